This is an optimization exercise on Yosys and OpenROAD, whose aim is small area, a short achievable clock period and few clock cycles per item, not a production implementation. At most, simulation tests tie the RTL to the original design; equivalence was not proved. Runs are listed by start time; runs that overlapped did not see each other's results, and the first one shown may already differ from the original design. The series may have gaps, and a smaller design here may also do less where the tests do not look. For runs 3 and 5, only the layout was checked, not whether the RTL still works. No activity file was given, so power comes from the tool's default toggle rates.

[flow/config.mk]
export PLATFORM = sky130hd
export DESIGN_NAME = weighted_random_neighbor_pick
export DESIGN_NICKNAME = weighted_random_neighbor_pick
export VERILOG_FILES = /design/flow/design.v
export SDC_FILE = /design/flow/constraint.sdc
export NUM_CORES = 4
export LEC_CHECK = 0
export CAP_MARGIN = 20
export CORE_MARGIN = 2
export CORE_UTILIZATION = 40
export SLEW_MARGIN = 20
[flow/constraint.sdc]
create_clock -name core_clock -period 11.0 [get_ports {clk}]
set_input_delay 2.2000 -clock core_clock [delete_from_list [all_inputs] [get_ports {clk}]]
set_output_delay 2.2000 -clock core_clock [all_outputs]
set_load 0.01 [all_outputs]
[flow/design.v]
`default_nettype none
package wrnp_pkg;
  localparam int SIDE_COUNT = 17;
  localparam int COUNT_BITS = 16;
  localparam int SIDE_W     = $clog2(SIDE_COUNT);
  localparam int CFG_W      = 16;
  localparam int VAL_W      = (COUNT_BITS > CFG_W) ? COUNT_BITS : CFG_W;
  localparam int WEIGHT_W   = VAL_W + 2;
  localparam int TOTAL_W    = WEIGHT_W + 5;
  localparam int RV_W       = 31;
  localparam int RV_CNT_W   = $clog2(RV_W);
  localparam int SITE_W     = 8;
  localparam logic [CFG_W-1:0]  MAXD_RESET   = 16'd255;
  localparam logic [SITE_W-1:0] SITE_INVALID = 8'hFF;
  localparam logic [SITE_W-1:0] SITE_LAST    = 8'h0F;
  localparam logic MODE_WRITE = 1'b0;
  localparam logic MODE_PICK  = 1'b1;
  typedef struct packed {
    logic                  nonempty;
    logic [COUNT_BITS-1:0] distance;
    logic [COUNT_BITS-1:0] active;
    logic                  target_valid;
  } entry_t;
  localparam int ENTRY_W = 1 + COUNT_BITS + COUNT_BITS + 1;
  function automatic logic site_listed(input logic [3:0] site, input logic [SIDE_W-1:0] side);
    logic hit;
    hit = 1'b0;
    case (site)
      4'd2:    hit = (side == 5'd4 || side == 5'd13 || side == 5'd14);
      4'd3:    hit = (side == 5'd12 || side == 5'd13 || side == 5'd14);
      4'd4:    hit = (side == 5'd2 || side == 5'd12 || side == 5'd13);
      4'd12:   hit = (side == 5'd3 || side == 5'd4 || side == 5'd14);
      4'd13:   hit = (side == 5'd2 || side == 5'd3 || side == 5'd4);
      4'd14:   hit = (side == 5'd2 || side == 5'd3 || side == 5'd12);
      default: hit = 1'b0;
    endcase
    site_listed = hit;
  endfunction
  function automatic logic [WEIGHT_W-1:0] side_weight(
    input logic [3:0]        site,
    input logic [SIDE_W-1:0] side,
    input entry_t            e,
    input logic [CFG_W-1:0]  maxd,
    input logic              node,
    input logic              uni
  );
    logic [WEIGHT_W-1:0] plus;
    logic [WEIGHT_W-1:0] minus;
    logic [WEIGHT_W-1:0] w;
    plus  = WEIGHT_W'(maxd) + WEIGHT_W'(e.active);
    minus = WEIGHT_W'(e.distance);
    w     = '0;
    if (site == 4'd0) begin
      if (e.nonempty && (side == 5'd2 || side == 5'd3 || side == 5'd4 || side == 5'd12 || side == 5'd13 || side == 5'd14))
        w = WEIGHT_W'(1);
    end else if (site == 4'd2 || site == 4'd3 || site == 4'd4 || site == 4'd12 || site == 4'd13 || site == 4'd14) begin
      if (site_listed(site, side))
        w = (plus > minus) ? plus - minus : '0;
      else if (side == 5'd8 && node)
        w = plus;
      else if (side == 5'd16 && e.target_valid)
        w = WEIGHT_W'(maxd);
    end
    if (uni && w != '0)
      w = WEIGHT_W'(1);
    side_weight = w;
  endfunction
endpackage
`default_nettype wire
`default_nettype none
module wrnp_ram #(
  parameter int WIDTH = 8,
  parameter int DEPTH = 16
) (
  input  wire logic                     clk,
  input  wire logic                     we,
  input  wire logic [$clog2(DEPTH)-1:0] waddr,
  input  wire logic [WIDTH-1:0]         wdata,
  input  wire logic [$clog2(DEPTH)-1:0] raddr,
  output logic      [WIDTH-1:0]         rdata
);
  logic [WIDTH-1:0] mem [DEPTH];
  always_ff @(posedge clk) begin
    if (we)
      mem[waddr] <= wdata;
    rdata <= mem[raddr];
  end
endmodule
`default_nettype wire
`default_nettype none
module wrnp_div (
  input  wire logic                          clk,
  input  wire logic                          rst,
  input  wire logic                          start,
  input  wire logic [wrnp_pkg::RV_W-1:0]     dividend,
  input  wire logic [wrnp_pkg::TOTAL_W-1:0]  divisor,
  output logic                               done,
  output logic      [wrnp_pkg::TOTAL_W-1:0]  rem
);
  logic                             busy;
  logic [wrnp_pkg::RV_CNT_W-1:0]    cnt;
  logic [wrnp_pkg::RV_W-1:0]        quo;
  logic [wrnp_pkg::TOTAL_W:0]       trial;
  logic [wrnp_pkg::TOTAL_W-1:0]     rem_next;
  assign trial = {rem, quo[wrnp_pkg::RV_W-1]};
  always_comb begin
    if (trial >= {1'b0, divisor})
      rem_next = wrnp_pkg::TOTAL_W'(trial - {1'b0, divisor});
    else
      rem_next = trial[wrnp_pkg::TOTAL_W-1:0];
  end
  always_ff @(posedge clk) begin
    if (rst) begin
      busy <= 1'b0;
      done <= 1'b0;
      cnt  <= '0;
    end else begin
      done <= 1'b0;
      if (start) begin
        busy <= 1'b1;
        cnt  <= wrnp_pkg::RV_CNT_W'(wrnp_pkg::RV_W - 1);
        quo  <= dividend;
        rem  <= '0;
      end else if (busy) begin
        rem <= rem_next;
        quo <= {quo[wrnp_pkg::RV_W-2:0], 1'b0};
        cnt <= cnt - 1'b1;
        if (cnt == '0) begin
          busy <= 1'b0;
          done <= 1'b1;
        end
      end
    end
  end
endmodule
`default_nettype wire
`default_nettype none
module weighted_random_neighbor_pick (
  input  wire logic                              clk,
  input  wire logic                              rst,
  input  wire logic                              in_valid,
  output logic                                   in_ready,
  input  wire logic                              mode,
  input  wire logic [4:0]                        entry_index,
  input  wire logic                              entry_nonempty,
  input  wire logic [15:0]                       entry_distance,
  input  wire logic [15:0]                       entry_active,
  input  wire logic                              entry_target_valid,
  input  wire logic [wrnp_pkg::SITE_W-1:0]       start_site,
  input  wire logic                              at_node,
  input  wire logic                              uniform_weights,
  input  wire logic [wrnp_pkg::RV_W-1:0]         random_value,
  output logic                                   out_valid,
  input  wire logic                              out_ready,
  output logic      [wrnp_pkg::SITE_W-1:0]       next_site,
  output logic                                   moved,
  input  wire logic                              cfg_we,
  input  wire logic [wrnp_pkg::CFG_W-1:0]        cfg_wdata
);
  typedef enum logic [2:0] {S_IDLE, S_SUM, S_DIV, S_PICK, S_FINISH} state_t;
  state_t                              state;
  logic [wrnp_pkg::SIDE_W-1:0]         cnt;
  logic                                rd_pend;
  logic [wrnp_pkg::SIDE_W-1:0]         rd_side;
  logic [3:0]                          site;
  logic                                node;
  logic                                uni;
  logic [wrnp_pkg::RV_W-1:0]           rv;
  logic [wrnp_pkg::TOTAL_W-1:0]        total;
  logic [wrnp_pkg::TOTAL_W-1:0]        run;
  logic [wrnp_pkg::TOTAL_W-1:0]        rem_val;
  logic [wrnp_pkg::SITE_W-1:0]         res_site;
  logic                                res_moved;
  logic [wrnp_pkg::CFG_W-1:0]          maxd;
  logic [wrnp_pkg::SIDE_COUNT-1:0]     valid;
  logic                                div_start;
  logic                                accept;
  logic                                wr_en;
  wrnp_pkg::entry_t                    wr_entry;
  logic [wrnp_pkg::ENTRY_W-1:0]        ram_q;
  wrnp_pkg::entry_t                    entry;
  logic [wrnp_pkg::WEIGHT_W-1:0]       w;
  logic [wrnp_pkg::TOTAL_W-1:0]        total_next;
  logic [wrnp_pkg::TOTAL_W-1:0]        run_next;
  logic                                div_done;
  logic [wrnp_pkg::TOTAL_W-1:0]        div_rem;
  logic                                last_side;
  assign in_ready = (state == S_IDLE);
  assign accept   = in_valid && in_ready;
  assign wr_en    = accept && (mode == wrnp_pkg::MODE_WRITE) &&
                    (entry_index < wrnp_pkg::SIDE_W'(wrnp_pkg::SIDE_COUNT));
  always_comb begin
    wr_entry.nonempty     = entry_nonempty;
    wr_entry.distance     = wrnp_pkg::COUNT_BITS'(entry_distance);
    wr_entry.active       = wrnp_pkg::COUNT_BITS'(entry_active);
    wr_entry.target_valid = entry_target_valid;
  end
  wrnp_ram #(
    .WIDTH (wrnp_pkg::ENTRY_W),
    .DEPTH (wrnp_pkg::SIDE_COUNT)
  ) u_table (
    .clk   (clk),
    .we    (wr_en),
    .waddr (entry_index),
    .wdata (wr_entry),
    .raddr (cnt),
    .rdata (ram_q)
  );
  assign entry      = valid[rd_side] ? wrnp_pkg::entry_t'(ram_q) : '0;
  assign w          = wrnp_pkg::side_weight(site, rd_side, entry, maxd, node, uni);
  assign total_next = total + wrnp_pkg::TOTAL_W'(w);
  assign run_next   = run + wrnp_pkg::TOTAL_W'(w);
  assign last_side  = (rd_side == wrnp_pkg::SIDE_W'(wrnp_pkg::SIDE_COUNT - 1));
  wrnp_div u_div (
    .clk      (clk),
    .rst      (rst),
    .start    (div_start),
    .dividend (rv),
    .divisor  (total),
    .done     (div_done),
    .rem      (div_rem)
  );
  always_ff @(posedge clk) begin
    if (rst) begin
      state     <= S_IDLE;
      out_valid <= 1'b0;
      valid     <= '0;
      maxd      <= wrnp_pkg::MAXD_RESET;
      div_start <= 1'b0;
      rd_pend   <= 1'b0;
      cnt       <= '0;
    end else begin
      if (cfg_we)
        maxd <= cfg_wdata;
      if (out_valid && out_ready)
        out_valid <= 1'b0;
      div_start <= 1'b0;
      if (state == S_SUM || state == S_PICK) begin
        if (cnt < wrnp_pkg::SIDE_W'(wrnp_pkg::SIDE_COUNT)) begin
          cnt     <= cnt + 1'b1;
          rd_pend <= 1'b1;
          rd_side <= cnt;
        end else begin
          rd_pend <= 1'b0;
        end
      end
      case (state)
        S_IDLE: begin
          if (accept) begin
            if (mode == wrnp_pkg::MODE_WRITE) begin
              if (wr_en)
                valid[entry_index] <= 1'b1;
              res_site  <= '0;
              res_moved <= 1'b0;
              state     <= S_FINISH;
            end else if (start_site > wrnp_pkg::SITE_LAST) begin
              res_site  <= wrnp_pkg::SITE_INVALID;
              res_moved <= 1'b0;
              state     <= S_FINISH;
            end else begin
              site    <= start_site[3:0];
              node    <= at_node;
              uni     <= uniform_weights;
              rv      <= random_value;
              total   <= '0;
              cnt     <= '0;
              rd_pend <= 1'b0;
              state   <= S_SUM;
            end
          end
        end
        S_SUM: begin
          if (rd_pend) begin
            total <= total_next;
            if (last_side) begin
              rd_pend <= 1'b0;
              if (total_next == '0) begin
                res_site  <= wrnp_pkg::SITE_W'(site);
                res_moved <= 1'b0;
                state     <= S_FINISH;
              end else begin
                div_start <= 1'b1;
                state     <= S_DIV;
              end
            end
          end
        end
        S_DIV: begin
          if (div_done) begin
            rem_val <= div_rem;
            run     <= '0;
            cnt     <= '0;
            rd_pend <= 1'b0;
            state   <= S_PICK;
          end
        end
        S_PICK: begin
          if (rd_pend) begin
            run <= run_next;
            if (run_next > rem_val) begin
              rd_pend <= 1'b0;
              state   <= S_FINISH;
              if (rd_side != '0) begin
                res_site  <= wrnp_pkg::SITE_W'(rd_side);
                res_moved <= 1'b1;
              end else begin
                res_site  <= wrnp_pkg::SITE_W'(site);
                res_moved <= 1'b0;
              end
            end else if (last_side) begin
              rd_pend   <= 1'b0;
              res_site  <= wrnp_pkg::SITE_W'(site);
              res_moved <= 1'b0;
              state     <= S_FINISH;
            end
          end
        end
        S_FINISH: begin
          if (!out_valid || out_ready) begin
            out_valid <= 1'b1;
            next_site <= res_site;
            moved     <= res_moved;
            state     <= S_IDLE;
          end
        end
        default: state <= S_IDLE;
      endcase
    end
  end
endmodule
`default_nettype wire
[flow/run.sh]
#!/bin/bash
# synth_recipe.tcl (not shown) runs the flow's synth.tcl, then flattens the netlist and writes it again
# the make line also repeats each setting of config.mk as NAME=value (left out here)
make -C /OpenROAD-flow-scripts/flow DESIGN_CONFIG=/design/flow/config.mk WORK_HOME=/design/flow/orfs CLKGATE_MAP_FILE= SYNTH_SCRIPT=/design/flow/synth_recipe.tcl finish
==> results of run 1 <==
[cell type report]
type | instances | area [um2] | share of cell area
sequential | 842 | 24400 | 0.561
multi-input combinational | 1403 | 12800 | 0.294
clock buffer | 117 | 2410 | 0.0553
tap | 1254 | 1570 | 0.0360
timing repair buffer | 165 | 1510 | 0.0348
clock inverter | 45 | 465 | 0.0107
inverter | 87 | 327 | 0.00750
[cells in the final DEF (no fill, tap or decap), types with 10 or more instances in the layout]
cell type | synthesis | routed
edfxtp_1 | 757 | 757
mux4_2 | 175 | 175
nor2_1 | 172 | 165
ha_1 | 122 | 122
clkdlybuf4s50_1 | 0 | 111
nand2_1 | 109 | 108
a21oi_1 | 108 | 104
clkbuf_16 | 0 | 90
inv_1 | 86 | 86
dfxtp_1 | 85 | 79
mux2_2 | 65 | 65
xnor2_1 | 60 | 60
o21ai_0 | 55 | 53
buf_4 | 4 | 53
a21o_1 | 41 | 41
mux2i_1 | 36 | 36
and2_1 | 34 | 34
nor2b_1 | 33 | 33
nor3_1 | 37 | 32
nand3_1 | 32 | 32
xor2_1 | 28 | 28
and3_1 | 32 | 23
nand2b_1 | 22 | 22
o21a_1 | 21 | 20
clkbuf_1 | 66 | 19
nand4_1 | 18 | 18
clkinv_1 | 1 | 18
a211oi_1 | 15 | 13
o211ai_1 | 12 | 12
a31oi_1 | 14 | 12
clkinv_2 | 0 | 10
[where the power goes]
group	internal, mW	switching (mW)	total (mW)
registers	3.59	0.0802	3.67
clock network	1.69	1.25	2.94
logic	0.483	0.473	0.956
[timing repair]
action                                 4_1_cts  5_1_grt
endpoints found under the hold margin        0        0
gates resized for setup                      0       22
setup endpoints to repair                    0       18
setup buffers                                0        1
[through the flow]
stage          power (mW)  setup TNS, ps
2_1_floorplan        4.40              0
3_3_place_gp         4.69              0
3_5_place_dp         4.70              0
4_1_cts              7.66              0
5_1_grt              7.87           -297
6_report             7.57              0
[metal layers]
layer / vias to the layer above / track usage / wire [um]
met4: 4 / 0.0550 / 2220
met2: 597 / 0.321 / 46000
met3: 138 / 0.0323 / 4990
li1: 9827 / - / -
met5: - / 0 / 23
met1: 11100 / 0.252 / 39700
[cell families after synthesis]
logic type	synth area share
fa+ha+maj	0.0423
simple gates	0.0713
mux	0.133
flops	0.647
xor+xnor	0.0204
compound gates	0.0670
buf+inv	0.0188
[cells in the mapped netlist, drive strengths merged (29+ instances only)]
cell type    n  share of area
a21o        41         0.0082
a21oi      108          0.014
and2        34         0.0056
and3        32         0.0053
buf         29         0.0036
clkbuf      66         0.0066
dfxtp       85          0.045
edfxtp     757           0.60
ha         122          0.040
inv         86         0.0085
mux2        65          0.019
mux2i       36         0.0095
mux4       175           0.10
nand2      109          0.011
nand3       32         0.0042
nor2       172          0.017
nor2b       33         0.0055
nor3        37         0.0049
o21ai       59         0.0079
xnor2       60          0.014
[registers in the layout, summed over array words and instances, names as in the netlist, 17 cells and up]
signal         count
rem_val           23
rv                31
run               23
u_div.rem         23
u_div.quo         31
total             23
valid             17
u_table.rdata     34
u_table.mem      578
[critical path: cells and delay by family (launching register included)]
family	cells	cell delay (ps)
flip-flops	1	490
AO/OA/AOI/OAI	21	4690
buffers and inverters	4	710
multiplexers	2	1020
adder cells (fa/ha/maj)	4	1310
AND/OR/NAND/NOR	12	1590
XOR/XNOR	2	300
[worst min-delay path by stage]
stage	start	to	slack, ps	depth (start not counted)
floorplan	res_moved	moved	400	0
global placement	res_site[6]	next_site[6]	420	0
detailed placement	res_site[2]	next_site[2]	420	0
CTS	res_site[2]	next_site[2]	440	0
global route	res_site[4]	next_site[4]	450	0
finish	res_site[6]	next_site[6]	440	0
==> results.sh, run 1 <==
export IMPL_min_path_type="reg -> reg"
export IMPL_netlist_area_mm2=0.0378
export IMPL_synth_edff_count=757
export IMPL_initial_core_util=0.404
export IMPL_routed_wirelength_um=92900
export IMPL_cts_root_buf="clkbuf_16"
export IMPL_hold_viol=0
export IMPL_slowest_stage="mux4_2"
export IMPL_port_buffers=112
export IMPL_timing_final_ws_setup_ps=579
export IMPL_reg2reg_slack_ps=580
export IMPL_hold_slack_ps=436
export IMPL_place_gp_congestion=0.918
export IMPL_end_kind="flip-flop"
export IMPL_critPathKind="reg -> reg"
export IMPL_yosys_warnings=3
export IMPL_die_h_um=311
export IMPL_antenna_cells=0
export IMPL_cts_hold_buffers=0
export IMPL_max_slew_margin=0.268
export IMPL_clock_skew_ps=38.6
export IMPL_slew_violations=0
export IMPL_layout_drive_gt1_share=0.183
export IMPL_fin_util=0.466
export IMPL_yosysUniqueCellTypes=88
export IMPL_grt_total_usage=0.190
export IMPL_crit_path_start="rd_side[0]"
export IMPL_min_period_ps=10420
export IMPL_finalSetupViolations=0
export IMPL_pre_cts_slack_ps=284
export IMPL_clock_fmax_mhz=96.0
export IMPL_viasPerCell=5.54
export IMPL_timing_rr_end="res_site[0]"
export IMPL_antenna_found_initial=3
export IMPL_r2r_start="rd_side[0]"
export IMPL_post_drt_wl_per_cell_um=23.7
export IMPL_start_kind="flip-flop"
export IMPL_first_pass_iters=6
export IMPL_worstMarginPinSlew_ps=1090
export IMPL_crit_fanout=25
export IMPL_dp_cells=3750
export IMPL_yosysSeqAreaShare=0.647
export IMPL_cts_buffers=89
export IMPL_die_x_um=311
export IMPL_nNetsFinal=2815
export IMPL_p_leak_nw=14.9
export IMPL_drv_cap=0
export IMPL_cts_max_level=3
export IMPL_clk_pin_slew_ps=60
export IMPL_async_flop_share=0
export IMPL_cts_tree="built"
export IMPL_clock_sinks=842
export IMPL_status="timing/DRC/antenna clean"
export IMPL_crit_path_end="res_site[0]"
export IMPL_clockBufferDepth=3
export IMPL_fp_row_count=112
export IMPL_ant_nets=0
export IMPL_clock_latency_ps=670
export IMPL_avgSynthCellArea_um2=15.6
export IMPL_dpl_hpwl_um=57700
export IMPL_reg2regPathDepth=45
export IMPL_post_route_period_util=0.947
export IMPL_io_pins=113
export IMPL_area_growth_syn_to_layout_pct=15.3
export IMPL_syn_num_nets=2654
export IMPL_cp_required_ps=11350
export IMPL_critPathMaxStageDelay_ps=540
export IMPL_synth_seq_cells=842
export IMPL_worst_ep_arrival_time_ps=10780
export IMPL_overflow=0
export IMPL_ir_worst_vdd_mv=0.152
export IMPL_synthCells=2427
export IMPL_drt_iter0_drc=1901
export IMPL_placed_cell_area_mm2=0.0406
export IMPL_coreArea_mm2=0.0935
export IMPL_via_count=21700
export IMPL_drc=0
export IMPL_finalInstanceArea_mm2=0.0435
export IMPL_synth_main_ff_cell="edfxtp_1"
export IMPL_nFillCells=8071
export IMPL_power_density_mw_per_mm2=174
export IMPL_grt_max_degree=65
export IMPL_die_area_mm2=0.0969
export IMPL_grt_pass1_wl_um=139000
export IMPL_grt_pass1_vias=22100
export IMPL_instances_no_fill=3913
Testbench counts, summed over its fixed seeds: cycles 302,326, items 8,000.
==> inputs of run 2 (changes only) <==
==> flow/design.v (replaced) <==
`default_nettype none
package wrnp_pkg;
  localparam int SITE_W = 8;
  localparam int CFG_W  = 16;
  localparam int RV_W   = 31;
  localparam int DIFF_W = 17;    
  localparam int WGT_W  = 17;    
  localparam int TOT_W  = 20;    
  localparam logic [CFG_W-1:0] MAXD_RESET = 16'd255;
endpackage
`default_nettype wire
`default_nettype none
module wrnp_ram (
  input  wire logic                        clk,
  input  wire logic                        clr,
  input  wire logic                        we,
  input  wire logic [4:0]                  idx,
  input  wire logic                        nonempty,
  input  wire logic [15:0]                 distance,
  input  wire logic [15:0]                 active,
  input  wire logic                        target_valid,
  output logic      [5:0]                  ne,
  output logic      [6*wrnp_pkg::DIFF_W-1:0] df,
  output logic      [15:0]                 a8,
  output logic                             tv16
);
  logic [wrnp_pkg::DIFF_W-1:0] diff;
  assign diff = {1'b0, active} - {1'b0, distance};
  function automatic logic [2:0] trio_slot(input logic [4:0] i);
    case (i)
      5'd2:    trio_slot = 3'd0;
      5'd3:    trio_slot = 3'd1;
      5'd4:    trio_slot = 3'd2;
      5'd12:   trio_slot = 3'd3;
      5'd13:   trio_slot = 3'd4;
      5'd14:   trio_slot = 3'd5;
      default: trio_slot = 3'd7;
    endcase
  endfunction
  always_ff @(posedge clk) begin
    if (clr) begin
      ne   <= '0;
      df   <= '0;
      a8   <= '0;
      tv16 <= 1'b0;
    end else if (we) begin
      for (int k = 0; k < 6; k++) begin
        if (trio_slot(idx) == 3'(k)) begin
          ne[k] <= nonempty;
          df[k*wrnp_pkg::DIFF_W +: wrnp_pkg::DIFF_W] <= diff;
        end
      end
      if (idx == 5'd8)
        a8 <= active;
      if (idx == 5'd16)
        tv16 <= target_valid;
    end
  end
endmodule
`default_nettype wire
`default_nettype none
module wrnp_div #(
  parameter int K = 3
) (
  input  wire logic [wrnp_pkg::TOT_W-1:0] divisor,
  input  wire logic [wrnp_pkg::TOT_W-1:0] rem_in,
  input  wire logic [K-1:0]               bits_in,    
  output logic      [wrnp_pkg::TOT_W-1:0] rem_out
);
  always_comb begin
    logic [wrnp_pkg::TOT_W:0] t;
    logic [wrnp_pkg::TOT_W:0] d;
    logic [wrnp_pkg::TOT_W-1:0] r;
    r = rem_in;
    for (int i = K - 1; i >= 0; i--) begin
      t = {r, bits_in[i]};
      d = t - {1'b0, divisor};
      if (!d[wrnp_pkg::TOT_W])
        r = d[wrnp_pkg::TOT_W-1:0];
      else
        r = t[wrnp_pkg::TOT_W-1:0];
    end
    rem_out = r;
  end
endmodule
`default_nettype wire
`default_nettype none
module weighted_random_neighbor_pick (
  input  wire logic                              clk,
  input  wire logic                              rst,
  input  wire logic                              in_valid,
  output logic                                   in_ready,
  input  wire logic                              mode,
  input  wire logic [4:0]                        entry_index,
  input  wire logic                              entry_nonempty,
  input  wire logic [15:0]                       entry_distance,
  input  wire logic [15:0]                       entry_active,
  input  wire logic                              entry_target_valid,
  input  wire logic [wrnp_pkg::SITE_W-1:0]       start_site,
  input  wire logic                              at_node,
  input  wire logic                              uniform_weights,
  input  wire logic [wrnp_pkg::RV_W-1:0]         random_value,
  output logic                                   out_valid,
  input  wire logic                              out_ready,
  output logic      [wrnp_pkg::SITE_W-1:0]       next_site,
  output logic                                   moved,
  input  wire logic                              cfg_we,
  input  wire logic [wrnp_pkg::CFG_W-1:0]        cfg_wdata
);
  localparam int K  = 3;
  localparam int WW = wrnp_pkg::WGT_W;
  localparam int TW = wrnp_pkg::TOT_W;
  localparam int DW = wrnp_pkg::DIFF_W;
  logic        rst_q;
  logic [15:0] maxd;
  always_ff @(posedge clk) begin
    rst_q <= rst;
    if (cfg_we && !rst)
      maxd <= cfg_wdata;
    else if (rst_q)
      maxd <= wrnp_pkg::MAXD_RESET;
  end
  logic        s0_valid;
  logic        s0_mode;
  logic [4:0]  s0_idx;
  logic        s0_ne;
  logic [15:0] s0_dist;
  logic [15:0] s0_act;
  logic        s0_tv;
  logic [3:0]  s0_site;
  logic        s0_sinv;
  logic        s0_node;
  logic        s0_uni;
  logic [30:0] s0_rv;
  logic        job_busy;
  logic        job_fin;
  logic        room;
  logic        adv;
  logic        load;
  assign adv      = !job_busy || (job_fin && room);
  assign in_ready = !s0_valid || adv;
  assign load     = adv && s0_valid;
  always_ff @(posedge clk) begin
    if (rst) begin
      s0_valid <= 1'b0;
    end else if (in_ready) begin
      s0_valid <= in_valid;
    end
    if (in_ready) begin
      s0_mode <= mode;
      s0_idx  <= entry_index;
      s0_ne   <= entry_nonempty;
      s0_dist <= entry_distance;
      s0_act  <= entry_active;
      s0_tv   <= entry_target_valid;
      s0_site <= start_site[3:0];
      s0_sinv <= |start_site[7:4];
      s0_node <= at_node;
      s0_uni  <= uniform_weights;
      s0_rv   <= random_value;
    end
  end
  logic [5:0]      t_ne;
  logic [6*DW-1:0] t_df;
  logic [15:0]     t_a8;
  logic            t_tv16;
  wrnp_ram u_table (
    .clk          (clk),
    .clr          (rst_q),
    .we           (load && !s0_mode),
    .idx          (s0_idx),
    .nonempty     (s0_ne),
    .distance     (s0_dist),
    .active       (s0_act),
    .target_valid (s0_tv),
    .ne           (t_ne),
    .df           (t_df),
    .a8           (t_a8),
    .tv16         (t_tv16)
  );
  function automatic logic [DW-1:0] dsel(input logic [6*DW-1:0] d, input logic [2:0] k);
    dsel = d[k*DW +: DW];
  endfunction
  logic        is_trio;
  logic [2:0]  ia, ib, ic;
  logic [1:0]  pos8;
  always_comb begin
    is_trio = 1'b1;
    ia = 3'd0; ib = 3'd0; ic = 3'd0; pos8 = 2'd0;
    case (s0_site)
      4'd2:    begin ia = 3'd2; ib = 3'd4; ic = 3'd5; pos8 = 2'd1; end
      4'd3:    begin ia = 3'd3; ib = 3'd4; ic = 3'd5; pos8 = 2'd0; end
      4'd4:    begin ia = 3'd0; ib = 3'd3; ic = 3'd4; pos8 = 2'd1; end
      4'd12:   begin ia = 3'd1; ib = 3'd2; ic = 3'd5; pos8 = 2'd2; end
      4'd13:   begin ia = 3'd0; ib = 3'd1; ic = 3'd2; pos8 = 2'd3; end
      4'd14:   begin ia = 3'd0; ib = 3'd1; ic = 3'd3; pos8 = 2'd2; end
      default: is_trio = 1'b0;
    endcase
  end
  function automatic logic [WW-1:0] clampw(input logic [DW-1:0] d, input logic [15:0] b);
    logic [DW:0] s;
    s = {d[DW-1], d} + {2'b00, b};
    clampw = s[DW] ? '0 : s[WW-1:0];
  endfunction
  logic [WW-1:0] wa, wb, wc, w8, w16;
  logic [WW-1:0] x1, x2, x3, x4;
  logic [WW-1:0] w_or;
  logic [TW-1:0] tot;
  always_comb begin
    wa  = clampw(dsel(t_df, ia), maxd);
    wb  = clampw(dsel(t_df, ib), maxd);
    wc  = clampw(dsel(t_df, ic), maxd);
    w8  = s0_node ? {1'b0, maxd} + {1'b0, t_a8} : '0;
    w16 = t_tv16 ? {1'b0, maxd} : '0;
    case (pos8)
      2'd0:    begin x1 = w8; x2 = wa; x3 = wb; x4 = wc; end
      2'd1:    begin x1 = wa; x2 = w8; x3 = wb; x4 = wc; end
      2'd2:    begin x1 = wa; x2 = wb; x3 = w8; x4 = wc; end
      default: begin x1 = wa; x2 = wb; x3 = wc; x4 = w8; end
    endcase
    w_or = wa | wb | wc | w8 | w16;
    tot = TW'(wa) + TW'(wb) + TW'(wc) + TW'(w8) + TW'(w16);
  end
  logic [5:0] smask;
  logic [2:0] scnt;
  logic [2:0] sr;
  logic [1:0] m3;
  logic [2:0] m5;
  logic [2:0] sj;
  logic       is_small;
  function automatic logic [1:0] mod3(input logic [30:0] v);
    logic [5:0] s1;
    logic [3:0] s2;
    s1 = '0;
    for (int i = 0; i < 16; i++)
      s1 = s1 + 6'((i == 15) ? {1'b0, v[30]} : v[2*i +: 2]);
    s2 = 4'(s1[1:0]) + 4'(s1[3:2]) + 4'(s1[5:4]);
    mod3 = 2'(s2 % 4'd3);
  endfunction
  function automatic logic [2:0] mod5(input logic [30:0] v);
    logic [6:0] s1;
    logic [4:0] s2;
    s1 = '0;
    for (int i = 0; i < 8; i++)
      s1 = s1 + 7'((i == 7) ? {1'b0, v[30:28]} : v[4*i +: 4]);
    s2 = 5'(s1[3:0]) + 5'(s1[6:4]);
    mod5 = 3'(s2 % 5'd5);
  endfunction
  always_comb begin
    if (s0_site == 4'd0)
      smask = t_ne;
    else
      smask = {1'b0, w16 != '0, x4 != '0, x3 != '0, x2 != '0, x1 != '0};
    is_small = (s0_site == 4'd0) || s0_uni || (w_or[WW-1:1] == '0);
    scnt  = 3'(smask[0]) + 3'(smask[1]) + 3'(smask[2]) +
            3'(smask[3]) + 3'(smask[4]) + 3'(smask[5]);
    m3 = mod3(s0_rv);
    m5 = mod5(s0_rv);
    case (scnt)
      3'd2:    sr = {2'b00, s0_rv[0]};
      3'd3:    sr = {1'b0, m3};
      3'd4:    sr = {1'b0, s0_rv[1:0]};
      3'd5:    sr = m5;
      3'd6: begin
        case ({s0_rv[0], m3})
          3'b0_00: sr = 3'd0;
          3'b1_01: sr = 3'd1;
          3'b0_10: sr = 3'd2;
          3'b1_00: sr = 3'd3;
          3'b0_01: sr = 3'd4;
          default: sr = 3'd5;
        endcase
      end
      default: sr = 3'd0;
    endcase
    sj = 3'd0;
    begin
      logic [2:0] c;
      logic       found;
      c = 3'd0;
      found = 1'b0;
      for (int i = 0; i < 6; i++) begin
        if (smask[i] && !found) begin
          if (c == sr) begin
            sj = 3'(i);
            found = 1'b1;
          end
          c = c + 3'd1;
        end
      end
    end
  end
  function automatic logic [4:0] slot_side(input logic [3:0] site, input logic [2:0] j);
    logic [4:0] s;
    s = 5'd16;
    case (site)
      4'd0:  case (j) 3'd0: s = 5'd2;  3'd1: s = 5'd3;  3'd2: s = 5'd4;
                      3'd3: s = 5'd12; 3'd4: s = 5'd13; default: s = 5'd14; endcase
      4'd2:  case (j) 3'd0: s = 5'd4;  3'd1: s = 5'd8;  3'd2: s = 5'd13; 3'd3: s = 5'd14; default: s = 5'd16; endcase
      4'd3:  case (j) 3'd0: s = 5'd8;  3'd1: s = 5'd12; 3'd2: s = 5'd13; 3'd3: s = 5'd14; default: s = 5'd16; endcase
      4'd4:  case (j) 3'd0: s = 5'd2;  3'd1: s = 5'd8;  3'd2: s = 5'd12; 3'd3: s = 5'd13; default: s = 5'd16; endcase
      4'd12: case (j) 3'd0: s = 5'd3;  3'd1: s = 5'd4;  3'd2: s = 5'd8;  3'd3: s = 5'd14; default: s = 5'd16; endcase
      4'd13: case (j) 3'd0: s = 5'd2;  3'd1: s = 5'd3;  3'd2: s = 5'd4;  3'd3: s = 5'd8;  default: s = 5'd16; endcase
      4'd14: case (j) 3'd0: s = 5'd2;  3'd1: s = 5'd3;  3'd2: s = 5'd8;  3'd3: s = 5'd12; default: s = 5'd16; endcase
      default: s = 5'd16;
    endcase
    slot_side = s;
  endfunction
  logic          job_div;      
  logic [3:0]    cnt;
  logic [3:0]    j_site;
  logic [7:0]    res_site;
  logic          res_moved;
  logic [WW-1:0] r_x1, r_x2, r_x3, r_x4;
  logic [TW-1:0] r_tot;
  logic [TW-1:0] r_rem;
  logic [30:0]   r_q;
  logic [4:0]    lsel;         
  logic [3:0]    ncyc;
  always_comb begin
    if (w_or[16])              begin lsel = 5'd16; ncyc = 4'd4; end
    else if (|w_or[15:13])     begin lsel = 5'd13; ncyc = 4'd5; end
    else if (|w_or[12:10])     begin lsel = 5'd10; ncyc = 4'd6; end
    else if (|w_or[9:7])       begin lsel = 5'd7;  ncyc = 4'd7; end
    else if (|w_or[6:4])       begin lsel = 5'd4;  ncyc = 4'd8; end
    else                      begin lsel = 5'd1;  ncyc = 4'd9; end
  end
  logic [TW-1:0] rem_next;
  wrnp_div #(.K(K)) u_div (
    .divisor (r_tot),
    .rem_in  (r_rem),
    .bits_in (r_q[30 -: K]),
    .rem_out (rem_next)
  );
  logic [TW-1:0] p1, p2, p3, p4;
  logic [2:0]    dj;
  always_comb begin
    p1 = TW'(r_x1);
    p2 = p1 + TW'(r_x2);
    p3 = p2 + TW'(r_x3);
    p4 = p3 + TW'(r_x4);
    if (r_rem < p1)      dj = 3'd0;
    else if (r_rem < p2) dj = 3'd1;
    else if (r_rem < p3) dj = 3'd2;
    else if (r_rem < p4) dj = 3'd3;
    else                 dj = 3'd4;
  end
  logic       push;
  logic [7:0] push_site;
  logic       push_moved;
  assign push       = job_busy && job_fin && room;
  assign push_site  = job_div ? {3'b000, slot_side(j_site, dj)} : res_site;
  assign push_moved = job_div ? 1'b1 : res_moved;
  always_ff @(posedge clk) begin
    if (rst) begin
      job_busy <= 1'b0;
      job_fin  <= 1'b0;
      job_div  <= 1'b0;
    end else if (adv) begin
      job_busy <= s0_valid;
      job_fin  <= 1'b1;
      job_div  <= 1'b0;
      if (s0_valid && s0_mode && !s0_sinv && is_trio && !is_small) begin
        job_fin <= 1'b0;
        job_div <= 1'b1;
      end
    end else if (job_busy && !job_fin) begin
      if (cnt == '0)
        job_fin <= 1'b1;
    end
  end
  always_ff @(posedge clk) begin
    if (load) begin
      j_site <= s0_site;
      cnt    <= ncyc;
      r_x1   <= x1;
      r_x2   <= x2;
      r_x3   <= x3;
      r_x4   <= x4;
      r_tot  <= tot;
      r_rem  <= TW'(s0_rv >> (31 - lsel));
      r_q    <= s0_rv << lsel;
      if (!s0_mode) begin
        res_site  <= 8'd0;
        res_moved <= 1'b0;
      end else if (s0_sinv) begin
        res_site  <= 8'hFF;
        res_moved <= 1'b0;
      end else if ((s0_site == 4'd0 || is_trio) && is_small && scnt != 3'd0) begin
        res_site  <= {3'b000, slot_side(s0_site, sj)};
        res_moved <= 1'b1;
      end else begin
        res_site  <= {4'h0, s0_site};
        res_moved <= 1'b0;
      end
    end else if (job_busy && !job_fin) begin
      cnt   <= cnt - 1'b1;
      r_rem <= rem_next;
      r_q   <= r_q << K;
    end
  end
  logic       sk_valid;
  logic [7:0] sk_site;
  logic       sk_moved;
  assign room = !sk_valid;
  always_ff @(posedge clk) begin
    if (rst) begin
      out_valid <= 1'b0;
      sk_valid  <= 1'b0;
    end else if (!out_valid || out_ready) begin
      if (sk_valid) begin
        out_valid <= 1'b1;
        sk_valid  <= 1'b0;
      end else begin
        out_valid <= push;
      end
    end else if (push) begin
      sk_valid <= 1'b1;
    end
    if (!out_valid || out_ready) begin
      if (sk_valid) begin
        next_site <= sk_site;
        moved     <= sk_moved;
      end else begin
        next_site <= push_site;
        moved     <= push_moved;
      end
    end
    if (push) begin
      sk_site  <= push_site;
      sk_moved <= push_moved;
    end
  end
endmodule
`default_nettype wire
==> run 2 against run 1 <==
- now fails the layout checks on negative setup slack
- count of clock-buffer cells in the layout shrank 63
- worst setup slack lost 600 ps
- critical path depth grew 7
- clock skew shrank 7.1 ps
- via count grew 56%
- sequential cell count shrank 448
- design area grew 0.64%
- global-route usage grew 8.8 points
- wire length grew 45%
- synthesized area shrank 4.7%
- critical path type unchanged
- critical endpoint is now res_site[3]
- highest routed layer unchanged
==> results.sh, run 2 <==
export IMPL_critPathMaxStageDelay_ps=520
export IMPL_clock_latency_ps=610
export IMPL_io_pins=113
export IMPL_layout_common_cells="nand2_1, buf_4, inv_1, a21oi_1, ha_1"
export IMPL_grt_pass1_vias=31700
export IMPL_die_h_um=304
export IMPL_pre_cts_slack_ps=-381
export IMPL_cp_required_ps=11330
export IMPL_fp_row_count=109
export IMPL_crit_fanout=8
export IMPL_routed_wirelength_um=134000
export IMPL_area_growth_syn_to_layout_pct=21.8
export IMPL_synth_main_ff_cell="edfxtp_1"
export IMPL_min_path_type="reg -> reg"
export IMPL_die_x_um=304
export IMPL_clockBufferDepth=3
export IMPL_cts_max_level=2
export IMPL_drt_iter0_drc=3349
export IMPL_largest_reg_flops=102
export IMPL_first_pass_iters=8
export IMPL_synth_edff_count=262
export IMPL_reg2regPathDepth=52
export IMPL_yosysMostFrequentCell="nand2_1"
export IMPL_cts_hold_buffers=0
export IMPL_layout_drive_gt1_share=0.157
export IMPL_cts_buffers=46
export IMPL_post_route_period_util=1.00
export IMPL_end_kind="flip-flop"
export IMPL_antenna_found_initial=6
export IMPL_finalSetupViolations=2
export IMPL_layout_commonest_cell="nand2_1"
export IMPL_multi_input_area_mm2=0.0242
export IMPL_seq_area_mm2=0.0105
export IMPL_status="finished with violations"
export IMPL_reg2reg_slack_ps=-20
export IMPL_yosysSeqAreaShare=0.292
export IMPL_initial_core_util=0.405
export IMPL_worst_path_most_repeated_cell="buf_4"
export IMPL_min_period_ps=11020
export IMPL_hold_depth=2
export IMPL_rsz0062_at_grt="true"
export IMPL_clk_pin_slew_ps=60
export IMPL_largestRegisters="u_table.df: 102 flops, r_q: 31 flops, s0_rv: 31 flops"
export IMPL_grt_max_degree=101
export IMPL_via_count=33800
export IMPL_cts_tree="built"
export IMPL_grt_total_usage=0.278
export IMPL_r2r_start="s0_site[1]"
export IMPL_overflow=0
export IMPL_yosysUniqueCellTypes=97
export IMPL_hold_viol=0
export IMPL_place_gp_congestion=1.05
export IMPL_grt_pass1_wl_um=198000
export IMPL_port_buffers=112
export IMPL_slew_violations=0
export IMPL_whs_endpoint="u_table.df[92]"
export IMPL_clock_skew_ps=31.6
export IMPL_die_area_mm2=0.0924
export IMPL_synth_top_area_frac=0.219
export IMPL_timing_rr_end="res_site[3]"
export IMPL_syn_num_nets=4806
export IMPL_coreArea_mm2=0.0888
export IMPL_hp_start="u_table.df[92]"
export IMPL_start_kind="flip-flop"
export IMPL_post_drt_wl_per_cell_um=22.8
export IMPL_drc=0
export IMPL_slowest_stage="fa_1"
export IMPL_critPathKind="reg -> reg"
export IMPL_synthTopCellsByArea="edfxtp_1, ha_1, dfxtp_1, nand2_1, fa_1"
export IMPL_worstMarginPinSlew_ps=1170
export IMPL_yosys_warnings=3
export IMPL_synthCells=4260
export IMPL_largest_register="u_table.df"
export IMPL_nFillCells=8510
export IMPL_clock_fmax_mhz=90.7
export IMPL_so_faults="negative setup slack"
export IMPL_avgSynthCellArea_um2=8.45
export IMPL_cts_root_buf="clkbuf_16"
export IMPL_async_flop_share=0
export IMPL_max_slew_margin=0.216
export IMPL_synth_seq_cells=394
export IMPL_timing_final_ws_setup_ps=-24.6
export IMPL_ant_nets=0
export IMPL_worst_ep_arrival_time_ps=11360
export IMPL_drv_cap=0
export IMPL_dpl_hpwl_um=107000
export IMPL_synth_top_cells_by_count="nand2_1, inv_1, a21oi_1"
export IMPL_netlist_area_mm2=0.0360
export IMPL_synth_top_cell_by_area="edfxtp_1"
export IMPL_clock_sinks=394
export IMPL_nNetsFinal=5243
export IMPL_hold_slack_ps=452
export IMPL_viasPerCell=5.73
==> run 2: worst max path at each step <==
stage,start,end,slack [ps],depth (start not counted)
6_report,s0_site[1],res_site[3],-20,52
3_5_place_dp,s0_site[3],res_site[3],-380,44
2_1_floorplan,s0_site[3],res_site[3],20,52
5_1_grt,s0_site[1],res_site[3],-370,49
4_1_cts,s0_site[1],res_site[3],10,49
3_3_place_gp,s0_site[1],res_site[3],-330,47
==> run 2: cell families after synthesis <==
logic type	after synthesis	share of synthesized area
other cells	1	0.000104
xor+xnor	157	0.0382
mux	136	0.0393
compound gates	1178	0.215
fa+ha+maj	444	0.178
flops	394	0.292
simple gates	1395	0.178
buf+inv	555	0.0591
==> run 2: area by class of cell <==
class | count | area share
tap | 1165 | 0.0333
clock inverter | 31 | 0.00465
multi-input combinational | 3313 | 0.552
inverter | 377 | 0.0324
antenna | 1 | 0.0000571
timing repair buffer | 565 | 0.110
sequential | 394 | 0.240
clock buffer | 54 | 0.0274
==> run 2: routing by layer <==
metal,vias to the layer above,part of all wire,routed length (um),global-route usage
met5,-,0.00038,51,0
met4,8,0.050,6720,0.123
met3,249,0.064,8660,0.0376
met2,1226,0.44,59100,0.435
met1,16100,0.45,59800,0.382
li1,16200,-,-,-
==> run 2: what timing repair did <==
action,in CTS,in global routing
hold endpoints to repair,0,0
pin swaps,6,75
setup buffers,1,49
gates cloned,0,4
endpoints found under the setup margin,5,25
gates resized for setup,19,165
==> run 2: metrics by stage <==
step | instance area, um2 | std cells | utilization | setup TNS, ps
after global routing | 43800 | 5899 | 0.493 | -1270
after floorplan | 36000 | 4260 | - | 0
final | 43800 | 5900 | 0.494 | -34.5
after CTS | 42600 | 5844 | 0.480 | 0
after detailed placement | 41100 | 5758 | 0.463 | -1380
after global placement | 41100 | 5758 | 0.463 | -1100
==> run 2: worst max-delay path, delay by kind of cell, from the launching register on <==
kind,cells,cell delay (ps)
AOI/OAI and AO/OA,22,4080
xor gates and xnor gates,1,200
adders and majority gates,8,2820
buffers and inverters,11,1480
DFF,1,420
muxes,1,180
and+or+nand+nor,9,1550
Testbench counts for the RTL of run 2, summed over its fixed seeds: cycles 25,117, items 8,000.
Power of run 2 is not shown: default switching activity piles up to over one toggle a cycle in this logic, so the estimate is an artifact.
==> inputs of run 3 (changes only) <==
==> flow/design.v (replaced) <==
`default_nettype none
package wrnp_pkg;
  localparam int SITE_W = 8;
  localparam int CFG_W  = 16;
  localparam int RV_W   = 31;
  localparam int DIFF_W = 17;    
  localparam int WGT_W  = 17;    
  localparam int TOT_W  = 20;    
  localparam logic [CFG_W-1:0] MAXD_RESET = 16'd255;
endpackage
`default_nettype wire
`default_nettype none
module wrnp_ram (
  input  wire logic                        clk,
  input  wire logic                        clr,
  input  wire logic                        we,
  input  wire logic [4:0]                  idx,
  input  wire logic                        nonempty,
  input  wire logic [15:0]                 distance,
  input  wire logic [15:0]                 active,
  input  wire logic                        target_valid,
  output logic      [5:0]                  ne,
  output logic      [6*wrnp_pkg::DIFF_W-1:0] df,
  output logic      [15:0]                 a8,
  output logic                             tv16
);
  logic [wrnp_pkg::DIFF_W-1:0] diff;
  assign diff = {1'b0, active} - {1'b0, distance};
  function automatic logic [2:0] trio_slot(input logic [4:0] i);
    case (i)
      5'd2:    trio_slot = 3'd0;
      5'd3:    trio_slot = 3'd1;
      5'd4:    trio_slot = 3'd2;
      5'd12:   trio_slot = 3'd3;
      5'd13:   trio_slot = 3'd4;
      5'd14:   trio_slot = 3'd5;
      default: trio_slot = 3'd7;
    endcase
  endfunction
  always_ff @(posedge clk) begin
    if (clr) begin
      ne   <= '0;
      df   <= '0;
      a8   <= '0;
      tv16 <= 1'b0;
    end else if (we) begin
      for (int k = 0; k < 6; k++) begin
        if (trio_slot(idx) == 3'(k)) begin
          ne[k] <= nonempty;
          df[k*wrnp_pkg::DIFF_W +: wrnp_pkg::DIFF_W] <= diff;
        end
      end
      if (idx == 5'd8)
        a8 <= active;
      if (idx == 5'd16)
        tv16 <= target_valid;
    end
  end
endmodule
`default_nettype wire
`default_nettype none
module wrnp_div #(
  parameter int K = 3
) (
  input  wire logic [wrnp_pkg::TOT_W-1:0] divisor,
  input  wire logic [wrnp_pkg::TOT_W-1:0] rem_in,
  input  wire logic [K-1:0]               bits_in,    
  output logic      [wrnp_pkg::TOT_W-1:0] rem_out
);
  always_comb begin
    logic [wrnp_pkg::TOT_W:0] t;
    logic [wrnp_pkg::TOT_W:0] d;
    logic [wrnp_pkg::TOT_W-1:0] r;
    r = rem_in;
    for (int i = K - 1; i >= 0; i--) begin
      t = {r, bits_in[i]};
      d = t - {1'b0, divisor};
      if (!d[wrnp_pkg::TOT_W])
        r = d[wrnp_pkg::TOT_W-1:0];
      else
        r = t[wrnp_pkg::TOT_W-1:0];
    end
    rem_out = r;
  end
endmodule
`default_nettype wire
`default_nettype none
module weighted_random_neighbor_pick (
  input  wire logic                              clk,
  input  wire logic                              rst,
  input  wire logic                              in_valid,
  output logic                                   in_ready,
  input  wire logic                              mode,
  input  wire logic [4:0]                        entry_index,
  input  wire logic                              entry_nonempty,
  input  wire logic [15:0]                       entry_distance,
  input  wire logic [15:0]                       entry_active,
  input  wire logic                              entry_target_valid,
  input  wire logic [wrnp_pkg::SITE_W-1:0]       start_site,
  input  wire logic                              at_node,
  input  wire logic                              uniform_weights,
  input  wire logic [wrnp_pkg::RV_W-1:0]         random_value,
  output logic                                   out_valid,
  input  wire logic                              out_ready,
  output logic      [wrnp_pkg::SITE_W-1:0]       next_site,
  output logic                                   moved,
  input  wire logic                              cfg_we,
  input  wire logic [wrnp_pkg::CFG_W-1:0]        cfg_wdata
);
  localparam int K  = 2;
  localparam int WW = wrnp_pkg::WGT_W;
  localparam int TW = wrnp_pkg::TOT_W;
  localparam int DW = wrnp_pkg::DIFF_W;
  localparam logic [1:0] J_IDLE = 2'd0;
  localparam logic [1:0] J_W    = 2'd1;
  localparam logic [1:0] J_D    = 2'd2;
  localparam logic [1:0] J_F    = 2'd3;
  logic        rst_q;
  logic [15:0] maxd;
  always_ff @(posedge clk) begin
    rst_q <= rst;
    if (cfg_we && !rst)
      maxd <= cfg_wdata;
    else if (rst_q)
      maxd <= wrnp_pkg::MAXD_RESET;
  end
  logic        s0_valid;
  logic        s0_mode;
  logic [38:0] s0_d;
  logic [1:0]  st;
  logic        room;
  logic        adv;
  logic        load;
  assign adv      = (st == J_IDLE) || (st == J_F && room);
  assign in_ready = !s0_valid || adv;
  assign load     = adv && s0_valid;
  always_ff @(posedge clk) begin
    if (rst)
      s0_valid <= 1'b0;
    else if (in_ready)
      s0_valid <= in_valid;
    if (in_ready) begin
      s0_mode <= mode;
      if (mode)
        s0_d <= {1'b0, uniform_weights, at_node, |start_site[7:4], start_site[3:0], random_value};
      else
        s0_d <= {entry_target_valid, entry_nonempty, entry_active, entry_distance, entry_index};
    end
  end
  logic [4:0]  s0_idx;
  logic [3:0]  s0_site;
  logic        s0_sinv, s0_node, s0_uni;
  logic [30:0] s0_rv;
  assign s0_idx  = s0_d[4:0];
  assign s0_rv   = s0_d[30:0];
  assign s0_site = s0_d[34:31];
  assign s0_sinv = s0_d[35];
  assign s0_node = s0_d[36];
  assign s0_uni  = s0_d[37];
  logic [5:0]      t_ne;
  logic [6*DW-1:0] t_df;
  logic [15:0]     t_a8;
  logic            t_tv16;
  wrnp_ram u_table (
    .clk          (clk),
    .clr          (rst_q),
    .we           (load && !s0_mode),
    .idx          (s0_idx),
    .nonempty     (s0_d[37]),
    .distance     (s0_d[20:5]),
    .active       (s0_d[36:21]),
    .target_valid (s0_d[38]),
    .ne           (t_ne),
    .df           (t_df),
    .a8           (t_a8),
    .tv16         (t_tv16)
  );
  logic        is_trio;
  logic        is_zero_site;
  logic [5:0]  sa, sb, sc;      
  logic [1:0]  pos8;
  always_comb begin
    is_trio = 1'b1;
    sa = 6'd0; sb = 6'd0; sc = 6'd0; pos8 = 2'd0;
    case (s0_site)
      4'd2:    begin sa = 6'b000100; sb = 6'b010000; sc = 6'b100000; pos8 = 2'd1; end
      4'd3:    begin sa = 6'b001000; sb = 6'b010000; sc = 6'b100000; pos8 = 2'd0; end
      4'd4:    begin sa = 6'b000001; sb = 6'b001000; sc = 6'b010000; pos8 = 2'd1; end
      4'd12:   begin sa = 6'b000010; sb = 6'b000100; sc = 6'b100000; pos8 = 2'd2; end
      4'd13:   begin sa = 6'b000001; sb = 6'b000010; sc = 6'b000100; pos8 = 2'd3; end
      4'd14:   begin sa = 6'b000001; sb = 6'b000010; sc = 6'b001000; pos8 = 2'd2; end
      default: is_trio = 1'b0;
    endcase
    is_zero_site = !is_trio && (s0_site != 4'd0);
  end
  function automatic logic [DW-1:0] dsel(input logic [6*DW-1:0] d, input logic [5:0] oh);
    logic [DW-1:0] v;
    v = '0;
    for (int k = 0; k < 6; k++)
      v = v | (d[k*DW +: DW] & {DW{oh[k]}});
    dsel = v;
  endfunction
  function automatic logic [WW-1:0] clampw(input logic [DW-1:0] d, input logic [15:0] b);
    logic [DW:0] s;
    s = {d[DW-1], d} + {2'b00, b};
    clampw = s[DW] ? '0 : s[WW-1:0];
  endfunction
  logic [WW-1:0] wa, wb, wc, w8;
  logic [WW-1:0] x1n, x2n, x3n, x4n;
  always_comb begin
    wa = clampw(dsel(t_df, sa), maxd);
    wb = clampw(dsel(t_df, sb), maxd);
    wc = clampw(dsel(t_df, sc), maxd);
    w8 = s0_node ? {1'b0, maxd} + {1'b0, t_a8} : '0;
    case (pos8)
      2'd0:    begin x1n = w8; x2n = wa; x3n = wb; x4n = wc; end
      2'd1:    begin x1n = wa; x2n = w8; x3n = wb; x4n = wc; end
      2'd2:    begin x1n = wa; x2n = wb; x3n = w8; x4n = wc; end
      default: begin x1n = wa; x2n = wb; x3n = wc; x4n = w8; end
    endcase
  end
  logic [3:0]    j_site;
  logic          j_uni;
  logic          j_s0;          
  logic          j_div;         
  logic [3:0]    cnt;
  logic [1:0]    pcnt;
  logic [7:0]    res_site;
  logic          res_moved;
  logic [WW-1:0] x1;            
  logic [WW:0]   x2;
  logic [WW+1:0] x3;
  logic [TW-1:0] x4;
  logic [TW-1:0] r_tot;
  logic [TW-1:0] r_rem;
  logic [30:0]   r_q;
  logic [WW-1:0] w16;
  assign w16 = t_tv16 ? {1'b0, maxd} : '0;
  logic [TW-1:0] tot;
  assign tot = TW'(x1) + TW'(x2) + TW'(x3) + x4 + TW'(w16);
  logic [5:0] smask;
  logic [2:0] scnt;
  logic [2:0] sr;
  logic [1:0] m3;
  logic [2:0] m5;
  logic [2:0] sj;
  logic       is_small;
  logic [WW-1:0] w_or;
  logic       coh_zero;
  assign coh_zero = (smask == 6'd0);
  function automatic logic [1:0] add3(input logic [1:0] a, input logic [1:0] b);
    logic [1:0] r;
    r = '0;
    case ({a, b})
      4'd0: r = 2'd0;
      4'd1: r = 2'd1;
      4'd2: r = 2'd2;
      4'd4: r = 2'd1;
      4'd5: r = 2'd2;
      4'd6: r = 2'd0;
      4'd8: r = 2'd2;
      4'd9: r = 2'd0;
      4'd10: r = 2'd1;
      default: r = '0;
    endcase
    add3 = r;
  endfunction
  function automatic logic [2:0] add5(input logic [2:0] a, input logic [2:0] b);
    logic [2:0] r;
    r = '0;
    case ({a, b})
      6'd0: r = 3'd0;
      6'd1: r = 3'd1;
      6'd2: r = 3'd2;
      6'd3: r = 3'd3;
      6'd4: r = 3'd4;
      6'd8: r = 3'd1;
      6'd9: r = 3'd2;
      6'd10: r = 3'd3;
      6'd11: r = 3'd4;
      6'd12: r = 3'd0;
      6'd16: r = 3'd2;
      6'd17: r = 3'd3;
      6'd18: r = 3'd4;
      6'd19: r = 3'd0;
      6'd20: r = 3'd1;
      6'd24: r = 3'd3;
      6'd25: r = 3'd4;
      6'd26: r = 3'd0;
      6'd27: r = 3'd1;
      6'd28: r = 3'd2;
      6'd32: r = 3'd4;
      6'd33: r = 3'd0;
      6'd34: r = 3'd1;
      6'd35: r = 3'd2;
      6'd36: r = 3'd3;
      default: r = '0;
    endcase
    add5 = r;
  endfunction
  function automatic logic [2:0] nib5(input logic [3:0] a);
    logic [2:0] r;
    case (a)
      4'd0: r = 3'd0;
      4'd1: r = 3'd1;
      4'd2: r = 3'd2;
      4'd3: r = 3'd3;
      4'd4: r = 3'd4;
      4'd5: r = 3'd0;
      4'd6: r = 3'd1;
      4'd7: r = 3'd2;
      4'd8: r = 3'd3;
      4'd9: r = 3'd4;
      4'd10: r = 3'd0;
      4'd11: r = 3'd1;
      4'd12: r = 3'd2;
      4'd13: r = 3'd3;
      4'd14: r = 3'd4;
      4'd15: r = 3'd0;
      default: r = '0;
    endcase
    nib5 = r;
  endfunction
  function automatic logic [1:0] mod3(input logic [30:0] v);
    logic [1:0] r [16];
    logic [31:0] w;
    w = {1'b0, v};
    for (int i = 0; i < 16; i++)
      r[i] = (w[2*i +: 2] == 2'd3) ? 2'd0 : w[2*i +: 2];    
    for (int n = 8; n >= 1; n = n / 2)
      for (int i = 0; i < n; i++)
        r[i] = add3(r[2*i], r[2*i+1]);
    mod3 = r[0];
  endfunction
  function automatic logic [2:0] mod5(input logic [30:0] v);
    logic [2:0] r [8];
    logic [31:0] w;
    w = {1'b0, v};
    for (int i = 0; i < 8; i++)
      r[i] = nib5(w[4*i +: 4]);                        
    for (int n = 4; n >= 1; n = n / 2)
      for (int i = 0; i < n; i++)
        r[i] = add5(r[2*i], r[2*i+1]);
    mod5 = r[0];
  endfunction
  always_comb begin
    logic [6:0] coh;      
    logic [5:0] roh;      
    w_or = x1 | x2[WW-1:0] | x3[WW-1:0] | x4[WW-1:0] | w16;
    if (j_s0)
      smask = t_ne;
    else
      smask = {1'b0, w16 != '0, x4 != '0, x3 != '0, x2 != '0, x1 != '0};
    is_small = j_s0 || j_uni || (w_or[WW-1:1] == '0);
    coh = 7'd1;
    for (int i = 0; i < 6; i++)
      if (smask[i]) coh = {coh[5:0], 1'b0};
    scnt = 3'd0;
    for (int i = 0; i < 7; i++)
      if (coh[i]) scnt = 3'(i);
    m3 = mod3(r_q);
    m5 = mod5(r_q);
    sr = 3'd0;
    if (coh[2]) sr = {2'b00, r_q[0]};
    if (coh[3]) sr = {1'b0, m3};
    if (coh[4]) sr = {1'b0, r_q[1:0]};
    if (coh[5]) sr = m5;
    if (coh[6]) begin
      case ({r_q[0], m3})
        3'b0_00: sr = 3'd0;
        3'b1_01: sr = 3'd1;
        3'b0_10: sr = 3'd2;
        3'b1_00: sr = 3'd3;
        3'b0_01: sr = 3'd4;
        default: sr = 3'd5;
      endcase
    end
    roh = 6'd0;
    for (int i = 0; i < 6; i++)
      if (sr == 3'(i)) roh[i] = 1'b1;
    sj = 3'd0;
    for (int i = 0; i < 6; i++) begin
      if (smask[i] && roh[0])
        sj = 3'(i);
      if (smask[i])
        roh = {1'b0, roh[5:1]};
    end
  end
  function automatic logic [4:0] slot_side(input logic [3:0] site, input logic [2:0] j);
    logic [4:0] s;
    s = 5'd16;
    case (site)
      4'd0:  case (j) 3'd0: s = 5'd2;  3'd1: s = 5'd3;  3'd2: s = 5'd4;
                      3'd3: s = 5'd12; 3'd4: s = 5'd13; default: s = 5'd14; endcase
      4'd2:  case (j) 3'd0: s = 5'd4;  3'd1: s = 5'd8;  3'd2: s = 5'd13; 3'd3: s = 5'd14; default: s = 5'd16; endcase
      4'd3:  case (j) 3'd0: s = 5'd8;  3'd1: s = 5'd12; 3'd2: s = 5'd13; 3'd3: s = 5'd14; default: s = 5'd16; endcase
      4'd4:  case (j) 3'd0: s = 5'd2;  3'd1: s = 5'd8;  3'd2: s = 5'd12; 3'd3: s = 5'd13; default: s = 5'd16; endcase
      4'd12: case (j) 3'd0: s = 5'd3;  3'd1: s = 5'd4;  3'd2: s = 5'd8;  3'd3: s = 5'd14; default: s = 5'd16; endcase
      4'd13: case (j) 3'd0: s = 5'd2;  3'd1: s = 5'd3;  3'd2: s = 5'd4;  3'd3: s = 5'd8;  default: s = 5'd16; endcase
      4'd14: case (j) 3'd0: s = 5'd2;  3'd1: s = 5'd3;  3'd2: s = 5'd8;  3'd3: s = 5'd12; default: s = 5'd16; endcase
      default: s = 5'd16;
    endcase
    slot_side = s;
  endfunction
  logic [3:0] ncyc;
  always_comb begin
    if (|w_or[16:16])      ncyc = 4'd7;    
    else if (|w_or[15:14]) ncyc = 4'd8;    
    else if (|w_or[13:12]) ncyc = 4'd9;    
    else if (|w_or[11:10]) ncyc = 4'd10;   
    else if (|w_or[9:8])   ncyc = 4'd11;   
    else if (|w_or[7:6])   ncyc = 4'd12;   
    else if (|w_or[5:4])   ncyc = 4'd13;   
    else                   ncyc = 4'd14;   
  end
  logic [TW-1:0] rem_next;
  wrnp_div #(.K(K)) u_div (
    .divisor (r_tot),
    .rem_in  (r_rem),
    .bits_in (r_q[30 -: K]),
    .rem_out (rem_next)
  );
  logic [2:0] dj;
  always_comb begin
    if (r_rem < TW'(x1))      dj = 3'd0;
    else if (r_rem < TW'(x2)) dj = 3'd1;
    else if (r_rem < TW'(x3)) dj = 3'd2;
    else if (r_rem < x4)      dj = 3'd3;
    else                      dj = 3'd4;
  end
  logic [TW-1:0] psum;
  always_comb begin
    case (pcnt)
      2'd0:    psum = TW'(x1) + TW'(x2);
      2'd1:    psum = TW'(x2) + TW'(x3);
      default: psum = TW'(x3) + x4;
    endcase
  end
  logic       push;
  logic [7:0] push_site;
  logic       push_moved;
  assign push       = (st == J_F) && room;
  assign push_site  = j_div ? {3'b000, slot_side(j_site, dj)} : res_site;
  assign push_moved = j_div ? 1'b1 : res_moved;
  always_ff @(posedge clk) begin
    if (rst) begin
      st <= J_IDLE;
    end else if (adv) begin
      if (!s0_valid)
        st <= J_IDLE;
      else if (s0_mode && !s0_sinv && !is_zero_site)
        st <= J_W;
      else
        st <= J_F;
    end else if (st == J_W) begin
      st <= is_small ? J_F : J_D;
    end else if (st == J_D) begin
      if (cnt == '0)
        st <= J_F;
    end
  end
  always_ff @(posedge clk) begin
    if (load) begin
      j_site <= s0_site;
      j_uni  <= s0_uni;
      j_s0   <= (s0_site == 4'd0);
      j_div  <= 1'b0;
      x1     <= x1n;
      x2     <= (WW+1)'(x2n);
      x3     <= (WW+2)'(x3n);
      x4     <= TW'(x4n);
      r_q    <= s0_rv;
      if (!s0_mode) begin
        res_site  <= 8'd0;
        res_moved <= 1'b0;
      end else if (s0_sinv) begin
        res_site  <= 8'hFF;
        res_moved <= 1'b0;
      end else begin
        res_site  <= {4'h0, s0_site};
        res_moved <= 1'b0;
      end
    end else if (st == J_W) begin
      r_tot <= tot;
      cnt   <= ncyc;
      pcnt  <= 2'd0;
      j_div <= !is_small;
      if (is_small && !coh_zero) begin
        res_site  <= {3'b000, slot_side(j_site, sj)};
        res_moved <= 1'b1;
      end
      if (|w_or[16:16])      begin r_rem <= TW'(r_q[30:16]); r_q <= {r_q[15:0], 15'd0}; end
      else if (|w_or[15:14]) begin r_rem <= TW'(r_q[30:18]); r_q <= {r_q[17:0], 13'd0}; end
      else if (|w_or[13:12]) begin r_rem <= TW'(r_q[30:20]); r_q <= {r_q[19:0], 11'd0}; end
      else if (|w_or[11:10]) begin r_rem <= TW'(r_q[30:22]); r_q <= {r_q[21:0],  9'd0}; end
      else if (|w_or[9:8])   begin r_rem <= TW'(r_q[30:24]); r_q <= {r_q[23:0],  7'd0}; end
      else if (|w_or[7:6])   begin r_rem <= TW'(r_q[30:26]); r_q <= {r_q[25:0],  5'd0}; end
      else if (|w_or[5:4])   begin r_rem <= TW'(r_q[30:28]); r_q <= {r_q[27:0],  3'd0}; end
      else                   begin r_rem <= TW'(r_q[30:30]); r_q <= {r_q[29:0],  1'd0}; end
    end else if (st == J_D) begin
      cnt   <= cnt - 1'b1;
      r_rem <= rem_next;
      r_q   <= r_q << K;
      if (pcnt != 2'd3) begin
        pcnt <= pcnt + 1'b1;
        case (pcnt)
          2'd0:    x2 <= (WW+1)'(psum);
          2'd1:    x3 <= (WW+2)'(psum);
          default: x4 <= psum;
        endcase
      end
    end
  end
  logic       sk_valid;
  logic [7:0] sk_site;
  logic       sk_moved;
  assign room = !sk_valid;
  always_ff @(posedge clk) begin
    if (rst) begin
      out_valid <= 1'b0;
      sk_valid  <= 1'b0;
    end else if (!out_valid || out_ready) begin
      if (sk_valid) begin
        out_valid <= 1'b1;
        sk_valid  <= 1'b0;
      end else begin
        out_valid <= push;
      end
    end else if (push) begin
      sk_valid <= 1'b1;
    end
    if (!out_valid || out_ready) begin
      if (sk_valid) begin
        next_site <= sk_site;
        moved     <= sk_moved;
      end else begin
        next_site <= push_site;
        moved     <= push_moved;
      end
    end
    if (push) begin
      sk_site  <= push_site;
      sk_moved <= push_moved;
    end
  end
endmodule
`default_nettype wire
--- a/flow/config.mk
+++ b/flow/config.mk
@@ -8,4 +8,5 @@
 export CAP_MARGIN = 20
 export CORE_MARGIN = 2
 export CORE_UTILIZATION = 40
+export SETUP_SLACK_MARGIN = 5
 export SLEW_MARGIN = 20
==> run 3 against run 2 <==
- now clean on timing, DRC and antenna
- maximum frequency rose by 57%
- worst hold slack improved by 2.5 ps
- global-route usage fell by 1.6 points
- sequential share of layout area rose by 0.37 points
- sequential cell count fell by 4
- non-clock buffer count fell by 285
- clock skew rose by 28 ps
- critical path type unchanged
==> results.sh, run 3 <==
export IMPL_status="timing/DRC/antenna clean"
export IMPL_largest_register="u_table.df"
export IMPL_post_drt_wl_per_cell_um=21.8
export IMPL_cp_required_ps=11330
export IMPL_layout_common_cells="nand2_1, inv_1, a21oi_1, nor2_1, ha_1"
export IMPL_crit_family="compound AO/OA/AOI/OAI gates"
export IMPL_clockBufferDepth=3
export IMPL_start_kind="flip-flop"
export IMPL_nNetsFinal=4945
export IMPL_largest_reg_flops=102
export IMPL_critPathKind="reg -> reg"
export IMPL_post_route_period_util=0.640
export IMPL_synth_adder_area_share=0.145
export IMPL_worst_ep_arrival_time_ps=7380
export IMPL_place_gp_congestion=0.955
export IMPL_synthCells=4373
export IMPL_cts_root_buf="clkbuf_16"
export IMPL_routed_wirelength_um=124000
export IMPL_coreArea_mm2=0.0885
export IMPL_end_kind="flip-flop"
export IMPL_overflow=0
export IMPL_yosys_warnings=5
export IMPL_rsz0062_at_grt="true"
export IMPL_r2r_start="r_q[30]"
export IMPL_worstPathBufferInverterCount=3
export IMPL_synthSimpleGateAreaFrac=0.171
export IMPL_layout_drive_gt1_share=0.118
export IMPL_synthXorXnorAreaFrac=0.0406
export IMPL_synth_main_ff_cell="edfxtp_1"
export IMPL_hold_depth=2
export IMPL_critPathMaxStageDelay_ps=410
export IMPL_netlist_area_mm2=0.0358
export IMPL_clock_latency_ps=650
export IMPL_antenna_cells=0
export IMPL_crit_path_start="r_q[30]"
export IMPL_area_growth_syn_to_layout_pct=15.5
export IMPL_synth_mux_area_frac=0.0632
export IMPL_die_h_um=303
export IMPL_worstMarginPinSlew_ps=1140
export IMPL_synth_edff_count=227
export IMPL_io_pins=113
export IMPL_synth_top_cells_by_count="nand2_1, a21oi_1, inv_1"
export IMPL_cts_tree="built"
export IMPL_layout_commonest_cell="nand2_1"
export IMPL_ant_nets=0
export IMPL_slew_violations=0
export IMPL_yosysMostFrequentCell="nand2_1"
export IMPL_grt_pass1_vias=31100
export IMPL_synth_compound_area_share=0.234
export IMPL_synthTopCellsByArea="edfxtp_1, ha_1, dfxtp_1, nand2_1, a21oi_1"
export IMPL_crit_path_end="r_rem[7]"
export IMPL_drc=0
export IMPL_min_period_ps=7040
export IMPL_synth_seq_cells=390
export IMPL_viasPerCell=5.93
export IMPL_via_count=33600
export IMPL_synth_comb_area_leader="compound AO/OA/AOI/OAI gates"
export IMPL_clock_fmax_mhz=142
export IMPL_grt_pass1_wl_um=187000
export IMPL_reg2regPathDepth=39
export IMPL_min_path_type="reg -> reg"
export IMPL_reg2reg_slack_ps=3960
export IMPL_port_buffers=112
export IMPL_initial_core_util=0.405
export IMPL_async_flop_share=0
export IMPL_antenna_found_initial=4
export IMPL_first_pass_iters=7
export IMPL_dpl_hpwl_um=89500
export IMPL_timing_rr_end="r_rem[7]"
export IMPL_finalSetupViolations=0
export IMPL_grt_max_degree=78
export IMPL_drv_cap=0
export IMPL_avgSynthCellArea_um2=8.19
export IMPL_crit_fanout=7
export IMPL_synth_top_cell_by_area="edfxtp_1"
export IMPL_clk_pin_slew_ps=60
export IMPL_drt_iter0_drc=3771
export IMPL_syn_num_nets=4863
export IMPL_yosysSeqAreaShare=0.281
export IMPL_critical_path_depth=39
export IMPL_largestRegisters="u_table.df: 102 flops, s0_d: 39 flops, r_q: 31 flops"
export IMPL_clock_skew_ps=59.3
export IMPL_yosysUniqueCellTypes=101
export IMPL_die_area_mm2=0.0920
export IMPL_max_slew_margin=0.243
export IMPL_clock_sinks=390
export IMPL_die_x_um=303
export IMPL_cts_max_level=2
export IMPL_grt_total_usage=0.261
export IMPL_slowest_stage="edfxtp_1"
export IMPL_hold_viol=0
export IMPL_synth_top_area_frac=0.190
export IMPL_tns_ps=0
export IMPL_fp_row_count=109
export IMPL_worst_path_most_repeated_cell="o21ai_2"
export IMPL_cts_buffers=49
-- run 3: cell types whose count changed in the layout (fill, tap and decap cells not counted), sizes merged, moves of 20 or more --
cell    delta
buf      -284
nand2    -107
nor2      +78
fa        -70
a211oi    +52
mux2      +51
a31oi     -35
edfxtp    -35
o21ai     +35
dfxtp     +31
a222oi    +30
o21bai    +25
nand3     -21
a22oi     +20
-- run 3: kinds of logic after synthesis --
group | after synthesis
mux | 206
fa+ha+maj | 388
compound gates | 1273
xor+xnor | 166
flops | 390
simple gates | 1328
buf+inv | 622
-- run 3: layout make-up --
class	count	area [um2]
fill	8495	47100
multi-input combinational	3363	24200
sequential	390	10100
timing repair buffer	280	2500
tap	1165	1460
clock buffer	65	1400
inverter	371	1400
clock inverter	27	395
-- run 3: through the flow --
step	hold WS (ps)	setup slack [ps]	util	instance area, um2	instances
finish	455	3960	0.468	41400	5661
global placement	442	2840	0.430	38000	5449
CTS	455	3900	0.457	40500	5595
detailed placement	447	3030	0.430	38000	5449
floorplan	420	4210	-	36000	4373
global route	469	3540	0.468	41400	5661
-- run 3: worst reg2reg max path, delay by kind of cell, from the launching register on --
kind	cells	cell delay (ps)
xor gates and xnor gates	2	340
DFF	1	410
AOI/OAI and AO/OA	26	4160
adders and majority gates	3	700
muxes	1	320
buffers and inverters	3	290
and+or+nand+nor	4	570
-- run 3: metal layers --
layer  share of wire  track usage  up-vias
met3           0.077       0.0347      245
met1            0.44        0.366    16000
met5        0.000065            0        -
met2            0.44        0.412     1361
li1                -            -    15900
met4           0.037       0.0924        2
-- run 3: worst min path at each step --
| stage | start | endpoint |
|---|---|---|
| finish | u_table.df[98] | u_table.df[98] |
| global route | u_table.df[98] | u_table.df[98] |
| global placement | u_table.df[101] | u_table.df[101] |
| detailed placement | u_table.df[98] | u_table.df[98] |
| CTS | u_table.df[98] | u_table.df[98] |
| floorplan | res_moved | res_moved |
-- run 3: what timing repair did --
action | CTS | global route
hold buffers | 0 | 0
pin swaps | 59 | 49
setup buffers | 51 | 64
setup endpoints to repair | 92 | 93
gates resized for setup | 40 | 92
gates cloned | 3 | 2
Power of run 3 is not shown: the default activity estimate is doubtful for this run.
==> inputs of run 4 (changes only) <==
==> flow/design.v (replaced) <==
`default_nettype none
package wrnp_pkg;
  localparam int SITE_W = 8;
  localparam int CFG_W  = 16;
  localparam int RV_W   = 31;
  localparam int E_W    = 18;    
  localparam int WGT_W  = 17;    
  localparam int TOT_W  = 20;    
  localparam int SRT_W  = 23;    
  localparam logic [CFG_W-1:0] MAXD_RESET = 16'd255;
endpackage
`default_nettype wire
`default_nettype none
module wrnp_ram (
  input  wire logic                          clk,
  input  wire logic                          rst,
  input  wire logic                          we,
  input  wire logic [4:0]                    idx,
  input  wire logic                          nonempty,
  input  wire logic                          target_valid,
  input  wire logic                          upd,
  input  wire logic [2:0]                    upd_k,
  input  wire logic [wrnp_pkg::E_W-1:0]      val,
  output logic      [5:0]                    ne,
  output logic      [6*wrnp_pkg::E_W-1:0]    e,
  output logic      [wrnp_pkg::WGT_W-1:0]    e8,
  output logic                               tv16
);
  localparam int EW = wrnp_pkg::E_W;
  function automatic logic [2:0] slot_of(input logic [4:0] i);
    case (i)
      5'd2:    slot_of = 3'd0;
      5'd3:    slot_of = 3'd1;
      5'd4:    slot_of = 3'd2;
      5'd12:   slot_of = 3'd3;
      5'd13:   slot_of = 3'd4;
      5'd14:   slot_of = 3'd5;
      5'd8:    slot_of = 3'd6;
      default: slot_of = 3'd7;
    endcase
  endfunction
  logic [2:0] k;
  assign k = upd ? upd_k : slot_of(idx);
  always_ff @(posedge clk) begin
    if (rst) begin
      ne   <= '0;
      e    <= {6{EW'(wrnp_pkg::MAXD_RESET)}};
      e8   <= wrnp_pkg::WGT_W'(wrnp_pkg::MAXD_RESET);
      tv16 <= 1'b0;
    end else if (we || upd) begin
      for (int j = 0; j < 6; j++) begin
        if (k == 3'(j)) begin
          e[j*EW +: EW] <= val;
          if (!upd)
            ne[j] <= nonempty;
        end
      end
      if (k == 3'd6)
        e8 <= val[wrnp_pkg::WGT_W-1:0];
      if (we && idx == 5'd16)
        tv16 <= target_valid;
    end
  end
endmodule
`default_nettype wire
`default_nettype none
module wrnp_div (
  input  wire logic [21:0] t,
  input  wire logic [19:0] d,
  input  wire logic [21:0] c1,
  input  wire logic        neg1,
  output logic      [19:0] rem_out
);
  logic [22:0] c2, c3;
  logic [22:0] x, y, z, cs, cc;
  assign c2 = {1'b0, t} + ~{2'b00, d, 1'b0} + 23'd1;
  assign x  = {1'b0, t};
  assign y  = ~{2'b00, d, 1'b0};
  assign z  = ~{3'b000, d};
  assign cs = x ^ y ^ z;
  assign cc = {((x[21:0] & y[21:0]) | (x[21:0] & z[21:0]) | (y[21:0] & z[21:0])), 1'b0};
  assign c3 = cs + cc + 23'd2;
  always_comb begin
    if (!c3[22])
      rem_out = c3[19:0];
    else if (!c2[22])
      rem_out = c2[19:0];
    else if (!neg1)
      rem_out = c1[19:0];
    else
      rem_out = t[19:0];
  end
endmodule
`default_nettype wire
`default_nettype none
module weighted_random_neighbor_pick (
  input  wire logic                              clk,
  input  wire logic                              rst,
  input  wire logic                              in_valid,
  output logic                                   in_ready,
  input  wire logic                              mode,
  input  wire logic [4:0]                        entry_index,
  input  wire logic                              entry_nonempty,
  input  wire logic [15:0]                       entry_distance,
  input  wire logic [15:0]                       entry_active,
  input  wire logic                              entry_target_valid,
  input  wire logic [wrnp_pkg::SITE_W-1:0]       start_site,
  input  wire logic                              at_node,
  input  wire logic                              uniform_weights,
  input  wire logic [wrnp_pkg::RV_W-1:0]         random_value,
  output logic                                   out_valid,
  input  wire logic                              out_ready,
  output logic      [wrnp_pkg::SITE_W-1:0]       next_site,
  output logic                                   moved,
  input  wire logic                              cfg_we,
  input  wire logic [wrnp_pkg::CFG_W-1:0]        cfg_wdata
);
  localparam int WW = wrnp_pkg::WGT_W;
  localparam int EW = wrnp_pkg::E_W;
  localparam int S_T = 0;    
  localparam int S_N = 1;    
  localparam int S_D = 2;    
  localparam int S_U = 3;    
  localparam int S_P = 4;    
  localparam int S_F = 5;    
  logic        s0_valid;
  logic        s0_mode;
  logic [38:0] s0_d;
  logic [5:0]  st;            
  logic        room;
  logic        adv;
  logic        load;
  logic        cfg_busy;
  logic [2:0]  ck;
  logic [15:0] maxd;
  assign adv      = (st == 6'd0) || (st[S_F] && room);
  assign in_ready = !cfg_busy && !cfg_pend && (!s0_valid || adv);
  assign load     = adv && s0_valid;
  always_ff @(posedge clk) begin
    if (rst)
      s0_valid <= 1'b0;
    else if (in_ready)
      s0_valid <= in_valid;
    if (in_ready || cfg_we) begin
      s0_mode <= mode;
      if (cfg_we)
        s0_d <= {23'd0, cfg_wdata};
      else if (mode)
        s0_d <= {1'b0, uniform_weights, at_node, |start_site[7:4], start_site[3:0], random_value};
      else
        s0_d <= {entry_target_valid, entry_nonempty, entry_active, entry_distance, entry_index};
    end
  end
  logic [4:0]  s0_idx;
  logic [3:0]  s0_site;
  logic        s0_sinv, s0_node, s0_uni;
  logic [30:0] s0_rv;
  assign s0_idx  = s0_d[4:0];
  assign s0_rv   = s0_d[30:0];
  assign s0_site = s0_d[34:31];
  assign s0_sinv = s0_d[35];
  assign s0_node = s0_d[36];
  assign s0_uni  = s0_d[37];
  logic [5:0]      t_ne;
  logic [6*EW-1:0] t_e;
  logic [WW-1:0]   t_e8;
  logic            t_tv16;
  logic [EW-1:0]   t_val;
  logic            wr;
  assign wr = load && !s0_mode;
  logic [2:0]    rd_code;
  logic [EW-1:0] rd_e;
  always_comb begin
    rd_e = {1'b0, t_e8};
    for (int k = 0; k < 6; k++)
      if (rd_code == 3'(k)) rd_e = t_e[k*EW +: EW];
  end
  always_comb begin
    logic [EW-1:0] x, y, z, cs_s, cs_c;
    if (cfg_busy) begin
      x = wq;
      y = {2'b00, maxd};
      z = ~{2'b00, b_app};
    end else begin
      x = {2'b00, maxd};
      y = {2'b00, s0_d[36:21]};
      z = (s0_idx == 5'd8) ? '1 : ~{2'b00, s0_d[20:5]};
    end
    cs_s  = x ^ y ^ z;
    cs_c  = {((x[EW-2:0] & y[EW-2:0]) | (x[EW-2:0] & z[EW-2:0]) | (y[EW-2:0] & z[EW-2:0])), 1'b1};
    t_val = cs_s + cs_c;
  end
  wrnp_ram u_table (
    .clk          (clk),
    .rst          (rst),
    .we           (wr),
    .idx          (s0_idx),
    .nonempty     (s0_d[37]),
    .target_valid (s0_d[38]),
    .upd          (cfg_busy && ck != 3'd0),
    .upd_k        (ck - 3'd1),
    .val          (t_val),
    .ne           (t_ne),
    .e            (t_e),
    .e8           (t_e8),
    .tv16         (t_tv16)
  );
  logic [15:0] b_app;
  logic        cfg_pend;
  always_ff @(posedge clk) begin
    if (rst) begin
      cfg_busy <= 1'b0;
      cfg_pend <= 1'b0;
      ck       <= 3'd0;
      maxd     <= wrnp_pkg::MAXD_RESET;
      b_app    <= wrnp_pkg::MAXD_RESET;
    end else begin
      if (cfg_we)
        cfg_pend <= 1'b1;
      if (cfg_busy) begin
        ck <= ck + 3'd1;
        if (ck == 3'd7) begin
          cfg_busy <= 1'b0;
          b_app    <= maxd;
        end
      end else if (cfg_pend) begin
        cfg_busy <= 1'b1;
        ck       <= 3'd0;
        maxd     <= s0_d[15:0];
        if (!cfg_we)
          cfg_pend <= 1'b0;
      end
    end
  end
  logic [5:0] e_pos, e_le1;
  logic       e8_pos, e8_le1, b_pos, b_le1;
  always_comb begin
    for (int k = 0; k < 6; k++) begin
      e_pos[k] = !t_e[k*EW + EW - 1] && (t_e[k*EW +: WW] != '0);
      e_le1[k] =  t_e[k*EW + EW - 1] || (t_e[k*EW + 1 +: WW - 1] == '0);
    end
    e8_pos = (t_e8 != '0);
    e8_le1 = (t_e8[WW-1:1] == '0);
    b_pos  = (maxd != '0);
    b_le1  = (maxd[15:1] == '0);
  end
  function automatic logic [2:0] slot_code(input logic [3:0] site, input logic [1:0] j);
    logic [11:0] c;
    case (site)
      4'd2:    c = {3'd5, 3'd4, 3'd6, 3'd2};
      4'd3:    c = {3'd5, 3'd4, 3'd3, 3'd6};
      4'd4:    c = {3'd4, 3'd3, 3'd6, 3'd0};
      4'd12:   c = {3'd5, 3'd6, 3'd2, 3'd1};
      4'd13:   c = {3'd6, 3'd2, 3'd1, 3'd0};
      4'd14:   c = {3'd3, 3'd6, 3'd1, 3'd0};
      default: c = '0;
    endcase
    slot_code = c[j*3 +: 3];
  endfunction
  function automatic logic is_listed(input logic [3:0] site);
    is_listed = (site == 4'd2) || (site == 4'd3) || (site == 4'd4) ||
                (site == 4'd12) || (site == 4'd13) || (site == 4'd14);
  endfunction
  function automatic logic [4:0] slot_flags(input logic [3:0] site, input logic node,
                                            input logic [5:0] fe, input logic f8,
                                            input logic f16);
    logic [4:0] m;
    for (int j = 0; j < 4; j++) begin
      logic [2:0] c;
      c = slot_code(site, 2'(j));
      m[j] = (c == 3'd6) ? (node & f8) : fe[c];
    end
    m[4] = f16;
    slot_flags = m;
  endfunction
  logic [3:0] s0_sitel;
  logic       is_trio, is_s0;
  logic [4:0] nz5, le5;
  assign is_trio = is_listed(s0_site);
  assign is_s0   = (s0_site == 4'd0);
  assign nz5 = slot_flags(s0_site, s0_node, e_pos, e8_pos, t_tv16 & b_pos);
  assign le5 = ~slot_flags(s0_site, s0_node, ~e_le1, ~e8_le1, t_tv16 & !b_le1);
  function automatic logic [3:0] fold15(input logic [6:0] a);
    logic [3:0] r;
    case (a)
      7'd0: r = 4'd0;
      7'd1: r = 4'd1;
      7'd2: r = 4'd2;
      7'd3: r = 4'd3;
      7'd4: r = 4'd4;
      7'd5: r = 4'd5;
      7'd6: r = 4'd6;
      7'd7: r = 4'd7;
      7'd8: r = 4'd8;
      7'd9: r = 4'd9;
      7'd10: r = 4'd10;
      7'd11: r = 4'd11;
      7'd12: r = 4'd12;
      7'd13: r = 4'd13;
      7'd14: r = 4'd14;
      7'd15: r = 4'd0;
      7'd16: r = 4'd1;
      7'd17: r = 4'd2;
      7'd18: r = 4'd3;
      7'd19: r = 4'd4;
      7'd20: r = 4'd5;
      7'd21: r = 4'd6;
      7'd22: r = 4'd7;
      7'd23: r = 4'd8;
      7'd24: r = 4'd9;
      7'd25: r = 4'd10;
      7'd26: r = 4'd11;
      7'd27: r = 4'd12;
      7'd28: r = 4'd13;
      7'd29: r = 4'd14;
      7'd30: r = 4'd0;
      7'd31: r = 4'd1;
      7'd32: r = 4'd2;
      7'd33: r = 4'd3;
      7'd34: r = 4'd4;
      7'd35: r = 4'd5;
      7'd36: r = 4'd6;
      7'd37: r = 4'd7;
      7'd38: r = 4'd8;
      7'd39: r = 4'd9;
      7'd40: r = 4'd10;
      7'd41: r = 4'd11;
      7'd42: r = 4'd12;
      7'd43: r = 4'd13;
      7'd44: r = 4'd14;
      7'd45: r = 4'd0;
      7'd46: r = 4'd1;
      7'd47: r = 4'd2;
      7'd48: r = 4'd3;
      7'd49: r = 4'd4;
      7'd50: r = 4'd5;
      7'd51: r = 4'd6;
      7'd52: r = 4'd7;
      7'd53: r = 4'd8;
      7'd54: r = 4'd9;
      7'd55: r = 4'd10;
      7'd56: r = 4'd11;
      7'd57: r = 4'd12;
      7'd58: r = 4'd13;
      7'd59: r = 4'd14;
      7'd60: r = 4'd0;
      7'd61: r = 4'd1;
      7'd62: r = 4'd2;
      7'd63: r = 4'd3;
      7'd64: r = 4'd4;
      7'd65: r = 4'd5;
      7'd66: r = 4'd6;
      7'd67: r = 4'd7;
      7'd68: r = 4'd8;
      7'd69: r = 4'd9;
      7'd70: r = 4'd10;
      7'd71: r = 4'd11;
      7'd72: r = 4'd12;
      7'd73: r = 4'd13;
      7'd74: r = 4'd14;
      7'd75: r = 4'd0;
      7'd76: r = 4'd1;
      7'd77: r = 4'd2;
      7'd78: r = 4'd3;
      7'd79: r = 4'd4;
      7'd80: r = 4'd5;
      7'd81: r = 4'd6;
      7'd82: r = 4'd7;
      7'd83: r = 4'd8;
      7'd84: r = 4'd9;
      7'd85: r = 4'd10;
      7'd86: r = 4'd11;
      7'd87: r = 4'd12;
      7'd88: r = 4'd13;
      7'd89: r = 4'd14;
      7'd90: r = 4'd0;
      7'd91: r = 4'd1;
      7'd92: r = 4'd2;
      7'd93: r = 4'd3;
      7'd94: r = 4'd4;
      7'd95: r = 4'd5;
      7'd96: r = 4'd6;
      7'd97: r = 4'd7;
      7'd98: r = 4'd8;
      7'd99: r = 4'd9;
      7'd100: r = 4'd10;
      7'd101: r = 4'd11;
      7'd102: r = 4'd12;
      7'd103: r = 4'd13;
      7'd104: r = 4'd14;
      7'd105: r = 4'd0;
      7'd106: r = 4'd1;
      7'd107: r = 4'd2;
      7'd108: r = 4'd3;
      7'd109: r = 4'd4;
      7'd110: r = 4'd5;
      7'd111: r = 4'd6;
      7'd112: r = 4'd7;
      7'd113: r = 4'd8;
      7'd114: r = 4'd9;
      7'd115: r = 4'd10;
      7'd116: r = 4'd11;
      7'd117: r = 4'd12;
      7'd118: r = 4'd13;
      7'd119: r = 4'd14;
      7'd120: r = 4'd0;
      7'd121: r = 4'd1;
      7'd122: r = 4'd2;
      7'd123: r = 4'd3;
      7'd124: r = 4'd4;
      7'd125: r = 4'd5;
      7'd126: r = 4'd6;
      7'd127: r = 4'd7;
      default: r = '0;
    endcase
    fold15 = r;
  endfunction
  function automatic logic [1:0] res3(input logic [3:0] a);
    logic [1:0] r;
    case (a)
      4'd0: r = 2'd0;
      4'd1: r = 2'd1;
      4'd2: r = 2'd2;
      4'd3: r = 2'd0;
      4'd4: r = 2'd1;
      4'd5: r = 2'd2;
      4'd6: r = 2'd0;
      4'd7: r = 2'd1;
      4'd8: r = 2'd2;
      4'd9: r = 2'd0;
      4'd10: r = 2'd1;
      4'd11: r = 2'd2;
      4'd12: r = 2'd0;
      4'd13: r = 2'd1;
      4'd14: r = 2'd2;
      4'd15: r = 2'd0;
      default: r = '0;
    endcase
    res3 = r;
  endfunction
  function automatic logic [2:0] res5(input logic [3:0] a);
    logic [2:0] r;
    case (a)
      4'd0: r = 3'd0;
      4'd1: r = 3'd1;
      4'd2: r = 3'd2;
      4'd3: r = 3'd3;
      4'd4: r = 3'd4;
      4'd5: r = 3'd0;
      4'd6: r = 3'd1;
      4'd7: r = 3'd2;
      4'd8: r = 3'd3;
      4'd9: r = 3'd4;
      4'd10: r = 3'd0;
      4'd11: r = 3'd1;
      4'd12: r = 3'd2;
      4'd13: r = 3'd3;
      4'd14: r = 3'd4;
      4'd15: r = 3'd0;
      default: r = '0;
    endcase
    res5 = r;
  endfunction
  function automatic logic [3:0] mod15(input logic [30:0] v);
    logic [31:0] w;
    logic [6:0]  t;
    w = {1'b0, v};
    t = (7'(5'(w[3:0]) + 5'(w[7:4])) + 7'(5'(w[11:8]) + 5'(w[15:12]))) +
        (7'(5'(w[19:16]) + 5'(w[23:20])) + 7'(5'(w[27:24]) + 5'(w[31:28])));
    mod15 = fold15(t);
  endfunction
  logic [5:0] smask;
  logic [6:0] coh;        
  logic       is_small;
  always_comb begin
    if (is_s0)
      smask = t_ne;
    else
      smask = {1'b0, nz5};
    coh = 7'd1;
    for (int i = 0; i < 6; i++)
      if (smask[i]) coh = {coh[5:0], 1'b0};
    is_small = is_s0 || s0_uni || (le5 == 5'b11111) || coh[0] || coh[1];
  end
  function automatic logic [4:0] small_side(input logic [3:0] site, input logic [5:0] m,
                                            input logic [3:0] r15, input logic [1:0] r4);
    logic [6:0] c;
    logic [2:0] sr, sj;
    logic [5:0] roh;
    logic [1:0] m3;
    logic [2:0] m5;
    c = 7'd1;
    for (int i = 0; i < 6; i++)
      if (m[i]) c = {c[5:0], 1'b0};
    m3 = res3(r15);
    m5 = res5(r15);
    sr = 3'd0;
    if (c[2]) sr = {2'b00, r4[0]};
    if (c[3]) sr = {1'b0, m3};
    if (c[4]) sr = {1'b0, r4};
    if (c[5]) sr = m5;
    if (c[6]) begin
      case ({r4[0], m3})
        3'b0_00: sr = 3'd0;
        3'b1_01: sr = 3'd1;
        3'b0_10: sr = 3'd2;
        3'b1_00: sr = 3'd3;
        3'b0_01: sr = 3'd4;
        default: sr = 3'd5;
      endcase
    end
    roh = 6'd0;
    for (int i = 0; i < 6; i++)
      if (sr == 3'(i)) roh[i] = 1'b1;
    sj = 3'd0;
    for (int i = 0; i < 6; i++) begin
      if (m[i] && roh[0])
        sj = 3'(i);
      if (m[i])
        roh = {1'b0, roh[5:1]};
    end
    small_side = slot_side(site, sj);
  endfunction
  function automatic logic [4:0] slot_side(input logic [3:0] site, input logic [2:0] j);
    logic [4:0] s;
    s = 5'd16;
    case (site)
      4'd0:  case (j) 3'd0: s = 5'd2;  3'd1: s = 5'd3;  3'd2: s = 5'd4;
                      3'd3: s = 5'd12; 3'd4: s = 5'd13; default: s = 5'd14; endcase
      4'd2:  case (j) 3'd0: s = 5'd4;  3'd1: s = 5'd8;  3'd2: s = 5'd13; 3'd3: s = 5'd14; default: s = 5'd16; endcase
      4'd3:  case (j) 3'd0: s = 5'd8;  3'd1: s = 5'd12; 3'd2: s = 5'd13; 3'd3: s = 5'd14; default: s = 5'd16; endcase
      4'd4:  case (j) 3'd0: s = 5'd2;  3'd1: s = 5'd8;  3'd2: s = 5'd12; 3'd3: s = 5'd13; default: s = 5'd16; endcase
      4'd12: case (j) 3'd0: s = 5'd3;  3'd1: s = 5'd4;  3'd2: s = 5'd8;  3'd3: s = 5'd14; default: s = 5'd16; endcase
      4'd13: case (j) 3'd0: s = 5'd2;  3'd1: s = 5'd3;  3'd2: s = 5'd4;  3'd3: s = 5'd8;  default: s = 5'd16; endcase
      4'd14: case (j) 3'd0: s = 5'd2;  3'd1: s = 5'd3;  3'd2: s = 5'd8;  3'd3: s = 5'd12; default: s = 5'd16; endcase
      default: s = 5'd16;
    endcase
    slot_side = s;
  endfunction
  logic [3:0]  j_site;
  logic [4:0]  j_nz;          
  logic        j_small;       
  logic [4:0]  rm;            
  logic [21:0] rr;            
  logic [30:0] rq;            
  logic [19:0] dv;            
  logic [4:0]  nsh;           
  logic [3:0]  cnt;
  logic [7:0]  res_site;
  logic        res_moved;
  logic [2:0]    jn, jn2;
  logic          rm_last;     
  logic [EW-1:0] wq;          
  logic [2:0]    wj_n;        
  logic [EW-1:0] wj;
  logic [3:0]    wsite;
  always_comb begin
    logic [4:0] rest;
    jn = 3'd4;
    for (int i = 3; i >= 0; i--)
      if (rm[i]) jn = 3'(i);
    rest = rm & ~(5'd1 << jn);
    jn2 = 3'd4;
    for (int i = 3; i >= 0; i--)
      if (rest[i]) jn2 = 3'(i);
    rm_last = (rest == 5'd0);
  end
  always_comb begin
    wj_n = 3'd4;
    if (st == 6'd0 || st[S_F]) begin
      wsite = s0_site;
      for (int i = 3; i >= 0; i--)
        if (nz5[i]) wj_n = 3'(i);
    end else if (st[S_U]) begin
      wsite = j_site;
      for (int i = 3; i >= 0; i--)
        if (j_nz[i]) wj_n = 3'(i);
    end else begin
      wsite = j_site;
      wj_n  = jn2;
    end
    rd_code = cfg_busy ? ck : slot_code(wsite, wj_n[1:0]);
    if (cfg_busy)
      wj = rd_e;
    else if (wj_n[2])
      wj = {2'b00, maxd};
    else
      wj = rd_e[EW-1] ? '0 : {1'b0, rd_e[WW-1:0]};
  end
  logic [4:0] lz;
  always_comb begin
    lz = 5'd0;
    for (int i = 0; i < 20; i++)
      if (rr[i]) lz = 5'(19 - i);
  end
  logic [19:0] sh_in, sh_out, rrev;
  always_comb begin
    for (int i = 0; i < 20; i++)
      rrev[i] = rr[19 - i];
    sh_in  = st[S_U] ? rrev : rr[19:0];
    sh_out = sh_in << (st[S_U] ? nsh : lz);
  end
  logic [21:0] t4;
  logic [22:0] a_sum;
  logic [21:0] a_y;
  logic        a_neg;
  logic        a_sub;
  logic [21:0] a_a, a_b;
  assign t4 = {rr[19:0], rq[30:29]};
  always_comb begin
    a_sub = !st[S_T];
    a_a   = st[S_D] ? t4 : rr;
    a_b   = st[S_D] ? {2'b00, dv} : {5'd0, wq[WW-1:0]};
    a_sum = {1'b0, a_a} + {1'b0, a_sub ? ~a_b : a_b} + 23'(a_sub);
    a_y   = a_sum[21:0];
    a_neg = a_sub && !a_sum[22];
  end
  logic [19:0] div_rem;
  wrnp_div u_div (
    .t       (t4),
    .d       (dv),
    .c1      (a_y),
    .neg1    (a_neg),
    .rem_out (div_rem)
  );
  logic       push;
  logic [7:0] push_site;
  logic       push_moved;
  assign push       = st[S_F] && room;
  assign push_site  = j_small ? {3'b000, small_side(j_site, rr[11:6], rr[3:0], rr[5:4])} : res_site;
  assign push_moved = j_small ? 1'b1 : res_moved;
  logic go_div;
  assign go_div = s0_mode && !s0_sinv && is_trio && !is_small;
  always_ff @(posedge clk) begin
    if (rst) begin
      st <= 6'd0;
    end else if (adv) begin
      if (!s0_valid)
        st <= 6'd0;
      else if (go_div)
        st <= 6'd1 << S_T;
      else
        st <= 6'd1 << S_F;
    end else begin
      if (st[S_T] && rm_last) st <= 6'd1 << S_N;
      if (st[S_N])            st <= 6'd1 << S_D;
      if (st[S_D] && cnt == 4'd0) st <= 6'd1 << S_U;
      if (st[S_U])            st <= 6'd1 << S_P;
      if (st[S_P] && (rm_last || a_neg)) st <= 6'd1 << S_F;
    end
  end
  always_ff @(posedge clk) begin
    if (load) begin
      j_site  <= s0_site;
      j_nz    <= nz5;
      j_small <= s0_mode && !s0_sinv && (is_s0 || is_trio) && smask != 6'd0 && !go_div;
      rm      <= nz5;
      rr      <= {10'd0, smask, s0_rv[1:0], mod15(s0_rv)};
      rq      <= s0_rv;
      wq      <= wj;
      res_moved <= 1'b0;
      if (!s0_mode)
        res_site <= 8'd0;
      else if (s0_sinv)
        res_site <= 8'hFF;
      else
        res_site <= {4'h0, s0_site};
    end else begin
      if (st[S_T]) begin
        rr <= (st == (6'd1 << S_T) && rm == j_nz) ? {5'd0, wq[WW-1:0]} : a_y;
        rm <= rm & ~(5'd1 << jn);
        wq <= wj;
      end
      if (st[S_N]) begin
        nsh <= lz;
        dv  <= sh_out;
        cnt <= 4'(5'd5 + ((lz + 5'd1) >> 1));
        if (lz[0]) begin
          rr <= 22'(rq[30:13]);
          rq <= {rq[12:0], 18'd0};
        end else begin
          rr <= 22'(rq[30:12]);
          rq <= {rq[11:0], 19'd0};
        end
      end
      if (st[S_D]) begin
        cnt <= cnt - 4'd1;
        rq  <= {rq[28:0], 2'b00};
        rr  <= 22'(div_rem);
      end
      if (st[S_U]) begin
        for (int i = 0; i < 20; i++)
          rr[i] <= sh_out[19 - i];
        rr[21:20] <= 2'b00;
        rm <= j_nz;
        wq <= wj;
      end
      if (st[S_P]) begin
        if (rm_last || a_neg) begin
          res_site  <= {3'b000, slot_side(j_site, jn)};
          res_moved <= 1'b1;
        end else begin
          rr <= a_y;
          rm <= rm & ~(5'd1 << jn);
          wq <= wj;
        end
      end
      if (st == 6'd0 && cfg_busy)
        wq <= wj;
    end
  end
  logic       sk_valid;
  logic [7:0] sk_site;
  logic       sk_moved;
  assign room = !sk_valid;
  always_ff @(posedge clk) begin
    if (rst) begin
      out_valid <= 1'b0;
      sk_valid  <= 1'b0;
    end else if (!out_valid || out_ready) begin
      if (sk_valid) begin
        out_valid <= 1'b1;
        sk_valid  <= 1'b0;
      end else begin
        out_valid <= push;
      end
    end else if (push) begin
      sk_valid <= 1'b1;
    end
    if (!out_valid || out_ready) begin
      if (sk_valid) begin
        next_site <= sk_site;
        moved     <= sk_moved;
      end else begin
        next_site <= push_site;
        moved     <= push_moved;
      end
    end
    if (push) begin
      sk_site  <= push_site;
      sk_moved <= push_moved;
    end
  end
endmodule
`default_nettype wire
==> run 4 against run 3 <==
- still clean on timing, DRC and antenna
- worst setup slack better by 1100 ps
- utilization down 1.2 points
- first-iteration DRC count down 27%
- die area down 19%
- cell count down 19%
- synthesized area down 20%
- sequential cell count down 31
- non-clock buffer count down 73
- synthesized cell count down 19%
- via count down 18%
- critical path type unchanged
==> results.sh, run 4 <==
export IMPL_synth_main_ff_cell="dfxtp_1"
export IMPL_viasPerCell=6.03
export IMPL_first_pass_iters=6
export IMPL_worstMarginPinSlew_ps=1180
export IMPL_synthXorXnorAreaFrac=0.0317
export IMPL_synthCells=3562
export IMPL_syn_num_nets=3854
export IMPL_clk_pin_slew_ps=70
export IMPL_initial_core_util=0.403
export IMPL_post_drt_wl_per_cell_um=22.8
export IMPL_port_buffers=112
export IMPL_worst_ep_arrival_time_ps=6390
export IMPL_synth_mux_area_frac=0.0891
export IMPL_hold_slack_ps=457
export IMPL_antenna_found_initial=2
export IMPL_crit_fanout=6
export IMPL_async_flop_share=0
export IMPL_netlist_area_mm2=0.0288
export IMPL_avgSynthCellArea_um2=8.08
export IMPL_status="timing/DRC/antenna clean"
export IMPL_synth_adder_area_share=0.0992
export IMPL_grt_total_usage=0.273
export IMPL_layout_common_cells="nand2_1, a21oi_1, nor2_1, dfxtp_1, mux2i_1"
export IMPL_synth_seq_cells=359
export IMPL_drc=0
export IMPL_cts_tree="built"
export IMPL_synth_compound_area_share=0.240
export IMPL_die_h_um=272
export IMPL_cts_buffers=43
export IMPL_synth_comb_area_leader="compound AO/OA/AOI/OAI gates"
export IMPL_synthSimpleGateAreaFrac=0.186
export IMPL_die_x_um=272
export IMPL_clock_latency_ps=590
export IMPL_ant_nets=0
export IMPL_routed_wirelength_um=104000
export IMPL_largest_reg_flops=108
export IMPL_tns_ps=0
export IMPL_slew_violations=0
export IMPL_synth_edff_count=130
export IMPL_die_area_mm2=0.0741
export IMPL_drt_iter0_drc=2750
export IMPL_hold_viol=0
export IMPL_place_gp_congestion=0.976
export IMPL_clockBufferDepth=3
export IMPL_clock_skew_ps=23.1
export IMPL_synth_top_area_frac=0.159
export IMPL_grt_pass1_vias=26000
export IMPL_fp_row_count=98
export IMPL_largestRegisters="u_table.e: 108 flops, s0_d: 39 flops, rq: 31 flops"
export IMPL_area_growth_syn_to_layout_pct=13.1
export IMPL_layout_drive_gt1_share=0.0809
export IMPL_via_count=27500
export IMPL_start_kind="flip-flop"
export IMPL_critPathKind="reg -> reg"
export IMPL_yosysMostFrequentCell="nand2_1"
export IMPL_synth_top_cells_by_count="nand2_1, a21oi_1, nor2_1"
export IMPL_post_route_period_util=0.537
export IMPL_max_slew_margin=0.215
export IMPL_cts_max_level=2
export IMPL_grt_max_degree=99
export IMPL_coreArea_mm2=0.0714
export IMPL_cp_required_ps=11480
export IMPL_largest_register="u_table.e"
export IMPL_layout_commonest_cell="nand2_1"
export IMPL_nNetsFinal=3866
export IMPL_yosys_warnings=3
export IMPL_synthTopCellsByArea="dfxtp_1, edfxtp_1, mux2i_1, nand2_1, ha_1"
export IMPL_min_path_type="reg -> reg"
export IMPL_overflow=0
export IMPL_clock_sinks=359
export IMPL_grt_pass1_wl_um=158000
export IMPL_rsz0062_at_grt="true"
export IMPL_clock_fmax_mhz=169
export IMPL_synth_top_cell_by_area="dfxtp_1"
export IMPL_yosysSeqAreaShare=0.295
export IMPL_cts_hold_buffers=0
export IMPL_drv_cap=0
export IMPL_dpl_hpwl_um=75100
export IMPL_yosysUniqueCellTypes=103
export IMPL_end_kind="flip-flop"
export IMPL_cts_root_buf="clkbuf_16"
export IMPL_io_pins=113
export IMPL_min_period_ps=5910
export IMPL_finalSetupViolations=0
[run 4: cell count changes in the layout (fill, tap and decap cells not counted), sizes merged, moves of 61 or more]
cell / delta
ha: -215
inv: -178
mux2i: +105
edfxtp: -97
nor2: -96
buf: -68
dfxtp: +66
o211ai: +61
[run 4: what timing repair did]
action	4_1_cts	5_1_grt
endpoints found under the setup margin	25	35
setup buffers	15	12
hold endpoints to repair	0	0
pin swaps	6	10
gates resized for setup	18	17
[run 4: worst paths after layout]
| path | depth (start not counted) | slack, ps | end | start |
|---|---|---|---|---|
| max | 20 | 5090 | flip-flop | s0_d[14] |
| min reg2reg | 2 | 460 | b_app[8] | b_app[8] |
| min | 2 | 460 | b_app[8] | b_app[8] |
| max reg2reg | 20 | 5090 | flip-flop | s0_d[14] |
[run 4: per-layer routing]
layer  wire [um]  part of all wire  vias to the layer above  track usage
met4        4820             0.046                        0        0.112
met5           0                 0                        -            0
met3        8700             0.084                      255       0.0473
met1       42600              0.41                    13100        0.355
li1            -                 -                    13000            -
met2       47800              0.46                     1183        0.447
[run 4: stage by stage]
stage / setup WS (ps) / util / instance area (um2) / std cells
2_1_floorplan: 5020 / - / 28800 / 3562
3_3_place_gp: 4410 / 0.430 / 30700 / 4452
3_5_place_dp: 4250 / 0.430 / 30700 / 4452
4_1_cts: 5010 / 0.454 / 32400 / 4547
5_1_grt: 4870 / 0.456 / 32500 / 4559
6_report: 5090 / 0.456 / 32500 / 4560
[run 4: worst max-delay path: stages (launching register included)]
cell      delay, ps
edfxtp_1        420
fa_1            550
inv_1            60
fa_1            550
fa_1            440
fa_1            490
inv_1            40
ha_2            180
fa_2            450
a21o_1          210
a21o_1          230
o21ai_0         350
mux2_2          380
nand2_1          60
o311a_1         200
a21oi_1          60
nand2_1         190
inv_1           110
ha_1            320
a221oi_1        260
a21bo_2         250
[run 4: logic make-up (layout without fill, tap and decap cells)]
logic type | after synthesis | in the layout
AOI/OAI and AO/OA | 1050 | 1050
xor gates and xnor gates | 104 | 104
adders and majority gates | 192 | 192
buffers and inverters | 437 | 484
DFF | 359 | 359
muxes | 250 | 250
other | 0 | 1
and+or+nand+nor | 1170 | 1170
[run 4: layout make-up]
cell class	instances	area [um2]
Timing Repair Buffer	207	1870
Clock buffer	67	1290
Tap cell	950	1190
Antenna cell	1	2.50
Multi-Input combinational cell	2766	18800
Clock inverter	13	159
Sequential cell	359	8500
Fill cell	7213	38800
Inverter	197	744
Testbench counts for the RTL of run 4, summed over its fixed seeds: cycles 46,530, items 8,000.
Power of run 4 is not shown: the default activity estimate is doubtful for this run.
==> inputs of run 5 (changes only) <==
--- a/flow/design.v
+++ b/flow/design.v
@@ -118,22 +118,20 @@
   localparam int WW = wrnp_pkg::WGT_W;
   localparam int EW = wrnp_pkg::E_W;
   localparam int S_T = 0;    
-  localparam int S_N = 1;    
-  localparam int S_D = 2;    
-  localparam int S_U = 3;    
-  localparam int S_P = 4;    
-  localparam int S_F = 5;    
+  localparam int S_D = 1;    
+  localparam int S_P = 2;    
+  localparam int S_F = 3;    
   logic        s0_valid;
   logic        s0_mode;
   logic [38:0] s0_d;
-  logic [5:0]  st;            
+  logic [3:0]  st;            
   logic        room;
   logic        adv;
   logic        load;
   logic        cfg_busy;
   logic [2:0]  ck;
   logic [15:0] maxd;
-  assign adv      = (st == 6'd0) || (st[S_F] && room);
+  assign adv      = (st == 4'd0) || (st[S_F] && room);
   assign in_ready = !cfg_busy && !cfg_pend && (!s0_valid || adv);
   assign load     = adv && s0_valid;
   always_ff @(posedge clk) begin
@@ -567,11 +565,11 @@
   end
   always_comb begin
     wj_n = 3'd4;
-    if (st == 6'd0 || st[S_F]) begin
+    if (st == 4'd0 || st[S_F]) begin
       wsite = s0_site;
       for (int i = 3; i >= 0; i--)
         if (nz5[i]) wj_n = 3'(i);
-    end else if (st[S_U]) begin
+    end else if (st[S_D]) begin
       wsite = j_site;
       for (int i = 3; i >= 0; i--)
         if (j_nz[i]) wj_n = 3'(i);
@@ -587,19 +585,6 @@
     else
       wj = rd_e[EW-1] ? '0 : {1'b0, rd_e[WW-1:0]};
   end
-  logic [4:0] lz;
-  always_comb begin
-    lz = 5'd0;
-    for (int i = 0; i < 20; i++)
-      if (rr[i]) lz = 5'(19 - i);
-  end
-  logic [19:0] sh_in, sh_out, rrev;
-  always_comb begin
-    for (int i = 0; i < 20; i++)
-      rrev[i] = rr[19 - i];
-    sh_in  = st[S_U] ? rrev : rr[19:0];
-    sh_out = sh_in << (st[S_U] ? nsh : lz);
-  end
   logic [21:0] t4;
   logic [22:0] a_sum;
   logic [21:0] a_y;
@@ -616,6 +601,19 @@
     a_neg = a_sub && !a_sum[22];
   end
   logic [19:0] div_rem;
+  logic [4:0] lz;
+  always_comb begin
+    lz = 5'd0;
+    for (int i = 0; i < 20; i++)
+      if (a_y[i]) lz = 5'(19 - i);
+  end
+  logic [19:0] sh_in, sh_out, rrev;
+  always_comb begin
+    for (int i = 0; i < 20; i++)
+      rrev[i] = div_rem[19 - i];
+    sh_in  = st[S_D] ? rrev : a_y[19:0];
+    sh_out = sh_in << (st[S_D] ? nsh : lz);
+  end
   wrnp_div u_div (
     .t       (t4),
     .d       (dv),
@@ -633,20 +631,18 @@
   assign go_div = s0_mode && !s0_sinv && is_trio && !is_small;
   always_ff @(posedge clk) begin
     if (rst) begin
-      st <= 6'd0;
+      st <= 4'd0;
     end else if (adv) begin
       if (!s0_valid)
-        st <= 6'd0;
+        st <= 4'd0;
       else if (go_div)
-        st <= 6'd1 << S_T;
+        st <= 4'd1 << S_T;
       else
-        st <= 6'd1 << S_F;
+        st <= 4'd1 << S_F;
     end else begin
-      if (st[S_T] && rm_last) st <= 6'd1 << S_N;
-      if (st[S_N])            st <= 6'd1 << S_D;
-      if (st[S_D] && cnt == 4'd0) st <= 6'd1 << S_U;
-      if (st[S_U])            st <= 6'd1 << S_P;
-      if (st[S_P] && (rm_last || a_neg)) st <= 6'd1 << S_F;
+      if (st[S_T] && rm_last) st <= 4'd1 << S_D;
+      if (st[S_D] && cnt == 4'd0) st <= 4'd1 << S_P;
+      if (st[S_P] && (rm_last || a_neg)) st <= 4'd1 << S_F;
     end
   end
   always_ff @(posedge clk) begin
@@ -655,7 +651,7 @@
       j_nz    <= nz5;
       j_small <= s0_mode && !s0_sinv && (is_s0 || is_trio) && smask != 6'd0 && !go_div;
       rm      <= nz5;
-      rr      <= {10'd0, smask, s0_rv[1:0], mod15(s0_rv)};
+      rr      <= go_div ? 22'd0 : {10'd0, smask, s0_rv[1:0], mod15(s0_rv)};
       rq      <= s0_rv;
       wq      <= wj;
       res_moved <= 1'b0;
@@ -667,33 +663,35 @@
         res_site <= {4'h0, s0_site};
     end else begin
       if (st[S_T]) begin
-        rr <= (st == (6'd1 << S_T) && rm == j_nz) ? {5'd0, wq[WW-1:0]} : a_y;
         rm <= rm & ~(5'd1 << jn);
         wq <= wj;
-      end
-      if (st[S_N]) begin
-        nsh <= lz;
-        dv  <= sh_out;
-        cnt <= 4'(5'd5 + ((lz + 5'd1) >> 1));
-        if (lz[0]) begin
-          rr <= 22'(rq[30:13]);
-          rq <= {rq[12:0], 18'd0};
+        if (!rm_last) begin
+          rr <= a_y;
         end else begin
-          rr <= 22'(rq[30:12]);
-          rq <= {rq[11:0], 19'd0};
+          nsh <= lz;
+          dv  <= sh_out;
+          cnt <= 4'(5'd5 + ((lz + 5'd1) >> 1));
+          if (lz[0]) begin
+            rr <= 22'(rq[30:13]);
+            rq <= {rq[12:0], 18'd0};
+          end else begin
+            rr <= 22'(rq[30:12]);
+            rq <= {rq[11:0], 19'd0};
+          end
         end
       end
       if (st[S_D]) begin
         cnt <= cnt - 4'd1;
         rq  <= {rq[28:0], 2'b00};
-        rr  <= 22'(div_rem);
-      end
-      if (st[S_U]) begin
-        for (int i = 0; i < 20; i++)
-          rr[i] <= sh_out[19 - i];
-        rr[21:20] <= 2'b00;
-        rm <= j_nz;
-        wq <= wj;
+        if (cnt != 4'd0) begin
+          rr <= 22'(div_rem);
+        end else begin
+          for (int i = 0; i < 20; i++)
+            rr[i] <= sh_out[19 - i];
+          rr[21:20] <= 2'b00;
+          rm <= j_nz;
+          wq <= wj;
+        end
       end
       if (st[S_P]) begin
         if (rm_last || a_neg) begin
@@ -705,7 +703,7 @@
           wq <= wj;
         end
       end
-      if (st == 6'd0 && cfg_busy)
+      if (st == 4'd0 && cfg_busy)
         wq <= wj;
     end
   end
==> run 5 against run 4 <==
- sequential cell count shrank 2
- critical path type unchanged
- global-route usage increased by 3.1 points
- synthesized cell count rose by 4.8%
- critical path depth stayed put
- design area is 9.3% higher
- largest cell class unchanged
- first-iteration DRC count up 45%
==> results.sh, run 5 <==
export IMPL_layout_commonest_cell="nand2_1"
export IMPL_reg2regPathDepth=20
export IMPL_viasPerCell=6.33
export IMPL_clk_pin_slew_ps=60
export IMPL_r2r_start="rr[5]"
export IMPL_tns_ps=0
export IMPL_first_pass_iters=8
export IMPL_yosysSeqAreaShare=0.282
export IMPL_async_flop_share=0
export IMPL_fin_util=0.480
export IMPL_die_area_mm2=0.0770
export IMPL_max_slew_margin=0.181
export IMPL_synth_top_cells_by_count="nand2_1, a21oi_1, nor2_1"
export IMPL_clockBufferDepth=3
export IMPL_cp_cell_sequence="buf_4, ha_1, or3_1, and3_1, a22o_1, o211ai_1, nand2_4, or4_1, a22oi_2, mux2i_1, o221ai_2, a22o_1, a21oi_2, a22oi_2, o21ai_2, a21o_2, buf_6, ha_4, inv_2, mux4_2"
export IMPL_layout_drive_gt1_share=0.144
export IMPL_drv_cap=0
export IMPL_overflow=0
export IMPL_clock_fmax_mhz=161
export IMPL_crit_fanout=16
export IMPL_yosys_warnings=3
export IMPL_fp_row_count=100
export IMPL_initial_core_util=0.403
export IMPL_place_gp_congestion=1.07
export IMPL_worst_ep_arrival_time_ps=6690
export IMPL_cts_hold_buffers=0
export IMPL_grt_pass1_vias=27800
export IMPL_routed_wirelength_um=122000
export IMPL_clock_skew_ps=27.9
export IMPL_synthTopCellsByArea="dfxtp_1, edfxtp_1, nand2_1, ha_1, mux2i_1"
export IMPL_largest_register="u_table.e"
export IMPL_synth_top_area_frac=0.152
export IMPL_finalInstanceArea_mm2=0.0356
export IMPL_die_h_um=277
export IMPL_port_buffers=112
export IMPL_hold_viol=0
export IMPL_finalSetupViolations=0
export IMPL_clock_sinks=357
export IMPL_io_pins=113
export IMPL_avgSynthCellArea_um2=8.01
export IMPL_cts_root_buf="clkbuf_16"
export IMPL_p_leak_nw=13.7
export IMPL_grt_pass1_wl_um=180000
export IMPL_grt_max_degree=86
export IMPL_cp_required_ps=11490
export IMPL_largestRegisters="u_table.e: 108 flops, s0_d: 39 flops, rq: 31 flops"
export IMPL_layout_common_cells="nand2_1, a21oi_1, nor2_1, dfxtp_1, o21ai_0"
export IMPL_slew_violations=0
export IMPL_dpl_hpwl_um=88500
export IMPL_cts_max_level=2
export IMPL_drc=0
export IMPL_slowest_stage="or4_1"
export IMPL_crit_path_start="rr[5]"
export IMPL_die_x_um=277
export IMPL_cts_tree="built"
export IMPL_worstMarginPinSlew_ps=1220
export IMPL_via_count=30500
export IMPL_min_path_type="reg -> reg"
export IMPL_ant_nets=0
export IMPL_critPathMaxStageDelay_ps=740
export IMPL_yosysUniqueCellTypes=126
export IMPL_reg2reg_slack_ps=4800
export IMPL_min_period_ps=6200
export IMPL_post_drt_wl_per_cell_um=25.3
export IMPL_coreArea_mm2=0.0742
export IMPL_clock_latency_ps=620
export IMPL_grt_total_usage=0.304
export IMPL_area_growth_syn_to_layout_pct=18.9
export IMPL_synth_top_cell_by_area="dfxtp_1"
export IMPL_critPathKind="reg -> reg"
export IMPL_cts_buffers=45
export IMPL_synth_main_ff_cell="dfxtp_1"
export IMPL_nNetsFinal=4099
export IMPL_largest_reg_flops=108
export IMPL_drt_iter0_drc=3989
export IMPL_status="timing/DRC/antenna clean"
export IMPL_post_route_period_util=0.564
export IMPL_end_kind="flip-flop"
export IMPL_yosysMostFrequentCell="nand2_1"
export IMPL_antenna_found_initial=1
export IMPL_syn_num_nets=4026
export IMPL_start_kind="flip-flop"
export IMPL_synth_seq_cells=357
export IMPL_rsz0062_at_grt="true"
export IMPL_hold_depth=2
export IMPL_power_density_mw_per_mm2=295
export IMPL_ir_worst_vdd_mv=0.917
export IMPL_netlist_area_mm2=0.0299
export IMPL_synth_edff_count=130
export IMPL_synthCells=3734
export IMPL_placed_cell_area_mm2=0.0318
run 5: how the worst min path moves through the flow:
stage	slack (ps)	start	end
2_1_floorplan	420	s0_d[33]	j_site[2]
3_3_place_gp	440	b_app[13]	b_app[13]
3_5_place_dp	450	b_app[9]	b_app[9]
4_1_cts	460	b_app[9]	b_app[9]
5_1_grt	470	b_app[9]	b_app[9]
6_report	460	b_app[9]	b_app[9]
run 5: routing by layer:
metal  wire, um  up-vias  GRT usage
met5         13        -          0
met2      52200     1642      0.466
met4       8190        2      0.151
met3      11400      361     0.0609
met1      50000    14500      0.405
li1           -    14000          -
run 5: layout make-up:
cell class / instances / area [um2]
Antenna cell: 1 / 2.50
Clock buffer: 59 / 1230
Clock inverter: 24 / 384
Fill cell: 7216 / 38600
Inverter: 174 / 691
Multi-Input combinational cell: 2954 / 21000
Sequential cell: 357 / 8470
Tap cell: 969 / 1210
Timing Repair Buffer: 275 / 2550
run 5: repair_timing:
item                                   in CTS  in global routing
endpoints found under the hold margin       0                  0
gates resized for setup                   154                104
cloned                                      2                  2
pin swaps                                  38                 24
setup endpoints to repair                  88                 67
setup buffers                              65                 42
run 5: cell families (layout without fill, tap and decap cells):
| kind of cell | after synthesis | in the layout | synth area share |
|---|---|---|---|
| AO/OA/AOI/OAI | 1170 | 1171 | 0.265 |
| buffers and inverters | 425 | 532 | 0.0567 |
| adder cells (fa/ha/maj) | 193 | 193 | 0.0955 |
| multiplexers | 197 | 197 | 0.0694 |
| XOR/XNOR | 86 | 86 | 0.0252 |
| other | 0 | 1 | 0 |
| flip-flops | 357 | 357 | 0.282 |
| AND/OR/NAND/NOR | 1306 | 1307 | 0.206 |
run 5: per-stage QoR:
step / std cells / power (mW) / hold slack [ps] / worst slack (ps)
after floorplan: 3734 / 5.79 / 421 / 5000
after global placement: 4618 / 7.60 / 443 / 2950
after detailed placement: 4618 / 7.57 / 447 / 2730
after CTS: 4768 / 9.77 / 456 / 4860
after global routing: 4812 / 11.0 / 470 / 4610
final: 4813 / 10.5 / 455 / 4800
run 5: critical path: cells and delay by family (launching register included):
family / cells / cell delay, ps
AOI/OAI and AO/OA: 9 / 2370
adders and majority gates: 2 / 530
buffers and inverters: 3 / 430
DFF: 1 / 420
muxes: 2 / 640
and+or+nand+nor: 4 / 1670
run 5: power by group:
| group | internal [mW] | switching, mW | leakage [nW] |
|---|---|---|---|
| clock network | 0.965 | 0.667 | 0.778 |
| registers | 1.52 | 0.181 | 3.12 |
| logic | 2.76 | 4.40 | 9.83 |
==> inputs of run 6 (changes only) <==
--- a/flow/design.v
+++ b/flow/design.v
@@ -278,194 +278,281 @@
   assign is_s0   = (s0_site == 4'd0);
   assign nz5 = slot_flags(s0_site, s0_node, e_pos, e8_pos, t_tv16 & b_pos);
   assign le5 = ~slot_flags(s0_site, s0_node, ~e_le1, ~e8_le1, t_tv16 & !b_le1);
-  function automatic logic [3:0] fold15(input logic [6:0] a);
-    logic [3:0] r;
-    case (a)
-      7'd0: r = 4'd0;
-      7'd1: r = 4'd1;
-      7'd2: r = 4'd2;
-      7'd3: r = 4'd3;
-      7'd4: r = 4'd4;
-      7'd5: r = 4'd5;
-      7'd6: r = 4'd6;
-      7'd7: r = 4'd7;
-      7'd8: r = 4'd8;
-      7'd9: r = 4'd9;
-      7'd10: r = 4'd10;
-      7'd11: r = 4'd11;
-      7'd12: r = 4'd12;
-      7'd13: r = 4'd13;
-      7'd14: r = 4'd14;
-      7'd15: r = 4'd0;
-      7'd16: r = 4'd1;
-      7'd17: r = 4'd2;
-      7'd18: r = 4'd3;
-      7'd19: r = 4'd4;
-      7'd20: r = 4'd5;
-      7'd21: r = 4'd6;
-      7'd22: r = 4'd7;
-      7'd23: r = 4'd8;
-      7'd24: r = 4'd9;
-      7'd25: r = 4'd10;
-      7'd26: r = 4'd11;
-      7'd27: r = 4'd12;
-      7'd28: r = 4'd13;
-      7'd29: r = 4'd14;
-      7'd30: r = 4'd0;
-      7'd31: r = 4'd1;
-      7'd32: r = 4'd2;
-      7'd33: r = 4'd3;
-      7'd34: r = 4'd4;
-      7'd35: r = 4'd5;
-      7'd36: r = 4'd6;
-      7'd37: r = 4'd7;
-      7'd38: r = 4'd8;
-      7'd39: r = 4'd9;
-      7'd40: r = 4'd10;
-      7'd41: r = 4'd11;
-      7'd42: r = 4'd12;
-      7'd43: r = 4'd13;
-      7'd44: r = 4'd14;
-      7'd45: r = 4'd0;
-      7'd46: r = 4'd1;
-      7'd47: r = 4'd2;
-      7'd48: r = 4'd3;
-      7'd49: r = 4'd4;
-      7'd50: r = 4'd5;
-      7'd51: r = 4'd6;
-      7'd52: r = 4'd7;
-      7'd53: r = 4'd8;
-      7'd54: r = 4'd9;
-      7'd55: r = 4'd10;
-      7'd56: r = 4'd11;
-      7'd57: r = 4'd12;
-      7'd58: r = 4'd13;
-      7'd59: r = 4'd14;
-      7'd60: r = 4'd0;
-      7'd61: r = 4'd1;
-      7'd62: r = 4'd2;
-      7'd63: r = 4'd3;
-      7'd64: r = 4'd4;
-      7'd65: r = 4'd5;
-      7'd66: r = 4'd6;
-      7'd67: r = 4'd7;
-      7'd68: r = 4'd8;
-      7'd69: r = 4'd9;
-      7'd70: r = 4'd10;
-      7'd71: r = 4'd11;
-      7'd72: r = 4'd12;
-      7'd73: r = 4'd13;
-      7'd74: r = 4'd14;
-      7'd75: r = 4'd0;
-      7'd76: r = 4'd1;
-      7'd77: r = 4'd2;
-      7'd78: r = 4'd3;
-      7'd79: r = 4'd4;
-      7'd80: r = 4'd5;
-      7'd81: r = 4'd6;
-      7'd82: r = 4'd7;
-      7'd83: r = 4'd8;
-      7'd84: r = 4'd9;
-      7'd85: r = 4'd10;
-      7'd86: r = 4'd11;
-      7'd87: r = 4'd12;
-      7'd88: r = 4'd13;
-      7'd89: r = 4'd14;
-      7'd90: r = 4'd0;
-      7'd91: r = 4'd1;
-      7'd92: r = 4'd2;
-      7'd93: r = 4'd3;
-      7'd94: r = 4'd4;
-      7'd95: r = 4'd5;
-      7'd96: r = 4'd6;
-      7'd97: r = 4'd7;
-      7'd98: r = 4'd8;
-      7'd99: r = 4'd9;
-      7'd100: r = 4'd10;
-      7'd101: r = 4'd11;
-      7'd102: r = 4'd12;
-      7'd103: r = 4'd13;
-      7'd104: r = 4'd14;
-      7'd105: r = 4'd0;
-      7'd106: r = 4'd1;
-      7'd107: r = 4'd2;
-      7'd108: r = 4'd3;
-      7'd109: r = 4'd4;
-      7'd110: r = 4'd5;
-      7'd111: r = 4'd6;
-      7'd112: r = 4'd7;
-      7'd113: r = 4'd8;
-      7'd114: r = 4'd9;
-      7'd115: r = 4'd10;
-      7'd116: r = 4'd11;
-      7'd117: r = 4'd12;
-      7'd118: r = 4'd13;
-      7'd119: r = 4'd14;
-      7'd120: r = 4'd0;
-      7'd121: r = 4'd1;
-      7'd122: r = 4'd2;
-      7'd123: r = 4'd3;
-      7'd124: r = 4'd4;
-      7'd125: r = 4'd5;
-      7'd126: r = 4'd6;
-      7'd127: r = 4'd7;
-      default: r = '0;
-    endcase
-    fold15 = r;
-  endfunction
-  function automatic logic [1:0] res3(input logic [3:0] a);
+  function automatic logic [1:0] res3(input logic [6:0] a);
     logic [1:0] r;
     case (a)
-      4'd0: r = 2'd0;
-      4'd1: r = 2'd1;
-      4'd2: r = 2'd2;
-      4'd3: r = 2'd0;
-      4'd4: r = 2'd1;
-      4'd5: r = 2'd2;
-      4'd6: r = 2'd0;
-      4'd7: r = 2'd1;
-      4'd8: r = 2'd2;
-      4'd9: r = 2'd0;
-      4'd10: r = 2'd1;
-      4'd11: r = 2'd2;
-      4'd12: r = 2'd0;
-      4'd13: r = 2'd1;
-      4'd14: r = 2'd2;
-      4'd15: r = 2'd0;
+      7'd0: r = 2'd0;
+      7'd1: r = 2'd1;
+      7'd2: r = 2'd2;
+      7'd3: r = 2'd0;
+      7'd4: r = 2'd1;
+      7'd5: r = 2'd2;
+      7'd6: r = 2'd0;
+      7'd7: r = 2'd1;
+      7'd8: r = 2'd2;
+      7'd9: r = 2'd0;
+      7'd10: r = 2'd1;
+      7'd11: r = 2'd2;
+      7'd12: r = 2'd0;
+      7'd13: r = 2'd1;
+      7'd14: r = 2'd2;
+      7'd15: r = 2'd0;
+      7'd16: r = 2'd1;
+      7'd17: r = 2'd2;
+      7'd18: r = 2'd0;
+      7'd19: r = 2'd1;
+      7'd20: r = 2'd2;
+      7'd21: r = 2'd0;
+      7'd22: r = 2'd1;
+      7'd23: r = 2'd2;
+      7'd24: r = 2'd0;
+      7'd25: r = 2'd1;
+      7'd26: r = 2'd2;
+      7'd27: r = 2'd0;
+      7'd28: r = 2'd1;
+      7'd29: r = 2'd2;
+      7'd30: r = 2'd0;
+      7'd31: r = 2'd1;
+      7'd32: r = 2'd2;
+      7'd33: r = 2'd0;
+      7'd34: r = 2'd1;
+      7'd35: r = 2'd2;
+      7'd36: r = 2'd0;
+      7'd37: r = 2'd1;
+      7'd38: r = 2'd2;
+      7'd39: r = 2'd0;
+      7'd40: r = 2'd1;
+      7'd41: r = 2'd2;
+      7'd42: r = 2'd0;
+      7'd43: r = 2'd1;
+      7'd44: r = 2'd2;
+      7'd45: r = 2'd0;
+      7'd46: r = 2'd1;
+      7'd47: r = 2'd2;
+      7'd48: r = 2'd0;
+      7'd49: r = 2'd1;
+      7'd50: r = 2'd2;
+      7'd51: r = 2'd0;
+      7'd52: r = 2'd1;
+      7'd53: r = 2'd2;
+      7'd54: r = 2'd0;
+      7'd55: r = 2'd1;
+      7'd56: r = 2'd2;
+      7'd57: r = 2'd0;
+      7'd58: r = 2'd1;
+      7'd59: r = 2'd2;
+      7'd60: r = 2'd0;
+      7'd61: r = 2'd1;
+      7'd62: r = 2'd2;
+      7'd63: r = 2'd0;
+      7'd64: r = 2'd1;
+      7'd65: r = 2'd2;
+      7'd66: r = 2'd0;
+      7'd67: r = 2'd1;
+      7'd68: r = 2'd2;
+      7'd69: r = 2'd0;
+      7'd70: r = 2'd1;
+      7'd71: r = 2'd2;
+      7'd72: r = 2'd0;
+      7'd73: r = 2'd1;
+      7'd74: r = 2'd2;
+      7'd75: r = 2'd0;
+      7'd76: r = 2'd1;
+      7'd77: r = 2'd2;
+      7'd78: r = 2'd0;
+      7'd79: r = 2'd1;
+      7'd80: r = 2'd2;
+      7'd81: r = 2'd0;
+      7'd82: r = 2'd1;
+      7'd83: r = 2'd2;
+      7'd84: r = 2'd0;
+      7'd85: r = 2'd1;
+      7'd86: r = 2'd2;
+      7'd87: r = 2'd0;
+      7'd88: r = 2'd1;
+      7'd89: r = 2'd2;
+      7'd90: r = 2'd0;
+      7'd91: r = 2'd1;
+      7'd92: r = 2'd2;
+      7'd93: r = 2'd0;
+      7'd94: r = 2'd1;
+      7'd95: r = 2'd2;
+      7'd96: r = 2'd0;
+      7'd97: r = 2'd1;
+      7'd98: r = 2'd2;
+      7'd99: r = 2'd0;
+      7'd100: r = 2'd1;
+      7'd101: r = 2'd2;
+      7'd102: r = 2'd0;
+      7'd103: r = 2'd1;
+      7'd104: r = 2'd2;
+      7'd105: r = 2'd0;
+      7'd106: r = 2'd1;
+      7'd107: r = 2'd2;
+      7'd108: r = 2'd0;
+      7'd109: r = 2'd1;
+      7'd110: r = 2'd2;
+      7'd111: r = 2'd0;
+      7'd112: r = 2'd1;
+      7'd113: r = 2'd2;
+      7'd114: r = 2'd0;
+      7'd115: r = 2'd1;
+      7'd116: r = 2'd2;
+      7'd117: r = 2'd0;
+      7'd118: r = 2'd1;
+      7'd119: r = 2'd2;
+      7'd120: r = 2'd0;
+      7'd121: r = 2'd1;
+      7'd122: r = 2'd2;
+      7'd123: r = 2'd0;
+      7'd124: r = 2'd1;
+      7'd125: r = 2'd2;
+      7'd126: r = 2'd0;
+      7'd127: r = 2'd1;
       default: r = '0;
     endcase
     res3 = r;
   endfunction
-  function automatic logic [2:0] res5(input logic [3:0] a);
+  function automatic logic [2:0] res5(input logic [6:0] a);
     logic [2:0] r;
     case (a)
-      4'd0: r = 3'd0;
-      4'd1: r = 3'd1;
-      4'd2: r = 3'd2;
-      4'd3: r = 3'd3;
-      4'd4: r = 3'd4;
-      4'd5: r = 3'd0;
-      4'd6: r = 3'd1;
-      4'd7: r = 3'd2;
-      4'd8: r = 3'd3;
-      4'd9: r = 3'd4;
-      4'd10: r = 3'd0;
-      4'd11: r = 3'd1;
-      4'd12: r = 3'd2;
-      4'd13: r = 3'd3;
-      4'd14: r = 3'd4;
-      4'd15: r = 3'd0;
+      7'd0: r = 3'd0;
+      7'd1: r = 3'd1;
+      7'd2: r = 3'd2;
+      7'd3: r = 3'd3;
+      7'd4: r = 3'd4;
+      7'd5: r = 3'd0;
+      7'd6: r = 3'd1;
+      7'd7: r = 3'd2;
+      7'd8: r = 3'd3;
+      7'd9: r = 3'd4;
+      7'd10: r = 3'd0;
+      7'd11: r = 3'd1;
+      7'd12: r = 3'd2;
+      7'd13: r = 3'd3;
+      7'd14: r = 3'd4;
+      7'd15: r = 3'd0;
+      7'd16: r = 3'd1;
+      7'd17: r = 3'd2;
+      7'd18: r = 3'd3;
+      7'd19: r = 3'd4;
+      7'd20: r = 3'd0;
+      7'd21: r = 3'd1;
+      7'd22: r = 3'd2;
+      7'd23: r = 3'd3;
+      7'd24: r = 3'd4;
+      7'd25: r = 3'd0;
+      7'd26: r = 3'd1;
+      7'd27: r = 3'd2;
+      7'd28: r = 3'd3;
+      7'd29: r = 3'd4;
+      7'd30: r = 3'd0;
+      7'd31: r = 3'd1;
+      7'd32: r = 3'd2;
+      7'd33: r = 3'd3;
+      7'd34: r = 3'd4;
+      7'd35: r = 3'd0;
+      7'd36: r = 3'd1;
+      7'd37: r = 3'd2;
+      7'd38: r = 3'd3;
+      7'd39: r = 3'd4;
+      7'd40: r = 3'd0;
+      7'd41: r = 3'd1;
+      7'd42: r = 3'd2;
+      7'd43: r = 3'd3;
+      7'd44: r = 3'd4;
+      7'd45: r = 3'd0;
+      7'd46: r = 3'd1;
+      7'd47: r = 3'd2;
+      7'd48: r = 3'd3;
+      7'd49: r = 3'd4;
+      7'd50: r = 3'd0;
+      7'd51: r = 3'd1;
+      7'd52: r = 3'd2;
+      7'd53: r = 3'd3;
+      7'd54: r = 3'd4;
+      7'd55: r = 3'd0;
+      7'd56: r = 3'd1;
+      7'd57: r = 3'd2;
+      7'd58: r = 3'd3;
+      7'd59: r = 3'd4;
+      7'd60: r = 3'd0;
+      7'd61: r = 3'd1;
+      7'd62: r = 3'd2;
+      7'd63: r = 3'd3;
+      7'd64: r = 3'd4;
+      7'd65: r = 3'd0;
+      7'd66: r = 3'd1;
+      7'd67: r = 3'd2;
+      7'd68: r = 3'd3;
+      7'd69: r = 3'd4;
+      7'd70: r = 3'd0;
+      7'd71: r = 3'd1;
+      7'd72: r = 3'd2;
+      7'd73: r = 3'd3;
+      7'd74: r = 3'd4;
+      7'd75: r = 3'd0;
+      7'd76: r = 3'd1;
+      7'd77: r = 3'd2;
+      7'd78: r = 3'd3;
+      7'd79: r = 3'd4;
+      7'd80: r = 3'd0;
+      7'd81: r = 3'd1;
+      7'd82: r = 3'd2;
+      7'd83: r = 3'd3;
+      7'd84: r = 3'd4;
+      7'd85: r = 3'd0;
+      7'd86: r = 3'd1;
+      7'd87: r = 3'd2;
+      7'd88: r = 3'd3;
+      7'd89: r = 3'd4;
+      7'd90: r = 3'd0;
+      7'd91: r = 3'd1;
+      7'd92: r = 3'd2;
+      7'd93: r = 3'd3;
+      7'd94: r = 3'd4;
+      7'd95: r = 3'd0;
+      7'd96: r = 3'd1;
+      7'd97: r = 3'd2;
+      7'd98: r = 3'd3;
+      7'd99: r = 3'd4;
+      7'd100: r = 3'd0;
+      7'd101: r = 3'd1;
+      7'd102: r = 3'd2;
+      7'd103: r = 3'd3;
+      7'd104: r = 3'd4;
+      7'd105: r = 3'd0;
+      7'd106: r = 3'd1;
+      7'd107: r = 3'd2;
+      7'd108: r = 3'd3;
+      7'd109: r = 3'd4;
+      7'd110: r = 3'd0;
+      7'd111: r = 3'd1;
+      7'd112: r = 3'd2;
+      7'd113: r = 3'd3;
+      7'd114: r = 3'd4;
+      7'd115: r = 3'd0;
+      7'd116: r = 3'd1;
+      7'd117: r = 3'd2;
+      7'd118: r = 3'd3;
+      7'd119: r = 3'd4;
+      7'd120: r = 3'd0;
+      7'd121: r = 3'd1;
+      7'd122: r = 3'd2;
+      7'd123: r = 3'd3;
+      7'd124: r = 3'd4;
+      7'd125: r = 3'd0;
+      7'd126: r = 3'd1;
+      7'd127: r = 3'd2;
       default: r = '0;
     endcase
     res5 = r;
   endfunction
-  function automatic logic [3:0] mod15(input logic [30:0] v);
+  function automatic logic [6:0] nibsum(input logic [30:0] v);
     logic [31:0] w;
-    logic [6:0]  t;
     w = {1'b0, v};
-    t = (7'(5'(w[3:0]) + 5'(w[7:4])) + 7'(5'(w[11:8]) + 5'(w[15:12]))) +
-        (7'(5'(w[19:16]) + 5'(w[23:20])) + 7'(5'(w[27:24]) + 5'(w[31:28])));
-    mod15 = fold15(t);
+    nibsum = (7'(5'(w[3:0]) + 5'(w[7:4])) + 7'(5'(w[11:8]) + 5'(w[15:12]))) +
+             (7'(5'(w[19:16]) + 5'(w[23:20])) + 7'(5'(w[27:24]) + 5'(w[31:28])));
   endfunction
   logic [5:0] smask;
   logic [6:0] coh;        
@@ -481,7 +568,7 @@
     is_small = is_s0 || s0_uni || (le5 == 5'b11111) || coh[0] || coh[1];
   end
   function automatic logic [4:0] small_side(input logic [3:0] site, input logic [5:0] m,
-                                            input logic [3:0] r15, input logic [1:0] r4);
+                                            input logic [6:0] r15, input logic [1:0] r4);
     logic [6:0] c;
     logic [2:0] sr, sj;
     logic [5:0] roh;
@@ -625,7 +712,7 @@
   logic [7:0] push_site;
   logic       push_moved;
   assign push       = st[S_F] && room;
-  assign push_site  = j_small ? {3'b000, small_side(j_site, rr[11:6], rr[3:0], rr[5:4])} : res_site;
+  assign push_site  = j_small ? {3'b000, small_side(j_site, rr[14:9], rr[6:0], rr[8:7])} : res_site;
   assign push_moved = j_small ? 1'b1 : res_moved;
   logic go_div;
   assign go_div = s0_mode && !s0_sinv && is_trio && !is_small;
@@ -651,7 +738,7 @@
       j_nz    <= nz5;
       j_small <= s0_mode && !s0_sinv && (is_s0 || is_trio) && smask != 6'd0 && !go_div;
       rm      <= nz5;
-      rr      <= go_div ? 22'd0 : {10'd0, smask, s0_rv[1:0], mod15(s0_rv)};
+      rr      <= go_div ? 22'd0 : {7'd0, smask, s0_rv[1:0], nibsum(s0_rv)};
       rq      <= s0_rv;
       wq      <= wj;
       res_moved <= 1'b0;
--- a/flow/config.mk
+++ b/flow/config.mk
@@ -5,6 +5,7 @@
 export SDC_FILE = /design/flow/constraint.sdc
 export NUM_CORES = 4
 export LEC_CHECK = 0
+export ABC_AREA = 1
 export CAP_MARGIN = 20
 export CORE_MARGIN = 2
 export CORE_UTILIZATION = 40
==> run 6 against run 5 <==
- clock power decreased by 9%
- global-route usage decreased by 1.1 points
- critical path depth is 6 higher
- still clean
- critical path type unchanged
- combinational power shrank 25%
- worst hold slack lost 8.0 ps
- sequential power rose by 4%
- highest routed layer unchanged
==> results.sh, run 6 <==
export IMPL_cp_required_ps=11520
export IMPL_r2r_start="u_table.e[13]"
export IMPL_netlist_area_mm2=0.0277
export IMPL_synth_compound_area_share=0.206
export IMPL_p_sw_mw=4.51
export IMPL_ir_worst_vdd_mv=0.153
export IMPL_post_route_period_util=0.522
export IMPL_yosysSeqAreaShare=0.305
export IMPL_critPathKind="reg -> reg"
export IMPL_hp_start="b_app[11]"
export IMPL_routed_wirelength_um=108000
export IMPL_crit_fanout=28
export IMPL_die_x_um=267
export IMPL_yosysUniqueCellTypes=75
export IMPL_finalSetupViolations=0
export IMPL_critPathMaxStageDelay_ps=680
export IMPL_crit_path_start="u_table.e[13]"
export IMPL_start_kind="flip-flop"
export IMPL_synthTopCellsByArea="dfxtp_1, edfxtp_1, nand2_1, o21ai_0, a21oi_1"
export IMPL_drv_cap=0
export IMPL_worstPathBufferInverterCount=5
export IMPL_slowest_stage="nor4_1"
export IMPL_p_int_mw=4.12
export IMPL_synthCells=4054
export IMPL_clock_skew_ps=25.2
export IMPL_ant_nets=0
export IMPL_p_sw_frac=0.522
export IMPL_reg2regPathDepth=26
export IMPL_synthXorXnorAreaFrac=0.0268
export IMPL_synthSimpleGateAreaFrac=0.269
export IMPL_clock_sinks=357
export IMPL_syn_num_nets=4339
export IMPL_clock_latency_ps=600
export IMPL_p_leak_nw=14.3
export IMPL_crit_family="simple AND/OR/NAND/NOR gates"
export IMPL_grt_pass1_wl_um=160000
export IMPL_die_area_mm2=0.0713
export IMPL_antenna_cells=0
export IMPL_synth_main_ff_cell="dfxtp_1"
export IMPL_port_buffers=112
export IMPL_coreArea_mm2=0.0686
export IMPL_synth_mux_area_frac=0.00145
export IMPL_layout_common_cells="nand2_1, inv_1, o21ai_0, a21oi_1, nor2_1"
export IMPL_cts_root_buf="clkbuf_16"
export IMPL_async_flop_share=0
export IMPL_hold_depth=2
export IMPL_synth_top_cell_by_area="dfxtp_1"
export IMPL_seqPwrFrac=0.205
export IMPL_die_h_um=267
export IMPL_critical_path_depth=26
export IMPL_synth_adder_area_share=0.0993
export IMPL_slew_violations=0
export IMPL_viasPerCell=5.63
export IMPL_post_drt_wl_per_cell_um=21.3
export IMPL_avgSynthCellArea_um2=6.83
export IMPL_area_growth_syn_to_layout_pct=16.0
export IMPL_reg2reg_slack_ps=5250
export IMPL_cts_hold_buffers=0
export IMPL_layout_drive_gt1_share=0.0861
export IMPL_crit_path_end="wq[7]"
export IMPL_worst_path_most_repeated_cell="nand2_1"
export IMPL_cts_tree="built"
export IMPL_clock_fmax_mhz=174
export IMPL_place_gp_congestion=1.01
export IMPL_yosysMostFrequentCell="nand2_1"
export IMPL_synth_top_cells_by_count="nand2_1, inv_1, o21ai_0"
export IMPL_grt_total_usage=0.293
export IMPL_hold_viol=0
export IMPL_status="timing/DRC/antenna clean"
export IMPL_min_period_ps=5750
export IMPL_synth_top_area_frac=0.164
export IMPL_synth_comb_area_leader="simple AND/OR/NAND/NOR gates"
export IMPL_synth_seq_cells=357
export IMPL_worstMarginPinSlew_ps=1170
export IMPL_drc=0
export IMPL_grt_max_degree=98
export IMPL_yosys_warnings=3
export IMPL_worst_ep_arrival_time_ps=6270
export IMPL_first_pass_iters=6
export IMPL_cts_buffers=43
export IMPL_clk_pin_slew_ps=60
export IMPL_clockBufferDepth=3
export IMPL_nNetsFinal=4412
export IMPL_layout_commonest_cell="nand2_1"
export IMPL_cts_max_level=2
export IMPL_end_kind="flip-flop"
export IMPL_timing_rr_end="wq[7]"
export IMPL_antenna_found_initial=2
export IMPL_via_count=28700
export IMPL_drt_iter0_drc=3185
export IMPL_synth_edff_count=130
export IMPL_rsz0062_at_grt="true"
export IMPL_power_density_mw_per_mm2=269
export IMPL_dpl_hpwl_um=80700
export IMPL_overflow=0
export IMPL_largest_register="u_table.e"
export IMPL_max_slew_margin=0.214
export IMPL_io_pins=113
export IMPL_fp_row_count=96
export IMPL_tns_ps=0
export IMPL_p_total_mw=8.63
export IMPL_grt_pass1_vias=25600
export IMPL_power_combinational_fraction=0.623
export IMPL_largestRegisters="u_table.e: 108 flops, s0_d: 39 flops, rq: 31 flops"
export IMPL_min_path_type="reg -> reg"
export IMPL_largest_reg_flops=108
export IMPL_initial_core_util=0.404
export IMPL_clock_power_share=0.172
## run 6: cell count changes after synthesis, sizes merged, moves of 36 or more
cell / delta
inv: +294
nor2: +97
a21oi: +62
mux2i: -151
mux2: -38
nor3: -43
o21ai: +201
nand3: +211
a211oi: -56
a31oi: -36
nand2: +415
clkbuf: -74
## run 6: worst min-delay path by stage
stage / end / slack (ps)
2_1_floorplan: b_app[10] / 420
3_3_place_gp: b_app[13] / 430
3_5_place_dp: b_app[11] / 440
4_1_cts: b_app[11] / 450
5_1_grt: b_app[8] / 470
6_report: b_app[11] / 450
## run 6: cell type report
type / instances / area (um2)
fillers: 7120 / 36500
clock buffers: 65 / 1260
flip-flops and latches: 357 / 8460
repair buffers: 202 / 1950
repair inverters: 1 / 11.3
inverters: 476 / 1880
multi-input cells: 3046 / 17200
clock inverters: 13 / 181
well taps: 931 / 1160
## run 6: power groups by stage
stage / sequential [mW] / combinational [mW] / clock [mW]
floorplan: 1.68 / 3.31 / 0
global placement: 1.78 / 4.87 / 0
detailed placement: 1.78 / 4.84 / 0
CTS: 1.76 / 4.97 / 1.50
global route: 1.77 / 5.86 / 1.56
finish: 1.77 / 5.38 / 1.48
## run 6: worst min-delay path, stage by stage, from the launching register on
cell and delay [ps]:
dfxtp_1 290, inv_1 50, a21oi_1 50
## run 6: kinds of logic (layout without fill, tap and decap cells)
| family | Yosys count | count (layout) |
|---|---|---|
| AOI/OAI and AO/OA | 1011 | 1012 |
| xor gates and xnor gates | 83 | 83 |
| adders and majority gates | 183 | 183 |
| buffers and inverters | 653 | 757 |
| DFF | 357 | 357 |
| muxes | 4 | 4 |
| and+or+nand+nor | 1763 | 1764 |
## run 6: what timing repair did
action | 4_1_cts | 5_1_grt
endpoints found under the setup margin | 74 | 8
cloned | 2 | 5
setup buffers | 9 | 41
gates resized for setup | 69 | 108
pin swaps | 4 | 17
## run 6: per-stage QoR
step	hold slack [ps]	worst slack [ps]	cell area, um2	utilization	instances
3_5_place_dp	441	3650	29500	0.430	4956
6_report	447	5250	32100	0.468	5091
5_1_grt	475	4910	32100	0.468	5091
2_1_floorplan	425	5220	27700	-	4054
4_1_cts	448	5010	31300	0.456	5045
3_3_place_gp	435	3620	29500	0.430	4956
## run 6: routing by layer
layer | global-route usage | wire [um] | vias to the layer above
li1 | - | - | 13800
met1 | 0.407 | 46900 | 13400
met2 | 0.452 | 47800 | 1225
met3 | 0.0453 | 8690 | 235
met4 | 0.124 | 4890 | 4
met5 | 0 | 27 | -
Testbench counts for the RTL of run 6, summed over its fixed seeds: cycles 41,502, items 8,000.
==> inputs of run 7 (changes only) <==
--- a/flow/design.v
+++ b/flow/design.v
@@ -66,6 +66,7 @@
 `default_nettype none
 module wrnp_div (
   input  wire logic [21:0] t,
+  input  wire logic        b0,
   input  wire logic [19:0] d,
   input  wire logic [21:0] c1,
   input  wire logic        neg1,
@@ -73,6 +74,8 @@
 );
   logic [22:0] c2, c3;
   logic [22:0] x, y, z, cs, cc;
+  logic [19:0] rem4;
+  logic [21:0] t2, c4;
   assign c2 = {1'b0, t} + ~{2'b00, d, 1'b0} + 23'd1;
   assign x  = {1'b0, t};
   assign y  = ~{2'b00, d, 1'b0};
@@ -82,14 +85,17 @@
   assign c3 = cs + cc + 23'd2;
   always_comb begin
     if (!c3[22])
-      rem_out = c3[19:0];
+      rem4 = c3[19:0];
     else if (!c2[22])
-      rem_out = c2[19:0];
+      rem4 = c2[19:0];
     else if (!neg1)
-      rem_out = c1[19:0];
+      rem4 = c1[19:0];
     else
-      rem_out = t[19:0];
+      rem4 = t[19:0];
   end
+  assign t2 = {1'b0, rem4, b0};
+  assign c4 = t2 + ~{2'b00, d} + 22'd1;
+  assign rem_out = c4[21] ? t2[19:0] : c4[19:0];
 endmodule
 `default_nettype wire
 `default_nettype none
@@ -176,9 +182,13 @@
   always_comb begin
     logic [EW-1:0] x, y, z, cs_s, cs_c;
     if (cfg_busy) begin
-      x = wq;
+      x = wq[EW-1:0];
       y = {2'b00, maxd};
       z = ~{2'b00, b_app};
+    end else if (s0_mode) begin
+      x = t_tv16 ? {2'b00, maxd} : '0;
+      y = s0_node ? {1'b0, t_e8} : '0;
+      z = '1;
     end else begin
       x = {2'b00, maxd};
       y = {2'b00, s0_d[36:21]};
@@ -271,6 +281,12 @@
     m[4] = f16;
     slot_flags = m;
   endfunction
+  logic [4:0] listed5;         
+  always_comb begin
+    for (int j = 0; j < 4; j++)
+      listed5[j] = (slot_code(s0_site, 2'(j)) != 3'd6);
+    listed5[4] = 1'b0;
+  end
   logic [3:0] s0_sitel;
   logic       is_trio, is_s0;
   logic [4:0] nz5, le5;
@@ -635,10 +651,12 @@
   logic        res_moved;
   logic [2:0]    jn, jn2;
   logic          rm_last;     
-  logic [EW-1:0] wq;          
+  logic          rm_two;      
+  logic [19:0]   wq;          
   logic [2:0]    wj_n;        
   logic [EW-1:0] wj;
   logic [3:0]    wsite;
+  logic          wj_none;     
   always_comb begin
     logic [4:0] rest;
     jn = 3'd4;
@@ -649,13 +667,16 @@
     for (int i = 3; i >= 0; i--)
       if (rest[i]) jn2 = 3'(i);
     rm_last = (rest == 5'd0);
+    rm_two  = !rm_last && ((rest & (rest - 5'd1)) == 5'd0);
   end
   always_comb begin
     wj_n = 3'd4;
+    wj_none = 1'b0;
     if (st == 4'd0 || st[S_F]) begin
       wsite = s0_site;
+      wj_none = ((nz5 & listed5) == 5'd0);
       for (int i = 3; i >= 0; i--)
-        if (nz5[i]) wj_n = 3'(i);
+        if (nz5[i] && listed5[i]) wj_n = 3'(i);
     end else if (st[S_D]) begin
       wsite = j_site;
       for (int i = 3; i >= 0; i--)
@@ -663,10 +684,13 @@
     end else begin
       wsite = j_site;
       wj_n  = jn2;
+      wj_none = rm_last;
     end
     rd_code = cfg_busy ? ck : slot_code(wsite, wj_n[1:0]);
     if (cfg_busy)
       wj = rd_e;
+    else if (wj_none)
+      wj = '0;
     else if (wj_n[2])
       wj = {2'b00, maxd};
     else
@@ -682,7 +706,7 @@
   always_comb begin
     a_sub = !st[S_T];
     a_a   = st[S_D] ? t4 : rr;
-    a_b   = st[S_D] ? {2'b00, dv} : {5'd0, wq[WW-1:0]};
+    a_b   = st[S_D] ? {2'b00, dv} : {2'b00, wq};
     a_sum = {1'b0, a_a} + {1'b0, a_sub ? ~a_b : a_b} + 23'(a_sub);
     a_y   = a_sum[21:0];
     a_neg = a_sub && !a_sum[22];
@@ -694,15 +718,41 @@
     for (int i = 0; i < 20; i++)
       if (a_y[i]) lz = 5'(19 - i);
   end
-  logic [19:0] sh_in, sh_out, rrev;
+  logic [19:0] sh_in, sh_out;
   always_comb begin
-    for (int i = 0; i < 20; i++)
-      rrev[i] = div_rem[19 - i];
-    sh_in  = st[S_D] ? rrev : a_y[19:0];
-    sh_out = sh_in << (st[S_D] ? nsh : lz);
+    sh_in  = st[S_T] ? a_y[19:0] : {2'b00, wj};
+    sh_out = sh_in << (st[S_T] ? lz : nsh);
+  end
+  logic [1:0] jpad;
+  logic [3:0] ncnt;
+  always_comb begin
+    case (lz)
+      5'd0: begin jpad = 2'd0; ncnt = 4'd3; end
+      5'd1: begin jpad = 2'd2; ncnt = 4'd4; end
+      5'd2: begin jpad = 2'd1; ncnt = 4'd4; end
+      5'd3: begin jpad = 2'd0; ncnt = 4'd4; end
+      5'd4: begin jpad = 2'd2; ncnt = 4'd5; end
+      5'd5: begin jpad = 2'd1; ncnt = 4'd5; end
+      5'd6: begin jpad = 2'd0; ncnt = 4'd5; end
+      5'd7: begin jpad = 2'd2; ncnt = 4'd6; end
+      5'd8: begin jpad = 2'd1; ncnt = 4'd6; end
+      5'd9: begin jpad = 2'd0; ncnt = 4'd6; end
+      5'd10: begin jpad = 2'd2; ncnt = 4'd7; end
+      5'd11: begin jpad = 2'd1; ncnt = 4'd7; end
+      5'd12: begin jpad = 2'd0; ncnt = 4'd7; end
+      5'd13: begin jpad = 2'd2; ncnt = 4'd8; end
+      5'd14: begin jpad = 2'd1; ncnt = 4'd8; end
+      5'd15: begin jpad = 2'd0; ncnt = 4'd8; end
+      5'd16: begin jpad = 2'd2; ncnt = 4'd9; end
+      5'd17: begin jpad = 2'd1; ncnt = 4'd9; end
+      5'd18: begin jpad = 2'd0; ncnt = 4'd9; end
+      5'd19: begin jpad = 2'd2; ncnt = 4'd10; end
+      default: begin jpad = 2'd0; ncnt = 4'd3; end
+    endcase
   end
   wrnp_div u_div (
     .t       (t4),
+    .b0      (rq[28]),
     .d       (dv),
     .c1      (a_y),
     .neg1    (a_neg),
@@ -729,7 +779,7 @@
     end else begin
       if (st[S_T] && rm_last) st <= 4'd1 << S_D;
       if (st[S_D] && cnt == 4'd0) st <= 4'd1 << S_P;
-      if (st[S_P] && (rm_last || a_neg)) st <= 4'd1 << S_F;
+      if (st[S_P] && (rm_last || rm_two || a_neg)) st <= 4'd1 << S_F;
     end
   end
   always_ff @(posedge clk) begin
@@ -737,10 +787,10 @@
       j_site  <= s0_site;
       j_nz    <= nz5;
       j_small <= s0_mode && !s0_sinv && (is_s0 || is_trio) && smask != 6'd0 && !go_div;
-      rm      <= nz5;
-      rr      <= go_div ? 22'd0 : {7'd0, smask, s0_rv[1:0], nibsum(s0_rv)};
+      rm      <= nz5 & listed5;
+      rr      <= go_div ? 22'(t_val) : {7'd0, smask, s0_rv[1:0], nibsum(s0_rv)};
       rq      <= s0_rv;
-      wq      <= wj;
+      wq      <= 20'(wj);
       res_moved <= 1'b0;
       if (!s0_mode)
         res_site <= 8'd0;
@@ -751,47 +801,41 @@
     end else begin
       if (st[S_T]) begin
         rm <= rm & ~(5'd1 << jn);
-        wq <= wj;
+        wq <= 20'(wj);
         if (!rm_last) begin
           rr <= a_y;
         end else begin
           nsh <= lz;
           dv  <= sh_out;
-          cnt <= 4'(5'd5 + ((lz + 5'd1) >> 1));
-          if (lz[0]) begin
-            rr <= 22'(rq[30:13]);
-            rq <= {rq[12:0], 18'd0};
-          end else begin
-            rr <= 22'(rq[30:12]);
-            rq <= {rq[11:0], 19'd0};
-          end
+          cnt <= ncnt;
+          case (jpad)
+            2'd1:    begin rr <= 22'(rq[30:13]); rq <= {rq[12:0], 18'd0}; end
+            2'd2:    begin rr <= 22'(rq[30:14]); rq <= {rq[13:0], 17'd0}; end
+            default: begin rr <= 22'(rq[30:12]); rq <= {rq[11:0], 19'd0}; end
+          endcase
         end
       end
       if (st[S_D]) begin
         cnt <= cnt - 4'd1;
-        rq  <= {rq[28:0], 2'b00};
-        if (cnt != 4'd0) begin
-          rr <= 22'(div_rem);
-        end else begin
-          for (int i = 0; i < 20; i++)
-            rr[i] <= sh_out[19 - i];
-          rr[21:20] <= 2'b00;
+        rq  <= {rq[27:0], 3'b000};
+        rr  <= 22'(div_rem);
+        if (cnt == 4'd0) begin
           rm <= j_nz;
-          wq <= wj;
+          wq <= sh_out;
         end
       end
       if (st[S_P]) begin
-        if (rm_last || a_neg) begin
-          res_site  <= {3'b000, slot_side(j_site, jn)};
+        if (rm_last || rm_two || a_neg) begin
+          res_site  <= {3'b000, slot_side(j_site, (a_neg || rm_last) ? jn : jn2)};
           res_moved <= 1'b1;
         end else begin
           rr <= a_y;
           rm <= rm & ~(5'd1 << jn);
-          wq <= wj;
+          wq <= sh_out;
         end
       end
       if (st == 4'd0 && cfg_busy)
-        wq <= wj;
+        wq <= 20'(wj);
     end
   end
   logic       sk_valid;
--- a/flow/config.mk
+++ b/flow/config.mk
@@ -8,6 +8,6 @@
 export ABC_AREA = 1
 export CAP_MARGIN = 20
 export CORE_MARGIN = 2
-export CORE_UTILIZATION = 40
+export CORE_UTILIZATION = 55
 export SETUP_SLACK_MARGIN = 5
 export SLEW_MARGIN = 20
==> run 7 against run 6 <==
- still clean
- wire length grew 11%
- via count rose by 14%
- synthesized area grew 7.4%
- sequential share of layout area down 2.6 points
- synthesized cell count grew 6.8%
- clock skew is 4.8 ps lower
- global-route usage rose by 12 points
- sequential cell count increased by 2
- utilization grew 20 points
- die area fell by 22%
- first-iteration DRC count grew 31%
- largest cell class unchanged
==> results.sh, run 7 <==
export IMPL_whs_endpoint="u_table.ne[4]"
export IMPL_yosys_warnings=3
export IMPL_cts_max_level=2
export IMPL_cp_required_ps=11500
export IMPL_antenna_cells=0
export IMPL_yosysMostFrequentCell="nand2_1"
export IMPL_clock_skew_ps=20.4
export IMPL_grt_max_degree=82
export IMPL_slowest_stage="ha_1"
export IMPL_layout_common_cells="nand2_1, inv_1, nand3_1, o21ai_0, a21oi_1"
export IMPL_grt_total_usage=0.417
export IMPL_yosysSeqAreaShare=0.285
export IMPL_slew_violations=0
export IMPL_crit_fanout=12
export IMPL_first_pass_iters=6
export IMPL_yosysUniqueCellTypes=78
export IMPL_end_kind="flip-flop"
export IMPL_drv_cap=0
export IMPL_die_area_mm2=0.0559
export IMPL_nFillCells=4853
export IMPL_io_pins=113
export IMPL_cts_root_buf="clkbuf_16"
export IMPL_clk_pin_slew_ps=60
export IMPL_min_period_ps=6880
export IMPL_drt_iter0_drc=4185
export IMPL_hold_viol=0
export IMPL_finalSetupViolations=0
export IMPL_cts_tree="built"
export IMPL_netlist_area_mm2=0.0297
export IMPL_hold_depth=2
export IMPL_tns_ps=0
export IMPL_routed_wirelength_um=120000
export IMPL_multi_input_area_mm2=0.0199
export IMPL_rsz0062_at_grt="true"
export IMPL_start_kind="flip-flop"
export IMPL_clock_latency_ps=610
export IMPL_grt_pass1_wl_um=180000
export IMPL_clock_sinks=359
export IMPL_worstMarginPinSlew_ps=1130
export IMPL_synthCells=4330
export IMPL_critPathKind="reg -> reg"
export IMPL_synth_edff_count=130
export IMPL_avgSynthCellArea_um2=6.87
export IMPL_synth_top_cells_by_count="nand2_1, inv_1, nand3_1"
export IMPL_clockBufferDepth=3
export IMPL_post_drt_wl_per_cell_um=22.9
export IMPL_fp_row_count=85
export IMPL_reg2reg_slack_ps=4120
export IMPL_layout_drive_gt1_share=0.151
export IMPL_initial_core_util=0.555
export IMPL_hp_start="u_table.ne[4]"
export IMPL_largest_register="u_table.e"
export IMPL_max_slew_margin=0.238
export IMPL_synth_top_area_frac=0.154
export IMPL_synth_seq_cells=359
export IMPL_nNetsFinal=4828
export IMPL_place_gp_congestion=1.00
export IMPL_critPathMaxStageDelay_ps=380
export IMPL_worst_path_most_repeated_cell="nand3_2"
export IMPL_async_flop_share=0
export IMPL_min_path_type="reg -> reg"
export IMPL_status="timing/DRC/antenna clean"
export IMPL_drc=0
export IMPL_post_route_period_util=0.625
export IMPL_synthTopCellsByArea="dfxtp_1, edfxtp_1, nand2_1, nand3_1, o21ai_0"
export IMPL_clock_fmax_mhz=145
export IMPL_largest_reg_flops=108
export IMPL_r2r_start="rr[9]"
export IMPL_worst_ep_arrival_time_ps=7380
export IMPL_syn_num_nets=4642
export IMPL_port_buffers=112
export IMPL_overflow=0
export IMPL_ant_nets=0
export IMPL_reg2regPathDepth=46
export IMPL_seq_area_mm2=0.00851
export IMPL_cts_hold_buffers=0
export IMPL_via_count=32700
export IMPL_dpl_hpwl_um=86100
export IMPL_antenna_found_initial=3
export IMPL_synth_main_ff_cell="dfxtp_1"
export IMPL_viasPerCell=6.24
export IMPL_largestRegisters="u_table.e: 108 flops, s0_d: 39 flops, rq: 31 flops"
export IMPL_die_x_um=237
export IMPL_die_h_um=237
export IMPL_grt_pass1_vias=30100
export IMPL_area_growth_syn_to_layout_pct=20.4
export IMPL_coreArea_mm2=0.0536
export IMPL_layout_commonest_cell="nand2_1"
export IMPL_cts_buffers=43
export IMPL_synth_top_cell_by_area="dfxtp_1"
==> run 7: cell count changes after synthesis, sizes merged, moves of 13 or more <==
cell	delta
o221ai	+15
nand3	+92
o22ai	+26
inv	+41
buf	+13
a22oi	+14
ha	+27
or2	+28
nand2	-35
nor3	+13
nor4	-20
==> run 7: logic make-up (layout without fill, tap and decap cells) <==
group | count (synthesis) | in the layout | synth area share
and+or+nand+nor | 1833 | 1836 | 0.266
AOI/OAI and AO/OA | 1115 | 1116 | 0.220
buffers and inverters | 714 | 931 | 0.0948
DFF | 359 | 359 | 0.285
adders and majority gates | 210 | 210 | 0.104
xor gates and xnor gates | 95 | 95 | 0.0287
muxes | 4 | 4 | 0.00139
==> run 7: routing by layer <==
layer | vias to the layer above | wire (um) | GRT usage
met5 | - | 44 | 0
met4 | 6 | 9490 | 0.279
met2 | 1925 | 52700 | 0.650
li1 | 15200 | - | -
met1 | 15100 | 45900 | 0.531
met3 | 484 | 12100 | 0.0715
==> run 7: per-stage QoR <==
step	cell area [um2]	util	setup WS, ps	hold slack (ps)	instances
after global routing	35800	0.668	3780	490	5247
after global placement	31500	0.587	2000	457	4986
after floorplan	30100	-	4270	425	4330
final	35800	0.668	4120	478	5247
after detailed placement	31500	0.587	1830	465	4986
after CTS	34900	0.651	4440	473	5190
==> run 7: final cells by class <==
class	instances	share of cell area
clock buffers	61	0.0345
clock inverters	19	0.00542
repair inverters	10	0.00182
flip-flops and latches	359	0.238
well taps	696	0.0243
repair buffers	325	0.0840
multi-input cells	3261	0.555
inverters	516	0.0571
==> run 7: what timing repair did <==
item,in CTS,in global routing
resized for setup,236,130
gates cloned,19,2
setup endpoints to repair,101,102
setup buffers,105,55
pin swaps,102,61
==> run 7: worst max-delay path by stage <==
stage / startpoint / cells past startpoint / slack [ps] / end
5_1_grt: rr[9] / 47 / 3780 / flip-flop
3_5_place_dp: st[0] / 48 / 1830 / flip-flop
2_1_floorplan: st[0] / 51 / 4270 / flip-flop
4_1_cts: st[1] / 49 / 4440 / flip-flop
3_3_place_gp: st[0] / 48 / 2000 / flip-flop
6_report: rr[9] / 46 / 4120 / flip-flop
==> run 7: critical path, delay by kind of cell (launching register included) <==
kind | cells | cell delay (ps)
compound gates | 18 | 2750
flops | 1 | 320
fa+ha+maj | 2 | 670
buf+inv | 10 | 1330
simple gates | 16 | 1670
Testbench counts for the RTL of run 7, summed over its fixed seeds: cycles 31,509, items 8,000.
Power of run 7 is not shown: the default activity estimate is doubtful for this run.
==> inputs of run 8 (changes only) <==
--- a/flow/design.v
+++ b/flow/design.v
@@ -66,7 +66,6 @@
 `default_nettype none
 module wrnp_div (
   input  wire logic [21:0] t,
-  input  wire logic        b0,
   input  wire logic [19:0] d,
   input  wire logic [21:0] c1,
   input  wire logic        neg1,
@@ -74,8 +73,6 @@
 );
   logic [22:0] c2, c3;
   logic [22:0] x, y, z, cs, cc;
-  logic [19:0] rem4;
-  logic [21:0] t2, c4;
   assign c2 = {1'b0, t} + ~{2'b00, d, 1'b0} + 23'd1;
   assign x  = {1'b0, t};
   assign y  = ~{2'b00, d, 1'b0};
@@ -85,17 +82,14 @@
   assign c3 = cs + cc + 23'd2;
   always_comb begin
     if (!c3[22])
-      rem4 = c3[19:0];
+      rem_out = c3[19:0];
     else if (!c2[22])
-      rem4 = c2[19:0];
+      rem_out = c2[19:0];
     else if (!neg1)
-      rem4 = c1[19:0];
+      rem_out = c1[19:0];
     else
-      rem4 = t[19:0];
+      rem_out = t[19:0];
   end
-  assign t2 = {1'b0, rem4, b0};
-  assign c4 = t2 + ~{2'b00, d} + 22'd1;
-  assign rem_out = c4[21] ? t2[19:0] : c4[19:0];
 endmodule
 `default_nettype wire
 `default_nettype none
@@ -287,7 +281,6 @@
       listed5[j] = (slot_code(s0_site, 2'(j)) != 3'd6);
     listed5[4] = 1'b0;
   end
-  logic [3:0] s0_sitel;
   logic       is_trio, is_s0;
   logic [4:0] nz5, le5;
   assign is_trio = is_listed(s0_site);
@@ -296,272 +289,16 @@
   assign le5 = ~slot_flags(s0_site, s0_node, ~e_le1, ~e8_le1, t_tv16 & !b_le1);
   function automatic logic [1:0] res3(input logic [6:0] a);
     logic [1:0] r;
-    case (a)
-      7'd0: r = 2'd0;
-      7'd1: r = 2'd1;
-      7'd2: r = 2'd2;
-      7'd3: r = 2'd0;
-      7'd4: r = 2'd1;
-      7'd5: r = 2'd2;
-      7'd6: r = 2'd0;
-      7'd7: r = 2'd1;
-      7'd8: r = 2'd2;
-      7'd9: r = 2'd0;
-      7'd10: r = 2'd1;
-      7'd11: r = 2'd2;
-      7'd12: r = 2'd0;
-      7'd13: r = 2'd1;
-      7'd14: r = 2'd2;
-      7'd15: r = 2'd0;
-      7'd16: r = 2'd1;
-      7'd17: r = 2'd2;
-      7'd18: r = 2'd0;
-      7'd19: r = 2'd1;
-      7'd20: r = 2'd2;
-      7'd21: r = 2'd0;
-      7'd22: r = 2'd1;
-      7'd23: r = 2'd2;
-      7'd24: r = 2'd0;
-      7'd25: r = 2'd1;
-      7'd26: r = 2'd2;
-      7'd27: r = 2'd0;
-      7'd28: r = 2'd1;
-      7'd29: r = 2'd2;
-      7'd30: r = 2'd0;
-      7'd31: r = 2'd1;
-      7'd32: r = 2'd2;
-      7'd33: r = 2'd0;
-      7'd34: r = 2'd1;
-      7'd35: r = 2'd2;
-      7'd36: r = 2'd0;
-      7'd37: r = 2'd1;
-      7'd38: r = 2'd2;
-      7'd39: r = 2'd0;
-      7'd40: r = 2'd1;
-      7'd41: r = 2'd2;
-      7'd42: r = 2'd0;
-      7'd43: r = 2'd1;
-      7'd44: r = 2'd2;
-      7'd45: r = 2'd0;
-      7'd46: r = 2'd1;
-      7'd47: r = 2'd2;
-      7'd48: r = 2'd0;
-      7'd49: r = 2'd1;
-      7'd50: r = 2'd2;
-      7'd51: r = 2'd0;
-      7'd52: r = 2'd1;
-      7'd53: r = 2'd2;
-      7'd54: r = 2'd0;
-      7'd55: r = 2'd1;
-      7'd56: r = 2'd2;
-      7'd57: r = 2'd0;
-      7'd58: r = 2'd1;
-      7'd59: r = 2'd2;
-      7'd60: r = 2'd0;
-      7'd61: r = 2'd1;
-      7'd62: r = 2'd2;
-      7'd63: r = 2'd0;
-      7'd64: r = 2'd1;
-      7'd65: r = 2'd2;
-      7'd66: r = 2'd0;
-      7'd67: r = 2'd1;
-      7'd68: r = 2'd2;
-      7'd69: r = 2'd0;
-      7'd70: r = 2'd1;
-      7'd71: r = 2'd2;
-      7'd72: r = 2'd0;
-      7'd73: r = 2'd1;
-      7'd74: r = 2'd2;
-      7'd75: r = 2'd0;
-      7'd76: r = 2'd1;
-      7'd77: r = 2'd2;
-      7'd78: r = 2'd0;
-      7'd79: r = 2'd1;
-      7'd80: r = 2'd2;
-      7'd81: r = 2'd0;
-      7'd82: r = 2'd1;
-      7'd83: r = 2'd2;
-      7'd84: r = 2'd0;
-      7'd85: r = 2'd1;
-      7'd86: r = 2'd2;
-      7'd87: r = 2'd0;
-      7'd88: r = 2'd1;
-      7'd89: r = 2'd2;
-      7'd90: r = 2'd0;
-      7'd91: r = 2'd1;
-      7'd92: r = 2'd2;
-      7'd93: r = 2'd0;
-      7'd94: r = 2'd1;
-      7'd95: r = 2'd2;
-      7'd96: r = 2'd0;
-      7'd97: r = 2'd1;
-      7'd98: r = 2'd2;
-      7'd99: r = 2'd0;
-      7'd100: r = 2'd1;
-      7'd101: r = 2'd2;
-      7'd102: r = 2'd0;
-      7'd103: r = 2'd1;
-      7'd104: r = 2'd2;
-      7'd105: r = 2'd0;
-      7'd106: r = 2'd1;
-      7'd107: r = 2'd2;
-      7'd108: r = 2'd0;
-      7'd109: r = 2'd1;
-      7'd110: r = 2'd2;
-      7'd111: r = 2'd0;
-      7'd112: r = 2'd1;
-      7'd113: r = 2'd2;
-      7'd114: r = 2'd0;
-      7'd115: r = 2'd1;
-      7'd116: r = 2'd2;
-      7'd117: r = 2'd0;
-      7'd118: r = 2'd1;
-      7'd119: r = 2'd2;
-      7'd120: r = 2'd0;
-      7'd121: r = 2'd1;
-      7'd122: r = 2'd2;
-      7'd123: r = 2'd0;
-      7'd124: r = 2'd1;
-      7'd125: r = 2'd2;
-      7'd126: r = 2'd0;
-      7'd127: r = 2'd1;
-      default: r = '0;
-    endcase
+    r = 2'd0;
+    for (int i = 0; i < 128; i++)
+      if (a == 7'(i)) r = 2'(i % 3);
     res3 = r;
   endfunction
   function automatic logic [2:0] res5(input logic [6:0] a);
     logic [2:0] r;
-    case (a)
-      7'd0: r = 3'd0;
-      7'd1: r = 3'd1;
-      7'd2: r = 3'd2;
-      7'd3: r = 3'd3;
-      7'd4: r = 3'd4;
-      7'd5: r = 3'd0;
-      7'd6: r = 3'd1;
-      7'd7: r = 3'd2;
-      7'd8: r = 3'd3;
-      7'd9: r = 3'd4;
-      7'd10: r = 3'd0;
-      7'd11: r = 3'd1;
-      7'd12: r = 3'd2;
-      7'd13: r = 3'd3;
-      7'd14: r = 3'd4;
-      7'd15: r = 3'd0;
-      7'd16: r = 3'd1;
-      7'd17: r = 3'd2;
-      7'd18: r = 3'd3;
-      7'd19: r = 3'd4;
-      7'd20: r = 3'd0;
-      7'd21: r = 3'd1;
-      7'd22: r = 3'd2;
-      7'd23: r = 3'd3;
-      7'd24: r = 3'd4;
-      7'd25: r = 3'd0;
-      7'd26: r = 3'd1;
-      7'd27: r = 3'd2;
-      7'd28: r = 3'd3;
-      7'd29: r = 3'd4;
-      7'd30: r = 3'd0;
-      7'd31: r = 3'd1;
-      7'd32: r = 3'd2;
-      7'd33: r = 3'd3;
-      7'd34: r = 3'd4;
-      7'd35: r = 3'd0;
-      7'd36: r = 3'd1;
-      7'd37: r = 3'd2;
-      7'd38: r = 3'd3;
-      7'd39: r = 3'd4;
-      7'd40: r = 3'd0;
-      7'd41: r = 3'd1;
-      7'd42: r = 3'd2;
-      7'd43: r = 3'd3;
-      7'd44: r = 3'd4;
-      7'd45: r = 3'd0;
-      7'd46: r = 3'd1;
-      7'd47: r = 3'd2;
-      7'd48: r = 3'd3;
-      7'd49: r = 3'd4;
-      7'd50: r = 3'd0;
-      7'd51: r = 3'd1;
-      7'd52: r = 3'd2;
-      7'd53: r = 3'd3;
-      7'd54: r = 3'd4;
-      7'd55: r = 3'd0;
-      7'd56: r = 3'd1;
-      7'd57: r = 3'd2;
-      7'd58: r = 3'd3;
-      7'd59: r = 3'd4;
-      7'd60: r = 3'd0;
-      7'd61: r = 3'd1;
-      7'd62: r = 3'd2;
-      7'd63: r = 3'd3;
-      7'd64: r = 3'd4;
-      7'd65: r = 3'd0;
-      7'd66: r = 3'd1;
-      7'd67: r = 3'd2;
-      7'd68: r = 3'd3;
-      7'd69: r = 3'd4;
-      7'd70: r = 3'd0;
-      7'd71: r = 3'd1;
-      7'd72: r = 3'd2;
-      7'd73: r = 3'd3;
-      7'd74: r = 3'd4;
-      7'd75: r = 3'd0;
-      7'd76: r = 3'd1;
-      7'd77: r = 3'd2;
-      7'd78: r = 3'd3;
-      7'd79: r = 3'd4;
-      7'd80: r = 3'd0;
-      7'd81: r = 3'd1;
-      7'd82: r = 3'd2;
-      7'd83: r = 3'd3;
-      7'd84: r = 3'd4;
-      7'd85: r = 3'd0;
-      7'd86: r = 3'd1;
-      7'd87: r = 3'd2;
-      7'd88: r = 3'd3;
-      7'd89: r = 3'd4;
-      7'd90: r = 3'd0;
-      7'd91: r = 3'd1;
-      7'd92: r = 3'd2;
-      7'd93: r = 3'd3;
-      7'd94: r = 3'd4;
-      7'd95: r = 3'd0;
-      7'd96: r = 3'd1;
-      7'd97: r = 3'd2;
-      7'd98: r = 3'd3;
-      7'd99: r = 3'd4;
-      7'd100: r = 3'd0;
-      7'd101: r = 3'd1;
-      7'd102: r = 3'd2;
-      7'd103: r = 3'd3;
-      7'd104: r = 3'd4;
-      7'd105: r = 3'd0;
-      7'd106: r = 3'd1;
-      7'd107: r = 3'd2;
-      7'd108: r = 3'd3;
-      7'd109: r = 3'd4;
-      7'd110: r = 3'd0;
-      7'd111: r = 3'd1;
-      7'd112: r = 3'd2;
-      7'd113: r = 3'd3;
-      7'd114: r = 3'd4;
-      7'd115: r = 3'd0;
-      7'd116: r = 3'd1;
-      7'd117: r = 3'd2;
-      7'd118: r = 3'd3;
-      7'd119: r = 3'd4;
-      7'd120: r = 3'd0;
-      7'd121: r = 3'd1;
-      7'd122: r = 3'd2;
-      7'd123: r = 3'd3;
-      7'd124: r = 3'd4;
-      7'd125: r = 3'd0;
-      7'd126: r = 3'd1;
-      7'd127: r = 3'd2;
-      default: r = '0;
-    endcase
+    r = 3'd0;
+    for (int i = 0; i < 128; i++)
+      if (a == 7'(i)) r = 3'(i % 5);
     res5 = r;
   endfunction
   function automatic logic [6:0] nibsum(input logic [30:0] v);
@@ -726,33 +463,11 @@
   logic [1:0] jpad;
   logic [3:0] ncnt;
   always_comb begin
-    case (lz)
-      5'd0: begin jpad = 2'd0; ncnt = 4'd3; end
-      5'd1: begin jpad = 2'd2; ncnt = 4'd4; end
-      5'd2: begin jpad = 2'd1; ncnt = 4'd4; end
-      5'd3: begin jpad = 2'd0; ncnt = 4'd4; end
-      5'd4: begin jpad = 2'd2; ncnt = 4'd5; end
-      5'd5: begin jpad = 2'd1; ncnt = 4'd5; end
-      5'd6: begin jpad = 2'd0; ncnt = 4'd5; end
-      5'd7: begin jpad = 2'd2; ncnt = 4'd6; end
-      5'd8: begin jpad = 2'd1; ncnt = 4'd6; end
-      5'd9: begin jpad = 2'd0; ncnt = 4'd6; end
-      5'd10: begin jpad = 2'd2; ncnt = 4'd7; end
-      5'd11: begin jpad = 2'd1; ncnt = 4'd7; end
-      5'd12: begin jpad = 2'd0; ncnt = 4'd7; end
-      5'd13: begin jpad = 2'd2; ncnt = 4'd8; end
-      5'd14: begin jpad = 2'd1; ncnt = 4'd8; end
-      5'd15: begin jpad = 2'd0; ncnt = 4'd8; end
-      5'd16: begin jpad = 2'd2; ncnt = 4'd9; end
-      5'd17: begin jpad = 2'd1; ncnt = 4'd9; end
-      5'd18: begin jpad = 2'd0; ncnt = 4'd9; end
-      5'd19: begin jpad = 2'd2; ncnt = 4'd10; end
-      default: begin jpad = 2'd0; ncnt = 4'd3; end
-    endcase
+    jpad = {1'b0, lz[0]};
+    ncnt = 4'(5'd5 + ((lz + 5'd1) >> 1));
   end
   wrnp_div u_div (
     .t       (t4),
-    .b0      (rq[28]),
     .d       (dv),
     .c1      (a_y),
     .neg1    (a_neg),
@@ -817,7 +532,7 @@
       end
       if (st[S_D]) begin
         cnt <= cnt - 4'd1;
-        rq  <= {rq[27:0], 3'b000};
+        rq  <= {rq[28:0], 2'b00};
         rr  <= 22'(div_rem);
         if (cnt == 4'd0) begin
           rm <= j_nz;
==> run 8 against run 7 <==
- maximum frequency rose by 16%
- die area is 6.7% lower
- utilization is 1.9 points lower
- via count decreased by 6.2%
- wire length shrank 7.6%
- synthesized cell count fell by 7.8%
- register-to-register slack improved by 940 ps
- count of clock-buffer cells in the layout decreased by 5
==> results.sh, run 8 <==
export IMPL_hold_slack_ps=478
export IMPL_rsz0062_at_grt="true"
export IMPL_hold_depth=2
export IMPL_viasPerCell=6.36
export IMPL_grt_max_degree=105
export IMPL_cts_max_level=2
export IMPL_layout_drive_gt1_share=0.110
export IMPL_yosysMostFrequentCell="nand2_1"
export IMPL_yosys_warnings=3
export IMPL_area_growth_syn_to_layout_pct=17.1
export IMPL_synth_top_cells_by_count="nand2_1, inv_1, o21ai_0"
export IMPL_grt_pass1_wl_um=166000
export IMPL_cts_root_buf="clkbuf_16"
export IMPL_first_pass_iters=8
export IMPL_start_kind="flip-flop"
export IMPL_die_x_um=228
export IMPL_fp_row_count=82
export IMPL_timing_rr_end="wq[17]"
export IMPL_ir_worst_vdd_mv=0.315
export IMPL_largest_register="u_table.e"
export IMPL_hp_start="u_table.ne[2]"
export IMPL_drt_iter0_drc=4115
export IMPL_tns_ps=0
export IMPL_finalSetupViolations=0
export IMPL_dr_wl_met2_um=48000
export IMPL_hold_viol=0
export IMPL_min_period_ps=5940
export IMPL_slew_violations=0
export IMPL_place_gp_congestion=1.06
export IMPL_layout_commonest_cell="nand2_1"
export IMPL_ant_nets=0
export IMPL_overflow=0
export IMPL_grt_pass1_vias=28500
export IMPL_nFillCells=4448
export IMPL_clock_fmax_mhz=168
export IMPL_synth_seq_cells=354
export IMPL_die_area_mm2=0.0522
export IMPL_synth_top_area_frac=0.162
export IMPL_top_layer="met5"
export IMPL_synth_top_cell_by_area="dfxtp_1"
export IMPL_reg2regPathDepth=38
export IMPL_layout_common_cells="nand2_1, inv_1, o21ai_0, nor2_1, a21oi_1"
export IMPL_worstMarginPinSlew_ps=1240
export IMPL_die_h_um=228
export IMPL_largest_reg_flops=108
export IMPL_max_slew_margin=0.168
export IMPL_worst_path_most_repeated_cell="nand2_1"
export IMPL_cts_buffers=41
export IMPL_nNetsFinal=4402
export IMPL_synthTopCellsByArea="dfxtp_1, edfxtp_1, nand2_1, o21ai_0, inv_1"
export IMPL_status="timing/DRC/antenna clean"
export IMPL_netlist_area_mm2=0.0277
export IMPL_reg2reg_slack_ps=5060
export IMPL_yosysUniqueCellTypes=77
export IMPL_min_path_type="reg -> reg"
export IMPL_slowest_stage="dfxtp_4"
export IMPL_fin_util=0.649
export IMPL_synth_main_ff_cell="dfxtp_1"
export IMPL_drv_cap=0
export IMPL_wl_met1_um=42000
export IMPL_clock_sinks=354
export IMPL_r2r_start="st[1]"
export IMPL_clock_skew_ps=23.4
export IMPL_routed_wirelength_um=111000
export IMPL_post_route_period_util=0.540
export IMPL_placed_cell_area_mm2=0.0293
export IMPL_dpl_hpwl_um=80600
export IMPL_critPathKind="reg -> reg"
export IMPL_cts_hold_buffers=0
export IMPL_drc=0
export IMPL_cp_required_ps=11520
export IMPL_critPathMaxStageDelay_ps=410
export IMPL_finalInstanceArea_mm2=0.0324
export IMPL_whs_endpoint="u_table.ne[2]"
export IMPL_clock_latency_ps=590
export IMPL_syn_num_nets=4273
export IMPL_synth_edff_count=130
export IMPL_largestRegisters="u_table.e: 108 flops, s0_d: 39 flops, rq: 31 flops"
export IMPL_initial_core_util=0.554
export IMPL_synthCells=3992
export IMPL_p_leak_nw=14.1
export IMPL_async_flop_share=0
export IMPL_avgSynthCellArea_um2=6.94
export IMPL_clk_pin_slew_ps=60
export IMPL_cts_tree="built"
export IMPL_io_pins=113
export IMPL_worst_ep_arrival_time_ps=6460
export IMPL_end_kind="flip-flop"
export IMPL_coreArea_mm2=0.0500
export IMPL_port_buffers=112
export IMPL_power_density_mw_per_mm2=240
export IMPL_wl_met3_um=13600
export IMPL_crit_fanout=24
export IMPL_grt_total_usage=0.405
export IMPL_antenna_found_initial=4
export IMPL_clockBufferDepth=3
export IMPL_post_drt_wl_per_cell_um=23.0
export IMPL_p_total_mw=7.78
export IMPL_via_count=30700
export IMPL_yosysSeqAreaShare=0.303
==> run 8: cell types whose count changed in the layout (fill, tap and decap cells not counted), moves of 33 or more <==
cell,delta
nand3_1,-175
buf_4,-59
nor2_1,+56
o211ai_1,+39
nand3_2,-33
nand2_1,-142
==> run 8: kinds of logic (layout without fill, tap and decap cells) <==
kind of cell | after synthesis | after routing | synth area share
compound gates | 1141 | 1141 | 0.239
other cells | 0 | 2 | 0
fa+ha+maj | 179 | 179 | 0.0974
simple gates | 1537 | 1545 | 0.236
mux | 7 | 7 | 0.00257
flops | 354 | 354 | 0.303
buf+inv | 696 | 850 | 0.0974
xor+xnor | 78 | 78 | 0.0249
==> run 8: cell type report <==
type	count	area, um2	area share
diodes	2	5.00	0.000154
multi-input cells	2950	17300	0.534
repair inverters	1	7.51	0.000231
repair buffers	254	2450	0.0756
clock inverters	20	191	0.00590
flip-flops and latches	354	8410	0.259
clock buffers	56	1130	0.0349
well taps	672	841	0.0259
inverters	519	2050	0.0633
==> run 8: through the flow <==
stage | instances | worst slack, ps
2_1_floorplan | 3992 | 5050
3_3_place_gp | 4643 | 4000
3_5_place_dp | 4643 | 3840
4_1_cts | 4741 | 5000
5_1_grt | 4826 | 4900
6_report | 4828 | 5060
==> run 8: critical path, delay by kind of cell, from the launching register on <==
family	cells	cell delay, ps
AOI/OAI and AO/OA	10	1760
buffers and inverters	8	1080
DFF	1	410
and+or+nand+nor	20	2590
==> run 8: where the power goes <==
group	total, mW	switching (mW)	internal [mW]	leakage, nW
registers	1.71	0.202	1.51	3.11
clock network	1.37	0.610	0.759	0.647
logic	4.70	3.21	1.49	10.3
==> run 8: metal layers <==
metal | global-route usage | up-vias
li1 | - | 13900
met1 | 0.521 | 14200
met2 | 0.623 | 2099
met3 | 0.0993 | 449
met4 | 0.234 | 6
met5 | 0 | -
==> run 8: worst max-delay path by stage <==
stage / start / end / slack, ps
finish: st[1] / wq[17] / 5060
global route: st[1] / wq[17] / 4900
global placement: st[1] / wq[17] / 4000
CTS: st[1] / wq[16] / 5000
floorplan: st[0] / cnt[2] / 5050
detailed placement: st[1] / wq[19] / 3840
==> run 8: repair_timing <==
item	4_1_cts	5_1_grt
hold endpoints to repair	0	0
gates resized for setup	40	173
pin swaps	4	39
setup buffers	19	74
setup endpoints to repair	77	97
cloned	3	10
Testbench counts for the RTL of run 8, summed over its fixed seeds: cycles 38,213, items 8,000.
==> inputs of run 9 (changes only) <==
--- a/flow/design.v
+++ b/flow/design.v
@@ -24,7 +24,9 @@
   output logic      [5:0]                    ne,
   output logic      [6*wrnp_pkg::E_W-1:0]    e,
   output logic      [wrnp_pkg::WGT_W-1:0]    e8,
-  output logic                               tv16
+  output logic                               tv16,
+  output logic      [6:0]                    pos,     
+  output logic      [6:0]                    le1
 );
   localparam int EW = wrnp_pkg::E_W;
   function automatic logic [2:0] slot_of(input logic [4:0] i);
@@ -41,22 +43,32 @@
   endfunction
   logic [2:0] k;
   assign k = upd ? upd_k : slot_of(idx);
+  logic val_pos, val_le1;
+  assign val_pos = !val[EW-1] && (val[EW-2:0] != '0);
+  assign val_le1 =  val[EW-1] || (val[EW-2:1] == '0);
   always_ff @(posedge clk) begin
     if (rst) begin
       ne   <= '0;
       e    <= {6{EW'(wrnp_pkg::MAXD_RESET)}};
       e8   <= wrnp_pkg::WGT_W'(wrnp_pkg::MAXD_RESET);
       tv16 <= 1'b0;
+      pos  <= '1;
+      le1  <= '0;
     end else if (we || upd) begin
       for (int j = 0; j < 6; j++) begin
         if (k == 3'(j)) begin
           e[j*EW +: EW] <= val;
+          pos[j] <= val_pos;
+          le1[j] <= val_le1;
           if (!upd)
             ne[j] <= nonempty;
         end
       end
-      if (k == 3'd6)
-        e8 <= val[wrnp_pkg::WGT_W-1:0];
+      if (k == 3'd6) begin
+        e8     <= val[wrnp_pkg::WGT_W-1:0];
+        pos[6] <= val_pos;
+        le1[6] <= val_le1;
+      end
       if (we && idx == 5'd16)
         tv16 <= target_valid;
     end
@@ -164,6 +176,7 @@
   logic [WW-1:0]   t_e8;
   logic            t_tv16;
   logic [EW-1:0]   t_val;
+  logic [6:0]      t_pos, t_le1;
   logic            wr;
   assign wr = load && !s0_mode;
   logic [2:0]    rd_code;
@@ -205,7 +218,9 @@
     .ne           (t_ne),
     .e            (t_e),
     .e8           (t_e8),
-    .tv16         (t_tv16)
+    .tv16         (t_tv16),
+    .pos          (t_pos),
+    .le1          (t_le1)
   );
   logic [15:0] b_app;
   logic        cfg_pend;
@@ -237,12 +252,10 @@
   logic [5:0] e_pos, e_le1;
   logic       e8_pos, e8_le1, b_pos, b_le1;
   always_comb begin
-    for (int k = 0; k < 6; k++) begin
-      e_pos[k] = !t_e[k*EW + EW - 1] && (t_e[k*EW +: WW] != '0);
-      e_le1[k] =  t_e[k*EW + EW - 1] || (t_e[k*EW + 1 +: WW - 1] == '0);
-    end
-    e8_pos = (t_e8 != '0);
-    e8_le1 = (t_e8[WW-1:1] == '0);
+    e_pos  = t_pos[5:0];
+    e_le1  = t_le1[5:0];
+    e8_pos = t_pos[6];
+    e8_le1 = t_le1[6];
     b_pos  = (maxd != '0);
     b_le1  = (maxd[15:1] == '0);
   end
--- a/flow/config.mk
+++ b/flow/config.mk
@@ -9,5 +9,6 @@
 export CAP_MARGIN = 20
 export CORE_MARGIN = 2
 export CORE_UTILIZATION = 55
+export CTS_BUF_LIST = sky130_fd_sc_hd__clkbuf_4
 export SETUP_SLACK_MARGIN = 5
 export SLEW_MARGIN = 20
==> run 9 against run 8 <==
- critical path depth shrank 2
- global-route usage is essentially flat
- clock power decreased by 4%
- utilization is 0.14 points lower
- synthesized cell count fell by 1.3%
- register-to-register slack gained 150 ps
- sequential cell count up 14
- highest routed layer unchanged
==> results.sh, run 9 <==
export IMPL_layout_drive_gt1_share=0.130
export IMPL_min_path_type="reg -> reg"
export IMPL_seqPwrFrac=0.215
export IMPL_cts_max_level=3
export IMPL_synth_top_cells_by_count="nand2_1, inv_1, o21ai_0"
export IMPL_post_route_period_util=0.526
export IMPL_critPathKind="reg -> reg"
export IMPL_layout_common_cells="nand2_1, inv_1, o21ai_0, nor2_1, a21oi_1"
export IMPL_p_leak_nw=14.2
export IMPL_largestRegisters="u_table.e: 108 flops, s0_d: 39 flops, rq: 31 flops"
export IMPL_worst_path_most_repeated_cell="nand2_1"
export IMPL_min_period_ps=5790
export IMPL_ant_nets=0
export IMPL_power_combinational_fraction=0.629
export IMPL_area_growth_syn_to_layout_pct=16.6
export IMPL_whs_endpoint="u_table.e[6]"
export IMPL_reg2reg_slack_ps=5210
export IMPL_yosys_warnings=3
export IMPL_die_x_um=229
export IMPL_clock_latency_ps=940
export IMPL_worstPathBufferInverterCount=8
export IMPL_start_kind="flip-flop"
export IMPL_instances_no_fill=4880
export IMPL_netlist_area_mm2=0.0278
export IMPL_worst_ep_arrival_time_ps=6570
export IMPL_dpl_hpwl_um=80400
export IMPL_critPathMaxStageDelay_ps=400
export IMPL_synth_top_cell_by_area="dfxtp_1"
export IMPL_fp_row_count=82
export IMPL_hp_start="u_table.e[6]"
export IMPL_r2r_start="st[1]"
export IMPL_drc=0
export IMPL_end_kind="flip-flop"
export IMPL_synth_seq_cells=368
export IMPL_status="timing/DRC/antenna clean"
export IMPL_fin_util=0.648
export IMPL_crit_family="compound AO/OA/AOI/OAI gates"
export IMPL_nNetsFinal=4405
export IMPL_overflow=0
export IMPL_yosysMostFrequentCell="nand2_1"
export IMPL_clock_fmax_mhz=173
export IMPL_synth_top_area_frac=0.171
export IMPL_synth_edff_count=130
export IMPL_viasPerCell=6.32
export IMPL_slew_violations=0
export IMPL_nFillCells=4569
export IMPL_syn_num_nets=4222
export IMPL_hold_viol=0
export IMPL_yosysSeqAreaShare=0.312
export IMPL_synthTopCellsByArea="dfxtp_1, edfxtp_1, nand2_1, o21ai_0, a21oi_1"
export IMPL_clk_pin_slew_ps=60
export IMPL_p_int_mw=3.92
export IMPL_reg2regPathDepth=36
export IMPL_coreArea_mm2=0.0501
export IMPL_clock_skew_ps=107
export IMPL_io_pins=113
export IMPL_avgSynthCellArea_um2=7.06
export IMPL_cts_root_buf="clkbuf_4"
export IMPL_clock_power_share=0.156
export IMPL_rsz0062_at_grt="true"
export IMPL_grt_pass1_wl_um=165000
export IMPL_timing_rr_end="wq[3]"
export IMPL_first_pass_iters=10
export IMPL_largest_register="u_table.e"
export IMPL_largest_reg_flops=108
export IMPL_ir_worst_vdd_mv=0.167
export IMPL_yosysUniqueCellTypes=75
export IMPL_grt_max_degree=103
export IMPL_port_buffers=112
export IMPL_drv_cap=0
export IMPL_synth_main_ff_cell="dfxtp_1"
export IMPL_crit_fanout=42
export IMPL_initial_core_util=0.555
export IMPL_layout_commonest_cell="nand2_1"
export IMPL_clock_sinks=368
export IMPL_antenna_found_initial=4
export IMPL_synthCells=3939
export IMPL_grt_total_usage=0.405
export IMPL_power_density_mw_per_mm2=258
export IMPL_drt_iter0_drc=4106
export IMPL_p_sw_frac=0.532
export IMPL_cts_tree="built"
export IMPL_post_drt_wl_per_cell_um=22.8
export IMPL_dp_cells=4587
export IMPL_async_flop_share=0
export IMPL_finalSetupViolations=0
export IMPL_place_gp_congestion=1.03
export IMPL_via_count=30800
export IMPL_cp_required_ps=11780
export IMPL_grt_pass1_vias=28800
export IMPL_cts_buffers=99
export IMPL_slowest_stage="dfxtp_4"
export IMPL_hold_depth=2
export IMPL_routed_wirelength_um=111000
export IMPL_max_slew_margin=0.287
export IMPL_p_sw_mw=4.46
export IMPL_die_h_um=229
export IMPL_clockBufferDepth=3
export IMPL_tns_ps=0
export IMPL_die_area_mm2=0.0524
export IMPL_worstMarginPinSlew_ps=1070
## run 9: cell count changes in the layout (fill, tap and decap cells not counted), moves of 13 or more
cell,before,now
clkbuf_16,44,3
o21ai_0,369,395
nand3_1,199,168
clkbuf_4,0,143
a221oi_1,27,14
clkinv_1,12,34
nand2_1,737,757
o21ai_1,92,72
nor4_1,30,7
inv_1,451,411
## run 9: area by class of cell
cell class                 count  area (um2)  area share
sequential                   368        8700       0.268
tap                          672         841      0.0259
clock inverter                44         294     0.00907
timing repair inverter         4        31.3    0.000965
antenna                        2        5.00    0.000154
clock buffer                 141        1060      0.0326
multi-input combinational   2919       17200       0.530
timing repair buffer         255        2410      0.0743
inverter                     475        1880      0.0581
## run 9: worst max-delay path by stage
stage,from,endpoint,slack [ps],cells after the start
2_1_floorplan,st[0],cnt[2],5020,41
3_3_place_gp,st[1],wq[3],3800,35
3_5_place_dp,st[1],wq[3],3660,35
4_1_cts,rr[5],next_site[3],5000,35
5_1_grt,st[1],wq[16],4880,44
6_report,st[1],wq[3],5210,36
## run 9: cells by family after synthesis
logic type,Yosys count,synth area share
and+or+nand+nor,1477,0.222
AOI/OAI and AO/OA,1166,0.247
adders and majority gates,181,0.0979
buffers and inverters,657,0.0920
xor gates and xnor gates,79,0.0252
DFF,368,0.312
muxes,11,0.00400
## run 9: what timing repair did
item,CTS,global route
cloned,3,11
hold buffers,0,0
setup endpoints to repair,111,104
setup buffers,21,71
resized for setup,45,170
pin swaps,5,35
## run 9: per-stage QoR
step / total power [mW] / worst slack, ps / hold WS [ps] / cell area (um2)
finish: 8.38 / 5210 / 458 / 32400
global route: 8.87 / 4880 / 472 / 32400
CTS: 7.75 / 5000 / 460 / 31100
detailed placement: 6.31 / 3660 / 445 / 29400
global placement: 6.20 / 3800 / 437 / 29400
floorplan: 4.77 / 5020 / 424 / 27800
## run 9: worst register-to-register path: cells and delay by family (launching register included)
kind | cells | cell delay (ps)
AO/OA/AOI/OAI | 15 | 2290
buffers and inverters | 8 | 1190
AND/OR/NAND/NOR | 13 | 1820
flip-flops | 1 | 400
## run 9: routing by layer
layer / vias up / routed length [um] / GRT usage
li1: 13900 / - / -
met1: 14300 / 41600 / 0.517
met2: 2106 / 48700 / 0.641
met3: 465 / 12900 / 0.0763
met4: 2 / 7830 / 0.243
met5: - / 12 / 0
## run 9: power by group through the flow
stage	logic (mW)	registers (mW)	clock network (mW)
2_1_floorplan	3.08	1.69	0
3_3_place_gp	4.39	1.82	0
3_5_place_dp	4.49	1.82	0
4_1_cts	4.64	1.79	1.31
5_1_grt	5.67	1.81	1.39
6_report	5.27	1.80	1.31
Testbench counts for the RTL of run 9, summed over its fixed seeds: cycles 38,213, items 8,000.
==> inputs of run 10 (changes only) <==
--- a/flow/design.v
+++ b/flow/design.v
@@ -142,7 +142,10 @@
   logic        load;
   logic        cfg_busy;
   logic [2:0]  ck;
-  logic [15:0] maxd;
+  logic [15:0] maxd;          
+  logic [15:0] b_app;         
+  logic        cfg_pend;      
+  logic [19:0] wq;            
   assign adv      = (st == 4'd0) || (st[S_F] && room);
   assign in_ready = !cfg_busy && !cfg_pend && (!s0_valid || adv);
   assign load     = adv && s0_valid;
@@ -222,8 +225,6 @@
     .pos          (t_pos),
     .le1          (t_le1)
   );
-  logic [15:0] b_app;
-  logic        cfg_pend;
   always_ff @(posedge clk) begin
     if (rst) begin
       cfg_busy <= 1'b0;
@@ -402,7 +403,6 @@
   logic [2:0]    jn, jn2;
   logic          rm_last;     
   logic          rm_two;      
-  logic [19:0]   wq;          
   logic [2:0]    wj_n;        
   logic [EW-1:0] wj;
   logic [3:0]    wsite;
--- a/flow/config.mk
+++ b/flow/config.mk
@@ -6,9 +6,10 @@
 export NUM_CORES = 4
 export LEC_CHECK = 0
 export ABC_AREA = 1
-export CAP_MARGIN = 20
+export CAP_MARGIN = 10
 export CORE_MARGIN = 2
 export CORE_UTILIZATION = 55
 export CTS_BUF_LIST = sky130_fd_sc_hd__clkbuf_4
+export PLACE_DENSITY = 0.7
 export SETUP_SLACK_MARGIN = 5
-export SLEW_MARGIN = 20
+export SLEW_MARGIN = 10
==> run 10 against run 9 <==
- register-to-register slack gained 40 ps
- cell count is 0.64% lower
- non-clock buffer count fell by 32
- worst setup slack improved by 37 ps
- synthesized area rose by 0.49%
- clock power barely moved
- count of clock-buffer cells in the layout increased by 16
- critical path depth increased by 4
- synthesized cell count is 0.33% higher
- wire length fell by 8.7%
- worst hold slack improved by 5.8 ps
- critical path type unchanged
==> results.sh, run 10 <==
export IMPL_status="timing/DRC/antenna clean"
export IMPL_initial_core_util=0.557
export IMPL_synth_seq_cells=368
export IMPL_drc=0
export IMPL_synth_edff_count=130
export IMPL_ant_nets=0
export IMPL_multi_input_area_mm2=0.0172
export IMPL_worst_path_most_repeated_cell="inv_2"
export IMPL_cp_required_ps=11770
export IMPL_power_density_mw_per_mm2=253
export IMPL_min_path_type="reg -> reg"
export IMPL_yosysSeqAreaShare=0.310
export IMPL_post_drt_wl_per_cell_um=20.9
export IMPL_coreArea_mm2=0.0502
export IMPL_nNetsFinal=4378
export IMPL_p_total_mw=8.12
export IMPL_whs_endpoint="u_table.e[5]"
export IMPL_dpl_hpwl_um=74800
export IMPL_yosysMostFrequentCell="nand2_1"
export IMPL_largest_reg_flops=108
export IMPL_timing_rr_end="wq[16]"
export IMPL_p_int_mw=3.90
export IMPL_synth_top_area_frac=0.170
export IMPL_critical_path_depth=40
export IMPL_min_period_ps=5750
export IMPL_ir_worst_vdd_mv=0.145
export IMPL_fp_row_count=82
export IMPL_start_kind="flip-flop"
export IMPL_grt_use_met1=0.497
export IMPL_reg2regPathDepth=40
export IMPL_grt_max_degree=88
export IMPL_slew_violations=0
export IMPL_clock_skew_ps=106
export IMPL_viasPerCell=6.03
export IMPL_cts_max_level=3
export IMPL_grt_total_usage=0.371
export IMPL_clock_latency_ps=930
export IMPL_slowest_stage="a32oi_1"
export IMPL_p_sw_frac=0.520
export IMPL_area_growth_syn_to_layout_pct=14.9
export IMPL_clk_pin_slew_ps=70
export IMPL_power_combinational_fraction=0.619
export IMPL_nFillCells=4656
export IMPL_cts_root_buf="clkbuf_4"
export IMPL_hold_depth=2
export IMPL_netlist_area_mm2=0.0279
export IMPL_synthCells=3952
export IMPL_crit_fanout=26
export IMPL_finalSetupViolations=0
export IMPL_synth_top_cell_by_area="dfxtp_1"
export IMPL_overflow=0
export IMPL_largestRegisters="u_table.e: 108 flops, s0_d: 39 flops, rq: 31 flops"
export IMPL_die_h_um=229
export IMPL_yosysUniqueCellTypes=80
export IMPL_rsz0062_at_grt="false"
export IMPL_reg2reg_slack_ps=5250
export IMPL_worstPathBufferInverterCount=10
export IMPL_timing_final_ws_setup_ps=5250
export IMPL_avgSynthCellArea_um2=7.07
export IMPL_clock_fmax_mhz=174
export IMPL_synthTopCellsByArea="dfxtp_1, edfxtp_1, nand2_1, o21ai_0, inv_1"
export IMPL_grtUsageMet2=0.568
export IMPL_layout_drive_gt1_share=0.123
export IMPL_cts_buffers=99
export IMPL_tns_ps=0
export IMPL_grt_pass1_wl_um=153000
export IMPL_layout_commonest_cell="nand2_1"
export IMPL_cts_tree="built"
export IMPL_hp_start="u_table.e[5]"
export IMPL_hold_viol=0
export IMPL_critPathMaxStageDelay_ps=420
export IMPL_p_sw_mw=4.22
export IMPL_p_leak_nw=14.1
export IMPL_max_slew_margin=0.241
export IMPL_worstMarginPinSlew_ps=1140
export IMPL_grt_pass1_vias=26600
export IMPL_synth_top_cells_by_count="nand2_1, inv_1, nor2_1"
export IMPL_routed_wirelength_um=101000
export IMPL_busiest_layer="met2"
export IMPL_first_pass_iters=6
export IMPL_io_pins=113
export IMPL_die_area_mm2=0.0526
export IMPL_antenna_found_initial=2
export IMPL_clockBufferDepth=3
export IMPL_pre_cts_slack_ps=3800
export IMPL_via_count=29300
export IMPL_met3_usage=0.0756
export IMPL_post_route_period_util=0.523
export IMPL_end_kind="flip-flop"
export IMPL_port_buffers=112
export IMPL_layout_common_cells="nand2_1, inv_1, nor2_1, o21ai_0, a21oi_1"
export IMPL_yosys_warnings=3
export IMPL_r2r_start="s0_d[31]"
export IMPL_drv_cap=0
export IMPL_place_gp_congestion=1.02
export IMPL_synth_main_ff_cell="dfxtp_1"
export IMPL_seqPwrFrac=0.221
export IMPL_largest_register="u_table.e"
export IMPL_clock_sinks=368
export IMPL_seq_area_mm2=0.00870
export IMPL_syn_num_nets=4235
export IMPL_drt_iter0_drc=3461
export IMPL_critPathKind="reg -> reg"
export IMPL_die_x_um=229
export IMPL_clock_power_share=0.160
export IMPL_worst_ep_arrival_time_ps=6520
export IMPL_crit_family="simple AND/OR/NAND/NOR gates"
export IMPL_async_flop_share=0
==> run 10: cell count changes in the layout (fill, tap and decap cells not counted), moves of 18 or more <==
cell     previous run  this run
nand2_1           757       739
buf_4             119        93
nor2_1            359       394
o21ai_1            72       108
o21ai_0           395       363
a21oi_1           337       316
==> run 10: worst min-delay path, stage by stage, from the launching register on <==
cell     delay, ps
dfxtp_1        330
nand2_1         50
nand3_1         50
==> run 10: cell type report <==
type	count	share of cell area
inverters	488	0.0600
multi-input cells	2913	0.536
well taps	672	0.0262
repair buffers	223	0.0652
flip-flops and latches	368	0.271
clock buffers	157	0.0367
diodes	3	0.000234
clock inverters	23	0.00475
repair inverters	2	0.000429
==> run 10: repair_timing <==
action / in CTS / in global routing
endpoints found under the setup margin: 114 / 106
endpoints found under the hold margin: 0 / 0
hold buffers: 0 / 0
gates cloned: 0 / 4
setup buffers: 11 / 55
resized for setup: 36 / 148
pin swaps: 2 / 27
==> run 10: power groups by stage <==
stage                     sequential (mW)  clock (mW)  combinational [mW]
after CTS                            1.78        1.31                4.55
after global routing                 1.81        1.38                5.49
final                                1.79        1.30                5.03
after global placement               1.82           0                4.46
after floorplan                      1.70           0                3.19
after detailed placement             1.82           0                4.48
==> run 10: worst max path at each step <==
stage,start,endpoint,slack (ps)
floorplan,st[0],res_site[0],5000
global placement,st[1],wq[13],3830
detailed placement,st[1],wq[13],3800
CTS,st[1],wq[13],5030
global route,s0_d[31],wq[12],4880
finish,s0_d[31],wq[16],5250
==> run 10: per-stage QoR <==
step	hold slack (ps)	util	area (um2)	instances
floorplan	424	-	27900	3952
global placement	433	0.588	29500	4596
detailed placement	445	0.588	29500	4596
CTS	460	0.619	31100	4787
global route	497	0.640	32100	4847
finish	464	0.640	32100	4849
==> run 10: metal layers <==
layer | part of all wire | routed length (um)
met1 | 0.40 | 40700
met2 | 0.44 | 44600
met3 | 0.11 | 10700
met4 | 0.054 | 5520
met5 | 0.00013 | 13
==> run 10: cell families after synthesis <==
kind of cell | after synthesis | synth area share
simple gates | 1473 | 0.219
compound gates | 1164 | 0.251
fa+ha+maj | 181 | 0.0974
buf+inv | 672 | 0.0924
xor+xnor | 88 | 0.0278
mux | 6 | 0.00219
flops | 368 | 0.310
Testbench counts for the RTL of run 10, summed over its fixed seeds: cycles 38,213, items 8,000.
==> inputs of run 11 (changes only) <==
--- a/flow/design.v
+++ b/flow/design.v
@@ -146,7 +146,8 @@
   logic [15:0] b_app;         
   logic        cfg_pend;      
   logic [19:0] wq;            
-  assign adv      = (st == 4'd0) || (st[S_F] && room);
+  logic        p_fast;        
+  assign adv      = (st == 4'd0) || ((st[S_F] || p_fast) && room);
   assign in_ready = !cfg_busy && !cfg_pend && (!s0_valid || adv);
   assign load     = adv && s0_valid;
   always_ff @(posedge clk) begin
@@ -422,7 +423,7 @@
   always_comb begin
     wj_n = 3'd4;
     wj_none = 1'b0;
-    if (st == 4'd0 || st[S_F]) begin
+    if (st == 4'd0 || st[S_F] || p_fast) begin
       wsite = s0_site;
       wj_none = ((nz5 & listed5) == 5'd0);
       for (int i = 3; i >= 0; i--)
@@ -489,9 +490,20 @@
   logic       push;
   logic [7:0] push_site;
   logic       push_moved;
-  assign push       = st[S_F] && room;
-  assign push_site  = j_small ? {3'b000, small_side(j_site, rr[14:9], rr[6:0], rr[8:7])} : res_site;
-  assign push_moved = j_small ? 1'b1 : res_moved;
+  assign p_fast     = st[S_P] && (rm_last || rm_two);
+  assign push       = (st[S_F] || p_fast) && room;
+  always_comb begin
+    if (st[S_P]) begin
+      push_site  = {3'b000, slot_side(j_site, (rm_last || a_neg) ? jn : jn2)};
+      push_moved = 1'b1;
+    end else if (j_small) begin
+      push_site  = {3'b000, small_side(j_site, rr[14:9], rr[6:0], rr[8:7])};
+      push_moved = 1'b1;
+    end else begin
+      push_site  = res_site;
+      push_moved = res_moved;
+    end
+  end
   logic go_div;
   assign go_div = s0_mode && !s0_sinv && is_trio && !is_small;
   always_ff @(posedge clk) begin
--- a/flow/config.mk
+++ b/flow/config.mk
@@ -6,10 +6,9 @@
 export NUM_CORES = 4
 export LEC_CHECK = 0
 export ABC_AREA = 1
-export CAP_MARGIN = 10
+export CAP_MARGIN = 20
 export CORE_MARGIN = 2
 export CORE_UTILIZATION = 55
 export CTS_BUF_LIST = sky130_fd_sc_hd__clkbuf_4
-export PLACE_DENSITY = 0.7
 export SETUP_SLACK_MARGIN = 5
-export SLEW_MARGIN = 10
+export SLEW_MARGIN = 20
==> run 11 against run 10 <==
- clock skew down 27 ps
- via count up 4.8%
- worst setup slack worse by 130 ps
- sequential power about the same
- global-route usage up 2.4 points
- cell count about the same
- die area down 0.40%
- critical endpoint is now wq[0]
- largest cell class unchanged
- highest routed layer unchanged
==> results.sh, run 11 <==
export IMPL_status="timing/DRC/antenna clean"
export IMPL_finalSetupViolations=0
export IMPL_slew_violations=0
export IMPL_antenna_found_initial=5
export IMPL_dpl_hpwl_um=78400
export IMPL_clock_fmax_mhz=170
export IMPL_overflow=0
export IMPL_ant_nets=0
export IMPL_power_density_mw_per_mm2=257
export IMPL_clk_pin_slew_ps=70
export IMPL_layout_drive_gt1_share=0.130
export IMPL_yosysMostFrequentCell="nand2_1"
export IMPL_synth_edff_count=130
export IMPL_synth_top_cell_by_area="dfxtp_1"
export IMPL_via_count=30600
export IMPL_worstMarginPinSlew_ps=1210
export IMPL_cts_root_buf="clkbuf_4"
export IMPL_post_route_period_util=0.534
export IMPL_synth_top_cells_by_count="nand2_1, inv_1, o21ai_0"
export IMPL_port_buffers=112
export IMPL_fp_row_count=82
export IMPL_yosysUniqueCellTypes=74
export IMPL_power_combinational_fraction=0.633
export IMPL_worst_ep_arrival_time_ps=6600
export IMPL_initial_core_util=0.556
export IMPL_drc=0
export IMPL_viasPerCell=6.33
export IMPL_drv_cap=0
export IMPL_netlist_area_mm2=0.0278
export IMPL_largestRegisters="u_table.e: 108 flops, s0_d: 39 flops, rq: 31 flops"
export IMPL_p_int_mw=3.89
export IMPL_die_x_um=229
export IMPL_instances_no_fill=4845
export IMPL_p_sw_mw=4.42
export IMPL_area_growth_syn_to_layout_pct=16.4
export IMPL_clock_latency_ps=910
export IMPL_syn_num_nets=4174
export IMPL_seqPwrFrac=0.218
export IMPL_avgSynthCellArea_um2=7.15
export IMPL_layout_commonest_cell="nand2_1"
export IMPL_max_slew_margin=0.190
export IMPL_synthSimpleGateAreaFrac=0.210
export IMPL_synth_seq_cells=368
export IMPL_end_kind="flip-flop"
export IMPL_dp_cells=4531
export IMPL_crit_fanout=13
export IMPL_ir_worst_vdd_mv=0.171
export IMPL_p_sw_frac=0.532
export IMPL_p_leak_nw=14.1
export IMPL_synth_mux_area_frac=0.00324
export IMPL_reg2regPathDepth=36
export IMPL_die_area_mm2=0.0524
export IMPL_place_gp_congestion=1.03
export IMPL_synth_comb_area_leader="compound AO/OA/AOI/OAI gates"
export IMPL_p_total_mw=8.31
export IMPL_synth_main_ff_cell="dfxtp_1"
export IMPL_synthCells=3891
export IMPL_async_flop_share=0
export IMPL_min_period_ps=5880
export IMPL_yosysSeqAreaShare=0.311
export IMPL_synth_compound_area_share=0.258
export IMPL_critPathMaxStageDelay_ps=460
export IMPL_io_pins=113
export IMPL_crit_path_start="st[1]"
export IMPL_coreArea_mm2=0.0501
export IMPL_cp_required_ps=11720
export IMPL_hold_viol=0
export IMPL_tns_ps=0
export IMPL_crit_path_end="wq[0]"
export IMPL_grt_max_degree=92
export IMPL_worst_path_most_repeated_cell="nand2_1"
export IMPL_synthXorXnorAreaFrac=0.0271
export IMPL_clockBufferDepth=3
export IMPL_slowest_stage="dfxtp_4"
export IMPL_routed_wirelength_um=109000
export IMPL_synthTopCellsByArea="dfxtp_1, edfxtp_1, nand2_1, o21ai_0, a21oi_1"
export IMPL_start_kind="flip-flop"
export IMPL_first_pass_iters=8
export IMPL_min_path_type="reg -> reg"
export IMPL_drt_iter0_drc=4117
export IMPL_post_drt_wl_per_cell_um=22.5
export IMPL_synth_adder_area_share=0.0978
export IMPL_clock_sinks=368
export IMPL_largest_reg_flops=108
export IMPL_nNetsFinal=4370
export IMPL_grt_pass1_wl_um=162000
export IMPL_r2r_start="st[1]"
export IMPL_reg2reg_slack_ps=5120
export IMPL_synth_top_area_frac=0.171
export IMPL_yosys_warnings=3
export IMPL_cts_buffers=97
export IMPL_clock_skew_ps=78.6
export IMPL_grt_total_usage=0.395
export IMPL_grt_pass1_vias=28300
export IMPL_largest_register="u_table.e"
export IMPL_layout_common_cells="nand2_1, inv_1, o21ai_0, nor2_1, a21oi_1"
export IMPL_clock_power_share=0.149
export IMPL_cts_tree="built"
export IMPL_critPathKind="reg -> reg"
export IMPL_timing_rr_end="wq[0]"
export IMPL_rsz0062_at_grt="true"
export IMPL_hold_slack_ps=457
export IMPL_die_h_um=229
export IMPL_cts_max_level=3
-- run 11: cell type report --
cell class | count | area (um2)
Multi-Input combinational cell | 2863 | 17100
Timing Repair Buffer | 276 | 2600
Sequential cell | 368 | 8700
Inverter | 479 | 1880
Clock inverter | 45 | 238
Fill cell | 4582 | 17700
Clock buffer | 136 | 1020
Antenna cell | 4 | 10.0
Timing Repair inverter | 2 | 12.5
Tap cell | 672 | 841
-- run 11: cells by family after synthesis --
family / after synthesis
fa+ha+maj: 181
compound gates: 1194
mux: 9
xor+xnor: 86
buf+inv: 661
flops: 368
simple gates: 1392
-- run 11: per-layer routing --
layer	global-route usage	up-vias	share of wire
li1	-	13900	-
met1	0.509	14200	0.38
met2	0.627	2114	0.44
met3	0.0670	465	0.11
met4	0.223	4	0.066
met5	0	-	0.00025
-- run 11: worst min path at each step --
stage / to / startpoint / cells after the start
floorplan: j_site[1] / s0_d[32] / 0
global placement: u_table.e[8] / u_table.e[8] / 2
detailed placement: u_table.e[8] / u_table.e[8] / 2
CTS: b_app[13] / maxd[13] / 2
global route: b_app[13] / maxd[13] / 2
finish: b_app[13] / maxd[13] / 2
-- run 11: power groups by stage --
| stage | clock, mW | sequential (mW) | combinational (mW) |
|---|---|---|---|
| after detailed placement | 0 | 1.82 | 4.59 |
| after global placement | 0 | 1.82 | 4.50 |
| after global routing | 1.32 | 1.81 | 5.69 |
| after CTS | 1.24 | 1.79 | 4.75 |
| final | 1.24 | 1.81 | 5.27 |
| after floorplan | 0 | 1.70 | 3.22 |
-- run 11: timing repair --
| item | 4_1_cts | 5_1_grt |
|---|---|---|
| hold buffers | 0 | 0 |
| gates resized for setup | 58 | 120 |
| pin swaps | 5 | 25 |
| endpoints found under the hold margin | 0 | 0 |
| setup buffers | 29 | 89 |
| cloned | 3 | 7 |
| setup endpoints to repair | 100 | 99 |
-- run 11: stage by stage --
stage / utilization / worst slack, ps / instance area, um2
floorplan: - / 5140 / 27800
global placement: 0.586 / 3910 / 29400
detailed placement: 0.586 / 3890 / 29400
CTS: 0.622 / 5000 / 31100
global route: 0.647 / 4880 / 32400
finish: 0.647 / 5120 / 32400
-- run 11: critical path, delay by kind of cell (launching register included) --
kind	cells	cell delay [ps]
flip-flops	1	460
buffers and inverters	7	850
adder cells (fa/ha/maj)	1	280
XOR/XNOR	2	470
AO/OA/AOI/OAI	10	1920
AND/OR/NAND/NOR	16	1700
Testbench counts for the RTL of run 11, summed over its fixed seeds: cycles 36,576, items 8,000.
==> inputs of run 12 (changes only) <==
--- a/flow/config.mk
+++ b/flow/config.mk
@@ -6,9 +6,10 @@
 export NUM_CORES = 4
 export LEC_CHECK = 0
 export ABC_AREA = 1
-export CAP_MARGIN = 20
+export CAP_MARGIN = 10
 export CORE_MARGIN = 2
 export CORE_UTILIZATION = 55
 export CTS_BUF_LIST = sky130_fd_sc_hd__clkbuf_4
+export PLACE_DENSITY = 0.7
 export SETUP_SLACK_MARGIN = 5
-export SLEW_MARGIN = 20
+export SLEW_MARGIN = 10
==> run 12 against run 11 <==
- utilization is 0.37 points lower
- combinational power is 1% lower
- maximum frequency is 0.33% higher
- sequential share of layout area is 0.15 points higher
- design area is 0.57% lower
- via count is 3.1% lower
- worst setup slack better by 19 ps
- clock skew is 30 ps higher
- critical path type unchanged
- synthesized area stayed put
- largest cell class unchanged
- power is 0.97% lower
==> results.sh, run 12 <==
export IMPL_layout_common_cells="nand2_1, inv_1, o21ai_0, nor2_1, a21oi_1"
export IMPL_dpl_hpwl_um=76500
export IMPL_placed_cell_area_mm2=0.0294
export IMPL_clock_sinks=368
export IMPL_synthTopCellsByArea="dfxtp_1, edfxtp_1, nand2_1, o21ai_0, a21oi_1"
export IMPL_clock_latency_ps=950
export IMPL_min_period_ps=5860
export IMPL_dp_cells=4543
export IMPL_rsz0062_at_grt="true"
export IMPL_largest_reg_flops=108
export IMPL_viasPerCell=6.17
export IMPL_yosysMostFrequentCell="nand2_1"
export IMPL_finalInstanceArea_mm2=0.0322
export IMPL_drt_iter0_drc=3695
export IMPL_post_route_period_util=0.533
export IMPL_crit_family="compound AO/OA/AOI/OAI gates"
export IMPL_synth_top_area_frac=0.171
export IMPL_synth_top_cell_by_area="dfxtp_1"
export IMPL_synth_edff_count=130
export IMPL_crit_fanout=19
export IMPL_finalSetupViolations=0
export IMPL_grt_pass1_wl_um=157000
export IMPL_port_buffers=112
export IMPL_end_kind="flip-flop"
export IMPL_layout_drive_gt1_share=0.130
export IMPL_cp_required_ps=11770
export IMPL_fp_row_count=82
export IMPL_clockBufferDepth=3
export IMPL_largestRegisters="u_table.e: 108 flops, s0_d: 39 flops, rq: 31 flops"
export IMPL_die_area_mm2=0.0524
export IMPL_hold_viol=0
export IMPL_clock_skew_ps=109
export IMPL_fin_util=0.644
export IMPL_io_pins=113
export IMPL_post_drt_wl_per_cell_um=21.7
export IMPL_synth_main_ff_cell="dfxtp_1"
export IMPL_slowest_stage="edfxtp_1"
export IMPL_die_h_um=229
export IMPL_drc=0
export IMPL_start_kind="flip-flop"
export IMPL_overflow=0
export IMPL_p_leak_nw=14.0
export IMPL_place_gp_congestion=1.00
export IMPL_critPathKind="reg -> reg"
export IMPL_yosysSeqAreaShare=0.311
export IMPL_worstMarginPinSlew_ps=1090
export IMPL_routed_wirelength_um=105000
export IMPL_grt_max_degree=114
export IMPL_instances_no_fill=4813
export IMPL_antenna_found_initial=3
export IMPL_netlist_area_mm2=0.0278
export IMPL_grt_total_usage=0.384
export IMPL_via_count=29700
export IMPL_layout_commonest_cell="nand2_1"
export IMPL_synth_seq_cells=368
export IMPL_synth_top_cells_by_count="nand2_1, inv_1, o21ai_0"
export IMPL_ir_worst_vdd_mv=0.174
export IMPL_nNetsFinal=4349
export IMPL_largest_register="u_table.e"
export IMPL_die_x_um=229
export IMPL_pre_cts_slack_ps=3420
export IMPL_tns_ps=0
export IMPL_clock_fmax_mhz=171
export IMPL_coreArea_mm2=0.0501
export IMPL_cts_tree="built"
export IMPL_synthCells=3891
export IMPL_min_path_type="reg -> reg"
export IMPL_p_total_mw=8.23
export IMPL_status="timing/DRC/antenna clean"
export IMPL_yosysUniqueCellTypes=74
export IMPL_grt_pass1_vias=27000
export IMPL_worst_path_most_repeated_cell="inv_1"
export IMPL_nFillCells=4682
export IMPL_worstPathBufferInverterCount=9
export IMPL_initial_core_util=0.556
export IMPL_drv_cap=0
export IMPL_power_density_mw_per_mm2=256
export IMPL_clk_pin_slew_ps=70
export IMPL_syn_num_nets=4174
export IMPL_cts_max_level=3
export IMPL_cts_buffers=96
export IMPL_ant_nets=0
export IMPL_cts_root_buf="clkbuf_4"
export IMPL_avgSynthCellArea_um2=7.15
export IMPL_slew_violations=0
export IMPL_max_slew_margin=0.275
export IMPL_first_pass_iters=8
export IMPL_async_flop_share=0
export IMPL_hold_slack_ps=463
export IMPL_timing_final_ws_setup_ps=5140
export IMPL_worst_ep_arrival_time_ps=6630
export IMPL_yosys_warnings=3
export IMPL_critPathMaxStageDelay_ps=560
export IMPL_area_growth_syn_to_layout_pct=15.8
[run 12: cell types whose count changed in the layout (fill, tap and decap cells not counted), sizes merged]
cell,before,now
bufbuf,0,1
inv,455,457
bufinv,1,0
buf,157,137
o21ai,482,484
clkinvlp,13,11
clkbuf,143,146
clkinv,57,42
diode,4,2
[run 12: worst register-to-register path, delay by kind of cell, from the launching register on]
family,cells,cell delay (ps)
flops,1,560
buf+inv,9,1250
compound gates,13,2270
simple gates,9,1470
mux,1,120
[run 12: metal layers]
layer	global-route usage	routed length [um]	vias up
met1	0.515	42200	13700
met5	0	23	-
met3	0.0827	11500	359
met4	0.189	5750	4
li1	-	-	13800
met2	0.585	45200	1779
[run 12: what timing repair did]
action / 4_1_cts / 5_1_grt
gates resized for setup: 49 / 147
pin swaps: 6 / 21
cloned: 2 / 8
setup buffers: 20 / 67
hold buffers: 0 / 0
endpoints found under the setup margin: 105 / 88
[run 12: report_power, final]
| part | switching (mW) | internal (mW) | total, mW |
|---|---|---|---|
| sequential | 0.236 | 1.58 | 1.82 |
| clock | 0.621 | 0.600 | 1.22 |
| combinational | 3.48 | 1.71 | 5.20 |
[run 12: kinds of logic after synthesis]
group | share of synthesized area
simple gates | 0.210
fa+ha+maj | 0.0978
buf+inv | 0.0918
compound gates | 0.258
xor+xnor | 0.0271
flops | 0.311
mux | 0.00324
[run 12: area by class of cell]
type	instances	area, um2	share of cell area
multi-input cells	2865	17200	0.535
flip-flops and latches	368	8700	0.270
repair buffers	252	2340	0.0725
inverters	479	1870	0.0580
clock buffers	144	1080	0.0336
well taps	672	841	0.0261
clock inverters	27	138	0.00427
repair inverters	4	23.8	0.000738
diodes	2	5.00	0.000155
[run 12: worst paths after layout]
check / to / cells after the start / start / slack, ps
setup reg to reg: wq[8] / 32 / s0_d[33] / 5140
setup / recovery: wq[8] / 32 / s0_d[33] / 5140
hold reg to reg: u_table.e[8] / 2 / u_table.e[8] / 460
hold / removal: u_table.e[8] / 2 / u_table.e[8] / 460
==> inputs of run 13 (changes only) <==
==> flow/flow/run.sh (new file) <==
#!/bin/bash
# Layout flow: the standard ORFS flow (standard.sh: same synthesis,
# floorplan, power grid, placement, clock tree and routing, same settings),
# except that the port buffers are the small sky130_fd_sc_hd__buf_2 instead
# of the cell buffer_ports picks by itself. ORFS's own logs stay under
# orfs/logs; the make output goes to logs_own/orfs.log.
set -euo pipefail
mkdir -p logs_own
sed -e 's|"\${@:-finish}"|BUFFER_PORTS_ARGS="-buffer_cell sky130_fd_sc_hd__buf_2" "${@:-finish}"|' \
  standard.sh > logs_own/own_standard.sh
grep -q 'BUFFER_PORTS_ARGS' logs_own/own_standard.sh
bash logs_own/own_standard.sh > logs_own/orfs.log 2>&1
==> flow/standard.sh (new file) <==
#!/bin/bash
# synth_recipe.tcl (not shown) runs the flow's synth.tcl, then flattens the netlist and writes it again
# the make line also repeats each setting of config.mk as NAME=value (left out here)
make -C /OpenROAD-flow-scripts/flow DESIGN_CONFIG=/design/flow/config.mk WORK_HOME=/design/flow/orfs CLKGATE_MAP_FILE= SYNTH_SCRIPT=/design/flow/synth_recipe.tcl "${@:-finish}"
removed: flow/run.sh
==> run 13 against run 12 <==
- clock skew is 28 ps lower
- sequential share of layout area grew 0.71 points
- maximum frequency increased by 2.8%
- sequential power about the same
- die area unchanged
- design area decreased by 2.6%
- largest power group unchanged
- wire length rose by 1.1%
- count of clock-buffer cells in the layout unchanged
- global-route usage is 0.83 points higher
- synthesized area unchanged
- power is 0.17% higher
- critical endpoint is now wq[17]
- highest routed layer unchanged
- register-to-register slack gained 160 ps
==> results.sh, run 13 <==
export IMPL_status="timing/DRC/antenna clean"
export IMPL_grt_total_usage=0.392
export IMPL_antenna_found_initial=6
export IMPL_r2r_start="st[1]"
export IMPL_grt_pass1_wl_um=160000
export IMPL_clockBufferDepth=3
export IMPL_overflow=0
export IMPL_drc=0
export IMPL_grt_pass1_vias=27100
export IMPL_cp_required_ps=11710
export IMPL_hold_viol=0
export IMPL_slew_violations=0
export IMPL_first_pass_iters=6
export IMPL_layout_commonest_cell="nand2_1"
export IMPL_p_total_mw=8.25
export IMPL_tns_ps=0
export IMPL_synth_top_cell_by_area="dfxtp_1"
export IMPL_yosysUniqueCellTypes=74
export IMPL_synthTopCellsByArea="dfxtp_1, edfxtp_1, nand2_1, o21ai_0, a21oi_1"
export IMPL_yosysMostFrequentCell="nand2_1"
export IMPL_pre_cts_slack_ps=3930
export IMPL_port_buffers=112
export IMPL_max_slew_margin=0.271
export IMPL_critPathKind="reg -> reg"
export IMPL_routed_wirelength_um=106000
export IMPL_via_count=29700
export IMPL_nNetsFinal=4330
export IMPL_cts_max_level=3
export IMPL_coreArea_mm2=0.0501
export IMPL_cts_buffers=98
export IMPL_io_pins=113
export IMPL_layout_drive_gt1_share=0.148
export IMPL_synthCells=3891
export IMPL_netlist_area_mm2=0.0278
export IMPL_finalSetupViolations=0
export IMPL_initial_core_util=0.556
export IMPL_worstPathBufferInverterCount=8
export IMPL_post_route_period_util=0.518
export IMPL_crit_fanout=31
export IMPL_clock_latency_ps=890
export IMPL_syn_num_nets=4174
export IMPL_viasPerCell=6.19
export IMPL_layout_common_cells="nand2_1, inv_1, o21ai_0, nor2_1, a21oi_1"
export IMPL_yosysSeqAreaShare=0.311
export IMPL_largest_reg_flops=108
export IMPL_synth_top_area_frac=0.171
export IMPL_die_area_mm2=0.0524
export IMPL_min_path_type="reg -> reg"
export IMPL_fp_row_count=82
export IMPL_synth_edff_count=130
export IMPL_timing_final_ws_setup_ps=5300
export IMPL_clock_sinks=368
export IMPL_ant_nets=0
export IMPL_min_period_ps=5700
export IMPL_crit_family="compound AO/OA/AOI/OAI gates"
export IMPL_worstMarginPinSlew_ps=1090
export IMPL_yosys_warnings=3
export IMPL_synth_top_cells_by_count="nand2_1, inv_1, o21ai_0"
export IMPL_power_density_mw_per_mm2=263
export IMPL_synth_main_ff_cell="dfxtp_1"
export IMPL_die_h_um=229
export IMPL_ir_worst_vdd_mv=0.208
export IMPL_area_growth_syn_to_layout_pct=12.7
export IMPL_largest_register="u_table.e"
export IMPL_hp_start="u_table.e[8]"
export IMPL_synth_seq_cells=368
export IMPL_largestRegisters="u_table.e: 108 flops, s0_d: 39 flops, rq: 31 flops"
export IMPL_cts_root_buf="clkbuf_4"
export IMPL_rsz0062_at_grt="true"
export IMPL_die_x_um=229
export IMPL_clk_pin_slew_ps=70
export IMPL_critPathMaxStageDelay_ps=540
export IMPL_avgSynthCellArea_um2=7.15
export IMPL_cts_tree="built"
export IMPL_dpl_hpwl_um=78300
export IMPL_p_leak_nw=13.9
export IMPL_end_kind="flip-flop"
export IMPL_drt_iter0_drc=3677
export IMPL_worst_ep_arrival_time_ps=6410
export IMPL_start_kind="flip-flop"
export IMPL_place_gp_congestion=1.03
export IMPL_clock_skew_ps=80.4
export IMPL_async_flop_share=0
export IMPL_clock_fmax_mhz=175
export IMPL_post_drt_wl_per_cell_um=22.1
export IMPL_crit_path_start="st[1]"
export IMPL_drv_cap=0
export IMPL_worst_path_most_repeated_cell="nand2_1"
export IMPL_cts_hold_buffers=0
export IMPL_grt_max_degree=98
export IMPL_slowest_stage="fa_1"
## run 13: cell types whose count changed in the layout (fill, tap and decap cells not counted), sizes merged
cell	previous run	this run
buf	137	234
bufbuf	1	0
bufinv	0	2
clkdlybuf4s50	112	0
clkinv	42	43
clkinvlp	11	10
diode	2	3
o21ai	484	482
## run 13: logic make-up after synthesis
kind of cell,count (synthesis),synth area share
fa+ha+maj,181,0.0978
simple gates,1392,0.210
mux,9,0.00324
buf+inv,661,0.0918
xor+xnor,86,0.0271
compound gates,1194,0.258
flops,368,0.311
## run 13: through the flow
stage,hold slack [ps],area [um2],util,std cells
floorplan,421,27800,-,3891
global placement,442,28900,0.576,4538
detailed placement,449,28900,0.576,4538
CTS,447,30400,0.607,4720
global route,490,31400,0.627,4797
finish,459,31400,0.627,4798
## run 13: layout make-up
cell class              count  area [um2]
diodes                      3        7.51
clock buffers             144        1080
clock inverters            32         205
fillers                  4777       18700
inverters                 479        1860
multi-input cells        2863       17000
flip-flops and latches    368        8690
well taps                 672         841
repair buffers            236        1650
repair inverters            1        5.00
## run 13: metal layers
metal  part of all wire  global-route usage  vias to the layer above
met3               0.11              0.0816                      379
li1                   -                   -                    13800
met2               0.43               0.594                     1878
met5            0.00038                   0                        -
met1               0.40               0.523                    13600
met4              0.060               0.214                        6
## run 13: path summary, 6_finish.rpt
check | to | slack, ps | cells after the start
worst max-delay path | wq[17] | 5300 | 35
worst min-delay path | u_table.e[8] | 460 | 2
worst max register to register | wq[17] | 5300 | 35
worst min register to register | u_table.e[8] | 460 | 2
## run 13: power by group
part	internal, mW	total, mW	switching, mW
registers	1.58	1.81	0.237
logic	1.66	5.16	3.50
clock network	0.651	1.27	0.623
## run 13: worst register-to-register path: cells and delay by family (launching register included)
kind	cells	cell delay [ps]
xor+xnor	1	220
fa+ha+maj	1	540
compound gates	15	2060
buf+inv	8	1240
simple gates	9	810
mux	1	250
flops	1	430
## run 13: timing repair
action,in CTS,in global routing
cloned,1,3
setup endpoints to repair,82,88
resized for setup,43,105
pin swaps,5,18
setup buffers,5,72
==> inputs of run 14 (changes only) <==
--- a/flow/design.v
+++ b/flow/design.v
@@ -396,7 +396,6 @@
   logic [4:0]  rm;            
   logic [21:0] rr;            
   logic [30:0] rq;            
-  logic [19:0] dv;            
   logic [4:0]  nsh;           
   logic [3:0]  cnt;
   logic [7:0]  res_site;
@@ -457,7 +456,7 @@
   always_comb begin
     a_sub = !st[S_T];
     a_a   = st[S_D] ? t4 : rr;
-    a_b   = st[S_D] ? {2'b00, dv} : {2'b00, wq};
+    a_b   = {2'b00, wq};
     a_sum = {1'b0, a_a} + {1'b0, a_sub ? ~a_b : a_b} + 23'(a_sub);
     a_y   = a_sum[21:0];
     a_neg = a_sub && !a_sum[22];
@@ -482,7 +481,7 @@
   end
   wrnp_div u_div (
     .t       (t4),
-    .d       (dv),
+    .d       (wq),
     .c1      (a_y),
     .neg1    (a_neg),
     .rem_out (div_rem)
@@ -541,12 +540,12 @@
     end else begin
       if (st[S_T]) begin
         rm <= rm & ~(5'd1 << jn);
-        wq <= 20'(wj);
         if (!rm_last) begin
           rr <= a_y;
+          wq <= 20'(wj);
         end else begin
           nsh <= lz;
-          dv  <= sh_out;
+          wq  <= sh_out;
           cnt <= ncnt;
           case (jpad)
             2'd1:    begin rr <= 22'(rq[30:13]); rq <= {rq[12:0], 18'd0}; end
==> run 14 against run 13 <==
- largest power group unchanged
- combinational power grew 8.3%
- global-route usage shrank 1.8 points
- synthesized area shrank 3.3%
- non-clock buffer count shrank 30
- worst hold slack gained 0.51 ps
- critical path depth shrank 1
- power grew 3.0%
- via count shrank 3.9%
- still clean
- cell count shrank 2.9%
- clock skew grew 8.9 ps
- critical endpoint is now wq[19]
- highest routed layer is now met4
- worst setup slack lost 66 ps
- design area shrank 4.2%
==> results.sh, run 14 <==
export IMPL_wl_met1_um=40000
export IMPL_worstMarginPinSlew_ps=1110
export IMPL_pre_cts_slack_ps=3170
export IMPL_ir_worst_vdd_mv=0.149
export IMPL_slew_violations=0
export IMPL_crit_fanout=14
export IMPL_hp_start="u_table.e[95]"
export IMPL_timing_final_ws_setup_ps=5230
export IMPL_drc=0
export IMPL_largest_register="u_table.e"
export IMPL_largest_reg_flops=108
export IMPL_die_area_mm2=0.0507
export IMPL_yosys_warnings=3
export IMPL_fp_row_count=81
export IMPL_whs_endpoint="u_table.e[95]"
export IMPL_cts_buffers=95
export IMPL_min_period_ps=5770
export IMPL_synth_seq_cells=348
export IMPL_yosysUniqueCellTypes=79
export IMPL_io_pins=113
export IMPL_cp_required_ps=11790
export IMPL_routed_wirelength_um=97500
export IMPL_async_flop_share=0
export IMPL_grt_max_degree=71
export IMPL_end_kind="flip-flop"
export IMPL_avgSynthCellArea_um2=7.03
export IMPL_reg2regPathDepth=34
export IMPL_grt_total_usage=0.374
export IMPL_hold_viol=0
export IMPL_place_gp_congestion=1.04
export IMPL_p_leak_nw=13.4
export IMPL_layout_common_cells="nand2_1, inv_1, o21ai_0, nor2_1, a21oi_1"
export IMPL_die_h_um=225
export IMPL_yosysSeqAreaShare=0.300
export IMPL_p_int_mw=3.91
export IMPL_cts_max_level=3
export IMPL_r2r_start="s0_d[34]"
export IMPL_die_x_um=225
export IMPL_via_count=28500
export IMPL_dr_wl_met2_um=41400
export IMPL_slowest_stage="edfxtp_1"
export IMPL_clock_latency_ps=880
export IMPL_finalSetupViolations=0
export IMPL_largestRegisters="u_table.e: 108 flops, s0_d: 39 flops, rq: 31 flops"
export IMPL_synth_adder_area_share=0.101
export IMPL_initial_core_util=0.553
export IMPL_nNetsFinal=4243
export IMPL_critPathKind="reg -> reg"
export IMPL_seqPwrFrac=0.202
export IMPL_power_density_mw_per_mm2=283
export IMPL_rsz0062_at_grt="true"
export IMPL_coreArea_mm2=0.0486
export IMPL_synth_top_area_frac=0.177
export IMPL_clock_power_share=0.140
export IMPL_synth_mux_area_frac=0.00344
export IMPL_cts_root_buf="clkbuf_4"
export IMPL_layout_commonest_cell="nand2_1"
export IMPL_dpl_hpwl_um=71700
export IMPL_p_sw_mw=4.59
export IMPL_overflow=0
export IMPL_synthXorXnorAreaFrac=0.0257
export IMPL_clock_sinks=348
export IMPL_antenna_found_initial=2
export IMPL_synthCells=3828
export IMPL_drv_cap=0
export IMPL_reg2reg_slack_ps=5230
export IMPL_hold_slack_ps=459
export IMPL_syn_num_nets=4110
export IMPL_netlist_area_mm2=0.0269
export IMPL_synthSimpleGateAreaFrac=0.219
export IMPL_yosysMostFrequentCell="nand2_1"
export IMPL_min_path_type="reg -> reg"
export IMPL_critPathMaxStageDelay_ps=560
export IMPL_first_pass_iters=10
export IMPL_synth_comb_area_leader="compound AO/OA/AOI/OAI gates"
export IMPL_grt_pass1_vias=25800
export IMPL_clock_skew_ps=89.3
export IMPL_top_layer="met4"
export IMPL_drt_iter0_drc=3446
export IMPL_clockBufferDepth=3
export IMPL_post_route_period_util=0.524
export IMPL_placed_cell_area_mm2=0.0278
export IMPL_viasPerCell=6.13
export IMPL_power_combinational_fraction=0.658
export IMPL_p_sw_frac=0.540
export IMPL_synth_compound_area_share=0.258
export IMPL_synth_top_cell_by_area="dfxtp_1"
export IMPL_synthTopCellsByArea="dfxtp_1, edfxtp_1, nand2_1, o21ai_0, inv_1"
export IMPL_worst_path_most_repeated_cell="nand2_1"
export IMPL_ant_nets=0
export IMPL_timing_rr_end="wq[19]"
export IMPL_synth_edff_count=110
export IMPL_status="timing/DRC/antenna clean"
export IMPL_hold_depth=2
export IMPL_layout_drive_gt1_share=0.133
export IMPL_clk_pin_slew_ps=70
export IMPL_crit_path_start="s0_d[34]"
export IMPL_grt_pass1_wl_um=147000
export IMPL_tns_ps=0
export IMPL_port_buffers=112
export IMPL_start_kind="flip-flop"
export IMPL_clock_fmax_mhz=173
export IMPL_synth_top_cells_by_count="nand2_1, inv_1, o21ai_0"
export IMPL_cts_tree="built"
export IMPL_post_drt_wl_per_cell_um=20.9
export IMPL_finalInstanceArea_mm2=0.0300
export IMPL_synth_main_ff_cell="dfxtp_1"
export IMPL_wl_met3_um=10000
export IMPL_worst_ep_arrival_time_ps=6560
export IMPL_area_growth_syn_to_layout_pct=11.7
export IMPL_max_slew_margin=0.240
run 14: power groups by stage:
stage | Combinational, mW | Clock, mW | Sequential (mW)
after floorplan | 3.71 | 0 | 1.61
after global placement | 5.15 | 0 | 1.74
after detailed placement | 5.16 | 0 | 1.74
after CTS | 5.25 | 1.20 | 1.70
after global routing | 6.14 | 1.27 | 1.72
final | 5.59 | 1.19 | 1.71
run 14: cell type report:
class,instances,area [um2]
fillers,4689,18600
multi-input cells,2838,16700
flip-flops and latches,348,8100
inverters,469,1830
repair buffers,206,1410
clock buffers,136,1020
well taps,622,778
clock inverters,34,183
repair inverters,3,17.5
diodes,4,10.0
run 14: per-layer routing:
metal	vias to the layer above	track usage
li1	13500	-
met5	-	0
met1	13000	0.506
met3	341	0.0741
met4	0	0.202
met2	1702	0.562
run 14: worst max path at each step:
stage / slack [ps] / end / cells after the start
2_1_floorplan: 5010 / cnt[2] / 39
5_1_grt: 4870 / cnt[2] / 36
4_1_cts: 5000 / wq[19] / 32
3_5_place_dp: 3170 / wq[12] / 36
3_3_place_gp: 3200 / wq[12] / 36
6_report: 5230 / wq[19] / 34
run 14: critical path, delay by kind of cell, from the launching register on:
kind / cells / cell delay, ps
compound gates: 13 / 2240
buf+inv: 5 / 530
flops: 1 / 560
simple gates: 16 / 2300
run 14: metrics by stage:
| stage | std cells | utilization | power [mW] |
|---|---|---|---|
| 6_report | 4660 | 0.618 | 8.50 |
| 5_1_grt | 4657 | 0.618 | 9.13 |
| 4_1_cts | 4614 | 0.604 | 8.15 |
| 3_5_place_dp | 4427 | 0.572 | 6.89 |
| 3_3_place_gp | 4427 | 0.572 | 6.88 |
| 2_1_floorplan | 3828 | - | 5.32 |
run 14: logic make-up (layout without fill, tap and decap cells):
group                      after synthesis  in the layout
AOI/OAI and AO/OA                     1165           1166
xor gates and xnor gates                79             79
adders and majority gates              180            180
buffers and inverters                  644            848
DFF                                    348            348
muxes                                    8              8
other                                    0              4
and+or+nand+nor                       1404           1405
run 14: what timing repair did:
| item | 4_1_cts | 5_1_grt |
|---|---|---|
| gates resized for setup | 44 | 92 |
| hold endpoints to repair | 0 | 0 |
| setup buffers | 14 | 37 |
| hold buffers | 0 | 0 |
| setup endpoints to repair | 99 | 80 |
| gates cloned | 3 | 5 |
| pin swaps | 5 | 12 |
Testbench counts for the RTL of run 14, summed over its fixed seeds: cycles 36,576, items 8,000.
==> inputs of run 15 (changes only) <==
--- a/flow/design.v
+++ b/flow/design.v
@@ -143,7 +143,7 @@
   logic        cfg_busy;
   logic [2:0]  ck;
   logic [15:0] maxd;          
-  logic [15:0] b_app;         
+  logic        cph;           
   logic        cfg_pend;      
   logic [19:0] wq;            
   logic        p_fast;        
@@ -194,8 +194,8 @@
     logic [EW-1:0] x, y, z, cs_s, cs_c;
     if (cfg_busy) begin
       x = wq[EW-1:0];
-      y = {2'b00, maxd};
-      z = ~{2'b00, b_app};
+      y = cph ? {2'b00, maxd} : '0;
+      z = cph ? '1 : ~{2'b00, maxd};
     end else if (s0_mode) begin
       x = t_tv16 ? {2'b00, maxd} : '0;
       y = s0_node ? {1'b0, t_e8} : '0;
@@ -230,24 +230,28 @@
     if (rst) begin
       cfg_busy <= 1'b0;
       cfg_pend <= 1'b0;
+      cph      <= 1'b0;
       ck       <= 3'd0;
       maxd     <= wrnp_pkg::MAXD_RESET;
-      b_app    <= wrnp_pkg::MAXD_RESET;
     end else begin
       if (cfg_we)
         cfg_pend <= 1'b1;
       if (cfg_busy) begin
         ck <= ck + 3'd1;
         if (ck == 3'd7) begin
-          cfg_busy <= 1'b0;
-          b_app    <= maxd;
+          if (!cph) begin
+            cph  <= 1'b1;
+            maxd <= s0_d[15:0];
+            if (!cfg_we)
+              cfg_pend <= 1'b0;
+          end else begin
+            cfg_busy <= 1'b0;
+          end
         end
       end else if (cfg_pend) begin
         cfg_busy <= 1'b1;
+        cph      <= 1'b0;
         ck       <= 3'd0;
-        maxd     <= s0_d[15:0];
-        if (!cfg_we)
-          cfg_pend <= 1'b0;
       end
     end
   end
==> run 15 against run 14 <==
- critical path type unchanged
- non-clock buffer count increased by 36
- maximum frequency is 1.5% lower
- utilization grew 1.6 points
- largest power group unchanged
- power down 1.2%
- sequential cell count is 15 lower
- register-to-register slack worse by 90 ps
==> results.sh, run 15 <==
export IMPL_clock_sinks=333
export IMPL_area_growth_syn_to_layout_pct=14.4
export IMPL_synth_top_area_frac=0.170
export IMPL_ant_nets=0
export IMPL_pre_cts_slack_ps=3140
export IMPL_critPathKind="reg -> reg"
export IMPL_initial_core_util=0.553
export IMPL_drc=0
export IMPL_cp_required_ps=11780
export IMPL_crit_fanout=8
export IMPL_yosysUniqueCellTypes=71
export IMPL_clockBufferDepth=3
export IMPL_cts_tree="built"
export IMPL_synth_seq_cells=333
export IMPL_grt_total_usage=0.400
export IMPL_die_h_um=222
export IMPL_finalSetupViolations=0
export IMPL_post_drt_wl_per_cell_um=22.4
export IMPL_synthCells=3757
export IMPL_clock_fmax_mhz=171
export IMPL_avgSynthCellArea_um2=6.99
export IMPL_nNetsFinal=4203
export IMPL_place_gp_congestion=1.02
export IMPL_clock_latency_ps=870
export IMPL_clock_skew_ps=62.6
export IMPL_via_count=29300
export IMPL_cts_buffers=90
export IMPL_drt_iter0_drc=3821
export IMPL_p_leak_nw=13.4
export IMPL_drv_cap=0
export IMPL_instances_no_fill=4617
export IMPL_synthTopCellsByArea="dfxtp_1, edfxtp_1, nand2_1, o21ai_0, a21oi_1"
export IMPL_dpl_hpwl_um=75700
export IMPL_cts_root_buf="clkbuf_4"
export IMPL_min_path_type="reg -> reg"
export IMPL_cts_max_level=3
export IMPL_end_kind="flip-flop"
export IMPL_tns_ps=0
export IMPL_status="timing/DRC/antenna clean"
export IMPL_syn_num_nets=4040
export IMPL_synth_top_cell_by_area="dfxtp_1"
export IMPL_grt_pass1_vias=27200
export IMPL_fin_util=0.633
export IMPL_power_density_mw_per_mm2=280
export IMPL_coreArea_mm2=0.0474
export IMPL_io_pins=113
export IMPL_layout_drive_gt1_share=0.155
export IMPL_worstMarginPinSlew_ps=1210
export IMPL_layout_commonest_cell="nand2_1"
export IMPL_largestRegisters="u_table.e: 108 flops, s0_d: 39 flops, rq: 31 flops"
export IMPL_clk_pin_slew_ps=70
export IMPL_min_period_ps=5860
export IMPL_overflow=0
export IMPL_critPathMaxStageDelay_ps=570
export IMPL_yosysMostFrequentCell="nand2_1"
export IMPL_synth_edff_count=110
export IMPL_post_route_period_util=0.532
export IMPL_fp_row_count=80
export IMPL_worst_ep_arrival_time_ps=6640
export IMPL_timing_final_ws_setup_ps=5140
export IMPL_rsz0062_at_grt="true"
export IMPL_antenna_found_initial=4
export IMPL_synth_top_cells_by_count="nand2_1, inv_1, nor2_1"
export IMPL_grt_pass1_wl_um=155000
export IMPL_die_x_um=222
export IMPL_nFillCells=4317
export IMPL_dp_cells=4339
export IMPL_port_buffers=112
export IMPL_start_kind="flip-flop"
export IMPL_netlist_area_mm2=0.0263
export IMPL_async_flop_share=0
export IMPL_slowest_stage="edfxtp_1"
export IMPL_routed_wirelength_um=104000
export IMPL_grt_max_degree=111
export IMPL_layout_common_cells="nand2_1, inv_1, o21ai_0, nor2_1, a21oi_1"
export IMPL_slew_violations=0
export IMPL_die_area_mm2=0.0495
export IMPL_synth_main_ff_cell="dfxtp_1"
export IMPL_hold_viol=0
export IMPL_max_slew_margin=0.194
export IMPL_yosysSeqAreaShare=0.296
export IMPL_viasPerCell=6.34
export IMPL_largest_reg_flops=108
export IMPL_yosys_warnings=3
export IMPL_ir_worst_vdd_mv=0.155
export IMPL_first_pass_iters=10
export IMPL_largest_register="u_table.e"
## run 15: changes by cell type in the layout (fill, tap and decap cells not counted), sizes merged, moves of 10 or more
cell | previous run | this run
o21ai | 479 | 431
buf | 202 | 236
o211ai | 148 | 116
nand2 | 733 | 707
dfxtp | 238 | 223
inv | 447 | 434
clkinvlp | 8 | 19
o21a | 11 | 0
a221oi | 7 | 17
## run 15: power by group
part	switching (mW)	internal, mW
Sequential	0.222	1.43
Clock	0.577	0.595
Combinational	3.71	1.87
## run 15: cell families (layout without fill, tap and decap cells)
| family | Yosys count | in the layout | synth area share |
|---|---|---|---|
| other | 0 | 7 | 0 |
| XOR/XNOR | 84 | 84 | 0.0283 |
| AND/OR/NAND/NOR | 1395 | 1396 | 0.221 |
| adder cells (fa/ha/maj) | 181 | 181 | 0.104 |
| AO/OA/AOI/OAI | 1116 | 1116 | 0.254 |
| buffers and inverters | 636 | 873 | 0.0931 |
| multiplexers | 12 | 12 | 0.00458 |
| flip-flops | 333 | 333 | 0.296 |
## run 15: through the flow
step                      cell area, um2  total power, mW  hold slack (ps)
after global routing               30000             8.97              464
final                              30000             8.40              454
after detailed placement           27100             6.58              444
after CTS                          28700             7.86              452
after floorplan                    26300             5.04              421
after global placement             27100             6.45              434
## run 15: worst paths after layout
check,from,end,slack [ps],cells after the start
min,u_table.e[62],u_table.e[62],450,2
min reg2reg,u_table.e[62],u_table.e[62],450,2
max reg2reg,s0_d[34],wq[16],5140,36
max,s0_d[34],wq[16],5140,36
## run 15: layout make-up
type / count / area, um2 / area share
flip-flops and latches: 333 / 7810 / 0.260
clock inverters: 38 / 229 / 0.00762
multi-input cells: 2789 / 16700 / 0.554
repair buffers: 242 / 1770 / 0.0591
inverters: 458 / 1780 / 0.0591
clock buffers: 129 / 968 / 0.0322
diodes: 7 / 17.5 / 0.000583
repair inverters: 6 / 42.5 / 0.00142
well taps: 615 / 769 / 0.0256
## run 15: repair_timing
item,4_1_cts,5_1_grt
gates resized for setup,56,180
gates cloned,4,8
setup buffers,23,69
pin swaps,3,36
hold buffers,0,0
endpoints found under the setup margin,84,68
## run 15: routing by layer
layer  part of all wire  up-vias  GRT usage
li1                   -    13300          -
met3               0.11      404     0.0764
met1               0.39    13600      0.524
met4              0.067        0      0.241
met5                  0        -          0
met2               0.44     1918      0.614
## run 15: worst max-delay path: cells and delay by family (launching register included)
kind                   cells  cell delay (ps)
AO/OA/AOI/OAI             16             2710
buffers and inverters      6              720
flip-flops                 1              570
AND/OR/NAND/NOR           14             1750
Testbench counts for the RTL of run 15, summed over its fixed seeds: cycles 36,832, items 8,000.
==> inputs of run 16 (changes only) <==
--- a/flow/design.v
+++ b/flow/design.v
@@ -143,7 +143,7 @@
   logic        cfg_busy;
   logic [2:0]  ck;
   logic [15:0] maxd;          
-  logic        cph;           
+  logic [15:0] b_app;         
   logic        cfg_pend;      
   logic [19:0] wq;            
   logic        p_fast;        
@@ -194,8 +194,8 @@
     logic [EW-1:0] x, y, z, cs_s, cs_c;
     if (cfg_busy) begin
       x = wq[EW-1:0];
-      y = cph ? {2'b00, maxd} : '0;
-      z = cph ? '1 : ~{2'b00, maxd};
+      y = {2'b00, maxd};
+      z = ~{2'b00, b_app};
     end else if (s0_mode) begin
       x = t_tv16 ? {2'b00, maxd} : '0;
       y = s0_node ? {1'b0, t_e8} : '0;
@@ -230,28 +230,24 @@
     if (rst) begin
       cfg_busy <= 1'b0;
       cfg_pend <= 1'b0;
-      cph      <= 1'b0;
       ck       <= 3'd0;
       maxd     <= wrnp_pkg::MAXD_RESET;
+      b_app    <= wrnp_pkg::MAXD_RESET;
     end else begin
       if (cfg_we)
         cfg_pend <= 1'b1;
       if (cfg_busy) begin
         ck <= ck + 3'd1;
         if (ck == 3'd7) begin
-          if (!cph) begin
-            cph  <= 1'b1;
-            maxd <= s0_d[15:0];
-            if (!cfg_we)
-              cfg_pend <= 1'b0;
-          end else begin
-            cfg_busy <= 1'b0;
-          end
+          cfg_busy <= 1'b0;
+          b_app    <= maxd;
         end
       end else if (cfg_pend) begin
         cfg_busy <= 1'b1;
-        cph      <= 1'b0;
         ck       <= 3'd0;
+        maxd     <= s0_d[15:0];
+        if (!cfg_we)
+          cfg_pend <= 1'b0;
       end
     end
   end
==> flow/flow/run.sh (replaced) <==
#!/bin/bash
# Layout flow: the standard ORFS flow (standard.sh: same synthesis,
# floorplan, power grid, placement, clock tree and routing, same settings),
# except that the port buffers are the small sky130_fd_sc_hd__buf_1 instead
# of the cell buffer_ports picks by itself. ORFS's own logs stay under
# orfs/logs; the make output goes to logs_own/orfs.log.
set -euo pipefail
mkdir -p logs_own
sed -e 's|"\${@:-finish}"|BUFFER_PORTS_ARGS="-buffer_cell sky130_fd_sc_hd__buf_1" "${@:-finish}"|' \
  standard.sh > logs_own/own_standard.sh
grep -q 'BUFFER_PORTS_ARGS' logs_own/own_standard.sh
bash logs_own/own_standard.sh > logs_own/orfs.log 2>&1
--- a/flow/config.mk
+++ b/flow/config.mk
@@ -8,8 +8,8 @@
 export ABC_AREA = 1
 export CAP_MARGIN = 10
 export CORE_MARGIN = 2
-export CORE_UTILIZATION = 55
+export CORE_UTILIZATION = 60
 export CTS_BUF_LIST = sky130_fd_sc_hd__clkbuf_4
-export PLACE_DENSITY = 0.7
+export PLACE_DENSITY = 0.8
 export SETUP_SLACK_MARGIN = 5
 export SLEW_MARGIN = 10
==> run 16 against run 15 <==
- critical path type unchanged
- sequential cell count grew 15
- global-route usage shrank 0.22 points
- sequential share of layout area rose by 1.1 points
- cell count is 0.15% higher
- synthesized area rose by 2.5%
- clock power barely moved
- non-clock buffer count shrank 35
- die area decreased by 6.0%
- still clean
- combinational power decreased by 1%
- design area shrank 0.70%
- synthesized cell count grew 1.9%
==> results.sh, run 16 <==
export IMPL_crit_path_end="rr[2]"
export IMPL_seqPwrFrac=0.204
export IMPL_clock_power_share=0.142
export IMPL_die_area_mm2=0.0465
export IMPL_die_h_um=216
export IMPL_drc=0
export IMPL_hp_start="u_table.e[41]"
export IMPL_r2r_start="rq[29]"
export IMPL_clock_sinks=348
export IMPL_clk_pin_slew_ps=70
export IMPL_syn_num_nets=4110
export IMPL_drv_cap=0
export IMPL_min_period_ps=5770
export IMPL_worst_path_most_repeated_cell="nand2_1"
export IMPL_die_x_um=216
export IMPL_area_growth_syn_to_layout_pct=10.9
export IMPL_yosysSeqAreaShare=0.300
export IMPL_clock_fmax_mhz=173
export IMPL_layout_common_cells="nand2_1, inv_1, o21ai_0, nor2_1, a21oi_1"
export IMPL_netlist_area_mm2=0.0269
export IMPL_reg2regPathDepth=35
export IMPL_synth_top_cells_by_count="nand2_1, inv_1, o21ai_0"
export IMPL_yosysMostFrequentCell="nand2_1"
export IMPL_clock_skew_ps=110
export IMPL_cts_hold_buffers=0
export IMPL_fp_row_count=77
export IMPL_dpl_hpwl_um=69500
export IMPL_clockBufferDepth=3
export IMPL_yosysUniqueCellTypes=79
export IMPL_worstMarginPinSlew_ps=1070
export IMPL_slew_violations=0
export IMPL_largest_reg_flops=108
export IMPL_synthCells=3828
export IMPL_p_leak_nw=13.0
export IMPL_async_flop_share=0
export IMPL_avgSynthCellArea_um2=7.03
export IMPL_drt_iter0_drc=4013
export IMPL_synthTopCellsByArea="dfxtp_1, edfxtp_1, nand2_1, o21ai_0, inv_1"
export IMPL_grtUsageMet2=0.599
export IMPL_tns_ps=0
export IMPL_layout_commonest_cell="nand2_1"
export IMPL_routed_wirelength_um=94500
export IMPL_nNetsFinal=4238
export IMPL_synth_edff_count=110
export IMPL_met3_usage=0.0922
export IMPL_max_slew_margin=0.288
export IMPL_slowest_stage="o21ai_1"
export IMPL_grt_pass1_wl_um=146000
export IMPL_port_buffers=112
export IMPL_via_count=28800
export IMPL_p_sw_frac=0.536
export IMPL_dp_cells=4396
export IMPL_crit_fanout=42
export IMPL_place_gp_congestion=1.04
export IMPL_post_route_period_util=0.524
export IMPL_initial_core_util=0.608
export IMPL_hold_depth=2
export IMPL_p_sw_mw=4.51
export IMPL_rsz0062_at_grt="true"
export IMPL_status="timing/DRC/antenna clean"
export IMPL_crit_path_start="rq[29]"
export IMPL_coreArea_mm2=0.0442
export IMPL_start_kind="flip-flop"
export IMPL_busiest_layer="met2"
export IMPL_hold_slack_ps=463
export IMPL_cts_root_buf="clkbuf_4"
export IMPL_largest_register="u_table.e"
export IMPL_synth_seq_cells=348
export IMPL_first_pass_iters=6
export IMPL_power_combinational_fraction=0.654
export IMPL_viasPerCell=6.22
export IMPL_yosys_warnings=3
export IMPL_largestRegisters="u_table.e: 108 flops, s0_d: 39 flops, rq: 31 flops"
export IMPL_critPathMaxStageDelay_ps=570
export IMPL_synth_top_area_frac=0.177
export IMPL_io_pins=113
export IMPL_cts_tree="built"
export IMPL_worst_ep_arrival_time_ps=6560
export IMPL_grt_use_met1=0.518
export IMPL_instances_no_fill=4624
export IMPL_reg2reg_slack_ps=5230
export IMPL_grt_total_usage=0.398
export IMPL_hold_viol=0
export IMPL_critPathKind="reg -> reg"
export IMPL_post_drt_wl_per_cell_um=20.4
export IMPL_cp_required_ps=11800
export IMPL_p_int_mw=3.91
export IMPL_layout_drive_gt1_share=0.104
export IMPL_finalSetupViolations=0
export IMPL_synth_main_ff_cell="dfxtp_1"
export IMPL_grt_pass1_vias=26600
export IMPL_ir_worst_vdd_mv=0.200
export IMPL_clock_latency_ps=890
export IMPL_timing_rr_end="rr[2]"
export IMPL_ant_nets=0
export IMPL_cts_max_level=3
export IMPL_min_path_type="reg -> reg"
export IMPL_cts_buffers=93
export IMPL_overflow=0
export IMPL_power_density_mw_per_mm2=282
export IMPL_grt_max_degree=94
export IMPL_end_kind="flip-flop"
export IMPL_antenna_found_initial=2
export IMPL_synth_top_cell_by_area="dfxtp_1"
[run 16: cell count changes after synthesis, sizes merged, moves of 9 or more]
cell	previous run	this run
o21ai	431	479
o21a	0	11
o211ai	116	148
nor2	390	381
o21bai	18	9
a221oi	17	7
nand2	707	732
dfxtp	223	238
[run 16: worst min-delay path by stage]
stage,endpoint,slack (ps)
2_1_floorplan,u_table.e[41],430
3_3_place_gp,u_table.e[95],440
3_5_place_dp,u_table.e[77],440
4_1_cts,u_table.e[95],460
5_1_grt,u_table.e[95],480
6_report,u_table.e[41],460
[run 16: power groups by stage]
stage	clock (mW)	combinational, mW	sequential (mW)
after detailed placement	0	5.07	1.73
after floorplan	0	3.71	1.61
final	1.19	5.50	1.72
after CTS	1.20	5.17	1.70
after global placement	0	5.03	1.73
after global routing	1.27	6.03	1.72
[run 16: cell families (layout without fill, tap and decap cells)]
logic type,count (synthesis),in the layout,share of synthesized area
other,0,2,0
AOI/OAI and AO/OA,1165,1165,0.258
xor gates and xnor gates,79,79,0.0257
muxes,8,8,0.00344
and+or+nand+nor,1404,1404,0.219
adders and majority gates,180,180,0.101
DFF,348,348,0.300
buffers and inverters,644,846,0.0929
[run 16: timing repair]
item	CTS	global route
resized for setup	38	94
pin swaps	2	15
setup buffers	14	38
hold endpoints to repair	0	0
cloned	2	3
endpoints found under the setup margin	102	80
[run 16: final cells by class]
type                            instances  area [um2]
Timing Repair Buffer                  207        1300
Multi-Input combinational cell       2836       16700
Timing Repair inverter                  1        7.51
Tap cell                              592         741
Inverter                              469        1820
Sequential cell                       348        8090
Fill cell                            3890       14400
Clock buffer                          140        1050
Clock inverter                         29         158
Antenna cell                            2        5.00
[run 16: worst max-delay path, delay by kind of cell (launching register included)]
| kind | cells | cell delay [ps] |
|---|---|---|
| simple gates | 11 | 1110 |
| fa+ha+maj | 1 | 460 |
| compound gates | 16 | 2620 |
| buf+inv | 7 | 1100 |
| flops | 1 | 380 |
[run 16: per-stage QoR]
stage | power [mW] | util | area [um2] | worst slack [ps]
floorplan | 5.32 | - | 26900 | 5010
global placement | 6.77 | 0.625 | 27600 | 3240
detailed placement | 6.81 | 0.625 | 27600 | 3210
CTS | 8.07 | 0.659 | 29200 | 5000
global route | 9.02 | 0.675 | 29800 | 4920
finish | 8.41 | 0.675 | 29800 | 5230
[run 16: per-layer routing]
layer | part of all wire | wire [um] | vias to the layer above
met5 | 0 | 0 | -
met2 | 0.42 | 39600 | 1895
met4 | 0.071 | 6690 | 0
met1 | 0.39 | 36800 | 13000
li1 | - | - | 13500
met3 | 0.12 | 11400 | 397
Testbench counts for the RTL of run 16, summed over its fixed seeds: cycles 36,576, items 8,000.
==> inputs of run 17 (changes only) <==
--- a/flow/config.mk
+++ b/flow/config.mk
@@ -8,8 +8,8 @@
 export ABC_AREA = 1
 export CAP_MARGIN = 10
 export CORE_MARGIN = 2
-export CORE_UTILIZATION = 60
+export CORE_UTILIZATION = 55
 export CTS_BUF_LIST = sky130_fd_sc_hd__clkbuf_4
-export PLACE_DENSITY = 0.8
+export PLACE_DENSITY = 0.7
 export SETUP_SLACK_MARGIN = 5
 export SLEW_MARGIN = 10
==> run 17 against run 16 <==
- utilization shrank 6.5 points
- clock power shrank 4%
- synthesized area is the same
- sequential share of layout area grew 0.13 points
- maximum frequency grew 0.96%
- die area grew 8.9%
- clock skew shrank 30 ps
- sequential power is essentially flat
- synthesized cell count is the same
- design area shrank 0.52%
- combinational power is essentially flat
- worst hold slack lost 2.2 ps
==> results.sh, run 17 <==
export IMPL_status="timing/DRC/antenna clean"
export IMPL_crit_fanout=16
export IMPL_die_x_um=225
export IMPL_netlist_area_mm2=0.0269
export IMPL_cts_tree="built"
export IMPL_slew_violations=0
export IMPL_coreArea_mm2=0.0486
export IMPL_io_pins=113
export IMPL_yosysMostFrequentCell="nand2_1"
export IMPL_yosysUniqueCellTypes=79
export IMPL_largest_register="u_table.e"
export IMPL_multi_input_area_mm2=0.0167
export IMPL_viasPerCell=6.12
export IMPL_area_growth_syn_to_layout_pct=10.3
export IMPL_yosys_warnings=3
export IMPL_clockBufferDepth=3
export IMPL_synth_top_cell_by_area="dfxtp_1"
export IMPL_synth_edff_count=110
export IMPL_dpl_hpwl_um=71500
export IMPL_overflow=0
export IMPL_grt_pass1_vias=25700
export IMPL_async_flop_share=0
export IMPL_reg2reg_slack_ps=5290
export IMPL_post_drt_wl_per_cell_um=20.7
export IMPL_grt_pass1_wl_um=147000
export IMPL_power_density_mw_per_mm2=282
export IMPL_critPathKind="reg -> reg"
export IMPL_grtUsageMet2=0.561
export IMPL_p_total_mw=8.38
export IMPL_slowest_stage="edfxtp_1"
export IMPL_ir_worst_vdd_mv=0.144
export IMPL_avgSynthCellArea_um2=7.03
export IMPL_worst_ep_arrival_time_ps=6510
export IMPL_port_buffers=112
export IMPL_cts_root_buf="clkbuf_4"
export IMPL_synthTopCellsByArea="dfxtp_1, edfxtp_1, nand2_1, o21ai_0, inv_1"
export IMPL_clock_sinks=348
export IMPL_critPathMaxStageDelay_ps=500
export IMPL_drv_cap=0
export IMPL_reg2regPathDepth=38
export IMPL_hp_start="u_table.e[77]"
export IMPL_worst_path_most_repeated_cell="nand2_1"
export IMPL_yosysSeqAreaShare=0.300
export IMPL_busiest_layer="met2"
export IMPL_hold_viol=0
export IMPL_cp_required_ps=11800
export IMPL_seq_area_mm2=0.00809
export IMPL_grt_max_degree=113
export IMPL_synth_top_cells_by_count="nand2_1, inv_1, o21ai_0"
export IMPL_min_path_type="reg -> reg"
export IMPL_ant_nets=0
export IMPL_max_slew_margin=0.270
export IMPL_finalSetupViolations=0
export IMPL_antenna_found_initial=2
export IMPL_die_h_um=225
export IMPL_clk_pin_slew_ps=70
export IMPL_end_kind="flip-flop"
export IMPL_grt_use_met1=0.509
export IMPL_timing_rr_end="wq[16]"
export IMPL_synth_seq_cells=348
export IMPL_cts_buffers=92
export IMPL_drt_iter0_drc=3531
export IMPL_synthCells=3828
export IMPL_clock_latency_ps=890
export IMPL_layout_drive_gt1_share=0.102
export IMPL_largestRegisters="u_table.e: 108 flops, s0_d: 39 flops, rq: 31 flops"
export IMPL_initial_core_util=0.553
export IMPL_synth_top_area_frac=0.177
export IMPL_grt_total_usage=0.375
export IMPL_largest_reg_flops=108
export IMPL_post_route_period_util=0.519
export IMPL_clock_fmax_mhz=175
export IMPL_worstMarginPinSlew_ps=1090
export IMPL_layout_commonest_cell="nand2_1"
export IMPL_r2r_start="s0_d[31]"
export IMPL_nFillCells=4658
export IMPL_tns_ps=0
export IMPL_syn_num_nets=4110
export IMPL_min_period_ps=5710
export IMPL_nNetsFinal=4225
export IMPL_rsz0062_at_grt="false"
export IMPL_worstPathBufferInverterCount=7
export IMPL_first_pass_iters=7
export IMPL_drc=0
export IMPL_p_leak_nw=12.9
export IMPL_cts_hold_buffers=0
export IMPL_met3_usage=0.0652
export IMPL_start_kind="flip-flop"
export IMPL_die_area_mm2=0.0507
export IMPL_synth_main_ff_cell="dfxtp_1"
export IMPL_fp_row_count=81
export IMPL_crit_family="simple AND/OR/NAND/NOR gates"
export IMPL_layout_common_cells="nand2_1, inv_1, o21ai_0, nor2_1, a21oi_1"
export IMPL_hold_depth=2
export IMPL_whs_endpoint="u_table.e[77]"
export IMPL_clock_skew_ps=80.4
export IMPL_cts_max_level=3
export IMPL_place_gp_congestion=1.01
export IMPL_via_count=28300
export IMPL_routed_wirelength_um=96000
[run 17: cell types whose count changed in the layout (fill, tap and decap cells not counted), sizes merged]
cell / previous run / this run
a21oi: 314 / 315
bufinv: 1 / 0
clkinvlp: 7 / 10
clkbuf: 143 / 134
clkinv: 44 / 42
buf: 203 / 191
diode: 2 / 1
[run 17: layout make-up]
class / instances / share of cell area
Inverter: 469 / 0.0617
Multi-Input combinational cell: 2837 / 0.562
Timing Repair Buffer: 193 / 0.0381
Antenna cell: 1 / 0.0000843
Clock buffer: 133 / 0.0336
Sequential cell: 348 / 0.273
Timing Repair inverter: 2 / 0.000422
Tap cell: 622 / 0.0262
Clock inverter: 28 / 0.00476
[run 17: power by group]
| group | total (mW) | switching, mW | internal (mW) |
|---|---|---|---|
| sequential | 1.72 | 0.237 | 1.48 |
| clock | 1.14 | 0.582 | 0.560 |
| combinational | 5.52 | 3.72 | 1.81 |
[run 17: what timing repair did]
item	4_1_cts	5_1_grt
pin swaps	6	8
endpoints found under the setup margin	116	105
cloned	3	2
gates resized for setup	42	95
setup buffers	21	21
[run 17: stage by stage]
step,hold WS (ps),setup slack [ps],instance area [um2],std cells,util
after floorplan,429,5010,26900,3828,-
after CTS,461,5000,29200,4609,0.600
final,461,5290,29700,4633,0.610
after global placement,440,3070,27700,4424,0.569
after detailed placement,444,3010,27700,4424,0.569
after global routing,486,4970,29700,4633,0.610
[run 17: kinds of logic after synthesis]
kind of cell    after synthesis  synth area share
compound gates             1165             0.258
xor+xnor                     79            0.0257
fa+ha+maj                   180             0.101
buf+inv                     644            0.0929
flops                       348             0.300
mux                           8           0.00344
simple gates               1404             0.219
[run 17: how the worst max path moves through the flow]
stage | cells past startpoint | start | end
after global placement | 38 | st[0] | wq[13]
after CTS | 31 | wq[1] | rr[15]
after global routing | 40 | s0_d[31] | wq[16]
after floorplan | 39 | st[0] | cnt[2]
final | 38 | s0_d[31] | wq[16]
after detailed placement | 38 | st[0] | wq[12]
[run 17: routing by layer]
metal | vias up | part of all wire
met4 | 2 | 0.063
met1 | 13000 | 0.41
met5 | - | 0.00012
met3 | 310 | 0.10
li1 | 13500 | -
met2 | 1569 | 0.42
[run 17: worst min-delay path: cells and delay by family, from the launching register on]
family	cells	cell delay, ps
flip-flops	1	330
AND/OR/NAND/NOR	2	100

[re-timing with driven ports]
In the flow no input, the clock included, has a driving cell. The finished layouts below were timed again as built, in two steps. Step 1 (the two cells are an assumption about what drives the block):
set clk [get_ports {clk}]
set_driving_cell -lib_cell sky130_fd_sc_hd__clkbuf_16 $clk
set_driving_cell -lib_cell sky130_fd_sc_hd__buf_2 [delete_from_list [all_inputs] $clk]
Step 2 also shifts input and output timing later by t, the mid clock arrival at the registers, as if the neighbouring blocks saw the same clock. a / b / c = ideal / step 1 / step 2; a / b = the first two.
| run | t (ns) | slack for setup (ns) | latest minus earliest clock arrival (ns) | worst slew at a driven data input, ns | cell pins on the clock port's net |
|---|---|---|---|---|---|
| run 1 | 0.718 | 0.579 / 0.579 / 0.579 | 0.043 / 0.043 | 0.08 | 1 |
| run 2 | 0.661 | -0.025 / -0.025 / -0.025 | 0.031 / 0.031 | 0.06 | 1 |
| run 3 | 0.692 | 3.956 / 3.956 / 3.956 | 0.060 / 0.059 | 0.05 | 1 |
| run 4 | 0.641 | 5.091 / 5.091 / 5.091 | 0.024 / 0.023 | 0.05 | 1 |
| run 5 | 0.667 | 4.800 / 4.800 / 4.800 | 0.028 / 0.028 | 0.06 | 1 |
| run 6 | 0.652 | 5.255 / 5.255 / 5.255 | 0.026 / 0.026 | 0.06 | 1 |
| run 7 | 0.659 | 4.122 / 4.122 / 4.122 | 0.021 / 0.021 | 0.05 | 1 |
| run 8 | 0.641 | 5.060 / 5.060 / 5.060 | 0.023 / 0.024 | 0.05 | 1 |
| run 9 | 0.946 | 5.214 / 5.206 / 5.214 | 0.107 / 0.107 | 0.04 | 1 |
| run 10 | 0.932 | 5.251 / 5.234 / 5.251 | 0.105 / 0.105 | 0.05 | 1 |
| run 11 | 0.921 | 5.122 / 5.122 / 5.122 | 0.086 / 0.086 | 0.05 | 1 |
| run 12 | 0.950 | 5.141 / 5.141 / 5.141 | 0.114 / 0.115 | 0.05 | 1 |
| run 13 | 0.907 | 5.299 / 5.255 / 5.299 | 0.082 / 0.082 | 0.05 | 1 |
| run 14 | 0.885 | 5.233 / 5.233 / 5.233 | 0.090 / 0.091 | 0.04 | 1 |
| run 15 | 0.891 | 5.144 / 5.144 / 5.144 | 0.064 / 0.064 | 0.04 | 1 |
| run 16 | 0.889 | 5.235 / 5.235 / 5.235 | 0.110 / 0.111 | 0.05 | 1 |
| run 17 | 0.901 | 5.289 / 5.289 / 5.289 | 0.081 / 0.081 | 0.04 | 1 |
